This design comes from an exercise in tuning for small area, a short achievable clock period and few clock cycles on the open sky130 flow, not from production work. At most, simulation tests tie the RTL to the original design; equivalence was not proved. Runs are listed by start time; runs that overlapped did not see each other's results, and the first one shown may already differ from the original design. Not every run is shown, and edits may drop behaviour that the tests do not exercise. The RTL of runs 5 to 14, 16 and 25 was laid out without a check of its function. Power figures rest on the tool's default switching activity, not on a simulated workload.

$ cat flow/config.mk
export PLATFORM = sky130hd
export DESIGN_NAME = laser_stripe_center_extract
export DESIGN_NICKNAME = laser_stripe_center_extract
export VERILOG_FILES = /design/flow/design.v
export SDC_FILE = /design/flow/constraint.sdc
export NUM_CORES = 4
export LEC_CHECK = 0
export CAP_MARGIN = 20
export CORE_MARGIN = 2
export CORE_UTILIZATION = 40
export SLEW_MARGIN = 20
$ cat flow/constraint.sdc
create_clock -name core_clock -period 8.0 [get_ports {clk}]
set_input_delay 1.6000 -clock core_clock [delete_from_list [all_inputs] [get_ports {clk}]]
set_output_delay 1.6000 -clock core_clock [all_outputs]
set_load 0.01 [all_outputs]
$ cat flow/design.v
package lsce_pkg;
  localparam int MAX_COLUMNS = 4096;
  localparam int MAX_ROWS    = 4096;
  localparam int COL_W       = 12;
  localparam int CNT_W       = 13;
  localparam int ROW_W       = 12;
  localparam int GRAD_W      = 9;
  localparam int CENTRE_W    = 20;
  localparam int CENTRE_MAX  = 1048320;
  localparam logic [1:0] REG_GRAD_THRESHOLD = 2'd0;
  localparam logic [1:0] REG_WIDTH_MIN      = 2'd1;
  localparam logic [1:0] REG_WIDTH_MAX      = 2'd2;
  typedef struct packed {
    logic        [8:0]  thr;
    logic signed [12:0] wmin;
    logic signed [12:0] wmax;
  } cfg_t;
  typedef struct packed {
    logic signed [GRAD_W-1:0] pk0;
    logic signed [GRAD_W-1:0] pk1;
    logic signed [GRAD_W-1:0] pk2;
    logic signed [GRAD_W-1:0] tr0;
    logic signed [GRAD_W-1:0] tr1;
    logic signed [GRAD_W-1:0] tr2;
    logic signed [GRAD_W-1:0] prev;
    logic        [COL_W-1:0]  pk_col;
    logic        [COL_W-1:0]  tr_col;
    logic                     pk_pend;
    logic                     tr_pend;
  } track_t;
  typedef struct packed {
    logic signed [GRAD_W-1:0] pk0;
    logic signed [GRAD_W-1:0] pk1;
    logic signed [GRAD_W-1:0] pk2;
    logic signed [GRAD_W-1:0] tr0;
    logic signed [GRAD_W-1:0] tr1;
    logic signed [GRAD_W-1:0] tr2;
    logic        [COL_W-1:0]  m;
    logic        [COL_W-1:0]  nn;
    logic        [CNT_W-1:0]  n;
    logic        [ROW_W-1:0]  row;
    logic                     last;
  } job_t;
endpackage
module lsce_front (
  input  logic              clk,
  input  logic              rst_n,
  input  logic              accept,
  input  logic [7:0]        pixel,
  input  logic              row_end,
  input  logic              frame_end,
  output logic              job_push,
  output lsce_pkg::job_t              job
);
  logic [7:0]       pd0_r, pd1_r;
  logic [lsce_pkg::CNT_W-1:0] col_cnt_r;
  logic [lsce_pkg::ROW_W-1:0] row_cnt_r;
  lsce_pkg::track_t           trk_r;
  logic                     in_room;
  logic signed [lsce_pkg::GRAD_W-1:0] grad;
  logic [lsce_pkg::CNT_W-1:0]         n_cols;
  logic [lsce_pkg::CNT_W-1:0]         k_m1;
  logic [lsce_pkg::CNT_W-1:0]         n_m1;
  lsce_pkg::track_t                   trk1, trk2;
  function automatic lsce_pkg::track_t take_grad(lsce_pkg::track_t s, logic signed [lsce_pkg::GRAD_W-1:0] g,
                                       logic [lsce_pkg::COL_W-1:0] c);
    lsce_pkg::track_t r;
    r = s;
    if (r.pk_pend) begin
      r.pk2 = g;
      r.pk_pend = 1'b0;
    end
    if (r.tr_pend) begin
      r.tr2 = g;
      r.tr_pend = 1'b0;
    end
    if (c == '0 || g >= r.pk1) begin
      r.pk0 = s.prev;
      r.pk1 = g;
      r.pk2 = '0;
      r.pk_col = c;
      r.pk_pend = 1'b1;
    end
    if (c == '0 || g < r.tr1) begin
      r.tr0 = s.prev;
      r.tr1 = g;
      r.tr2 = '0;
      r.tr_col = c;
      r.tr_pend = 1'b1;
    end
    r.prev = g;
    take_grad = r;
  endfunction
  always_comb begin
    in_room = col_cnt_r < lsce_pkg::CNT_W'(lsce_pkg::MAX_COLUMNS);
    k_m1 = col_cnt_r - lsce_pkg::CNT_W'(1);
    if (col_cnt_r == lsce_pkg::CNT_W'(1)) begin
      grad = '0;
    end else begin
      grad = $signed({1'b0, pixel}) - $signed({1'b0, pd1_r});
    end
    trk1 = trk_r;
    if (in_room && col_cnt_r != '0) begin
      trk1 = take_grad(trk_r, grad, k_m1[lsce_pkg::COL_W-1:0]);
    end
    n_cols = in_room ? col_cnt_r + lsce_pkg::CNT_W'(1) : col_cnt_r;
    n_m1 = n_cols - lsce_pkg::CNT_W'(1);
    trk2 = take_grad(trk1, '0, n_m1[lsce_pkg::COL_W-1:0]);
    job_push = accept && row_end;
    job.pk0  = trk2.pk0;
    job.pk1  = trk2.pk1;
    job.pk2  = trk2.pk2;
    job.tr0  = trk2.tr0;
    job.tr1  = trk2.tr1;
    job.tr2  = trk2.tr2;
    job.m    = trk2.pk_col;
    job.nn   = trk2.tr_col;
    job.n    = n_cols;
    job.row  = row_cnt_r;
    job.last = frame_end;
  end
  always_ff @(posedge clk) begin
    if (!rst_n) begin
      pd0_r <= '0;
      pd1_r <= '0;
      col_cnt_r <= '0;
      row_cnt_r <= '0;
      trk_r <= '0;
    end else if (accept) begin
      if (row_end) begin
        pd0_r <= '0;
        pd1_r <= '0;
        col_cnt_r <= '0;
        trk_r <= '0;
        if (frame_end) begin
          row_cnt_r <= '0;
        end else if (row_cnt_r < lsce_pkg::ROW_W'(lsce_pkg::MAX_ROWS - 1)) begin
          row_cnt_r <= row_cnt_r + lsce_pkg::ROW_W'(1);
        end
      end else begin
        trk_r <= trk1;
        if (in_room) begin
          pd1_r <= pd0_r;
          pd0_r <= pixel;
          col_cnt_r <= col_cnt_r + lsce_pkg::CNT_W'(1);
        end
      end
    end
  end
endmodule
module lsce_job_fifo (
  input  logic clk,
  input  logic rst_n,
  input  logic push,
  input  lsce_pkg::job_t push_job,
  input  logic pop,
  output lsce_pkg::job_t pop_job,
  output logic full,
  output logic empty
);
  lsce_pkg::job_t       slot0_r, slot1_r;
  logic       wr_ptr_r, rd_ptr_r;
  logic [1:0] count_r;
  logic       do_push, do_pop;
  assign full    = count_r == 2'd2;
  assign empty   = count_r == 2'd0;
  assign do_push = push && !full;
  assign do_pop  = pop && !empty;
  assign pop_job = rd_ptr_r ? slot1_r : slot0_r;
  always_ff @(posedge clk) begin
    if (do_push && !wr_ptr_r) begin
      slot0_r <= push_job;
    end
    if (do_push && wr_ptr_r) begin
      slot1_r <= push_job;
    end
  end
  always_ff @(posedge clk) begin
    if (!rst_n) begin
      wr_ptr_r <= 1'b0;
      rd_ptr_r <= 1'b0;
      count_r <= '0;
    end else begin
      if (do_push) begin
        wr_ptr_r <= ~wr_ptr_r;
      end
      if (do_pop) begin
        rd_ptr_r <= ~rd_ptr_r;
      end
      if (do_push && !do_pop) begin
        count_r <= count_r + 2'd1;
      end else if (do_pop && !do_push) begin
        count_r <= count_r - 2'd1;
      end
    end
  end
endmodule
module lsce_back (
  input  logic                clk,
  input  logic                rst_n,
  input  lsce_pkg::cfg_t                cfg,
  input  logic                job_empty,
  input  lsce_pkg::job_t                job,
  output logic                job_pop,
  output logic                out_empty,
  input  logic                out_pop,
  output logic [lsce_pkg::ROW_W-1:0]    out_row_number,
  output logic                out_found,
  output logic [lsce_pkg::CENTRE_W-1:0] out_centre_q8,
  output logic                out_last
);
  typedef enum logic [3:0] {
    S_IDLE, S_PREP, S_M1, S_M2, S_M3, S_NORM, S_M4, S_NUM, S_OVF, S_DIV, S_DONE
  } state_t;
  state_t state_r;
  lsce_pkg::job_t   job_r;
  logic   pass_r;
  logic signed [10:0] a1_r, a2_r;
  logic signed [9:0]  b1_r, b2_r;
  logic [lsce_pkg::CNT_W-1:0]   sum_r;
  logic signed [21:0] den_r;
  logic signed [20:0] s1_r;
  logic signed [21:0] s_r;
  logic [33:0]        prod_r;
  logic signed [43:0] num_r;
  logic [42:0]        rem_r, dsh_r;
  logic [20:0]        q_r;
  logic [4:0]         cnt_r;
  logic               out_valid_r;
  logic signed [10:0] thr_s, pk0_e, pk1_e, pk2_e, tr0_e, tr1_e, tr2_e;
  logic signed [12:0] wid;
  logic [lsce_pkg::CNT_W-1:0]   n_m1;
  logic               pass_nxt;
  logic signed [21:0] m1_prod;
  logic signed [20:0] m2_prod;
  logic signed [21:0] m3_prod;
  logic [21:0]        dvs;
  logic [lsce_pkg::CENTRE_W-1:0] centre_sat;
  logic               out_load;
  always_comb begin
    thr_s = $signed({2'b00, cfg.thr});
    pk0_e = 11'(job_r.pk0);
    pk1_e = 11'(job_r.pk1);
    pk2_e = 11'(job_r.pk2);
    tr0_e = 11'(job_r.tr0);
    tr1_e = 11'(job_r.tr1);
    tr2_e = 11'(job_r.tr2);
    wid = $signed({1'b0, job_r.nn}) - $signed({1'b0, job_r.m});
    n_m1 = job_r.n - lsce_pkg::CNT_W'(1);
    pass_nxt = (pk1_e >= thr_s) && (tr1_e <= -thr_s)
               && (wid >= cfg.wmin) && (wid <= cfg.wmax)
               && (job_r.m != '0) && ({1'b0, job_r.m} < n_m1)
               && (job_r.nn != '0) && ({1'b0, job_r.nn} < n_m1);
    m1_prod = a1_r * a2_r;
    m2_prod = b1_r * a2_r;
    m3_prod = b2_r * a1_r;
    dvs = {den_r[20:0], 1'b0};
    centre_sat = (q_r > 21'(lsce_pkg::CENTRE_MAX)) ? lsce_pkg::CENTRE_W'(lsce_pkg::CENTRE_MAX) : q_r[lsce_pkg::CENTRE_W-1:0];
  end
  assign job_pop   = (state_r == S_IDLE) && !job_empty;
  assign out_empty = !out_valid_r;
  assign out_load  = (state_r == S_DONE) && (!out_valid_r || out_pop);
  always_ff @(posedge clk) begin
    if (!rst_n) begin
      state_r <= S_IDLE;
      out_valid_r <= 1'b0;
    end else begin
      if (out_load) begin
        out_valid_r <= 1'b1;
      end else if (out_pop) begin
        out_valid_r <= 1'b0;
      end
      case (state_r)
        S_IDLE: begin
          if (!job_empty) begin
            job_r <= job;
            state_r <= S_PREP;
          end
        end
        S_PREP: begin
          pass_r <= pass_nxt;
          a1_r <= pk0_e + pk2_e - (pk1_e <<< 1);
          a2_r <= tr0_e + tr2_e - (tr1_e <<< 1);
          b1_r <= 10'(pk2_e - pk0_e);
          b2_r <= 10'(tr2_e - tr0_e);
          sum_r <= {1'b0, job_r.m} + {1'b0, job_r.nn};
          state_r <= pass_nxt ? S_M1 : S_DONE;
        end
        S_M1: begin
          den_r <= -m1_prod;
          state_r <= S_M2;
        end
        S_M2: begin
          s1_r <= m2_prod;
          state_r <= S_M3;
        end
        S_M3: begin
          s_r <= 22'(s1_r) + m3_prod;
          state_r <= S_NORM;
        end
        S_NORM: begin
          if (den_r == '0) begin
            pass_r <= 1'b0;
            state_r <= S_DONE;
          end else begin
            if (den_r < 0) begin
              den_r <= -den_r;
              s_r <= -s_r;
            end
            state_r <= S_M4;
          end
        end
        S_M4: begin
          prod_r <= {21'b0, sum_r} * {13'b0, den_r[20:0]};
          state_r <= S_NUM;
        end
        S_NUM: begin
          num_r <= $signed({2'b00, prod_r, 8'b0})
                   + $signed({{15{s_r[21]}}, s_r, 7'b0})
                   + $signed({23'b0, den_r[20:0]});
          state_r <= S_OVF;
        end
        S_OVF: begin
          if (num_r[43]) begin
            q_r <= '0;
            state_r <= S_DONE;
          end else if (num_r[42:0] >= {dvs, 21'b0}) begin
            q_r <= '1;
            state_r <= S_DONE;
          end else begin
            rem_r <= num_r[42:0];
            dsh_r <= {1'b0, dvs, 20'b0};
            q_r <= '0;
            cnt_r <= 5'd20;
            state_r <= S_DIV;
          end
        end
        S_DIV: begin
          if (rem_r >= dsh_r) begin
            rem_r <= rem_r - dsh_r;
            q_r <= {q_r[19:0], 1'b1};
          end else begin
            q_r <= {q_r[19:0], 1'b0};
          end
          dsh_r <= dsh_r >> 1;
          cnt_r <= cnt_r - 5'd1;
          if (cnt_r == '0) begin
            state_r <= S_DONE;
          end
        end
        S_DONE: begin
          if (out_load) begin
            out_row_number <= job_r.row;
            out_found <= pass_r;
            out_centre_q8 <= pass_r ? centre_sat : '0;
            out_last <= job_r.last;
            state_r <= S_IDLE;
          end
        end
        default: begin
          state_r <= S_IDLE;
        end
      endcase
    end
  end
endmodule
module laser_stripe_center_extract (
  input  logic                clk,
  input  logic                rst_n,
  input  logic                in_push,
  output logic                in_full,
  input  logic [7:0]          in_pixel,
  input  logic                in_row_end,
  input  logic                in_frame_end,
  output logic                out_empty,
  input  logic                out_pop,
  output logic [lsce_pkg::ROW_W-1:0]    out_row_number,
  output logic                out_found,
  output logic [lsce_pkg::CENTRE_W-1:0] out_centre_q8,
  output logic                out_last,
  input  logic                cfg_valid,
  output logic                cfg_ready,
  input  logic [1:0]          cfg_index,
  input  logic [12:0]         cfg_data
);
  lsce_pkg::cfg_t cfg_r;
  logic accept;
  logic job_push, job_pop, job_full, job_empty;
  lsce_pkg::job_t push_job, pop_job;
  assign cfg_ready = 1'b1;
  assign in_full   = job_full;
  assign accept    = in_push && !job_full;
  always_ff @(posedge clk) begin
    if (!rst_n) begin
      cfg_r.thr <= 9'd35;
      cfg_r.wmin <= 13'sd1;
      cfg_r.wmax <= 13'sd20;
    end else if (cfg_valid && cfg_ready) begin
      case (cfg_index)
        lsce_pkg::REG_GRAD_THRESHOLD: cfg_r.thr <= cfg_data[8:0];
        lsce_pkg::REG_WIDTH_MIN:      cfg_r.wmin <= $signed(cfg_data);
        lsce_pkg::REG_WIDTH_MAX:      cfg_r.wmax <= $signed(cfg_data);
        default: begin
        end
      endcase
    end
  end
  lsce_front u_front (
    .clk       (clk),
    .rst_n     (rst_n),
    .accept    (accept),
    .pixel     (in_pixel),
    .row_end   (in_row_end),
    .frame_end (in_frame_end),
    .job_push  (job_push),
    .job       (push_job)
  );
  lsce_job_fifo u_fifo (
    .clk      (clk),
    .rst_n    (rst_n),
    .push     (job_push),
    .push_job (push_job),
    .pop      (job_pop),
    .pop_job  (pop_job),
    .full     (job_full),
    .empty    (job_empty)
  );
  lsce_back u_back (
    .clk            (clk),
    .rst_n          (rst_n),
    .cfg            (cfg_r),
    .job_empty      (job_empty),
    .job            (pop_job),
    .job_pop        (job_pop),
    .out_empty      (out_empty),
    .out_pop        (out_pop),
    .out_row_number (out_row_number),
    .out_found      (out_found),
    .out_centre_q8  (out_centre_q8),
    .out_last       (out_last)
  );
endmodule
$ cat flow/run.sh
#!/bin/bash
# synth_recipe.tcl (not shown) runs the flow's synth.tcl, then flattens the netlist and writes it again
# the make line also repeats each setting of config.mk as NAME=value (left out here)
make -C /OpenROAD-flow-scripts/flow DESIGN_CONFIG=/design/flow/config.mk WORK_HOME=/design/flow/orfs CLKGATE_MAP_FILE= SYNTH_SCRIPT=/design/flow/synth_recipe.tcl finish
==> results of run 1 <==
==> critical path, stage by stage (launching register included) <==
cell	delay [ns]
edfxtp_1	0.97
nand2_1	0.18
fa_1	0.58
inv_1	0.05
fa_1	0.47
inv_1	0.05
fa_1	0.50
inv_1	0.06
fa_1	0.54
fa_1	0.42
ha_1	0.34
a21oi_1	0.26
o21ai_0	0.12
o21ai_0	0.30
a21oi_1	0.22
o311a_1	0.41
o31ai_1	0.38
a21boi_0	0.24
o41a_1	0.41
a21o_1	0.22
a31oi_1	0.20
xnor2_1	0.08
==> cell usage after synthesis (18+ instances only) <==
cell type / number / area (um2)
dfxtp_1: 174 / 3483
ha_1: 536 / 6706
o21bai_1: 44 / 330.3
nand3_1: 64 / 320.3
nand2_1: 591 / 2218
or3_1: 23 / 143.9
a22o_1: 39 / 341.6
fa_1: 580 / 11610
nor3_1: 84 / 420.4
a21oi_1: 283 / 1416
nor2b_1: 54 / 337.8
o21a_1: 34 / 255.2
a31oi_1: 18 / 112.6
and3_1: 38 / 237.7
nand2b_1: 69 / 431.7
nor2_1: 426 / 1599
nand4_1: 38 / 237.7
inv_1: 955 / 3585
edfxtp_1: 654 / 19640
mux2i_1: 61 / 610.6
o21ai_0: 204 / 1021
clkbuf_1: 220 / 825.8
mux2_2: 109 / 1227
a22oi_1: 69 / 518.0
and2_1: 259 / 1620
a21o_1: 87 / 653.1
xnor2_1: 206 / 1804
xor2_1: 109 / 954.7
nor4_1: 43 / 269.0
==> placed cells by master, fill, tap and decap left out, drive strengths merged, types with 87 or more instances in the layout <==
cell and n:
a21o 87, clkbuf 118, mux2 109, nand2 591
xor2 109, and2 260, dfxtp 174, fa 580
xnor2 206, nor2 427, a21oi 283, edfxtp 654
o21ai 207, inv 960, ha 536
==> per-stage QoR <==
step / utilization / instances / area (um2)
floorplan: - / 6317 / 64980
global placement: 0.4228 / 8369 / 68040
detailed placement: 0.4228 / 8369 / 68040
CTS: 0.4429 / 8545 / 71270
global route: 0.4429 / 8545 / 71270
finish: 0.4429 / 8545 / 71270
==> how the worst min path moves through the flow <==
stage | start | endpoint | depth (start not counted)
floorplan | u_back.job_r[0] | u_back.out_last | 0
global placement | u_back.job_r[0] | u_back.out_last | 0
detailed placement | u_back.job_r[4] | u_back.out_row_number[3] | 0
CTS | u_back.job_r[6] | u_back.out_row_number[5] | 0
global route | u_back.job_r[3] | u_back.out_row_number[2] | 0
finish | u_back.job_r[4] | u_back.out_row_number[3] | 0
==> cells by family (layout without fill, tap and decap cells) <==
| kind of cell | Yosys count | in the layout | share of synthesized area |
|---|---|---|---|
| AOI/OAI and AO/OA | 926 | 926 | 0.09164 |
| xor gates and xnor gates | 315 | 315 | 0.04246 |
| adders and majority gates | 1118 | 1118 | 0.2822 |
| buffers and inverters | 1199 | 1267 | 0.06998 |
| DFF | 828 | 828 | 0.3559 |
| muxes | 171 | 171 | 0.02850 |
| other | 1 | 1 | 0.00005771 |
| and+or+nand+nor | 1759 | 1759 | 0.1293 |
==> flip-flops by register name (all words and copies together) (netlist names), 8 cells and up <==
| name | flops |
|---|---|
| u_back.out_centre_q8 | 20 |
| u_back.rem_r | 43 |
| u_front.pd0_r | 8 |
| u_back.job_r | 104 |
| u_back.prod_r | 34 |
| u_back.b2_r | 10 |
| cfg_r | 35 |
| u_back.q_r | 21 |
| u_back.num_r | 44 |
| u_front.col_cnt_r | 13 |
| u_back.a2_r | 10 |
| u_back.a1_r | 10 |
| u_front.pd1_r | 8 |
| u_back.sum_r | 13 |
| u_back.den_r | 22 |
| u_fifo.slot0_r | 104 |
| u_back.out_row_number | 12 |
| u_back.dsh_r | 42 |
| u_back.s_r | 22 |
| u_front.row_cnt_r | 12 |
| u_back.s1_r | 21 |
| u_back.b1_r | 10 |
| u_fifo.slot1_r | 104 |
| u_front.trk_r | 89 |
==> final cells by class <==
type | count | area share
multi-input cells | 4290 | 0.5251
flip-flops and latches | 828 | 0.3245
inverters | 955 | 0.05033
well taps | 2160 | 0.03792
clock buffers | 118 | 0.03587
repair buffers | 136 | 0.01678
clock inverters | 58 | 0.009497
==> metal layers <==
layer | share of wire | routed length (um)
met2 | 0.48 | 78750
met4 | 0.023 | 3816
met5 | 0.000079 | 13
met1 | 0.45 | 73170
met3 | 0.049 | 8003
==> run notes, run 1 <==
total gr overflow=0; Mapped Nets=between 7000 and 8000; Vias=between 40000 and 50000; Die Y=407.0 um; WL/cell=approximately 19 um; pin count of the biggest net entering global routing=approximately 110; worst setup margin=between 0.7 and 0.8 ns; Critical Path Source Type=flip-flop; met3 usage=0.03011; number of global-route vias before repair=roughly 46000; CP startpoint=u_back.sum_r[1]; Final setup viols=0; FFs w/ async S/R, synth=0; Post-Syn Area=roughly 65000 um2; Worst Max-Slew Pin Slew=1.200 ns; met2 Use GR=0.3402; clk slew on worst S/H paths=0.06 ns; H-tree Lvls=3; initial drt markers=just over 3000; Initial DRT Pass Iterations=7; worst hold-check path type=reg2reg; core area=around 160000 um2; Area Overhead vs Synth=9.688%; clk latency of the worst-skew pair=0.75 ns; Die X=407.0 um; status=complete, no violations; Slew HR=0.2000; register area share after synthesis=0.3558; initial antenna violation count=1; register area=around 23000 um2; Synth Register Bits=~830; # resized after CTS=0; first-pass GRT wire length=around 260 mm; Sink Count=between 800 and 900; io pins=between 60 and 70; CP arrival=roughly 7.7 ns; Most Crowded Layer GR=met2; DR vias/cell=about 5.2; post-synthesis area per instance=between 10 and 15 um2; # Post-CTS Setup Buffers=0; DP HPWL=between 100 and 150 mm; hold_buf cts=0; setup tns final=0 ns; Site Rows=147; GRT Total Usage=0.2014; Placer Congestion=around 0.90; Cells after Synth=between 6000 and 7000; Initial Utilization=0.4037; Worst R2R Setup Slack=0.76 ns; GRT met1 Usage=0.2714; Antenna Diode Count=0; Fmax achieved=roughly 140 MHz; share of layout cells above drive strength 1=0.06280; Final #Nets=about 7500; Reg-to-Reg End=u_back.prod_r[29]; Final ANT Viol Nets=0; area of the multi-input gates=around 37000 um2; clk_skew=~0.058 ns; final WL=~160 mm; Top FF cell, synth=edfxtp_1; Data required, critical path=about 8.5 ns; CP max FO=21; CTS max path bufs=3; max-cap violation count=0; Final period util=0.9054; final hold vios=0; Residual DRC=0; unique cell type count in the Yosys netlist=93; number of I/O port buffers=65; fin. max-slew vios=0; r2r worst-path depth=21; Fin Hold WS=approximately 0.42 ns; reg2reg start=u_back.sum_r[1]; dpl ws=0.3536 ns; fill count=~15000; Root Driver=clkbuf_16; CP Class=reg2reg; CP Capture Type=flip-flop; Post-synth EDFFs=~650; Yosys warnings=4; Die ar.=between 150000 and 200000 um2; fin crit period=about 7.2 ns; RSZ-0062 raised after global routing=false; worst setup path endpoint=u_back.prod_r[29]; CTS tree=done; CTS Buf Count=between 90 and 100
Testbench counts, summed over its fixed seeds: cycles 85,533.
Power of run 1 is not shown: default switching activity piles up to over one toggle a cycle in this logic, so the estimate is an artifact.
==> run 2, diff against run 1 <==
==> flow/design.v (replaced) <==
package lsce_pkg;
  localparam int COL_W    = 12;
  localparam int ROW_W    = 12;
  localparam int CENTRE_W = 20;
endpackage
module lsce_front (
  input  logic        clk,
  input  logic        rst_n,
  input  logic        in_push,
  output logic        in_full,
  input  logic [7:0]  in_pixel,
  input  logic        in_row_end,
  input  logic        in_frame_end,
  input  logic [8:0]  thr,
  input  logic        job_free,
  output logic        job_load,
  output logic [8:0]  job_p,
  output logic [9:0]  job_d1,
  output logic [8:0]  job_s,
  output logic [9:0]  job_d2,
  output logic [11:0] job_pkc,
  output logic [11:0] job_trc,
  output logic        job_found,
  output logic [11:0] job_row,
  output logic        job_last
);
  logic [7:0]        pd0_r, pd1_r;
  logic [11:0]       kcm_r;         
  logic              rstart_r;      
  logic              ev_v_r;        
  logic              ev_f_r;        
  logic              ev_last_r;
  logic signed [8:0] ev_g_r;
  logic              accept, room;
  logic signed [8:0] pk1_r, tr1_r, prev_r;
  logic [8:0]        pkp_r, trs_r;          
  logic [9:0]        pkd_r, trd_r;          
  logic [11:0]       pkc_r, trc_r;          
  logic              pk_pend_r, tr_pend_r, pk_ok_r, tr_ok_r, pk_at0_r, tr_at0_r;
  logic              fresh_r;               
  logic              fin_pend_r, pend_last_r;
  logic [11:0]       row_r;
  logic signed [8:0] n_pk1, n_tr1, n_prev;
  logic [8:0]        n_pkp, n_trs;
  logic [9:0]        n_pkd, n_trd;
  logic [11:0]       n_pkc, n_trc;
  logic              n_pk_pend, n_tr_pend, n_pk_ok, n_tr_ok, n_pk_at0, n_tr_at0, n_fresh;
  logic              upd_pk, upd_tr, fin_req, fin_last;
  logic signed [8:0] g, g0;
  logic signed [9:0] g10, prev10;
  assign in_full = fin_pend_r;
  assign accept  = in_push && !fin_pend_r;
  assign room    = kcm_r != 12'hfff;
  always_ff @(posedge clk) begin
    if (!rst_n) begin
      rstart_r <= 1'b1;
      ev_v_r <= 1'b0;
      ev_f_r <= 1'b0;
    end else begin
      ev_v_r <= accept && !rstart_r && room;
      ev_f_r <= accept ? in_row_end : (ev_f_r && fin_pend_r);
      if (accept) begin
        rstart_r <= in_row_end;
      end
    end
  end
  always_ff @(posedge clk) begin
    ev_g_r <= $signed({1'b0, in_pixel}) - $signed({1'b0, pd1_r});
    if (accept) begin
      pd1_r <= pd0_r;
      pd0_r <= in_pixel;
      if (rstart_r) begin
        kcm_r <= '0;
      end else if (room) begin
        kcm_r <= kcm_r + 12'd1;
      end
      if (in_row_end) begin
        ev_last_r <= in_frame_end;
      end
    end
  end
  always_comb begin
    g      = ev_g_r;
    g0     = fresh_r ? 9'sd0 : g;
    g10    = 10'(g);
    prev10 = 10'(prev_r);
    n_pk1 = pk1_r;  n_pkp = pkp_r;  n_pkd = pkd_r;  n_pkc = pkc_r;
    n_pk_pend = pk_pend_r;  n_pk_ok = pk_ok_r;  n_pk_at0 = pk_at0_r;
    n_tr1 = tr1_r;  n_trs = trs_r;  n_trd = trd_r;  n_trc = trc_r;
    n_tr_pend = tr_pend_r;  n_tr_ok = tr_ok_r;  n_tr_at0 = tr_at0_r;
    n_prev = prev_r;
    n_fresh = fresh_r;
    upd_pk = fresh_r || (g >= pk1_r);
    upd_tr = fresh_r || (g < tr1_r);
    if (ev_v_r) begin
      if (pk_pend_r) begin
        n_pkd = pkd_r - 10'(g10);
        n_pk_pend = 1'b0;
      end
      if (upd_pk) begin
        n_pk1 = g0;
        n_pkp = 9'(g - prev_r);
        n_pkd = 10'((g10 <<< 1) - prev10);
        n_pkc = kcm_r;
        n_pk_pend = 1'b1;
        n_pk_ok = g10 >= $signed({1'b0, thr});
        n_pk_at0 = fresh_r;
      end
      if (tr_pend_r) begin
        n_trs = trs_r + 9'(g);
        n_trd = trd_r + 10'(g10);
        n_tr_pend = 1'b0;
      end
      if (upd_tr) begin
        n_tr1 = g0;
        n_trs = 9'(-g);
        n_trd = 10'(prev10 - (g10 <<< 1));
        n_trc = kcm_r;
        n_tr_pend = 1'b1;
        n_tr_ok = g10 <= -$signed({1'b0, thr});
        n_tr_at0 = fresh_r;
      end
      n_prev = g0;
      n_fresh = 1'b0;
    end
    fin_req  = fin_pend_r || ev_f_r;
    fin_last = fin_pend_r ? pend_last_r : ev_last_r;
    job_load = fin_req && job_free;
    job_p    = n_pkp;
    job_d1   = n_pkd;
    job_s    = n_trs;
    job_d2   = n_trd;
    job_pkc  = n_pkc;
    job_trc  = n_trc;
    job_found = !n_fresh && n_pk_ok && n_tr_ok && !n_pk_at0 && !n_tr_at0
                && (n_pk1 > 9'sd0) && (n_tr1 <= 9'sd0);
    job_row  = row_r;
    job_last = fin_last;
  end
  always_ff @(posedge clk) begin
    pk1_r <= n_pk1;  pkp_r <= n_pkp;  pkd_r <= n_pkd;  pkc_r <= n_pkc;
    pk_pend_r <= n_pk_pend;  pk_ok_r <= n_pk_ok;  pk_at0_r <= n_pk_at0;
    tr1_r <= n_tr1;  trs_r <= n_trs;  trd_r <= n_trd;  trc_r <= n_trc;
    tr_pend_r <= n_tr_pend;  tr_ok_r <= n_tr_ok;  tr_at0_r <= n_tr_at0;
    prev_r <= n_prev;
    if (fin_req && !fin_pend_r) begin
      pend_last_r <= ev_last_r;
    end
  end
  always_ff @(posedge clk) begin
    if (!rst_n) begin
      fresh_r <= 1'b1;
      fin_pend_r <= 1'b0;
      row_r <= '0;
    end else begin
      fresh_r <= n_fresh || job_load;
      fin_pend_r <= fin_req && !job_free;
      if (job_load) begin
        if (fin_last) begin
          row_r <= '0;
        end else if (row_r != 12'hfff) begin
          row_r <= row_r + 12'd1;
        end
      end
    end
  end
endmodule
module lsce_back (
  input  logic               clk,
  input  logic               rst_n,
  input  logic signed [12:0] wmin,
  input  logic signed [12:0] wmax,
  input  logic               job_load,
  input  logic [8:0]         job_p,
  input  logic [9:0]         job_d1,
  input  logic [8:0]         job_s,
  input  logic [9:0]         job_d2,
  input  logic [11:0]        job_pkc,
  input  logic [11:0]        job_trc,
  input  logic               job_found,
  input  logic [11:0]        job_row,
  input  logic               job_last,
  output logic               job_free,
  output logic               out_empty,
  input  logic               out_pop,
  output logic [lsce_pkg::ROW_W-1:0]    out_row_number,
  output logic               out_found,
  output logic [lsce_pkg::CENTRE_W-1:0] out_centre_q8,
  output logic               out_last
);
  logic [9:0]  r1_r, d1_r, r2_r, d2_r;
  logic [12:0] jm_r;           
  logic [11:0] jn_r;           
  logic        ok_r, last_r;
  logic [11:0] row_r;
  logic        run_r, empty_r;
  logic [4:0]  cnt_r;
  logic [10:0] t1, t2;
  logic        dg1, dg2;
  logic [9:0]  nr1, nr2;
  logic signed [12:0] wid;
  logic [12:0] sum;
  logic        wid_ok, eq, decide, lt;
  logic signed [11:0] tv, tv_inc, tv_dec, tv_step;
  logic [12:0] hi_a, hi_b;
  assign out_empty      = empty_r;
  assign out_row_number = row_r;
  assign out_found      = ok_r;
  assign out_centre_q8  = {jm_r, jn_r[7:1]};
  assign out_last       = last_r;
  assign job_free       = !run_r && (empty_r || out_pop);
  always_comb begin
    t1  = {r1_r, 1'b0} - {1'b0, d1_r};
    t2  = {r2_r, 1'b0} - {1'b0, d2_r};
    dg1 = !t1[10];
    dg2 = !t2[10];
    nr1 = dg1 ? t1[9:0] : {r1_r[8:0], 1'b0};
    nr2 = dg2 ? t2[9:0] : {r2_r[8:0], 1'b0};
    wid = $signed({1'b0, jn_r}) - $signed({1'b0, jm_r[11:0]});
    sum = {1'b0, jm_r[11:0]} + {1'b0, jn_r} - 13'd2;
    wid_ok = (wid >= wmin) && (wid <= wmax);
    tv = $signed(jn_r);
    tv_inc = tv + 12'sd1;
    tv_dec = tv - 12'sd1;
    if (dg1 && !dg2) begin
      tv_step = {tv[10:0], 1'b1};
    end else if (!dg1 && dg2) begin
      tv_step = {tv_dec[10:0], 1'b1};
    end else begin
      tv_step = {tv[10:0], 1'b0};
    end
    eq = ((r1_r == r2_r) && (d1_r == d2_r)) || ((r1_r == '0) && (r2_r == '0));
    decide = eq || (dg1 != dg2) || (cnt_r == 5'd27);
    lt = !eq && !dg1 && dg2;
    hi_b = jm_r + 13'(tv >>> 8);
    hi_a = jm_r + 13'(tv_inc >>> 8);
  end
  always_ff @(posedge clk) begin
    if (!rst_n) begin
      run_r <= 1'b0;
      empty_r <= 1'b1;
    end else begin
      if (job_load) begin
        run_r <= 1'b1;
        empty_r <= 1'b1;
      end else if (run_r) begin
        if ((cnt_r == 5'd0 && !(ok_r && wid_ok)) || (cnt_r >= 5'd8 && decide)) begin
          run_r <= 1'b0;
          empty_r <= 1'b0;
        end
      end else if (out_pop) begin
        empty_r <= 1'b1;
      end
    end
  end
  always_ff @(posedge clk) begin
    if (job_load) begin
      r1_r <= {1'b0, job_p};
      d1_r <= job_d1;
      r2_r <= {1'b0, job_s};
      d2_r <= job_d2;
      jm_r <= {1'b0, job_pkc};
      jn_r <= job_trc;
      ok_r <= job_found;
      row_r <= job_row;
      last_r <= job_last;
      cnt_r <= '0;
    end else if (run_r) begin
      cnt_r <= cnt_r + 5'd1;
      r1_r <= nr1;
      r2_r <= nr2;
      if (cnt_r == 5'd0) begin
        if (ok_r && wid_ok) begin
          jm_r <= sum;
          jn_r <= (dg1 && !dg2) ? 12'd1 : ((!dg1 && dg2) ? 12'hfff : 12'd0);
        end else begin
          ok_r <= 1'b0;
          jm_r <= '0;
          jn_r <= '0;
        end
      end else if (cnt_r < 5'd8) begin
        jn_r <= tv_step;
      end else if (decide) begin
        jn_r <= lt ? tv : tv_inc;
        jm_r <= lt ? hi_b : hi_a;
      end
    end
  end
endmodule
module laser_stripe_center_extract (
  input  logic                clk,
  input  logic                rst_n,
  input  logic                in_push,
  output logic                in_full,
  input  logic [7:0]          in_pixel,
  input  logic                in_row_end,
  input  logic                in_frame_end,
  output logic                out_empty,
  input  logic                out_pop,
  output logic [lsce_pkg::ROW_W-1:0]    out_row_number,
  output logic                out_found,
  output logic [lsce_pkg::CENTRE_W-1:0] out_centre_q8,
  output logic                out_last,
  input  logic                cfg_valid,
  output logic                cfg_ready,
  input  logic [1:0]          cfg_index,
  input  logic [12:0]         cfg_data
);
  logic [8:0]         thr_r;
  logic signed [12:0] wmin_r, wmax_r;
  logic        job_free, job_load, job_found, job_last;
  logic [8:0]  job_p, job_s;
  logic [9:0]  job_d1, job_d2;
  logic [11:0] job_pkc, job_trc, job_row;
  assign cfg_ready = 1'b1;
  always_ff @(posedge clk) begin
    if (!rst_n) begin
      thr_r  <= 9'd35;
      wmin_r <= 13'sd1;
      wmax_r <= 13'sd20;
    end else if (cfg_valid) begin
      case (cfg_index)
        2'd0: thr_r  <= cfg_data[8:0];
        2'd1: wmin_r <= $signed(cfg_data);
        2'd2: wmax_r <= $signed(cfg_data);
        default: begin
        end
      endcase
    end
  end
  lsce_front u_front (
    .clk       (clk),
    .rst_n     (rst_n),
    .in_push   (in_push),
    .in_full   (in_full),
    .in_pixel  (in_pixel),
    .in_row_end(in_row_end),
    .in_frame_end(in_frame_end),
    .thr       (thr_r),
    .job_free  (job_free),
    .job_load  (job_load),
    .job_p     (job_p),
    .job_d1    (job_d1),
    .job_s     (job_s),
    .job_d2    (job_d2),
    .job_pkc   (job_pkc),
    .job_trc   (job_trc),
    .job_found (job_found),
    .job_row   (job_row),
    .job_last  (job_last)
  );
  lsce_back u_back (
    .clk            (clk),
    .rst_n          (rst_n),
    .wmin           (wmin_r),
    .wmax           (wmax_r),
    .job_load       (job_load),
    .job_p          (job_p),
    .job_d1         (job_d1),
    .job_s          (job_s),
    .job_d2         (job_d2),
    .job_pkc        (job_pkc),
    .job_trc        (job_trc),
    .job_found      (job_found),
    .job_row        (job_row),
    .job_last       (job_last),
    .job_free       (job_free),
    .out_empty      (out_empty),
    .out_pop        (out_pop),
    .out_row_number (out_row_number),
    .out_found      (out_found),
    .out_centre_q8  (out_centre_q8),
    .out_last       (out_last)
  );
endmodule
==> run notes, run 2 <==
Top FF cell, synth=dfxtp_1; WL/cell=around 18 um; Worst Max-Slew Pin Slew=approximately 1 ns; Area contributors post-synth=edfxtp_1, dfxtp_1, ha_1; Area Overhead vs Synth=12.46%; CP Capture Type=flip-flop; Fin Hold WS=0.4261 ns; Antenna Diode Count=0; core area=between 40000 and 50000 um2; number of global-route vias before repair=13760; GRT Total Usage=0.1992; Critical Path Source Type=flip-flop; Post-Syn Area=roughly 18000 um2; Yosys warnings=3; max-cap violation count=0; Die X=215.8 um; clk slew on worst S/H paths=roughly 0.060 ns; CTS max path bufs=3; CP arrival=around 6.5 ns; CP startpoint=u_back.jn_r[0]; CP most frequent cell=a21oi_1; Mapped Nets=between 2000 and 2500; RSZ-0062 raised after global routing=false; fin crit period=just over 6 ns; Tot Pwr=0.006055 W; unique cell type count in the Yosys netlist=90; Initial Utilization=0.4059; initial antenna violation count=0; H-tree Lvls=1; Post-synth EDFFs=about 120; Die ar.=46590 um2; Vias=roughly 14000; Initial DRT Pass Iterations=5; fill count=~4200; io pins=67; cell family with most CP delay=compound AO/OA/AOI/OAI gates; pin count of the biggest net entering global routing=73; Placer Congestion=0.8766; Final period util=0.7604; Buf/Inv on CP=2; post-synthesis area per instance=slightly above 9 um2; Final setup viols=0; Peak VDD IR=between 0.15 and 0.2 mV; number of I/O port buffers=65; CTS Buf Count=31; Site Rows=77; # Post-CTS Setup Buffers=0; Final ANT Viol Nets=0; final hold vios=0; first-pass GRT wire length=about 75 mm; DR vias/cell=between 5 and 6; clk latency of the worst-skew pair=slightly below 0.6 ns; CP Class=reg2reg; Die Y=between 200 and 250 um; Worst Min Path Start=u_front.pd0_r[0]; Sink Count=272; most numerous cell in the Yosys netlist=ha_1; leak pwr=a little over 8 nW; register area share after synthesis=0.3686; DP HPWL=34.80 mm; PwrDens=around 300 nW/um2; Slew HR=0.3308; CP max FO=13; hold_buf cts=0; post-synth top area cell=edfxtp_1; max incr delay on CP=between 0.5 and 0.6 ns; setup tns final=0 ns; Cells after Synth=between 1500 and 2000; most frequent cells in the layout=ha_1, inv_1, nand2_1; fin. max-slew vios=0; reg2reg start=u_back.jn_r[0]; post-synth top area share=0.1957; worst hold-check path type=reg2reg; register area=roughly 6600 um2; clk_skew=0.01324 ns; commonest non-fill, non-tap cell in the layout=ha_1; FFs w/ async S/R, synth=0; share of layout cells above drive strength 1=0.07058; Final #Nets=2221; area of the multi-input gates=a little over 10000 um2; # resized after CTS=0; final WL=46.70 mm; Regs by FF count=u_back.jm_r (13), wmax_r (13), wmin_r (13); Synth Register Bits=272; Root Driver=clkbuf_16; Max stage delay cell, worst path=nor2_2; Residual DRC=0; CP Cell Sequence=inv_1 > ha_1 > inv_1 > fa_1 > nor2b_1 > o21a_1 > o21ai_0 > a21oi_1 > nor2_1 > o21bai_1 > a21o_1 > a221oi_1 > xnor2_1 > ha_1 > and4_1 > a21oi_1 > o21ai_0 > a2111oi_0 > o32a_1 > o2111ai_2 > nor2_2 > a21oi_1 > a21oi_1; total gr overflow=0; CTS tree=done; final core occ=0.4565; Synth top cells by count=ha_1, inv_1, nand2_1; Fmax achieved=between 150 and 200 MHz; status=complete, no violations; initial drt markers=905; Data required, critical path=~8.4 ns
==> run 2: power breakdown <==
| part | internal (W) | switching, W |
|---|---|---|
| logic | 0.00118 | 0.00150 |
| registers | 0.00174 | 0.000195 |
| clock network | 0.000838 | 0.000599 |
==> run 2: through the flow <==
stage,instance area (um2),setup WS (ns),std cells
4_1_cts,20190,1.950,2604
3_3_place_gp,19160,2.176,2547
5_1_grt,20190,1.480,2604
3_5_place_dp,19160,1.992,2547
6_report,20190,1.917,2604
2_1_floorplan,17950,3.259,1941
==> run 2: final cells by class <==
type / instances / share of cell area
multi-input combinational: 1413 / 0.5120
sequential: 272 / 0.3278
clock buffer: 44 / 0.04394
timing repair buffer: 78 / 0.03706
tap: 592 / 0.03669
inverter: 192 / 0.03570
clock inverter: 13 / 0.006756
==> run 2: layer usage <==
layer  up-vias  wire length [um]  track usage  share of wire
met1      6736             21060       0.2592           0.45
met3        80              1922      0.02128          0.041
li1       6951                 -            -              -
met5         -                 0            0              0
met2       275             22420       0.3460           0.48
met4         0              1292      0.06345          0.028
==> run 2: path summary, 6_finish.rpt <==
check,end,slack [ns],cells after the start
setup reg to reg,u_back.jn_r[1],1.92,23
hold reg to reg,u_front.pd1_r[0],0.43,0
setup / recovery,u_back.jn_r[1],1.92,23
hold / removal,u_front.pd1_r[0],0.43,0
==> run 2: logic make-up after synthesis <==
family | count (synthesis) | share of synthesized area
fa+ha+maj | 204 | 0.1471
buf+inv | 256 | 0.05660
flops | 272 | 0.3686
mux | 62 | 0.03792
simple gates | 557 | 0.1485
compound gates | 427 | 0.1612
other cells | 1 | 0.0002089
xor+xnor | 162 | 0.07981
Testbench counts for the RTL of run 2, summed over its fixed seeds: cycles 84,936.
==> run 3, diff against run 2 <==
--- a/flow/config.mk
+++ b/flow/config.mk
@@ -5,7 +5,9 @@
 export SDC_FILE = /design/flow/constraint.sdc
 export NUM_CORES = 4
 export LEC_CHECK = 0
+export ABC_CLOCK_PERIOD_IN_PS = 4000
 export CAP_MARGIN = 20
 export CORE_MARGIN = 2
 export CORE_UTILIZATION = 40
+export SETUP_SLACK_MARGIN = 4
 export SLEW_MARGIN = 20
==> run notes, run 3 <==
Comb power frac=0.477; share of layout cells above drive strength 1=0.1213; fin. max-slew vios=0; Critical Path Source Type=flip-flop; register area share after synthesis=0.3686; P_sw=approximately 0.0025 W; Top FF cell, synth=dfxtp_1; worst hold-check path type=reg2reg; GRT Total Usage=0.2082; Max stage delay cell, worst path=edfxtp_1; H-tree Lvls=1; total gr overflow=0; clk slew on worst S/H paths=around 0.06 ns; clk latency of the worst-skew pair=around 0.60 ns; Area contributors post-synth=edfxtp_1, dfxtp_1, ha_1; CP Cell Sequence=inv_2 > ha_4 > inv_2 > fa_2 > nor2b_4 > o21a_1 > o21ai_1 > a21oi_1 > nor2_2 > o21bai_1 > a21o_1 > a221oi_2 > xnor2_1 > ha_1 > nand4_1 > or3_1 > a31oi_2 > a2111oi_2 > o32a_1 > o2111ai_4 > nor2_4 > buf_12 > a221o_1 > o21a_1; status=complete, no violations; Final #Nets=roughly 2300; Buf/Inv on CP=3; Final setup viols=0; Antenna Diode Count=0; Final ANT Viol Nets=0; Sw Ratio=0.3883; Area Overhead vs Synth=16.41%; CP arrival=5.16 ns; Die X=between 200 and 250 um; most numerous cell in the Yosys netlist=ha_1; post-synth top area cell=edfxtp_1; share of power burned in registers=0.302; Residual DRC=0; max-cap violation count=0; RSZ-0062 raised after global routing=true; Final period util=0.6016; Sink Count=between 200 and 300; post-synth top area share=0.1957; Peak VDD IR=0.1978 mV; Site Rows=77; first-pass GRT wire length=just under 80 mm; commonest non-fill, non-tap cell in the layout=ha_1; Slew HR=0.3350; DR vias/cell=around 5.4; Regs by FF count=u_back.jm_r (13), wmax_r (13), wmin_r (13); clock share of power=0.222; Initial DRT Pass Iterations=6; Die Y=215.8 um; Fmax achieved=a little over 200 MHz; io pins=between 60 and 70; number of I/O port buffers=65; fin crit period=4.812 ns; CTS Buf Count=30; WL/cell=around 19 um; Post-synth EDFFs=117; Synth top cells by count=ha_1, inv_1, nand2_1; cell family with most CP delay=compound AO/OA/AOI/OAI gates; Initial Utilization=0.4059; final WL=about 50 mm; Vias=14410; max incr delay on CP=0.41 ns; Worst Max-Slew Pin Slew=between 0.9 and 1 ns; FFs w/ async S/R, synth=0; CTS max path bufs=3; final hold vios=0; Data required, critical path=between 8 and 9 ns; Die ar.=around 47000 um2; Synth Register Bits=approximately 270; fill count=approximately 4000; initial antenna violation count=1; Cells after Synth=approximately 1900; PwrDens=303.2 nW/um2; pin count of the biggest net entering global routing=between 50 and 60; final instance area=20900 um2; CP Capture Type=flip-flop; unique cell type count in the Yosys netlist=90; Yosys warnings=3; leak pwr=around 8.6 nW; CP Class=reg2reg; P_int=about 0.0039 W; setup tns final=0 ns; Mapped Nets=roughly 2200; initial drt markers=1150; CP max FO=6; DP HPWL=35.98 mm; CTS tree=done; Post-Syn Area=between 15000 and 20000 um2; Placer Congestion=0.8897; Area after DPL=19230 um2; post-synthesis area per instance=a little over 9 um2; most frequent cells in the layout=ha_1, inv_1, nand2_1; Root Driver=clkbuf_16; core area=approximately 44000 um2; clk_skew=roughly 0.030 ns; number of global-route vias before repair=14260
-- run 3: cell types whose count changed in the layout (fill, tap and decap cells not counted), sizes merged --
cell,previous run,this run
buf,13,60
clkbuf,44,39
clkinv,9,13
a21oi,90,91
a311o,2,3
clkinvlp,1,2
-- run 3: worst reg2reg max path: cells and delay by family, from the launching register on --
family | cells | cell delay [ns]
fa+ha+maj | 3 | 0.82
buf+inv | 3 | 0.34
simple gates | 5 | 0.87
xor+xnor | 1 | 0.15
flops | 1 | 0.41
compound gates | 12 | 2.02
-- run 3: worst paths after layout --
| kind | from | endpoint | slack, ns | cells past startpoint |
|---|---|---|---|---|
| setup reg to reg | u_back.jn_r[0] | u_back.jm_r[3] | 3.19 | 24 |
| setup / recovery | u_back.jn_r[0] | u_back.jm_r[3] | 3.19 | 24 |
| hold reg to reg | u_front.pd0_r[2] | u_front.pd1_r[2] | 0.42 | 0 |
| hold / removal | u_front.pd0_r[2] | u_front.pd1_r[2] | 0.42 | 0 |
-- run 3: metal layers --
| layer | wire, um | part of all wire | vias to the layer above | GRT usage |
|---|---|---|---|---|
| li1 | - | - | 7056 | - |
| met1 | 22500 | 0.45 | 6878 | 0.2783 |
| met2 | 23070 | 0.46 | 374 | 0.3471 |
| met3 | 2710 | 0.055 | 95 | 0.03143 |
| met4 | 1422 | 0.029 | 2 | 0.06276 |
| met5 | 13 | 0.00026 | - | 0 |
-- run 3: final cells by class --
| cell class | instances | area [um2] | share of cell area |
|---|---|---|---|
| clock buffers | 38 | 812.0 | 0.03886 |
| clock inverters | 18 | 180.2 | 0.008622 |
| flip-flops and latches | 272 | 6618 | 0.3167 |
| well taps | 592 | 740.7 | 0.03545 |
| inverters | 192 | 725.7 | 0.03473 |
| repair buffers | 126 | 1159 | 0.05545 |
| multi-input cells | 1415 | 10660 | 0.5102 |
-- run 3: cells by family (layout without fill, tap and decap cells) --
kind of cell	after synthesis	in the layout	synth area share
other	1	1	0.0002089
AND/OR/NAND/NOR	557	557	0.1485
multiplexers	62	62	0.03792
flip-flops	272	272	0.3686
buffers and inverters	256	374	0.05660
XOR/XNOR	162	162	0.07981
AO/OA/AOI/OAI	427	429	0.1612
adder cells (fa/ha/maj)	204	204	0.1471
-- run 3: power by group through the flow --
stage / registers [W] / clock network (W) / logic (W)
floorplan: 0.00191 / 0 / 0.00205
global placement: 0.00194 / 0 / 0.00267
detailed placement: 0.00195 / 0 / 0.00272
CTS: 0.00191 / 0.00144 / 0.00291
global route: 0.00193 / 0.00149 / 0.00333
finish: 0.00191 / 0.00140 / 0.00302
-- run 3: through the flow --
step | instances | utilization | setup WS [ns] | power, W | hold WS [ns]
finish | 2653 | 0.4725 | 3.188 | 0.006335 | 0.4231
global route | 2653 | 0.4725 | 2.980 | 0.006756 | 0.4363
CTS | 2641 | 0.4676 | 3.272 | 0.006257 | 0.4300
detailed placement | 2548 | 0.4349 | 2.272 | 0.004671 | 0.4086
global placement | 2548 | 0.4349 | 2.475 | 0.004612 | 0.4033
floorplan | 1941 | - | 3.527 | 0.003953 | 0.4003
-- run 3: timing repair --
action                     CTS  global route
setup endpoints to repair   53            66
pin swaps                   24            13
gates resized for setup     40            25
setup buffers               36            10
gates cloned                 1             2
hold buffers                 0             0
==> run 4, diff against run 3 <==
--- a/flow/config.mk
+++ b/flow/config.mk
@@ -5,9 +5,9 @@
 export SDC_FILE = /design/flow/constraint.sdc
 export NUM_CORES = 4
 export LEC_CHECK = 0
-export ABC_CLOCK_PERIOD_IN_PS = 4000
+export ABC_CLOCK_PERIOD_IN_PS = 3000
 export CAP_MARGIN = 20
 export CORE_MARGIN = 2
 export CORE_UTILIZATION = 40
-export SETUP_SLACK_MARGIN = 4
+export SETUP_SLACK_MARGIN = 5
 export SLEW_MARGIN = 20
==> run notes, run 4 <==
setup tns final=0 ns; clk latency of the worst-skew pair=between 0.5 and 0.6 ns; Site Rows=77; H-tree Lvls=1; fin crit period=between 4 and 5 ns; share of power burned in registers=0.291; Sink Count=around 270; most frequent cells in the layout=ha_1, inv_1, nand2_1; max-cap violation count=0; Vias=between 10000 and 15000; Data required, critical path=between 8 and 9 ns; unique cell type count in the Yosys netlist=90; hold_buf cts=0; Post-Syn Area=between 15000 and 20000 um2; Regs by FF count=u_back.jm_r (13), wmax_r (13), wmin_r (13); post-synthesis area per instance=~9.2 um2; commonest non-fill, non-tap cell in the layout=ha_1; CP max FO=6; largest family of logic cells by synthesized area=compound AO/OA/AOI/OAI gates; Critical Path Source Type=flip-flop; Die X=between 200 and 250 um; Post-synth EDFFs=117; r2r worst-path depth=24; DR vias/cell=~5.4; WL/cell=around 19 um; Simple-Gate Fraction of Synth Area=0.1485; Comb power frac=0.496; mux cell area share after synthesis=0.03792; number of global-route vias before repair=about 15000; Reg-to-Reg End=u_back.jm_r[4]; Placer Congestion=just over 0.9; Synth top cells by count=ha_1, inv_1, nand2_1; Die ar.=46590 um2; CTS max path bufs=3; Root Driver=clkbuf_16; final WL=roughly 53 mm; pin count of the biggest net entering global routing=56; CP startpoint=u_back.jn_r[0]; Residual DRC=0; leak pwr=9.131 nW; Slew HR=0.3436; reg2reg start=u_back.jn_r[0]; Final ANT Viol Nets=0; clk_skew=between 0.015 and 0.02 ns; share of layout cells above drive strength 1=0.1721; CP Capture Type=flip-flop; area share of fa/ha/maj cells after synthesis=0.1471; CTS Buf Count=31; DP HPWL=~36 mm; Area after DPL=a little under 20000 um2; core area=~44000 um2; status=complete, no violations; PwrDens=298.1 nW/um2; io pins=67; Final #Nets=approximately 2300; FFs w/ async S/R, synth=0; compound-gate portion of the synthesized area=0.1612; Cells after Synth=slightly below 2000; register area share after synthesis=0.3686; number of I/O port buffers=65; final hold vios=0; P_int=around 0.004 W; final core occ=0.4965; Peak VDD IR=between 0.15 and 0.2 mV; RSZ-0062 raised after global routing=true; xor/xnor share of the synthesized area=0.07981; post-synth top area share=0.1957; CP arrival=roughly 5.1 ns; Synth Register Bits=about 270; Initial DRT Pass Iterations=5; Area Overhead vs Synth=22.31%; initial drt markers=roughly 1100; CP Class=reg2reg; P_sw=0.002537 W; first-pass GRT wire length=81.81 mm; Area contributors post-synth=edfxtp_1, dfxtp_1, ha_1; Worst R2R Setup Slack=approximately 3.2 ns; total gr overflow=0; Worst Max-Slew Pin Slew=just under 1 ns; Sw Ratio=0.3877; GRT Total Usage=0.2219; Fmax achieved=roughly 210 MHz; Top FF cell, synth=dfxtp_1; initial antenna violation count=1; WHS Path Cells=0; worst hold-check path type=reg2reg; Final setup viols=0; most numerous cell in the Yosys netlist=ha_1; clock share of power=0.212; CTS tree=done; Initial Utilization=0.4059; post-synth top area cell=edfxtp_1; worst setup path endpoint=u_back.jm_r[4]; final instance area=~22000 um2; fin. max-slew vios=0; Die Y=around 220 um; Mapped Nets=around 2200; Yosys warnings=3; clk slew on worst S/H paths=0.06 ns; Final period util=0.5983
run 4: cell count changes in the layout (fill, tap and decap cells not counted), moves of 8 or more:
cell and delta:
clkdlybuf4s50_1 -39, buf_6 +31, o21ai_1 +8, buf_4 +34
o21ai_0 -8, dlygate4sd2_1 +21
run 4: power by group through the flow:
stage / Sequential (W) / Clock, W / Combinational (W)
floorplan: 0.00191 / 0 / 0.00207
global placement: 0.00194 / 0 / 0.00269
detailed placement: 0.00195 / 0 / 0.00274
CTS: 0.00190 / 0.00142 / 0.00301
global route: 0.00193 / 0.00148 / 0.00358
finish: 0.00191 / 0.00139 / 0.00325
run 4: what timing repair did:
item | in CTS | in global routing
setup endpoints to repair | 231 | 124
setup buffers | 62 | 47
gates resized for setup | 168 | 77
pin swaps | 32 | 32
gates cloned | 8 | 1
run 4: layer usage:
| layer | wire length, um | vias up | track usage |
|---|---|---|---|
| li1 | - | 7204 | - |
| met1 | 23840 | 7159 | 0.2994 |
| met2 | 24290 | 386 | 0.3654 |
| met3 | 3006 | 105 | 0.03566 |
| met4 | 1587 | 0 | 0.06621 |
| met5 | 0 | - | 0 |
run 4: cell type report:
class	instances	area, um2
clock buffers	42	847.1
fillers	4039	22270
multi-input cells	1417	10920
repair buffers	194	1929
clock inverters	16	140.1
inverters	192	747.0
diodes	1	2.502
flip-flops and latches	272	6631
well taps	592	740.7
run 4: worst min-delay path by stage:
stage | slack (ns) | endpoint | start
finish | 0.43 | u_front.pd1_r[4] | u_front.pd0_r[4]
global route | 0.43 | u_front.pd1_r[7] | u_front.pd0_r[7]
CTS | 0.43 | u_front.pd1_r[7] | u_front.pd0_r[7]
detailed placement | 0.41 | u_front.pd1_r[2] | u_front.pd0_r[2]
global placement | 0.40 | u_front.pd1_r[7] | u_front.pd0_r[7]
floorplan | 0.40 | u_front.pd1_r[0] | u_front.pd0_r[0]
run 4: through the flow:
stage	instances	setup WS, ns	hold WS, ns	power [W]
after CTS	2677	3.229	0.4291	0.006333
after floorplan	1941	3.527	0.4003	0.003973
after global routing	2725	2.912	0.4338	0.006982
after detailed placement	2549	2.371	0.4073	0.004686
after global placement	2549	2.427	0.4031	0.004629
final	2726	3.213	0.4262	0.006545
run 4: cell families (layout without fill, tap and decap cells):
group,count (synthesis),count (layout)
other cells,1,2
xor+xnor,162,162
compound gates,427,431
buf+inv,256,444
flops,272,272
simple gates,557,557
fa+ha+maj,204,204
mux,62,62
run 4: worst max-delay path, stage by stage, from the launching register on:
cell and delay (ns):
edfxtp_1 0.42, inv_2 0.11, ha_4 0.13, inv_2 0.03, fa_2 0.36, nor2b_4 0.13, o21a_1 0.19, o21ai_1 0.13
a21oi_1 0.09, nor2_2 0.12, o21bai_1 0.09, a21o_1 0.18, a221oi_2 0.30, xnor2_1 0.14, ha_1 0.34, nand4_1 0.10
or3_1 0.34, a31oi_2 0.20, a2111oi_2 0.07, o32a_1 0.22, o2111ai_4 0.14, nor2_4 0.10, buf_8 0.19, a221o_1 0.31
o21a_1 0.11
==> run 5, diff against run 4 <==
==> flow/design.v (replaced) <==
package lsce_pkg;
  localparam int COL_W    = 12;
  localparam int ROW_W    = 12;
  localparam int CENTRE_W = 20;
  function automatic logic uge16(input logic [15:0] x, input logic [15:0] z);
    logic [15:0] gt, eq;
    gt = x & ~z;
    eq = ~(x ^ z);
    for (int w = 1; w < 16; w = w * 2) begin
      for (int i = 0; i + w < 16; i = i + 2 * w) begin
        gt[i] = gt[i+w] | (eq[i+w] & gt[i]);
        eq[i] = eq[i+w] & eq[i];
      end
    end
    uge16 = gt[0] | eq[0];
  endfunction
  function automatic logic sge9(input logic [8:0] x, input logic [8:0] z);
    sge9 = uge16({7'd0, ~x[8], x[7:0]}, {7'd0, ~z[8], z[7:0]});
  endfunction
  function automatic logic sge10(input logic [9:0] x, input logic [9:0] z);
    sge10 = uge16({6'd0, ~x[9], x[8:0]}, {6'd0, ~z[9], z[8:0]});
  endfunction
  function automatic logic sge13(input logic [12:0] x, input logic [12:0] z);
    sge13 = uge16({3'd0, ~x[12], x[11:0]}, {3'd0, ~z[12], z[11:0]});
  endfunction
endpackage
module lsce_front (
  input  logic        clk,
  input  logic        rst_n,
  input  logic        in_push,
  output logic        in_full,
  input  logic [7:0]  in_pixel,
  input  logic        in_row_end,
  input  logic        in_frame_end,
  input  logic [8:0]  thr,
  input  logic signed [9:0] nthr,
  input  logic        job_free,
  input  logic        job_idle_next,
  output logic        job_load,
  output logic [8:0]  job_p,
  output logic [8:0]  job_q,
  output logic [8:0]  job_s,
  output logic [8:0]  job_r,
  output logic [11:0] job_pkc,
  output logic [11:0] job_trc,
  output logic        job_found,
  output logic [11:0] job_row,
  output logic        job_last
);
  logic [7:0]        pd0_r, pd1_r;
  logic [11:0]       kcm_r;         
  logic              rstart_r;      
  logic              ev_v_r;        
  logic              ev_f_r;        
  logic              ev_last_r;
  logic signed [8:0] ev_g_r;
  logic              accept, room;
  logic signed [8:0] pk1_r, tr1_r, prev_r;
  logic signed [8:0] pk0_r, pk2_r, tr0_r, tr2_r;
  logic [11:0]       pkc_r, trc_r;          
  logic              pk_pend_r, tr_pend_r, pk_at0_r, tr_at0_r, pk_ok_r, tr_ok_r;
  logic              fresh_r;               
  logic              fin_r, fin_last_r, full_r;
  logic [11:0]       row_r;
  logic signed [8:0] n_pk1, n_tr1, n_prev;
  logic signed [8:0] n_pk0, n_pk2, n_tr0, n_tr2;
  logic [11:0]       n_pkc, n_trc;
  logic              n_pk_pend, n_tr_pend, n_pk_at0, n_tr_at0, n_pk_ok, n_tr_ok, n_fresh;
  logic              upd_pk, upd_tr, fin_take, thr0, idle_next;
  logic signed [8:0] g, g0;
  assign in_full = full_r;
  assign accept  = in_push && !full_r;
  assign room    = kcm_r != 12'hfff;
  always_ff @(posedge clk) begin
    if (!rst_n) begin
      rstart_r <= 1'b1;
      ev_v_r <= 1'b0;
      ev_f_r <= 1'b0;
    end else begin
      ev_v_r <= accept && !rstart_r && room;
      ev_f_r <= accept ? in_row_end : (ev_f_r && !fin_take);
      if (accept) begin
        rstart_r <= in_row_end;
      end
    end
  end
  always_ff @(posedge clk) begin
    ev_g_r <= $signed({1'b0, in_pixel}) - $signed({1'b0, pd1_r});
    if (accept) begin
      pd1_r <= pd0_r;
      pd0_r <= in_pixel;
      if (rstart_r) begin
        kcm_r <= '0;
      end else if (room) begin
        kcm_r <= kcm_r + 12'd1;
      end
      if (in_row_end) begin
        ev_last_r <= in_frame_end;
      end
    end
  end
  always_comb begin
    g    = ev_g_r;
    g0   = fresh_r ? 9'sd0 : g;
    thr0 = thr == 9'd0;
    upd_pk = fresh_r || lsce_pkg::sge9(g, pk1_r);
    upd_tr = fresh_r || !lsce_pkg::sge9(g, tr1_r);
    n_pk1 = pk1_r;  n_pk0 = pk0_r;  n_pk2 = pk2_r;  n_pkc = pkc_r;
    n_pk_pend = pk_pend_r;  n_pk_at0 = pk_at0_r;  n_pk_ok = pk_ok_r;
    n_tr1 = tr1_r;  n_tr0 = tr0_r;  n_tr2 = tr2_r;  n_trc = trc_r;
    n_tr_pend = tr_pend_r;  n_tr_at0 = tr_at0_r;  n_tr_ok = tr_ok_r;
    n_prev = prev_r;
    n_fresh = fresh_r;
    if (ev_v_r) begin
      if (upd_pk) begin
        n_pk1 = g0;
        n_pk0 = prev_r;
        n_pk2 = '0;                           
        n_pkc = kcm_r;
        n_pk_pend = 1'b1;
        n_pk_at0 = fresh_r;
      end else if (pk_pend_r) begin
        n_pk2 = g;
        n_pk_pend = 1'b0;
      end
      if (upd_tr) begin
        n_tr1 = g0;
        n_tr0 = prev_r;
        n_tr2 = '0;
        n_trc = kcm_r;
        n_tr_pend = 1'b1;
        n_tr_at0 = fresh_r;
      end else if (tr_pend_r) begin
        n_tr2 = g;
        n_tr_pend = 1'b0;
      end
      if (fresh_r) begin
        n_pk_ok = thr0;
        n_tr_ok = thr0;
      end else begin
        n_pk_ok = pk_ok_r || lsce_pkg::sge10(10'(g), {1'b0, thr});
        n_tr_ok = tr_ok_r || lsce_pkg::sge10(nthr, 10'(g));
      end
      n_prev = g0;
      n_fresh = 1'b0;
    end
    job_load = fin_r && job_free;
    job_p    = 9'(pk1_r - pk0_r);            
    job_q    = 9'(pk1_r - pk2_r);            
    job_s    = 9'(tr2_r - tr1_r);            
    job_r    = 9'(tr0_r - tr1_r);            
    job_pkc  = pkc_r;
    job_trc  = trc_r;
    job_found = !fresh_r && pk_ok_r && tr_ok_r && !pk_at0_r && !tr_at0_r
                && (pk1_r > 9'sd0) && (tr1_r <= 9'sd0);
    job_row  = row_r;
    job_last = fin_last_r;
    fin_take = ev_f_r && (!fin_r || job_load);
  end
  always_ff @(posedge clk) begin
    pk1_r <= n_pk1;  pk0_r <= n_pk0;  pk2_r <= n_pk2;  pkc_r <= n_pkc;
    pk_pend_r <= n_pk_pend;  pk_at0_r <= n_pk_at0;  pk_ok_r <= n_pk_ok;
    tr1_r <= n_tr1;  tr0_r <= n_tr0;  tr2_r <= n_tr2;  trc_r <= n_trc;
    tr_pend_r <= n_tr_pend;  tr_at0_r <= n_tr_at0;  tr_ok_r <= n_tr_ok;
    prev_r <= n_prev;
    if (fin_take) begin
      fin_last_r <= ev_last_r;
    end
  end
  always_ff @(posedge clk) begin
    if (!rst_n) begin
      fresh_r <= 1'b1;
      fin_r <= 1'b0;
      full_r <= 1'b0;
      row_r <= '0;
    end else begin
      fresh_r <= n_fresh || job_load;
      fin_r <= fin_take || (fin_r && !job_load);
      full_r <= (fin_take || (fin_r && !job_load)) && !job_idle_next;
      if (job_load) begin
        if (fin_last_r) begin
          row_r <= '0;
        end else if (row_r != 12'hfff) begin
          row_r <= row_r + 12'd1;
        end
      end
    end
  end
endmodule
module lsce_back (
  input  logic               clk,
  input  logic               rst_n,
  input  logic signed [12:0] wmin,
  input  logic signed [12:0] wmax,
  input  logic               job_load,
  input  logic [8:0]         job_p,
  input  logic [8:0]         job_q,
  input  logic [8:0]         job_s,
  input  logic [8:0]         job_r,
  input  logic [11:0]        job_pkc,
  input  logic [11:0]        job_trc,
  input  logic               job_found,
  input  logic [11:0]        job_row,
  input  logic               job_last,
  output logic               job_free,
  output logic               job_idle_next,
  output logic               out_empty,
  input  logic               out_pop,
  output logic [lsce_pkg::ROW_W-1:0]    out_row_number,
  output logic               out_found,
  output logic [lsce_pkg::CENTRE_W-1:0] out_centre_q8,
  output logic               out_last
);
  logic [9:0]  r1_r, d1_r, r2_r, d2_r;
  logic [12:0] jm_r;           
  logic [12:0] jn_r;           
  logic        ok_r, last_r;
  logic [11:0] row_r;
  logic        run_r, empty_r, run_n, empty_n;
  logic [4:0]  cnt_r;
  logic [10:0] t1, t2;
  logic        dg1, dg2;
  logic [9:0]  nr1, nr2;
  logic        wid_ok, eq, decide, lt;
  logic signed [12:0] tv, tv_inc, tv_dec, tv_step;
  assign out_empty      = empty_r;
  assign out_row_number = row_r;
  assign out_found      = ok_r;
  assign out_centre_q8  = {jm_r, jn_r[7:1]};
  assign out_last       = last_r;
  assign job_free       = !run_r && (empty_r || out_pop);
  always_comb begin
    t1  = {r1_r, 1'b0} - {1'b0, d1_r};
    t2  = {r2_r, 1'b0} - {1'b0, d2_r};
    dg1 = !t1[10];
    dg2 = !t2[10];
    nr1 = dg1 ? t1[9:0] : {r1_r[8:0], 1'b0};
    nr2 = dg2 ? t2[9:0] : {r2_r[8:0], 1'b0};
    wid_ok = lsce_pkg::sge13(jn_r, wmin) && lsce_pkg::sge13(wmax, jn_r);
    tv = $signed(jn_r);
    tv_inc = tv + 13'sd1;
    tv_dec = tv - 13'sd1;
    if (dg1 && !dg2) begin
      tv_step = {tv[11:0], 1'b1};
    end else if (!dg1 && dg2) begin
      tv_step = {tv_dec[11:0], 1'b1};
    end else begin
      tv_step = {tv[11:0], 1'b0};
    end
    eq = ((r1_r == r2_r) && (d1_r == d2_r)) || ((r1_r == '0) && (r2_r == '0));
    decide = eq || (dg1 != dg2) || (cnt_r == 5'd28);
    lt = !eq && !dg1 && dg2;
  end
  always_comb begin
    run_n = run_r;
    empty_n = empty_r;
    if (job_load) begin
      run_n = 1'b1;
      empty_n = 1'b1;
    end else if (run_r) begin
      if ((cnt_r == 5'd1 && !(ok_r && wid_ok)) || cnt_r == 5'd31) begin
        run_n = 1'b0;
        empty_n = 1'b0;
      end
    end else if (out_pop) begin
      empty_n = 1'b1;
    end
    job_idle_next = !run_n && empty_n;
  end
  always_ff @(posedge clk) begin
    if (!rst_n) begin
      run_r <= 1'b0;
      empty_r <= 1'b1;
    end else begin
      run_r <= run_n;
      empty_r <= empty_n;
    end
  end
  always_ff @(posedge clk) begin
    if (job_load) begin
      r1_r <= {1'b0, job_p};
      d1_r <= {1'b0, job_q};
      r2_r <= {1'b0, job_s};
      d2_r <= {1'b0, job_r};
      jm_r <= {1'b0, job_pkc};
      jn_r <= {1'b0, job_trc};
      ok_r <= job_found;
      row_r <= job_row;
      last_r <= job_last;
      cnt_r <= '0;
    end else if (run_r) begin
      cnt_r <= cnt_r + 5'd1;
      if (cnt_r == 5'd0) begin
        d1_r <= r1_r + d1_r;                    
        d2_r <= r2_r + d2_r;                    
        jn_r <= jn_r - jm_r;                    
      end else if (cnt_r == 5'd1) begin
        r1_r <= nr1;
        r2_r <= nr2;
        if (ok_r && wid_ok) begin
          jm_r <= {jm_r[11:0], 1'b0} + jn_r;    
          jn_r <= (dg1 && !dg2) ? 13'd1 : ((!dg1 && dg2) ? 13'h1fff : 13'd0);
        end else begin
          ok_r <= 1'b0;
          jm_r <= '0;
          jn_r <= '0;
        end
      end else if (cnt_r < 5'd9) begin
        r1_r <= nr1;
        r2_r <= nr2;
        jn_r <= tv_step;
      end else if (cnt_r != 5'd31) begin
        r1_r <= nr1;
        r2_r <= nr2;
        if (decide) begin
          jn_r <= lt ? tv : tv_inc;
          cnt_r <= 5'd31;
        end
      end else begin
        jm_r <= jm_r + {{11{jn_r[9]}}, jn_r[9:8]} - 13'd2;    
      end
    end
  end
endmodule
module laser_stripe_center_extract (
  input  logic                clk,
  input  logic                rst_n,
  input  logic                in_push,
  output logic                in_full,
  input  logic [7:0]          in_pixel,
  input  logic                in_row_end,
  input  logic                in_frame_end,
  output logic                out_empty,
  input  logic                out_pop,
  output logic [lsce_pkg::ROW_W-1:0]    out_row_number,
  output logic                out_found,
  output logic [lsce_pkg::CENTRE_W-1:0] out_centre_q8,
  output logic                out_last,
  input  logic                cfg_valid,
  output logic                cfg_ready,
  input  logic [1:0]          cfg_index,
  input  logic [12:0]         cfg_data
);
  logic [8:0]         thr_r;
  logic signed [9:0]  nthr_r;    
  logic signed [12:0] wmin_r, wmax_r;
  logic        job_free, job_idle_next, job_load, job_found, job_last;
  logic [8:0]  job_p, job_s;
  logic [8:0]  job_q, job_r;
  logic [11:0] job_pkc, job_trc, job_row;
  assign cfg_ready = 1'b1;
  always_ff @(posedge clk) begin
    if (!rst_n) begin
      thr_r  <= 9'd35;
      wmin_r <= 13'sd1;
      wmax_r <= 13'sd20;
    end else if (cfg_valid) begin
      case (cfg_index)
        2'd0: thr_r  <= cfg_data[8:0];
        2'd1: wmin_r <= $signed(cfg_data);
        2'd2: wmax_r <= $signed(cfg_data);
        default: begin
        end
      endcase
    end
  end
  always_ff @(posedge clk) begin
    nthr_r <= -$signed({1'b0, thr_r});
  end
  lsce_front u_front (
    .clk       (clk),
    .rst_n     (rst_n),
    .in_push   (in_push),
    .in_full   (in_full),
    .in_pixel  (in_pixel),
    .in_row_end(in_row_end),
    .in_frame_end(in_frame_end),
    .thr       (thr_r),
    .nthr      (nthr_r),
    .job_free  (job_free),
    .job_idle_next(job_idle_next),
    .job_load  (job_load),
    .job_p     (job_p),
    .job_q    (job_q),
    .job_s     (job_s),
    .job_r    (job_r),
    .job_pkc   (job_pkc),
    .job_trc   (job_trc),
    .job_found (job_found),
    .job_row   (job_row),
    .job_last  (job_last)
  );
  lsce_back u_back (
    .clk            (clk),
    .rst_n          (rst_n),
    .wmin           (wmin_r),
    .wmax           (wmax_r),
    .job_load       (job_load),
    .job_p          (job_p),
    .job_q         (job_q),
    .job_s          (job_s),
    .job_r         (job_r),
    .job_pkc        (job_pkc),
    .job_trc        (job_trc),
    .job_found      (job_found),
    .job_row        (job_row),
    .job_last       (job_last),
    .job_free       (job_free),
    .job_idle_next  (job_idle_next),
    .out_empty      (out_empty),
    .out_pop        (out_pop),
    .out_row_number (out_row_number),
    .out_found      (out_found),
    .out_centre_q8  (out_centre_q8),
    .out_last       (out_last)
  );
endmodule
--- a/flow/config.mk
+++ b/flow/config.mk
@@ -5,9 +5,8 @@
 export SDC_FILE = /design/flow/constraint.sdc
 export NUM_CORES = 4
 export LEC_CHECK = 0
-export ABC_CLOCK_PERIOD_IN_PS = 3000
 export CAP_MARGIN = 20
 export CORE_MARGIN = 2
 export CORE_UTILIZATION = 40
-export SETUP_SLACK_MARGIN = 5
+export SETUP_SLACK_MARGIN = 5.0
 export SLEW_MARGIN = 20
==> run notes, run 5 <==
Die ar.=around 46000 um2; Post-synth EDFFs=approximately 200; H-tree Lvls=1; clk latency of the worst-skew pair=0.59 ns; final cell count without fillers=about 2600; Mapped Nets=approximately 2000; max-cap violation count=0; number of global-route vias before repair=about 13000; fin. max-slew vios=0; Antenna Diode Count=0; Final ANT Viol Nets=0; CP Cell Sequence=fa_2 > nand2b_4 > a211o_1 > and3_1 > or3_4 > buf_12 > nand2b_4 > or4_4 > xnor2_1 > a211o_1 > o221a_2; Buf/Inv on CP=1; io pins=67; max incr delay on CP=between 0.4 and 0.5 ns; GRT Total Usage=0.2026; unique cell type count in the Yosys netlist=70; pin count of the biggest net entering global routing=66; CP Class=reg2reg; Synth Register Bits=between 200 and 300; first-pass GRT wire length=approximately 74 mm; post-synth top area share=0.3323; post-synthesis area per instance=~9.8 um2; Worst R2R Setup Slack=about 4.6 ns; post-synth top area cell=edfxtp_1; Sink Count=around 280; Slew HR=0.3288; Vias=between 10000 and 15000; Yosys warnings=3; Peak VDD IR=between 0.15 and 0.2 mV; Residual DRC=0; final WL=48.06 mm; Post-Syn Area=roughly 18000 um2; clk_skew=about 0.018 ns; Final setup viols=0; number of I/O port buffers=65; Area Overhead vs Synth=21.38%; status=complete, no violations; # placed instances=2436; Synth top cells by count=edfxtp_1, ha_1, inv_1; RSZ-0062 raised after global routing=true; Site Rows=just under 80; Final period util=0.4196; hold_buf cts=0; total gr overflow=0; final hold vios=0; initial drt markers=913; fin crit period=approximately 3.4 ns; FFs w/ async S/R, synth=0; worst hold-check path type=reg2reg; Critical Path Source Type=flip-flop; Root Driver=clkbuf_16; WL/cell=about 18 um; PwrDens=234.6 nW/um2; cell family with most CP delay=simple AND/OR/NAND/NOR gates; register area share after synthesis=0.4279; Initial Utilization=0.4043; Area after DPL=roughly 19000 um2; Data required, critical path=around 8.3 ns; core area=approximately 44000 um2; Die Y=approximately 210 um; Placer Congestion=0.8390; CP Capture Type=flip-flop; setup tns final=0 ns; Area contributors post-synth=edfxtp_1, ha_1, dfxtp_1; final instance area=21600 um2; Final #Nets=2229; Die X=between 200 and 250 um; Initial DRT Pass Iterations=6; CTS tree=done; leak pwr=roughly 8.8 nW; clk slew on worst S/H paths=~0.060 ns; Top FF cell, synth=edfxtp_1; Worst Max-Slew Pin Slew=roughly 1 ns; most frequent cells in the layout=edfxtp_1, ha_1, inv_1; commonest non-fill, non-tap cell in the layout=edfxtp_1; Cells after Synth=1823; most numerous cell in the Yosys netlist=edfxtp_1; CTS Buf Count=31; CP arrival=around 3.7 ns; initial antenna violation count=0; Fmax achieved=between 200 and 300 MHz; share of layout cells above drive strength 1=0.1417; CTS max path bufs=3; Max stage delay cell, worst path=or4_4; DP HPWL=around 34 mm; CP max FO=4; DR vias/cell=between 5 and 6
run 5: per-layer routing:
metal | track usage | vias to the layer above | wire (um)
met5 | 0 | - | 0
met4 | 0.07315 | 0 | 1483
met3 | 0.02803 | 82 | 2521
met2 | 0.3291 | 388 | 22000
met1 | 0.2761 | 6549 | 22060
li1 | - | 6800 | -
run 5: where the power goes:
part	leakage, nW	switching [W]	internal, W	total, W
Sequential	2.55	0.000111	0.00170	0.00182
Clock	0.491	0.000613	0.000843	0.00146
Combinational	5.80	0.000984	0.000812	0.00180
Total	8.84	0.00171	0.00336	0.00507
run 5: area by class of cell:
cell class                 instances  area [um2]
clock buffer                      33       783.3
clock inverter                    25       252.7
fill                            4064       22420
inverter                         181       694.4
multi-input combinational       1312        9879
sequential                       282        7617
tap                              592       740.7
timing repair buffer             185        1637
run 5: timing repair:
item | in CTS | in global routing
pin swaps | 24 | 41
setup buffers | 66 | 44
cloned | 5 | 1
endpoints found under the setup margin | 269 | 146
gates resized for setup | 114 | 73
endpoints found under the hold margin | 0 | 0
run 5: per-stage QoR:
step | setup WS [ns] | utilization | hold slack [ns] | power, W
2_1_floorplan | 4.738 | - | 0.3771 | 0.002922
3_3_place_gp | 3.724 | 0.4343 | 0.4011 | 0.003275
3_5_place_dp | 3.710 | 0.4343 | 0.4045 | 0.003305
4_1_cts | 4.628 | 0.4756 | 0.4195 | 0.004925
5_1_grt | 4.501 | 0.4907 | 0.4130 | 0.005352
6_report | 4.643 | 0.4907 | 0.4196 | 0.005068
run 5: cells by family after synthesis:
logic type               after synthesis  synth area share
AND/OR/NAND/NOR                      526            0.1433
AO/OA/AOI/OAI                        407            0.1432
flip-flops                           282            0.4279
buffers and inverters                234           0.05160
adder cells (fa/ha/maj)              206            0.1499
XOR/XNOR                             144           0.07086
multiplexers                          23           0.01307
other                                  1         0.0002107
run 5: path summary, 6_finish.rpt:
kind                         start          endpoint  cells after the start
setup / recovery    u_back.d1_r[0]   u_back.jn_r[11]                     11
hold / removal    u_front.pd0_r[1]  u_front.pd1_r[1]                      0
hold reg to reg   u_front.pd0_r[1]  u_front.pd1_r[1]                      0
setup reg to reg    u_back.d1_r[0]   u_back.jn_r[11]                     11
==> run 6, diff against run 5 <==
--- a/flow/design.v
+++ b/flow/design.v
@@ -44,7 +44,9 @@
   output logic [11:0] job_pkc,
   output logic [11:0] job_trc,
   output logic        job_found,
-  output logic [11:0] job_row,
+  input  logic        res_pop,
+  input  logic        res_last,
+  output logic [11:0] row_number,
   output logic        job_last
 );
   logic [7:0]        pd0_r, pd1_r;
@@ -69,6 +71,7 @@
   logic              upd_pk, upd_tr, fin_take, thr0, idle_next;
   logic signed [8:0] g, g0;
   assign in_full = full_r;
+  assign row_number = row_r;
   assign accept  = in_push && !full_r;
   assign room    = kcm_r != 12'hfff;
   always_ff @(posedge clk) begin
@@ -153,7 +156,6 @@
     job_trc  = trc_r;
     job_found = !fresh_r && pk_ok_r && tr_ok_r && !pk_at0_r && !tr_at0_r
                 && (pk1_r > 9'sd0) && (tr1_r <= 9'sd0);
-    job_row  = row_r;
     job_last = fin_last_r;
     fin_take = ev_f_r && (!fin_r || job_load);
   end
@@ -177,8 +179,8 @@
       fresh_r <= n_fresh || job_load;
       fin_r <= fin_take || (fin_r && !job_load);
       full_r <= (fin_take || (fin_r && !job_load)) && !job_idle_next;
-      if (job_load) begin
-        if (fin_last_r) begin
+      if (res_pop) begin
+        if (res_last) begin
           row_r <= '0;
         end else if (row_r != 12'hfff) begin
           row_r <= row_r + 12'd1;
@@ -200,13 +202,12 @@
   input  logic [11:0]        job_pkc,
   input  logic [11:0]        job_trc,
   input  logic               job_found,
-  input  logic [11:0]        job_row,
   input  logic               job_last,
   output logic               job_free,
   output logic               job_idle_next,
   output logic               out_empty,
   input  logic               out_pop,
-  output logic [lsce_pkg::ROW_W-1:0]    out_row_number,
+  output logic               res_pop,
   output logic               out_found,
   output logic [lsce_pkg::CENTRE_W-1:0] out_centre_q8,
   output logic               out_last
@@ -215,16 +216,15 @@
   logic [12:0] jm_r;           
   logic [12:0] jn_r;           
   logic        ok_r, last_r;
-  logic [11:0] row_r;
   logic        run_r, empty_r, run_n, empty_n;
   logic [4:0]  cnt_r;
   logic [10:0] t1, t2;
   logic        dg1, dg2;
   logic [9:0]  nr1, nr2;
-  logic        wid_ok, eq, decide, lt;
-  logic signed [12:0] tv, tv_inc, tv_dec, tv_step;
+  logic        wid_ok, eq, decide, lt, dd1_r, dd2_r, eq_r;
+  logic signed [9:0]  tv, tv_inc, tv_dec, tv_step;
   assign out_empty      = empty_r;
-  assign out_row_number = row_r;
+  assign res_pop        = out_pop && !empty_r;
   assign out_found      = ok_r;
   assign out_centre_q8  = {jm_r, jn_r[7:1]};
   assign out_last       = last_r;
@@ -237,19 +237,19 @@
     nr1 = dg1 ? t1[9:0] : {r1_r[8:0], 1'b0};
     nr2 = dg2 ? t2[9:0] : {r2_r[8:0], 1'b0};
     wid_ok = lsce_pkg::sge13(jn_r, wmin) && lsce_pkg::sge13(wmax, jn_r);
-    tv = $signed(jn_r);
-    tv_inc = tv + 13'sd1;
-    tv_dec = tv - 13'sd1;
-    if (dg1 && !dg2) begin
-      tv_step = {tv[11:0], 1'b1};
-    end else if (!dg1 && dg2) begin
-      tv_step = {tv_dec[11:0], 1'b1};
+    tv = $signed(jn_r[9:0]);
+    tv_inc = tv + 10'sd1;
+    tv_dec = tv - 10'sd1;
+    if (dd1_r && !dd2_r) begin
+      tv_step = {tv[8:0], 1'b1};
+    end else if (!dd1_r && dd2_r) begin
+      tv_step = {tv_dec[8:0], 1'b1};
     end else begin
-      tv_step = {tv[11:0], 1'b0};
+      tv_step = {tv[8:0], 1'b0};
     end
     eq = ((r1_r == r2_r) && (d1_r == d2_r)) || ((r1_r == '0) && (r2_r == '0));
-    decide = eq || (dg1 != dg2) || (cnt_r == 5'd28);
-    lt = !eq && !dg1 && dg2;
+    decide = eq_r || (dd1_r != dd2_r) || (cnt_r == 5'd29);
+    lt = !eq_r && !dd1_r && dd2_r;
   end
   always_comb begin
     run_n = run_r;
@@ -277,6 +277,9 @@
     end
   end
   always_ff @(posedge clk) begin
+    dd1_r <= dg1;
+    dd2_r <= dg2;
+    eq_r  <= eq;
     if (job_load) begin
       r1_r <= {1'b0, job_p};
       d1_r <= {1'b0, job_q};
@@ -285,7 +288,6 @@
       jm_r <= {1'b0, job_pkc};
       jn_r <= {1'b0, job_trc};
       ok_r <= job_found;
-      row_r <= job_row;
       last_r <= job_last;
       cnt_r <= '0;
     end else if (run_r) begin
@@ -295,29 +297,29 @@
         d2_r <= r2_r + d2_r;                    
         jn_r <= jn_r - jm_r;                    
       end else if (cnt_r == 5'd1) begin
-        r1_r <= nr1;
+        r1_r <= nr1;                            
         r2_r <= nr2;
         if (ok_r && wid_ok) begin
           jm_r <= {jm_r[11:0], 1'b0} + jn_r;    
-          jn_r <= (dg1 && !dg2) ? 13'd1 : ((!dg1 && dg2) ? 13'h1fff : 13'd0);
+          jn_r <= '0;                           
         end else begin
           ok_r <= 1'b0;
           jm_r <= '0;
           jn_r <= '0;
         end
-      end else if (cnt_r < 5'd9) begin
-        r1_r <= nr1;
+      end else if (cnt_r < 5'd10) begin
+        r1_r <= nr1;                            
         r2_r <= nr2;
-        jn_r <= tv_step;
+        jn_r[9:0] <= tv_step;                   
       end else if (cnt_r != 5'd31) begin
-        r1_r <= nr1;
+        r1_r <= nr1;                            
         r2_r <= nr2;
         if (decide) begin
-          jn_r <= lt ? tv : tv_inc;
+          jn_r[9:0] <= lt ? tv : tv_inc;
           cnt_r <= 5'd31;
         end
       end else begin
-        jm_r <= jm_r + {{11{jn_r[9]}}, jn_r[9:8]} - 13'd2;    
+        jm_r <= jm_r + {11'h7ff, ~jn_r[9], jn_r[8]};    
       end
     end
   end
@@ -347,7 +349,8 @@
   logic        job_free, job_idle_next, job_load, job_found, job_last;
   logic [8:0]  job_p, job_s;
   logic [8:0]  job_q, job_r;
-  logic [11:0] job_pkc, job_trc, job_row;
+  logic [11:0] job_pkc, job_trc;
+  logic        res_pop;
   assign cfg_ready = 1'b1;
   always_ff @(posedge clk) begin
     if (!rst_n) begin
@@ -387,7 +390,9 @@
     .job_pkc   (job_pkc),
     .job_trc   (job_trc),
     .job_found (job_found),
-    .job_row   (job_row),
+    .res_pop   (res_pop),
+    .res_last  (out_last),
+    .row_number(out_row_number),
     .job_last  (job_last)
   );
   lsce_back u_back (
@@ -403,13 +408,12 @@
     .job_pkc        (job_pkc),
     .job_trc        (job_trc),
     .job_found      (job_found),
-    .job_row        (job_row),
     .job_last       (job_last),
     .job_free       (job_free),
     .job_idle_next  (job_idle_next),
     .out_empty      (out_empty),
     .out_pop        (out_pop),
-    .out_row_number (out_row_number),
+    .res_pop        (res_pop),
     .out_found      (out_found),
     .out_centre_q8  (out_centre_q8),
     .out_last       (out_last)
--- a/flow/config.mk
+++ b/flow/config.mk
@@ -8,5 +8,5 @@
 export CAP_MARGIN = 20
 export CORE_MARGIN = 2
 export CORE_UTILIZATION = 40
-export SETUP_SLACK_MARGIN = 5.0
+export SETUP_SLACK_MARGIN = 5
 export SLEW_MARGIN = 20
==> run notes, run 6 <==
DP HPWL=roughly 31 mm; CP max FO=22; Post-synth EDFFs=roughly 190; Residual DRC=0; Cells after Synth=1730; core area=between 40000 and 50000 um2; Initial Utilization=0.4025; Mapped Nets=~1900; CTS max path bufs=3; PwrDens=roughly 220 nW/um2; Peak VDD IR=0.1554 mV; fill count=between 4000 and 5000; Fmax achieved=333.6 MHz; Top FF cell, synth=edfxtp_1; Die ar.=between 40000 and 50000 um2; H-tree Lvls=1; Reg-to-Reg End=u_back.jm_r[11]; area share of fa/ha/maj cells after synthesis=0.1411; unique cell type count in the Yosys netlist=84; Placer Congestion=0.8560; Fin Hold WS=about 0.42 ns; reg2reg start=u_back.jn_r[2]; RSZ-0062 raised after global routing=true; worst hold-check path type=reg2reg; largest family of logic cells by synthesized area=simple AND/OR/NAND/NOR gates; initial drt markers=853; clk_skew=approximately 0.0097 ns; Die X=between 200 and 250 um; setup tns final=0 ns; fin crit period=roughly 3 ns; Final ANT Viol Nets=0; status=complete, no violations; Data required, critical path=approximately 8.3 ns; WHS Path Cells=0; max-cap violation count=0; first-pass GRT wire length=67.69 mm; Synth Register Bits=around 270; most frequent cells in the layout=edfxtp_1, ha_1, inv_1; r2r worst-path depth=10; P_sw=~0.0014 W; Sw Ratio=0.3228; Buf/Inv on CP=4; Worst Max-Slew Pin Slew=~1.1 ns; number of I/O port buffers=65; GRT Total Usage=0.1938; clk slew on worst S/H paths=0.06 ns; io pins=67; CP startpoint=out_pop; number of global-route vias before repair=around 12000; pin count of the biggest net entering global routing=76; FFs w/ async S/R, synth=0; Area contributors post-synth=edfxtp_1, ha_1, dfxtp_1; Site Rows=76; max incr delay on CP=0.53 ns; final hold vios=0; register area share after synthesis=0.4248; CP arrival=3.34 ns; Critical Path Source Type=input pin; Final #Nets=about 2000; compound-gate portion of the synthesized area=0.1448; Final period util=0.3747; mux cell area share after synthesis=0.01758; P_int=roughly 0.0030 W; Slew HR=0.2752; clk latency of the worst-skew pair=approximately 0.58 ns; share of layout cells above drive strength 1=0.09061; initial antenna violation count=0; most numerous cell in the Yosys netlist=edfxtp_1; final cell count without fillers=2400; CP Cell Sequence=clkdlybuf4s50_1 > o21bai_2 > inv_1 > nand2_2 > inv_6 > buf_16 > nor2_1 > a22oi_1 > a21bo_2; leak pwr=roughly 8 nW; post-synth top area share=0.3225; DR vias/cell=5.370; Root Driver=clkbuf_16; CTS Buf Count=31; Final setup viols=0; Max stage delay cell, worst path=clkdlybuf4s50_1; commonest non-fill, non-tap cell in the layout=edfxtp_1; Post-Syn Area=17230 um2; Area Overhead vs Synth=15.45%; Comb power frac=0.285; cell family with most CP delay=buffers and inverters; Antenna Diode Count=0; Die Y=roughly 210 um; Synth top cells by count=edfxtp_1, ha_1, inv_1; # placed instances=2298; hold_buf cts=0; WL/cell=between 15 and 20 um; Sink Count=273; Yosys warnings=3; Initial DRT Pass Iterations=5; Worst R2R Setup Slack=about 5.1 ns; CTS tree=done; Hold Path Sink=u_front.pd1_r[5]; final WL=43.32 mm; xor/xnor share of the synthesized area=0.07068; total gr overflow=0; post-synth top area cell=edfxtp_1; Vias=around 13000; clock share of power=0.317; Worst Min Path Start=u_front.pd0_r[5]; CP Capture Type=flip-flop; post-synthesis area per instance=roughly 10 um2; share of power burned in registers=0.398; CP Class=in2reg; fin. max-slew vios=0; Simple-Gate Fraction of Synth Area=0.1500
[run 6: cell count changes after synthesis, sizes merged, moves of 13 or more]
cell,change
a21oi,-45
and3,+15
ha,-19
inv,-16
nor2,-16
o21ai,-19
xnor2,+13
xor2,-18
[run 6: final cells by class]
| cell class | instances | area (um2) | share of cell area |
|---|---|---|---|
| clock buffers | 32 | 779.5 | 0.03920 |
| clock inverters | 26 | 232.7 | 0.01170 |
| inverters | 165 | 628.1 | 0.03158 |
| multi-input cells | 1241 | 9144 | 0.4598 |
| flip-flops and latches | 273 | 7323 | 0.3683 |
| well taps | 546 | 683.2 | 0.03435 |
| repair buffers | 117 | 1096 | 0.05512 |
[run 6: worst register-to-register path: cells and delay by family, from the launching register on]
family / cells / cell delay (ns)
AO/OA/AOI/OAI: 6 / 1.32
XOR/XNOR: 1 / 0.11
adder cells (fa/ha/maj): 1 / 0.48
buffers and inverters: 2 / 0.37
flip-flops: 1 / 0.39
[run 6: cells by family (layout without fill, tap and decap cells)]
family	after synthesis	after routing
XOR/XNOR	139	139
buffers and inverters	216	340
other	1	1
AO/OA/AOI/OAI	361	361
adder cells (fa/ha/maj)	187	187
flip-flops	273	273
AND/OR/NAND/NOR	523	523
multiplexers	30	30
[run 6: through the flow]
step	cell area [um2]	power [W]	worst slack, ns	utilization
global placement	18380	0.002925	3.490	0.4296
global route	19890	0.004688	4.905	0.4647
CTS	19720	0.004437	5.003	0.4609
detailed placement	18380	0.002961	3.378	0.4296
finish	19890	0.004450	5.003	0.4647
floorplan	17240	0.002652	4.796	-
[run 6: what timing repair did]
action | 4_1_cts | 5_1_grt
endpoints found under the setup margin | 192 | 133
cloned | 1 | 0
gates resized for setup | 70 | 20
setup buffers | 31 | 12
pin swaps | 3 | 6
[run 6: power by group through the flow]
stage                     Clock [W]  Sequential [W]  Combinational (W)
after detailed placement          0         0.00182            0.00114
after CTS                   0.00145         0.00177            0.00122
after floorplan                   0         0.00175           0.000904
final                       0.00141         0.00177            0.00127
after global placement            0         0.00182            0.00111
after global routing        0.00150         0.00178            0.00141
[run 6: how the worst max path moves through the flow]
stage / end / slack [ns] / depth (start not counted)
floorplan: u_back.r1_r[0] / 4.80 / 6
CTS: out_centre_q8[3] / 5.00 / 1
global placement: u_back.d1_r[8] / 3.49 / 6
global route: u_back.jm_r[11] / 4.91 / 9
detailed placement: u_back.d1_r[3] / 3.38 / 6
finish: u_back.jm_r[11] / 5.00 / 9
[run 6: layer usage]
metal / track usage / vias up / routed length [um]
li1: - / 6373 / -
met1: 0.2737 / 6163 / 20300
met4: 0.05172 / 0 / 1034
met5: 0 / - / 0
met2: 0.3093 / 287 / 19680
met3: 0.03026 / 64 / 2302
==> run 7, diff against run 6 <==
--- a/flow/design.v
+++ b/flow/design.v
@@ -216,19 +216,22 @@
   logic [12:0] jm_r;           
   logic [12:0] jn_r;           
   logic        ok_r, last_r;
-  logic        run_r, empty_r, run_n, empty_n;
+  logic        run_r, run_n, empty_r, deliver;
   logic [4:0]  cnt_r;
+  logic        found_r, olast_r;
+  logic [19:0] centre_r;
   logic [10:0] t1, t2;
   logic        dg1, dg2;
   logic [9:0]  nr1, nr2;
   logic        wid_ok, eq, decide, lt, dd1_r, dd2_r, eq_r;
   logic signed [9:0]  tv, tv_inc, tv_dec, tv_step;
-  assign out_empty      = empty_r;
-  assign res_pop        = out_pop && !empty_r;
-  assign out_found      = ok_r;
-  assign out_centre_q8  = {jm_r, jn_r[7:1]};
-  assign out_last       = last_r;
-  assign job_free       = !run_r && (empty_r || out_pop);
+  logic [19:0] centre;
+  assign out_empty     = empty_r;
+  assign out_found     = found_r;
+  assign out_centre_q8 = centre_r;
+  assign out_last      = olast_r;
+  assign res_pop       = out_pop && !empty_r;
+  assign job_free      = !run_r;
   always_comb begin
     t1  = {r1_r, 1'b0} - {1'b0, d1_r};
     t2  = {r2_r, 1'b0} - {1'b0, d2_r};
@@ -250,22 +253,10 @@
     eq = ((r1_r == r2_r) && (d1_r == d2_r)) || ((r1_r == '0) && (r2_r == '0));
     decide = eq_r || (dd1_r != dd2_r) || (cnt_r == 5'd29);
     lt = !eq_r && !dd1_r && dd2_r;
-  end
-  always_comb begin
-    run_n = run_r;
-    empty_n = empty_r;
-    if (job_load) begin
-      run_n = 1'b1;
-      empty_n = 1'b1;
-    end else if (run_r) begin
-      if ((cnt_r == 5'd1 && !(ok_r && wid_ok)) || cnt_r == 5'd31) begin
-        run_n = 1'b0;
-        empty_n = 1'b0;
-      end
-    end else if (out_pop) begin
-      empty_n = 1'b1;
-    end
-    job_idle_next = !run_n && empty_n;
+    centre = {jm_r + {11'h7ff, ~jn_r[9], jn_r[8]}, jn_r[7:1]};
+    deliver = run_r && cnt_r == 5'd31 && empty_r;
+    run_n = job_load || (run_r && !deliver);
+    job_idle_next = !run_n;
   end
   always_ff @(posedge clk) begin
     if (!rst_n) begin
@@ -273,7 +264,18 @@
       empty_r <= 1'b1;
     end else begin
       run_r <= run_n;
-      empty_r <= empty_n;
+      if (deliver) begin
+        empty_r <= 1'b0;
+      end else if (out_pop) begin
+        empty_r <= 1'b1;
+      end
+    end
+  end
+  always_ff @(posedge clk) begin
+    if (deliver) begin
+      centre_r <= centre;
+      found_r <= ok_r;
+      olast_r <= last_r;
     end
   end
   always_ff @(posedge clk) begin
@@ -290,36 +292,30 @@
       ok_r <= job_found;
       last_r <= job_last;
       cnt_r <= '0;
-    end else if (run_r) begin
+    end else if (run_r && cnt_r != 5'd31) begin
       cnt_r <= cnt_r + 5'd1;
+      if (cnt_r != 5'd0) begin
+        r1_r <= nr1;                            
+        r2_r <= nr2;
+      end
       if (cnt_r == 5'd0) begin
         d1_r <= r1_r + d1_r;                    
         d2_r <= r2_r + d2_r;                    
         jn_r <= jn_r - jm_r;                    
       end else if (cnt_r == 5'd1) begin
-        r1_r <= nr1;                            
-        r2_r <= nr2;
+        jn_r <= '0;                             
         if (ok_r && wid_ok) begin
           jm_r <= {jm_r[11:0], 1'b0} + jn_r;    
-          jn_r <= '0;                           
         end else begin
           ok_r <= 1'b0;
-          jm_r <= '0;
-          jn_r <= '0;
+          jm_r <= 13'd2;
+          cnt_r <= 5'd31;
         end
       end else if (cnt_r < 5'd10) begin
-        r1_r <= nr1;                            
-        r2_r <= nr2;
         jn_r[9:0] <= tv_step;                   
-      end else if (cnt_r != 5'd31) begin
-        r1_r <= nr1;                            
-        r2_r <= nr2;
-        if (decide) begin
-          jn_r[9:0] <= lt ? tv : tv_inc;
-          cnt_r <= 5'd31;
-        end
-      end else begin
-        jm_r <= jm_r + {11'h7ff, ~jn_r[9], jn_r[8]};    
+      end else if (decide) begin
+        jn_r[9:0] <= lt ? tv : tv_inc;
+        cnt_r <= 5'd31;
       end
     end
   end
==> run notes, run 7 <==
Vias=roughly 13000; CTS tree=done; final core occ=0.4686; Worst Min Path Start=u_front.fin_last_r; register area share after synthesis=0.4544; share of layout cells above drive strength 1=0.06523; Final period util=0.3691; Residual DRC=0; share of power burned in registers=0.420; final instance area=~20000 um2; cell family with most CP delay=buffers and inverters; Area Overhead vs Synth=15.22%; CP max FO=18; RSZ-0062 raised after global routing=true; reg2reg start=u_back.d1_r[2]; Synth Register Bits=about 300; Die ar.=approximately 46000 um2; most numerous cell in the Yosys netlist=edfxtp_1; Final #Nets=2045; pin count of the biggest net entering global routing=68; Worst Max-Slew Pin Slew=0.9970 ns; most frequent cells in the layout=edfxtp_1, ha_1, inv_1; Die X=213.5 um; Fmax achieved=between 300 and 400 MHz; Antenna Diode Count=0; max-cap violation count=0; initial antenna violation count=0; DR vias/cell=around 5.3; CP Capture Type=flip-flop; CP Class=in2reg; Final setup viols=0; CP most frequent cell=inv_1; final WL=around 43 mm; Reg-to-Reg End=u_back.r1_r[7]; FFs w/ async S/R, synth=0; worst setup path endpoint=u_front.ev_last_r; Die Y=approximately 210 um; leak pwr=around 8.2 nW; clk latency of the worst-skew pair=roughly 0.54 ns; CP arrival=~3.2 ns; P_int=~0.0032 W; Buf/Inv on CP=3; Comb power frac=0.230; CTS max path bufs=3; unique cell type count in the Yosys netlist=64; core area=approximately 43000 um2; Post-Syn Area=about 18000 um2; r2r worst-path depth=9; Worst R2R Setup Slack=approximately 5.1 ns; Largest register FFs=20; Placer Congestion=between 0.8 and 0.9; P_sw=between 0.001 and 0.0015 W; clk slew on worst S/H paths=approximately 0.06 ns; Initial DRT Pass Iterations=5; Initial Utilization=0.4067; post-synthesis area per instance=slightly above 10 um2; number of I/O port buffers=65; worst hold-check path type=reg2reg; Peak VDD IR=0.1359 mV; Mapped Nets=between 1500 and 2000; Cells after Synth=1741; post-synth top area cell=edfxtp_1; Critical Path Source Type=input pin; DP HPWL=~32 mm; final hold vios=0; Yosys warnings=3; CP startpoint=in_push; Sw Ratio=0.2978; fin crit period=a little under 3 ns; io pins=67; Top FF cell, synth=edfxtp_1; WL/cell=around 17 um; Area contributors post-synth=edfxtp_1, ha_1, dfxtp_1; max incr delay on CP=about 0.6 ns; PwrDens=222.4 nW/um2; clock share of power=0.351; Root Driver=clkbuf_16; Site Rows=76; Max stage delay cell, worst path=inv_1; GRT Total Usage=0.1901; fin. max-slew vios=0; CP Cell Sequence=clkdlybuf4s50_1 > nand2b_1 > inv_1 > nand2_1 > inv_1; post-synth top area share=0.3540; status=complete, no violations; Area after DPL=approximately 19000 um2; total gr overflow=0; number of global-route vias before repair=approximately 12000; Data required, critical path=roughly 8.3 ns; clk_skew=between 0.02 and 0.025 ns; Levels on crit path=5; Reg with most FFs=u_back.centre_r; H-tree Lvls=2; Slew HR=0.3329; Synth top cells by count=edfxtp_1, ha_1, inv_1; CTS Buf Count=35; setup tns final=0 ns; Post-synth EDFFs=around 210; initial drt markers=around 860; Final ANT Viol Nets=0; first-pass GRT wire length=67.82 mm; hold_buf cts=0; commonest non-fill, non-tap cell in the layout=edfxtp_1; Sink Count=approximately 300
-- run 7: cell types whose count changed in the layout (fill, tap and decap cells not counted), sizes merged, moves of 7 or more --
cell      before  now
o21a          35   28
edfxtp       185  207
xnor2        108   96
clkinvlp       9    0
buf           50   30
o31ai          9   23
a21o          16   25
nor2         132  123
nand4         13   22
and3          20   13
o21ai         80   90
mux2i         28   18
clkbuf        35   47
nand2        131  153
-- run 7: worst min-delay path by stage --
stage	to	slack, ns	cells after the start
2_1_floorplan	nthr_r[0]	0.38	0
3_3_place_gp	u_front.pd1_r[3]	0.40	0
3_5_place_dp	u_front.pd1_r[3]	0.41	0
4_1_cts	u_back.last_r	0.42	0
5_1_grt	u_back.last_r	0.42	0
6_report	u_back.last_r	0.42	0
-- run 7: cell families (layout without fill, tap and decap cells) --
kind of cell	after synthesis	after routing	share of synthesized area
xor gates and xnor gates	132	132	0.06584
adders and majority gates	187	187	0.1384
buffers and inverters	209	323	0.04660
AOI/OAI and AO/OA	369	369	0.1379
muxes	18	18	0.01026
DFF	295	295	0.4544
and+or+nand+nor	530	530	0.1464
other	1	1	0.0002136
-- run 7: what timing repair did --
item                                    CTS  global route
setup buffers                             7            14
endpoints found under the hold margin     0             0
resized for setup                        49            18
endpoints found under the setup margin  130           109
pin swaps                                 5             3
-- run 7: layer usage --
layer	vias up	global-route usage	share of wire
met4	0	0.06202	0.025
met3	63	0.02856	0.045
li1	6394	-	-
met2	270	0.3006	0.45
met1	6145	0.2677	0.48
met5	-	0	0
-- run 7: layout make-up --
type                            instances  area (um2)
Timing Repair Buffer                   95       882.1
Multi-Input combinational cell       1237        8866
Inverter                              164       615.6
Clock buffer                           47       983.4
Fill cell                            4112       22940
Tap cell                              585       732.0
Clock inverter                         17       167.7
Sequential cell                       295        7984
-- run 7: per-stage QoR --
stage | setup WS, ns | total power (W) | hold WS (ns) | instances
4_1_cts | 5.002 | 0.004498 | 0.4175 | 2426
5_1_grt | 4.953 | 0.004730 | 0.4170 | 2440
2_1_floorplan | 5.027 | 0.002605 | 0.3771 | 1741
3_5_place_dp | 4.369 | 0.002871 | 0.4052 | 2355
3_3_place_gp | 4.413 | 0.002843 | 0.4019 | 2354
6_report | 5.047 | 0.004499 | 0.4164 | 2440
-- run 7: power by group through the flow --
stage / clock (W) / sequential (W) / combinational (W)
after floorplan: 0 / 0.00185 / 0.000753
after global placement: 0 / 0.00192 / 0.000919
after detailed placement: 0 / 0.00193 / 0.000944
after CTS: 0.00161 / 0.00189 / 0.000995
after global routing: 0.00167 / 0.00190 / 0.00116
final: 0.00158 / 0.00189 / 0.00103
==> run 8, diff against run 7 <==
==> flow/flow/run.sh (new file) <==
#!/bin/bash
set -euo pipefail
bash standard.sh SETUP_SLACK_MARGIN=5.2 finish > standard_flow.log 2>&1
==> flow/standard.sh (new file) <==
#!/bin/bash
# synth_recipe.tcl (not shown) runs the flow's synth.tcl, then flattens the netlist and writes it again
# the make line also repeats each setting of config.mk as NAME=value (left out here)
make -C /OpenROAD-flow-scripts/flow DESIGN_CONFIG=/design/flow/config.mk WORK_HOME=/design/flow/orfs CLKGATE_MAP_FILE= SYNTH_SCRIPT=/design/flow/synth_recipe.tcl "${@:-finish}"
--- a/flow/config.mk
+++ b/flow/config.mk
@@ -8,5 +8,4 @@
 export CAP_MARGIN = 20
 export CORE_MARGIN = 2
 export CORE_UTILIZATION = 40
-export SETUP_SLACK_MARGIN = 5
 export SLEW_MARGIN = 20
removed: flow/run.sh
==> run notes, run 8 <==
status=complete, no violations; Data required, critical path=~6.4 ns; Vias=roughly 13000; Levels on crit path=1; post-synth top area share=0.3540; unique cell type count in the Yosys netlist=64; CP Capture Type=output pin; Max stage delay cell, worst path=edfxtp_1; fin crit period=approximately 2.8 ns; CP startpoint=u_back.centre_r[18]; max-cap violation count=0; clk slew on worst S/H paths=0.06 ns; final WL=roughly 44 mm; worst hold-check path type=reg2reg; io pins=67; worst setup path endpoint=out_centre_q8[18]; reg2reg start=u_back.d1_r[5]; Synth top cells by count=edfxtp_1, ha_1, inv_1; CP Cell Sequence=dlygate4sd2_1; Top FF cell, synth=edfxtp_1; FFs w/ async S/R, synth=0; Die ar.=between 40000 and 50000 um2; CP Class=reg2out; Final ANT Viol Nets=0; max incr delay on CP=around 0.35 ns; setup tns final=0 ns; Area Overhead vs Synth=18.08%; most frequent cells in the layout=edfxtp_1, ha_1, inv_1; CP max FO=1; final core occ=0.4802; Final period util=0.3453; Synth Register Bits=295; core area=between 40000 and 50000 um2; CTS Buf Count=35; Placer Congestion=0.8215; Tot Pwr=around 0.0046 W; Residual DRC=0; leak pwr=approximately 8.3 nW; Die Y=between 200 and 250 um; r2r worst-path depth=9; cell family with most CP delay=flip-flops; Yosys warnings=3; Initial Utilization=0.4067; Area contributors post-synth=edfxtp_1, ha_1, dfxtp_1; RSZ-0062 raised after global routing=true; Cells after Synth=approximately 1700; initial antenna violation count=0; Post-synth EDFFs=roughly 210; Critical Path Source Type=flip-flop; Site Rows=76; hold_buf cts=0; Final setup viols=0; share of layout cells above drive strength 1=0.1120; Fmax achieved=362.0 MHz; Sink Count=295; CTS tree=done; number of global-route vias before repair=between 10000 and 15000; register area share after synthesis=0.4544; Initial DRT Pass Iterations=8; Slew HR=0.4959; GRT Total Usage=0.1975; Peak VDD IR=~0.11 mV; Largest register FFs=20; number of I/O port buffers=65; most numerous cell in the Yosys netlist=edfxtp_1; Post-Syn Area=around 18000 um2; CTS max path bufs=3; CP arrival=~1.2 ns; Mapped Nets=1958; Root Driver=clkbuf_16; post-synthesis area per instance=10.09 um2; Final #Nets=~2100; final hold vios=0; Antenna Diode Count=0; pin count of the biggest net entering global routing=81; Reg with most FFs=u_back.centre_r; DR vias/cell=around 5.3; Worst Max-Slew Pin Slew=0.7560 ns; total gr overflow=0; PwrDens=~220 nW/um2; clk_skew=slightly above 0.02 ns; post-synth top area cell=edfxtp_1; DP HPWL=between 30 and 40 mm; Reg-to-Reg End=u_back.r1_r[7]; Worst R2R Setup Slack=5.29 ns; fin. max-slew vios=0; first-pass GRT wire length=around 70 mm; fill count=around 4000; WL/cell=17.88 um; initial drt markers=about 860; Die X=213.5 um; H-tree Lvls=2; clk latency of the worst-skew pair=around 0.52 ns; Buf/Inv on CP=1; commonest non-fill, non-tap cell in the layout=edfxtp_1
run 8: cell counts after synthesis:
No cell type changed its count.
run 8: worst min-delay path by stage:
stage / start / to / slack [ns] / cells after the start
CTS: u_front.pd0_r[3] / u_front.pd1_r[3] / 0.42 / 0
global placement: u_front.pd0_r[7] / u_front.pd1_r[7] / 0.40 / 0
finish: u_front.pd0_r[2] / u_front.pd1_r[2] / 0.42 / 0
global route: u_front.pd0_r[2] / u_front.pd1_r[2] / 0.42 / 0
detailed placement: u_front.pd0_r[3] / u_front.pd1_r[3] / 0.41 / 0
floorplan: thr_r[0] / nthr_r[0] / 0.38 / 0
run 8: power by group:
part           switching (W)  total [W]  internal (W)
sequential          0.000120    0.00188       0.00176
clock               0.000632    0.00159      0.000957
combinational       0.000628    0.00115      0.000519
total                0.00138    0.00461       0.00323
run 8: layout make-up:
class                      count  area, um2  share of cell area
tap                          585      732.0             0.03530
inverter                     164      626.9             0.03024
sequential                   295       7994              0.3856
multi-input combinational   1239       9097              0.4388
clock inverter                13      146.4            0.007061
clock buffer                  48      984.7             0.04750
timing repair buffer         134       1151             0.05552
run 8: stage by stage:
step	setup slack (ns)	cells	instance area, um2	hold WS (ns)
floorplan	5.121	1741	17600	0.3771
global placement	4.393	2356	18870	0.4022
detailed placement	4.375	2356	18870	0.4054
CTS	5.030	2447	20340	0.4188
global route	5.176	2478	20730	0.4237
finish	5.237	2478	20730	0.4170
run 8: logic make-up after synthesis:
group | Yosys count | share of synthesized area
buffers and inverters | 209 | 0.04660
other | 1 | 0.0002136
XOR/XNOR | 132 | 0.06584
adder cells (fa/ha/maj) | 187 | 0.1384
multiplexers | 18 | 0.01026
AND/OR/NAND/NOR | 530 | 0.1464
flip-flops | 295 | 0.4544
AO/OA/AOI/OAI | 369 | 0.1379
run 8: worst reg2reg max path, cell delays in order, from the launching register on:
cell and delay, ns:
edfxtp_1 0.46, inv_1 0.07, ha_1 0.34, nor2b_1 0.15, a311o_1 0.37, a311o_1 0.43, o211ai_4 0.13, buf_12 0.15
mux2i_1 0.24, o31ai_1 0.10
run 8: per-layer routing:
metal | wire length, um | vias up | track usage
met5 | 0 | - | 0
met4 | 1057 | 0 | 0.05699
met3 | 2542 | 61 | 0.03281
met2 | 19830 | 318 | 0.3072
met1 | 20890 | 6252 | 0.2833
li1 | - | 6483 | -
run 8: timing repair:
action                                  in CTS  in global routing
endpoints found under the setup margin     216                101
pin swaps                                    1                 16
cloned                                       2                  0
setup buffers                               28                 31
hold endpoints to repair                     0                  0
resized for setup                          100                 63
==> run 9, diff against run 8 <==
==> flow/flow/run.sh (replaced) <==
#!/bin/bash
set -euo pipefail
bash standard.sh SETUP_SLACK_MARGIN=5.5 finish > standard_flow.log 2>&1
==> run notes, run 9 <==
core area=roughly 43000 um2; Peak VDD IR=0.1219 mV; Max stage delay cell, worst path=edfxtp_1; DR vias/cell=around 5.3; Worst Min Path Start=u_front.pd0_r[1]; CTS tree=done; CP Class=reg2out; clk latency of the worst-skew pair=between 0.5 and 0.6 ns; Root Driver=clkbuf_16; Reg-to-Reg End=u_back.r2_r[8]; initial drt markers=roughly 760; total gr overflow=0; Critical Path Source Type=flip-flop; Initial DRT Pass Iterations=5; Final period util=0.3428; Yosys warnings=3; Final setup viols=0; Placer Congestion=0.8550; Cells after Synth=between 1500 and 2000; Top FF cell, synth=edfxtp_1; Final #Nets=about 2200; io pins=67; Data required, critical path=about 6.4 ns; fin. max-slew vios=0; commonest non-fill, non-tap cell in the layout=edfxtp_1; RSZ-0062 raised after global routing=true; DP HPWL=31.57 mm; WHS Path Cells=0; Fin Hold WS=0.4176 ns; GRT Total Usage=0.2032; CP Cell Sequence=buf_2; Hold Path Sink=u_front.pd1_r[1]; register area share after synthesis=0.4544; Worst Max-Slew Pin Slew=0.5663 ns; unique cell type count in the Yosys netlist=64; Vias=about 14000; fin crit period=between 2 and 3 ns; Antenna Diode Count=0; Slew HR=0.6219; Worst R2R Setup Slack=between 5 and 6 ns; Area contributors post-synth=edfxtp_1, ha_1, dfxtp_1; PwrDens=approximately 210 nW/um2; fill count=3844; r2r worst-path depth=9; leak pwr=8.993 nW; Buf/Inv on CP=1; Synth Register Bits=between 200 and 300; Die ar.=about 46000 um2; final hold vios=0; WL/cell=18.17 um; Reg with most FFs=u_back.centre_r; clk_skew=0.02625 ns; Largest register FFs=20; setup tns final=0 ns; status=complete, no violations; hold_buf cts=0; Fmax achieved=364.7 MHz; cell family with most CP delay=flip-flops; first-pass GRT wire length=about 72 mm; worst hold-check path type=reg2reg; initial antenna violation count=0; CTS Buf Count=34; CTS max path bufs=3; clk slew on worst S/H paths=~0.060 ns; most numerous cell in the Yosys netlist=edfxtp_1; Mapped Nets=slightly below 2000; Initial Utilization=0.4067; max-cap violation count=0; CP arrival=roughly 1.1 ns; Area Overhead vs Synth=27.90%; share of layout cells above drive strength 1=0.2287; number of I/O port buffers=65; FFs w/ async S/R, synth=0; Post-Syn Area=about 18000 um2; pin count of the biggest net entering global routing=80; most frequent cells in the layout=edfxtp_1, ha_1, nand2_1; post-synthesis area per instance=about 10 um2; post-synth top area cell=edfxtp_1; max incr delay on CP=around 0.44 ns; CP Capture Type=output pin; Final ANT Viol Nets=0; number of global-route vias before repair=approximately 13000; post-synth top area share=0.3540; CP max FO=2; reg2reg start=u_back.r2_r[3]; Post-synth EDFFs=approximately 210; Residual DRC=0; Site Rows=76; Synth top cells by count=edfxtp_1, ha_1, inv_1; Die X=~210 um; H-tree Lvls=2; Sink Count=~300; final WL=between 40 and 50 mm; Die Y=about 210 um
## run 9: how the worst max path moves through the flow
stage	from	endpoint	slack [ns]	cells after the start
after floorplan	in_pixel[0]	u_front.ev_g_r[8]	5.12	10
after global placement	in_pixel[0]	u_front.ev_g_r[8]	4.38	11
after detailed placement	in_pixel[0]	u_front.ev_g_r[8]	4.36	11
after CTS	u_back.olast_r	out_last	5.25	1
after global routing	u_back.olast_r	out_last	5.23	1
final	u_back.olast_r	out_last	5.26	1
## run 9: cell type report
cell class	count	area, um2	share of cell area
clock buffer	47	940.9	0.04190
tap	585	732.0	0.03259
clock inverter	15	178.9	0.007967
sequential	295	8013	0.3568
inverter	164	636.9	0.02836
timing repair buffer	241	2203	0.09812
multi-input combinational	1241	9752	0.4343
## run 9: logic make-up after synthesis
family                     count (synthesis)  share of synthesized area
buffers and inverters                    209                    0.04660
and+or+nand+nor                          530                     0.1464
other                                      1                  0.0002136
AOI/OAI and AO/OA                        369                     0.1379
xor gates and xnor gates                 132                    0.06584
muxes                                     18                    0.01026
DFF                                      295                     0.4544
adders and majority gates                187                     0.1384
## run 9: stage by stage
stage / instances / setup slack, ns / power, W / area (um2) / util
after floorplan: 1741 / 5.121 / 0.002621 / 17740 / -
after global placement: 2355 / 4.381 / 0.002859 / 18990 / 0.4399
after detailed placement: 2355 / 4.356 / 0.002886 / 18990 / 0.4399
after CTS: 2537 / 5.254 / 0.004678 / 21430 / 0.4964
after global routing: 2588 / 5.230 / 0.005061 / 22460 / 0.5202
final: 2588 / 5.258 / 0.004824 / 22460 / 0.5202
## run 9: timing repair
item                       4_1_cts  5_1_grt
setup buffers                  116       48
gates resized for setup        275      148
setup endpoints to repair      308      269
hold endpoints to repair         0        0
pin swaps                       48       77
cloned                           4        3
## run 9: per-layer routing
layer | part of all wire | global-route usage
met1 | 0.45 | 0.2733
met2 | 0.46 | 0.3278
met3 | 0.062 | 0.04482
met4 | 0.029 | 0.06202
met5 | 0 | 0
## run 9: where the power goes
group	internal, W	switching [W]	total, W
logic	0.000688	0.000716	0.00140
clock network	0.000903	0.000654	0.00156
registers	0.00175	0.000109	0.00186
total	0.00335	0.00148	0.00482
==> run 10, diff against run 9 <==
==> flow/flow/run.sh (replaced) <==
#!/bin/bash
set -euo pipefail
bash standard.sh SETUP_SLACK_MARGIN=5.2 finish > standard_flow.log 2>&1
--- a/flow/config.mk
+++ b/flow/config.mk
@@ -7,5 +7,5 @@
 export LEC_CHECK = 0
 export CAP_MARGIN = 20
 export CORE_MARGIN = 2
-export CORE_UTILIZATION = 40
+export CORE_UTILIZATION = 75
 export SLEW_MARGIN = 20
==> run notes, run 10 <==
post-synth top area cell=edfxtp_1; Die Y=approximately 160 um; setup tns final=0 ns; register area share after synthesis=0.4544; initial drt markers=1832; Die ar.=24650 um2; core area=between 20000 and 25000 um2; WL/cell=around 22 um; clk slew on worst S/H paths=around 0.06 ns; fin crit period=2.895 ns; Vias=between 10000 and 15000; Final ANT Viol Nets=0; Initial Utilization=0.7708; Area contributors post-synth=edfxtp_1, ha_1, dfxtp_1; Antenna Diode Count=0; Cells after Synth=roughly 1700; Critical Path Source Type=flip-flop; unique cell type count in the Yosys netlist=64; CP Capture Type=flip-flop; Post-synth EDFFs=207; hold_buf cts=0; io pins=67; Sink Count=between 200 and 300; CP arrival=about 3.1 ns; Mapped Nets=slightly below 2000; fill count=between 1000 and 1500; H-tree Lvls=1; pin count of the biggest net entering global routing=between 70 and 80; Final period util=0.3618; Final #Nets=2082; Area after DPL=18540 um2; CTS tree=done; total gr overflow=0; Initial DRT Pass Iterations=5; Peak VDD IR=around 0.18 mV; number of I/O port buffers=between 60 and 70; clk latency of the worst-skew pair=between 0.5 and 0.6 ns; Root Driver=clkbuf_16; initial antenna violation count=0; Residual DRC=0; most frequent cells in the layout=edfxtp_1, ha_1, inv_1; first-pass GRT wire length=approximately 70 mm; commonest non-fill, non-tap cell in the layout=edfxtp_1; share of layout cells above drive strength 1=0.1260; Reg with most FFs=u_back.centre_r; Top FF cell, synth=edfxtp_1; Fin Hold WS=approximately 0.42 ns; clk_skew=around 0.015 ns; leak pwr=~8 nW; final instance area=just over 20000 um2; Final setup viols=0; PwrDens=approximately 220 nW/um2; CTS max path bufs=3; Largest register FFs=20; most numerous cell in the Yosys netlist=edfxtp_1; register area=roughly 8000 um2; Area Overhead vs Synth=15.61%; CTS Buf Count=31; post-synth top area share=0.3540; Worst Max-Slew Pin Slew=roughly 0.73 ns; Placer Congestion=about 0.89; FFs w/ async S/R, synth=0; fin. max-slew vios=0; Site Rows=55; Slew HR=0.5102; worst hold-check path type=reg2reg; final WL=approximately 48 mm; Post-Syn Area=17560 um2; reg2reg start=u_back.jn_r[9]; Data required, critical path=slightly above 8 ns; max-cap violation count=0; Synth top cells by count=edfxtp_1, ha_1, inv_1; number of global-route vias before repair=between 10000 and 15000; Worst Min Path Start=u_front.pd0_r[7]; CP max FO=12; DR vias/cell=between 6 and 7; area of the multi-input gates=around 9000 um2; Fmax achieved=between 300 and 400 MHz; Yosys warnings=3; post-synthesis area per instance=10.09 um2; Die X=157.0 um; Synth Register Bits=around 300; DP HPWL=between 30 and 40 mm; CP startpoint=u_back.jn_r[9]; RSZ-0062 raised after global routing=true; final hold vios=0; GRT Total Usage=0.3694; CP Class=reg2reg; status=complete, no violations
-- run 10: cell counts after synthesis --
Identical to the previous run, type by type.
-- run 10: kinds of logic (layout without fill, tap and decap cells) --
logic type	after synthesis	count (layout)	share of synthesized area
and+or+nand+nor	530	530	0.1464
AOI/OAI and AO/OA	369	371	0.1379
DFF	295	295	0.4544
buffers and inverters	209	355	0.04660
adders and majority gates	187	187	0.1384
xor gates and xnor gates	132	132	0.06584
muxes	18	18	0.01026
other	1	1	0.0002136
-- run 10: what timing repair did --
action                     in CTS  in global routing
pin swaps                       5                 14
setup buffers                  19                 39
gates resized for setup       131                 67
setup endpoints to repair     163                164
cloned                          2                  0
-- run 10: final cells by class --
class,instances,area share
inverter,164,0.03088
sequential,295,0.3946
multi-input combinational,1239,0.4499
clock buffer,40,0.04185
clock inverter,17,0.009678
timing repair buffer,134,0.05387
tap,313,0.01929
-- run 10: through the flow --
| step | setup slack (ns) | std cells | util | total power (W) |
|---|---|---|---|---|
| 5_1_grt | 5.008 | 2202 | 0.8911 | 0.004701 |
| 6_report | 5.105 | 2202 | 0.8911 | 0.004559 |
| 2_1_floorplan | 5.121 | 1741 | - | 0.002607 |
| 4_1_cts | 5.098 | 2163 | 0.8732 | 0.004422 |
| 3_3_place_gp | 4.421 | 2085 | 0.8138 | 0.002817 |
| 3_5_place_dp | 4.297 | 2085 | 0.8138 | 0.002871 |
-- run 10: worst paths after layout --
path | cells after the start | slack (ns) | endpoint
worst max-delay path | 9 | 5.11 | u_back.ok_r
worst min-delay path | 0 | 0.42 | u_front.pd1_r[7]
worst max register to register | 9 | 5.11 | u_back.ok_r
worst min register to register | 0 | 0.42 | u_front.pd1_r[7]
-- run 10: worst max-delay path, cell delays in order (launching register included) --
cell and delay (ns):
edfxtp_1 0.49, inv_1 0.21, ha_1 0.28, a21o_1 0.15, a2111oi_0 0.47, o211ai_1 0.22, nand3_1 0.13, buf_4 0.23
inv_1 0.09, o21ai_0 0.30
-- run 10: layer usage --
| layer | routed length [um] | global-route usage | up-vias | part of all wire |
|---|---|---|---|---|
| li1 | - | - | 6478 | - |
| met1 | 18000 | 0.4881 | 6804 | 0.38 |
| met2 | 22780 | 0.6065 | 961 | 0.48 |
| met3 | 4926 | 0.07406 | 211 | 0.10 |
| met4 | 2200 | 0.1398 | 0 | 0.046 |
| met5 | 0 | 0 | - | 0 |
-- run 10: where the power goes --
part           leakage, nW  switching [W]  internal [W]
Clock                0.511       0.000636      0.000853
Combinational         5.05       0.000682      0.000509
Sequential            2.65       0.000125       0.00175
==> run 11, diff against run 10 <==
--- a/flow/config.mk
+++ b/flow/config.mk
@@ -7,5 +7,5 @@
 export LEC_CHECK = 0
 export CAP_MARGIN = 20
 export CORE_MARGIN = 2
-export CORE_UTILIZATION = 75
+export CORE_UTILIZATION = 60
 export SLEW_MARGIN = 20
==> run notes, run 11 <==
io pins=67; Root Driver=clkbuf_16; setup tns final=0 ns; CP Capture Type=flip-flop; clk slew on worst S/H paths=roughly 0.06 ns; CTS tree=done; fin. max-slew vios=0; Residual DRC=0; Mapped Nets=1958; H-tree Lvls=2; CP max FO=18; Yosys warnings=3; Largest register FFs=20; Final #Nets=around 2100; Initial DRT Pass Iterations=5; DR vias/cell=roughly 5.8; DP HPWL=between 20 and 30 mm; commonest non-fill, non-tap cell in the layout=edfxtp_1; Top FF cell, synth=edfxtp_1; WL/cell=approximately 18 um; fill count=2183; most frequent cells in the layout=edfxtp_1, ha_1, inv_1; number of I/O port buffers=65; Die X=~180 um; clk latency of the worst-skew pair=between 0.5 and 0.6 ns; Post-synth EDFFs=207; Final period util=0.3481; Placer Congestion=between 0.8 and 0.9; Die ar.=between 30000 and 40000 um2; Area contributors post-synth=edfxtp_1, ha_1, dfxtp_1; number of global-route vias before repair=roughly 13000; final hold vios=0; hold_buf cts=0; max-cap violation count=0; Synth top cells by count=edfxtp_1, ha_1, inv_1; Tot Pwr=approximately 0.0046 W; Reg with most FFs=u_back.centre_r; CTS max path bufs=3; fin crit period=roughly 2.8 ns; post-synth top area cell=edfxtp_1; clk_skew=0.01701 ns; PwrDens=about 220 nW/um2; Worst Max-Slew Pin Slew=about 0.94 ns; CP Class=in2reg; share of layout cells above drive strength 1=0.1025; Fin Hold WS=0.4178 ns; Critical Path Source Type=input pin; initial antenna violation count=1; core area=about 29000 um2; status=complete, no violations; Cells after Synth=roughly 1700; initial drt markers=941; CTS Buf Count=34; Peak VDD IR=0.1776 mV; total gr overflow=0; post-synth top area share=0.3540; most numerous cell in the Yosys netlist=edfxtp_1; leak pwr=just over 8 nW; unique cell type count in the Yosys netlist=64; Synth Register Bits=slightly below 300; FFs w/ async S/R, synth=0; Sink Count=295; Area Overhead vs Synth=16.77%; Die Y=approximately 180 um; first-pass GRT wire length=around 67 mm; Final ANT Viol Nets=0; Data required, critical path=between 8 and 9 ns; Final setup viols=0; register area share after synthesis=0.4544; Initial Utilization=0.6101; Vias=roughly 13000; RSZ-0062 raised after global routing=true; final WL=about 42 mm; pin count of the biggest net entering global routing=between 70 and 80; worst hold-check path type=reg2reg; Post-Syn Area=between 15000 and 20000 um2; CP arrival=3.19 ns; Fmax achieved=359.1 MHz; Site Rows=just over 60; post-synthesis area per instance=10.09 um2; GRT Total Usage=0.2737; Slew HR=0.3702
## run 11: cell types whose count changed in the layout (fill, tap and decap cells not counted), sizes merged
cell | previous run | this run
buf | 72 | 68
clkbuf | 59 | 50
clkinv | 7 | 8
clkinvlp | 4 | 3
diode | 0 | 1
dlygate4sd2 | 1 | 20
inv | 167 | 165
## run 11: routing by layer
metal,GRT usage,vias up,wire length [um]
met2,0.4252,383,18500
met3,0.03111,67,2722
met1,0.4093,6217,19730
met5,0,-,0
met4,0.07083,0,835
li1,-,6493,-
## run 11: cell type report
cell class | instances | area, um2 | share of cell area
inverter | 164 | 626.9 | 0.03057
timing repair buffer | 133 | 1154 | 0.05626
clock buffer | 47 | 952.2 | 0.04644
tap | 384 | 480.5 | 0.02343
sequential | 295 | 7996 | 0.3900
clock inverter | 15 | 185.2 | 0.009032
multi-input combinational | 1239 | 9106 | 0.4441
antenna | 1 | 2.502 | 0.0001220
## run 11: metrics by stage
stage / area, um2 / util / worst slack, ns / cells
finish: 20500 / 0.7124 / 5.215 / 2278
floorplan: 17600 / - / 5.121 / 1741
global placement: 18630 / 0.6474 / 4.411 / 2157
detailed placement: 18630 / 0.6474 / 4.418 / 2157
global route: 20500 / 0.7123 / 5.048 / 2277
CTS: 20010 / 0.6954 / 5.201 / 2242
## run 11: logic make-up after synthesis
kind of cell               share of synthesized area
and+or+nand+nor                               0.1464
AOI/OAI and AO/OA                             0.1379
DFF                                           0.4544
buffers and inverters                        0.04660
adders and majority gates                     0.1384
xor gates and xnor gates                     0.06584
muxes                                        0.01026
other                                      0.0002136
## run 11: power by group
group | internal, W | switching [W] | leakage (nW)
Combinational | 0.000521 | 0.000629 | 5.09
Sequential | 0.00176 | 0.000115 | 2.65
Clock | 0.000943 | 0.000632 | 0.547
Total | 0.00322 | 0.00138 | 8.28
## run 11: final timing paths
kind | start | endpoint | slack (ns) | cells past startpoint
max | cfg_index[1] | thr_r[7] | 5.22 | 5
min | u_front.pd0_r[0] | u_front.pd1_r[0] | 0.42 | 0
max reg2reg | u_back.d2_r[2] | u_back.r2_r[2] | 5.28 | 10
min reg2reg | u_front.pd0_r[0] | u_front.pd1_r[0] | 0.42 | 0
## run 11: timing repair
item,4_1_cts,5_1_grt
pin swaps,5,10
gates cloned,2,0
setup endpoints to repair,167,168
gates resized for setup,73,64
hold endpoints to repair,0,0
setup buffers,21,35
## run 11: worst max-delay path, cell delays in order
cell	delay [ns]
clkdlybuf4s50_1	0.48
nor3b_2	0.81
nor2_1	0.09
a21oi_1	0.15
nor2b_1	0.06
==> run 12, diff against run 11 <==
--- a/flow/config.mk
+++ b/flow/config.mk
@@ -7,5 +7,6 @@
 export LEC_CHECK = 0
 export CAP_MARGIN = 20
 export CORE_MARGIN = 2
-export CORE_UTILIZATION = 60
+export CORE_UTILIZATION = 40
+export CTS_BUF_LIST = sky130_fd_sc_hd__clkbuf_4 sky130_fd_sc_hd__clkbuf_8
 export SLEW_MARGIN = 20
==> run notes, run 12 <==
fin crit period=2.774 ns; Top FF cell, synth=edfxtp_1; Yosys warnings=3; CTS max path bufs=3; initial antenna violation count=0; CP Class=reg2out; Slew HR=0.4977; Residual DRC=0; pin count of the biggest net entering global routing=81; total gr overflow=0; share of layout cells above drive strength 1=0.1431; DP HPWL=between 30 and 40 mm; Initial DRT Pass Iterations=5; Reg with most FFs=u_back.centre_r; clock share of power=0.341; Post-synth EDFFs=a little over 200; share of power burned in registers=0.409; Antenna Diode Count=0; CTS tree=done; number of I/O port buffers=between 60 and 70; clk_skew=0.02993 ns; post-synth top area cell=edfxtp_1; Site Rows=between 70 and 80; most frequent cells in the layout=edfxtp_1, ha_1, inv_1; P_int=0.003184 W; clk latency of the worst-skew pair=between 0.6 and 0.7 ns; Largest register FFs=20; Area contributors post-synth=edfxtp_1, ha_1, dfxtp_1; unique cell type count in the Yosys netlist=64; Final setup viols=0; Die X=about 210 um; initial drt markers=between 1000 and 1500; Root Driver=clkbuf_8; Critical Path Source Type=flip-flop; post-synth top area share=0.3540; Die ar.=between 40000 and 50000 um2; DR vias/cell=5.279; Mapped Nets=approximately 2000; Placer Congestion=0.8215; Final #Nets=2104; max-cap violation count=0; Post-Syn Area=17560 um2; CP arrival=1.17 ns; Fmax achieved=around 360 MHz; CP max FO=2; RSZ-0062 raised after global routing=true; setup tns final=0 ns; worst hold-check path type=reg2reg; final WL=between 40 and 50 mm; Sw Ratio=0.3051; P_sw=between 0.001 and 0.0015 W; Area Overhead vs Synth=17.57%; Worst Max-Slew Pin Slew=0.7466 ns; CTS Buf Count=51; hold_buf cts=0; register area share after synthesis=0.4544; post-synthesis area per instance=about 10 um2; Initial Utilization=0.4067; Vias=between 10000 and 15000; GRT Total Usage=0.1981; Data required, critical path=6.40 ns; max incr delay on CP=about 0.42 ns; Synth Register Bits=between 200 and 300; Peak VDD IR=between 0.1 and 0.15 mV; commonest non-fill, non-tap cell in the layout=edfxtp_1; WL/cell=between 15 and 20 um; clk slew on worst S/H paths=about 0.06 ns; Sink Count=approximately 300; H-tree Lvls=2; FFs w/ async S/R, synth=0; # placed instances=~2400; Comb power frac=0.250; status=complete, no violations; fin. max-slew vios=0; PwrDens=about 220 nW/um2; Final period util=0.3468; leak pwr=8.340 nW; Cells after Synth=roughly 1700; Synth top cells by count=edfxtp_1, ha_1, inv_1; final cell count without fillers=approximately 2500; io pins=67; Die Y=213.5 um; core area=43170 um2; CP Cell Sequence=buf_2; most numerous cell in the Yosys netlist=edfxtp_1; fill count=~4100; cell family with most CP delay=flip-flops; first-pass GRT wire length=around 70 mm; number of global-route vias before repair=roughly 13000; final hold vios=0; CP Capture Type=output pin; Buf/Inv on CP=1; Final ANT Viol Nets=0; Max stage delay cell, worst path=edfxtp_1
run 12: cell count changes in the layout (fill, tap and decap cells not counted), sizes merged, moves of 2 or more:
cell	delta
buf	+37
dlygate4sd2	-19
bufinv	+2
clkbuf	+25
clkinv	+7
clkdlybuf4s15	-15
run 12: area by class of cell:
type,count,area (um2),share of cell area
Multi-Input combinational cell,1239,9060,0.4389
Sequential cell,295,8014,0.3882
Timing Repair Buffer,136,1033,0.05007
Clock buffer,73,929.6,0.04504
Tap cell,585,732.0,0.03546
Inverter,164,626.9,0.03037
Clock inverter,22,246.5,0.01194
run 12: logic make-up (layout without fill, tap and decap cells):
group | count (synthesis) | in the layout | synth area share
AOI/OAI and AO/OA | 369 | 371 | 0.1379
buffers and inverters | 209 | 395 | 0.04660
other | 1 | 1 | 0.0002136
muxes | 18 | 18 | 0.01026
xor gates and xnor gates | 132 | 132 | 0.06584
DFF | 295 | 295 | 0.4544
and+or+nand+nor | 530 | 530 | 0.1464
adders and majority gates | 187 | 187 | 0.1384
run 12: path summary, 6_finish.rpt:
check	start	endpoint	slack (ns)	depth (start not counted)
max	u_back.olast_r	out_last	5.23	1
min	u_front.pd0_r[2]	u_front.pd1_r[2]	0.42	0
max reg2reg	u_back.jn_r[9]	u_back.ok_r	5.29	10
min reg2reg	u_front.pd0_r[2]	u_front.pd1_r[2]	0.42	0
run 12: power groups by stage:
stage | sequential [W] | clock [W] | combinational [W]
2_1_floorplan | 0.00185 | 0 | 0.000755
3_3_place_gp | 0.00193 | 0 | 0.000926
3_5_place_dp | 0.00193 | 0 | 0.000951
4_1_cts | 0.00188 | 0.00160 | 0.00107
5_1_grt | 0.00188 | 0.00166 | 0.00128
6_report | 0.00187 | 0.00156 | 0.00115
run 12: layer usage:
metal	track usage	routed length [um]	vias up
met1	0.2825	20720	6313
met3	0.03178	2789	77
met2	0.3101	20110	351
met4	0.05939	1121	0
met5	0	0	-
li1	-	-	6530
run 12: stage by stage:
step / hold WS [ns] / utilization / cell area, um2 / setup slack, ns / total power, W
2_1_floorplan: 0.3771 / - / 17600 / 5.121 / 0.002607
3_3_place_gp: 0.4022 / 0.4371 / 18870 / 4.393 / 0.002851
3_5_place_dp: 0.4054 / 0.4371 / 18870 / 4.375 / 0.002879
4_1_cts: 0.4191 / 0.4699 / 20280 / 5.078 / 0.004547
5_1_grt: 0.4243 / 0.4781 / 20640 / 5.156 / 0.004818
6_report: 0.4167 / 0.4781 / 20640 / 5.226 / 0.004582
run 12: timing repair:
action | 4_1_cts | 5_1_grt
cloned | 2 | 0
resized for setup | 183 | 45
setup buffers | 33 | 28
pin swaps | 0 | 16
setup endpoints to repair | 196 | 75
==> run 13, diff against run 12 <==
--- a/flow/config.mk
+++ b/flow/config.mk
@@ -8,5 +8,7 @@
 export CAP_MARGIN = 20
 export CORE_MARGIN = 2
 export CORE_UTILIZATION = 40
-export CTS_BUF_LIST = sky130_fd_sc_hd__clkbuf_4 sky130_fd_sc_hd__clkbuf_8
+export CTS_BUF_LIST = sky130_fd_sc_hd__clkbuf_16
+export CTS_CLUSTER_DIAMETER = 100
+export CTS_CLUSTER_SIZE = 30
 export SLEW_MARGIN = 20
==> run notes, run 13 <==
status=complete, no violations; core area=43170 um2; DR vias/cell=5.300; fin. max-slew vios=0; Site Rows=76; H-tree Lvls=1; pin count of the biggest net entering global routing=81; Initial DRT Pass Iterations=6; clk slew on worst S/H paths=0.11 ns; Mapped Nets=between 1500 and 2000; most numerous cell in the Yosys netlist=edfxtp_1; Die Y=213.5 um; register area share after synthesis=0.4544; post-synth top area share=0.3540; Antenna Diode Count=0; Area Overhead vs Synth=14.69%; reg2reg start=u_back.jn_r[9]; final WL=around 44 mm; Die ar.=45590 um2; Synth top cells by count=edfxtp_1, ha_1, inv_1; Post-synth EDFFs=around 210; Top FF cell, synth=edfxtp_1; Fin Hold WS=around 0.43 ns; final instance area=20140 um2; post-synthesis area per instance=10.09 um2; CTS tree=done; Worst R2R Setup Slack=5.28 ns; max-cap violation count=0; fin crit period=roughly 2.9 ns; Yosys warnings=3; CP startpoint=in_push; Reg-to-Reg End=u_back.ok_r; initial drt markers=about 900; met3 routed WL=~2.1 mm; Post-Syn Area=between 15000 and 20000 um2; Synth Register Bits=just under 300; final hold vios=0; clk latency of the worst-skew pair=slightly above 0.5 ns; Cells after Synth=between 1500 and 2000; CTS max path bufs=3; DP HPWL=roughly 31 mm; Vias=12960; Reg with most FFs=u_back.centre_r; number of I/O port buffers=65; Fmax achieved=between 300 and 400 MHz; final cell count without fillers=approximately 2400; Initial Utilization=0.4067; Area contributors post-synth=edfxtp_1, ha_1, dfxtp_1; Final setup viols=0; hold_buf cts=0; RSZ-0062 raised after global routing=true; Area after DPL=about 19000 um2; setup tns final=0 ns; GRT Total Usage=0.1929; r2r worst-path depth=10; initial antenna violation count=0; DR WL met2=between 15 and 20 mm; most frequent cells in the layout=edfxtp_1, ha_1, inv_1; FFs w/ async S/R, synth=0; # placed instances=~2400; leak pwr=7.993 nW; Final #Nets=approximately 2100; Largest register FFs=20; CTS Buf Count=15; CP max FO=12; worst hold-check path type=reg2reg; Data required, critical path=8.14 ns; post-synth top area cell=edfxtp_1; PwrDens=195.1 nW/um2; commonest non-fill, non-tap cell in the layout=edfxtp_1; Peak VDD IR=~0.11 mV; Final ANT Viol Nets=0; Slew HR=0.3062; Critical Path Source Type=input pin; io pins=67; Worst Max-Slew Pin Slew=just over 1 ns; worst setup path endpoint=u_front.kcm_r[10]; Residual DRC=0; share of layout cells above drive strength 1=0.09839; Sink Count=295; Root Driver=clkbuf_16; Placer Congestion=0.8215; first-pass GRT wire length=between 60 and 70 mm; clk_skew=between 0.02 and 0.025 ns; unique cell type count in the Yosys netlist=64; CP Class=in2reg; number of global-route vias before repair=approximately 13000; CP Capture Type=flip-flop; CP arrival=around 3 ns; Metal-1 WL=roughly 21 mm; Die X=about 210 um; highest routed layer=met4; Final period util=0.3673; WL/cell=between 15 and 20 um; total gr overflow=0
[run 13: worst max-delay path, stage by stage]
cell and delay (ns):
clkdlybuf4s50_1 0.51, nand2b_1 0.14, nor2_1 0.82
[run 13: final cells by class]
| cell class | count | area [um2] |
|---|---|---|
| fill | 4094 | 23030 |
| multi-input combinational | 1239 | 9105 |
| sequential | 295 | 8009 |
| timing repair buffer | 137 | 1190 |
| tap | 585 | 732.0 |
| inverter | 164 | 623.1 |
| clock buffer | 16 | 400.4 |
| clock inverter | 9 | 77.57 |
[run 13: timing repair]
action,in CTS,in global routing
resized for setup,100,63
setup buffers,28,34
endpoints found under the setup margin,219,119
pin swaps,2,15
gates cloned,2,0
[run 13: routing by layer]
metal / GRT usage / vias to the layer above
met1: 0.2831 / 6201
li1: - / 6426
met4: 0.03927 / 0
met5: 0 / -
met2: 0.3075 / 287
met3: 0.02241 / 45
[run 13: per-stage QoR]
step           total power, W  worst slack (ns)  utilization
2_1_floorplan        0.002607             5.121            -
3_3_place_gp         0.002851             4.393       0.4371
3_5_place_dp         0.002879             4.375       0.4371
4_1_cts              0.003876             5.024       0.4558
5_1_grt              0.004146             4.952       0.4664
6_report             0.003928             5.062       0.4664
[run 13: logic make-up (layout without fill, tap and decap cells)]
family	Yosys count	in the layout	synth area share
other cells	1	1	0.0002136
compound gates	369	371	0.1379
flops	295	295	0.4544
fa+ha+maj	187	187	0.1384
xor+xnor	132	132	0.06584
mux	18	18	0.01026
buf+inv	209	326	0.04660
simple gates	530	530	0.1464
[run 13: power by group]
group	total (W)	switching, W	leakage, nW	internal (W)
combinational	0.00114	0.000626	5.10	0.000515
clock	0.000914	0.000529	0.247	0.000385
sequential	0.00187	0.000120	2.65	0.00175
[run 13: how the worst min path moves through the flow]
stage / startpoint / to / slack, ns / depth (start not counted)
2_1_floorplan: thr_r[0] / nthr_r[0] / 0.38 / 0
3_3_place_gp: u_front.pd0_r[7] / u_front.pd1_r[7] / 0.40 / 0
3_5_place_dp: u_front.pd0_r[3] / u_front.pd1_r[3] / 0.41 / 0
4_1_cts: u_front.pd0_r[3] / u_front.pd1_r[3] / 0.43 / 0
5_1_grt: u_front.pd0_r[2] / u_front.pd1_r[2] / 0.44 / 0
6_report: u_front.pd0_r[3] / u_front.pd1_r[3] / 0.43 / 0
==> run 14, diff against run 13 <==
--- a/flow/config.mk
+++ b/flow/config.mk
@@ -8,7 +8,7 @@
 export CAP_MARGIN = 20
 export CORE_MARGIN = 2
 export CORE_UTILIZATION = 40
-export CTS_BUF_LIST = sky130_fd_sc_hd__clkbuf_16
-export CTS_CLUSTER_DIAMETER = 100
-export CTS_CLUSTER_SIZE = 30
+export CTS_BUF_LIST = sky130_fd_sc_hd__clkbuf_8
+export CTS_CLUSTER_DIAMETER = 60
+export CTS_CLUSTER_SIZE = 16
 export SLEW_MARGIN = 20
==> run notes, run 14 <==
DR vias/cell=5.299; initial drt markers=930; Area contributors post-synth=edfxtp_1, ha_1, dfxtp_1; Site Rows=76; CP Cell Sequence=buf_2; CP Class=reg2out; unique cell type count in the Yosys netlist=64; Synth Register Bits=295; post-synthesis area per instance=between 10 and 15 um2; FFs w/ async S/R, synth=0; RSZ-0062 raised after global routing=true; clk latency of the worst-skew pair=around 0.63 ns; Vias=13130; Residual DRC=0; Final #Nets=~2100; Die ar.=around 46000 um2; number of global-route vias before repair=around 13000; first-pass GRT wire length=between 60 and 70 mm; GRT Total Usage=0.1960; leak pwr=between 8 and 9 nW; Post-Syn Area=17560 um2; final hold vios=0; Area Overhead vs Synth=14.62%; CP Capture Type=output pin; Final period util=0.3546; Peak VDD IR=approximately 0.12 mV; Largest register FFs=20; Levels on crit path=1; clk_skew=around 0.019 ns; most numerous cell in the Yosys netlist=edfxtp_1; Area after DPL=18870 um2; dpl ws=around 4.4 ns; io pins=67; Root Driver=clkbuf_8; post-synth top area share=0.3540; Die Y=213.5 um; Reg with most FFs=u_back.centre_r; WL/cell=17.91 um; Top FF cell, synth=edfxtp_1; CTS max path bufs=3; Cells after Synth=roughly 1700; Initial Utilization=0.4067; Final ANT Viol Nets=0; Antenna Diode Count=0; Final setup viols=0; initial antenna violation count=0; Synth top cells by count=edfxtp_1, ha_1, inv_1; commonest non-fill, non-tap cell in the layout=edfxtp_1; PwrDens=between 200 and 250 nW/um2; post-synth top area cell=edfxtp_1; Fmax achieved=352.5 MHz; Slew HR=0.4816; reg2reg start=u_back.d1_r[4]; core area=about 43000 um2; Worst Max-Slew Pin Slew=slightly below 0.8 ns; register area share after synthesis=0.4544; share of layout cells above drive strength 1=0.1258; WHS Path Cells=0; status=complete, no violations; CTS tree=done; Initial DRT Pass Iterations=5; r2r worst-path depth=10; CP max FO=2; number of I/O port buffers=65; most frequent cells in the layout=edfxtp_1, ha_1, inv_1; clk slew on worst S/H paths=0.10 ns; Mapped Nets=1958; DP HPWL=between 30 and 40 mm; CP startpoint=u_back.olast_r; Yosys warnings=3; Fin Hold WS=~0.43 ns; Post-synth EDFFs=roughly 210; fill count=just over 4000; CTS Buf Count=29; Critical Path Source Type=flip-flop; max-cap violation count=0; Reg-to-Reg End=u_back.r1_r[7]; register area=between 8000 and 9000 um2; Worst R2R Setup Slack=approximately 5.3 ns; max incr delay on CP=between 0.4 and 0.5 ns; final instance area=20130 um2; worst setup margin=5.163 ns; fin crit period=2.837 ns; fin. max-slew vios=0; Sink Count=just under 300; H-tree Lvls=1; worst setup path endpoint=out_last; Placer Congestion=around 0.82; final WL=44.37 mm; area of the multi-input gates=just over 9000 um2; CP arrival=1.24 ns; Buf/Inv on CP=1; cell family with most CP delay=flip-flops; final core occ=0.4662; hold_buf cts=0; total gr overflow=0; Die X=approximately 210 um; setup tns final=0 ns; Data required, critical path=6.40 ns; pin count of the biggest net entering global routing=between 80 and 90; Max stage delay cell, worst path=edfxtp_1; worst hold-check path type=reg2reg
run 14: power by group:
group	leakage [nW]	switching, W	total (W)	internal (W)
sequential	2.65	0.000120	0.00187	0.00175
combinational	5.10	0.000622	0.00113	0.000504
clock	0.352	0.000604	0.00105	0.000445
run 14: area by class of cell:
class | instances | area share
inverters | 164 | 0.03115
multi-input cells | 1239 | 0.4495
repair buffers | 141 | 0.05297
flip-flops and latches | 295 | 0.3982
clock buffers | 30 | 0.02052
clock inverters | 23 | 0.01125
well taps | 585 | 0.03637
run 14: worst min path at each step:
| stage | startpoint | end | slack [ns] |
|---|---|---|---|
| detailed placement | u_front.pd0_r[3] | u_front.pd1_r[3] | 0.41 |
| global placement | u_front.pd0_r[7] | u_front.pd1_r[7] | 0.40 |
| CTS | u_front.pd0_r[3] | u_front.pd1_r[3] | 0.43 |
| floorplan | thr_r[0] | nthr_r[0] | 0.38 |
| finish | u_front.pd0_r[2] | u_front.pd1_r[2] | 0.43 |
| global route | u_front.pd0_r[2] | u_front.pd1_r[2] | 0.44 |
run 14: per-stage QoR:
step	total power (W)	instances
after floorplan	0.002607	1741
after global placement	0.002851	2356
after detailed placement	0.002879	2356
after CTS	0.004014	2451
after global routing	0.004269	2477
final	0.004047	2477
run 14: timing repair:
item / CTS / global route
cloned: 2 / 0
resized for setup: 186 / 39
setup buffers: 40 / 25
endpoints found under the setup margin: 188 / 72
pin swaps: 1 / 14
run 14: cells by family (layout without fill, tap and decap cells):
logic type                 after synthesis  count (layout)  share of synthesized area
muxes                                   18              18                    0.01026
buffers and inverters                  209             358                    0.04660
AOI/OAI and AO/OA                      369             371                     0.1379
and+or+nand+nor                        530             530                     0.1464
adders and majority gates              187             187                     0.1384
other                                    1               1                  0.0002136
DFF                                    295             295                     0.4544
xor gates and xnor gates               132             132                    0.06584
run 14: worst register-to-register path, cell delays in order (launching register included):
cell and delay (ns):
edfxtp_1 0.44, inv_1 0.09, ha_2 0.31, a21oi_2 0.14, nor2b_1 0.06, a311o_1 0.38, a311o_2 0.48, o211ai_4 0.11
buf_12 0.15, mux2i_1 0.24, o31ai_1 0.10
run 14: metal layers:
layer | vias to the layer above | routed length [um] | global-route usage
met2 | 306 | 19840 | 0.3069
met4 | 0 | 1189 | 0.05747
met3 | 72 | 2470 | 0.02665
li1 | 6473 | - | -
met1 | 6275 | 20870 | 0.2829
met5 | - | 0 | 0
==> run 15, diff against run 14 <==
--- a/flow/design.v
+++ b/flow/design.v
@@ -33,7 +33,6 @@
   input  logic        in_row_end,
   input  logic        in_frame_end,
   input  logic [8:0]  thr,
-  input  logic signed [9:0] nthr,
   input  logic        job_free,
   input  logic        job_idle_next,
   output logic        job_load,
@@ -60,15 +59,16 @@
   logic signed [8:0] pk1_r, tr1_r, prev_r;
   logic signed [8:0] pk0_r, pk2_r, tr0_r, tr2_r;
   logic [11:0]       pkc_r, trc_r;          
-  logic              pk_pend_r, tr_pend_r, pk_at0_r, tr_at0_r, pk_ok_r, tr_ok_r;
+  logic              pk_pend_r, tr_pend_r, pk_at0_r, tr_at0_r;
   logic              fresh_r;               
   logic              fin_r, fin_last_r, full_r;
   logic [11:0]       row_r;
   logic signed [8:0] n_pk1, n_tr1, n_prev;
   logic signed [8:0] n_pk0, n_pk2, n_tr0, n_tr2;
   logic [11:0]       n_pkc, n_trc;
-  logic              n_pk_pend, n_tr_pend, n_pk_at0, n_tr_at0, n_pk_ok, n_tr_ok, n_fresh;
-  logic              upd_pk, upd_tr, fin_take, thr0, idle_next;
+  logic              n_pk_pend, n_tr_pend, n_pk_at0, n_tr_at0, n_fresh;
+  logic              upd_pk, upd_tr, fin_take;
+  logic signed [9:0] trt;
   logic signed [8:0] g, g0;
   assign in_full = full_r;
   assign row_number = row_r;
@@ -105,13 +105,12 @@
   always_comb begin
     g    = ev_g_r;
     g0   = fresh_r ? 9'sd0 : g;
-    thr0 = thr == 9'd0;
     upd_pk = fresh_r || lsce_pkg::sge9(g, pk1_r);
     upd_tr = fresh_r || !lsce_pkg::sge9(g, tr1_r);
     n_pk1 = pk1_r;  n_pk0 = pk0_r;  n_pk2 = pk2_r;  n_pkc = pkc_r;
-    n_pk_pend = pk_pend_r;  n_pk_at0 = pk_at0_r;  n_pk_ok = pk_ok_r;
+    n_pk_pend = pk_pend_r;  n_pk_at0 = pk_at0_r;
     n_tr1 = tr1_r;  n_tr0 = tr0_r;  n_tr2 = tr2_r;  n_trc = trc_r;
-    n_tr_pend = tr_pend_r;  n_tr_at0 = tr_at0_r;  n_tr_ok = tr_ok_r;
+    n_tr_pend = tr_pend_r;  n_tr_at0 = tr_at0_r;
     n_prev = prev_r;
     n_fresh = fresh_r;
     if (ev_v_r) begin
@@ -137,13 +136,6 @@
         n_tr2 = g;
         n_tr_pend = 1'b0;
       end
-      if (fresh_r) begin
-        n_pk_ok = thr0;
-        n_tr_ok = thr0;
-      end else begin
-        n_pk_ok = pk_ok_r || lsce_pkg::sge10(10'(g), {1'b0, thr});
-        n_tr_ok = tr_ok_r || lsce_pkg::sge10(nthr, 10'(g));
-      end
       n_prev = g0;
       n_fresh = 1'b0;
     end
@@ -154,16 +146,19 @@
     job_r    = 9'(tr0_r - tr1_r);            
     job_pkc  = pkc_r;
     job_trc  = trc_r;
-    job_found = !fresh_r && pk_ok_r && tr_ok_r && !pk_at0_r && !tr_at0_r
+    trt = 10'(tr1_r) + $signed({1'b0, thr});
+    job_found = !fresh_r && !pk_at0_r && !tr_at0_r
+                && lsce_pkg::sge10(10'(pk1_r), {1'b0, thr})    
+                && (trt[9] || trt == 10'sd0)                    
                 && (pk1_r > 9'sd0) && (tr1_r <= 9'sd0);
     job_last = fin_last_r;
     fin_take = ev_f_r && (!fin_r || job_load);
   end
   always_ff @(posedge clk) begin
     pk1_r <= n_pk1;  pk0_r <= n_pk0;  pk2_r <= n_pk2;  pkc_r <= n_pkc;
-    pk_pend_r <= n_pk_pend;  pk_at0_r <= n_pk_at0;  pk_ok_r <= n_pk_ok;
+    pk_pend_r <= n_pk_pend;  pk_at0_r <= n_pk_at0;
     tr1_r <= n_tr1;  tr0_r <= n_tr0;  tr2_r <= n_tr2;  trc_r <= n_trc;
-    tr_pend_r <= n_tr_pend;  tr_at0_r <= n_tr_at0;  tr_ok_r <= n_tr_ok;
+    tr_pend_r <= n_tr_pend;  tr_at0_r <= n_tr_at0;
     prev_r <= n_prev;
     if (fin_take) begin
       fin_last_r <= ev_last_r;
@@ -340,7 +335,6 @@
   input  logic [12:0]         cfg_data
 );
   logic [8:0]         thr_r;
-  logic signed [9:0]  nthr_r;    
   logic signed [12:0] wmin_r, wmax_r;
   logic        job_free, job_idle_next, job_load, job_found, job_last;
   logic [8:0]  job_p, job_s;
@@ -363,9 +357,6 @@
       endcase
     end
   end
-  always_ff @(posedge clk) begin
-    nthr_r <= -$signed({1'b0, thr_r});
-  end
   lsce_front u_front (
     .clk       (clk),
     .rst_n     (rst_n),
@@ -375,7 +366,6 @@
     .in_row_end(in_row_end),
     .in_frame_end(in_frame_end),
     .thr       (thr_r),
-    .nthr      (nthr_r),
     .job_free  (job_free),
     .job_idle_next(job_idle_next),
     .job_load  (job_load),
==> run notes, run 15 <==
CTS tree=done; post-synthesis area per instance=just over 10 um2; Vias=around 13000; Post-synth EDFFs=about 200; compound-gate portion of the synthesized area=0.1324; share of layout cells above drive strength 1=0.1362; Mapped Nets=between 1500 and 2000; total gr overflow=0; unique cell type count in the Yosys netlist=between 70 and 80; Peak VDD IR=0.1422 mV; cell family with most CP delay=flip-flops; commonest non-fill, non-tap cell in the layout=edfxtp_1; DP HPWL=roughly 32 mm; CP arrival=1.21 ns; CP Cell Sequence=buf_2; GRT Total Usage=0.1983; WHS Path Cells=0; clk slew on worst S/H paths=0.10 ns; Critical Path Source Type=flip-flop; r2r worst-path depth=10; Site Rows=76; first-pass GRT wire length=between 60 and 70 mm; Data required, critical path=around 6.4 ns; max-cap violation count=0; Final #Nets=roughly 2100; most numerous cell in the Yosys netlist=edfxtp_1; status=complete, no violations; fin crit period=about 2.8 ns; RSZ-0062 raised after global routing=true; Worst Max-Slew Pin Slew=0.9748 ns; CP Class=reg2out; Cells after Synth=around 1700; core area=42980 um2; Buf/Inv on CP=1; Sw Ratio=0.3314; Synth top cells by count=edfxtp_1, ha_1, inv_1; Synth Register Bits=approximately 280; Max stage delay cell, worst path=edfxtp_1; Final period util=0.3518; Placer Congestion=about 0.86; Die Y=212.3 um; xor/xnor share of the synthesized area=0.07259; Fmax achieved=roughly 360 MHz; FFs w/ async S/R, synth=0; most frequent cells in the layout=edfxtp_1, ha_1, inv_1, nand2_1, nor2_1; Top FF cell, synth=edfxtp_1; final hold vios=0; Final ANT Viol Nets=0; Yosys warnings=3; area of the multi-input gates=between 9000 and 10000 um2; worst hold-check path type=reg2reg; clock share of power=0.285; clk_skew=roughly 0.022 ns; leak pwr=7.941 nW; final core occ=0.4663; CTS max path bufs=3; Die ar.=45070 um2; final WL=44.55 mm; Area contributors post-synth=edfxtp_1, ha_1, dfxtp_1; post-synth top area share=0.3547; clk latency of the worst-skew pair=~0.64 ns; CP max FO=2; PwrDens=199.4 nW/um2; Root Driver=clkbuf_8; Reg with most FFs=u_back.centre_r; DR vias/cell=between 5 and 6; WL/cell=roughly 18 um; number of global-route vias before repair=around 13000; Die X=212.3 um; io pins=67; Sink Count=around 280; initial drt markers=927; Residual DRC=0; CTS Buf Count=31; Simple-Gate Fraction of Synth Area=0.1512; area share of fa/ha/maj cells after synthesis=0.1390; CP Capture Type=output pin; Largest register FFs=20; Final setup viols=0; initial antenna violation count=0; P_sw=between 0.001 and 0.0015 W; share of power burned in registers=0.447; Post-Syn Area=~17000 um2; Levels on crit path=1; largest family of logic cells by synthesized area=simple AND/OR/NAND/NOR gates; Tot Pwr=around 0.0040 W; number of I/O port buffers=between 60 and 70; H-tree Lvls=1; fill count=roughly 4100; fin. max-slew vios=0; Initial Utilization=0.4038; max incr delay on CP=around 0.41 ns; Area Overhead vs Synth=15.48%; mux cell area share after synthesis=0.01456; Comb power frac=0.268; register area share after synthesis=0.4446; setup tns final=0 ns; register area=just under 8000 um2; Slew HR=0.3458; pin count of the biggest net entering global routing=between 70 and 80; post-synth top area cell=edfxtp_1; P_int=0.002672 W; Initial DRT Pass Iterations=6
==> run 15: cell count changes in the layout (fill, tap and decap cells not counted), sizes merged, moves of 6 or more <==
cell    before  now
a21boi      40   33
a21o        25   16
a21oi       79   88
a22o         0    6
dfxtp       88   78
inv        177  163
nor3        33   39
o211ai      22    9
o21a        28   17
xor2        36   42
==> run 15: layout make-up <==
| class | count | area share |
|---|---|---|
| inverter | 156 | 0.02984 |
| multi-input combinational | 1245 | 0.4564 |
| clock buffer | 32 | 0.02197 |
| sequential | 283 | 0.3872 |
| antenna | 2 | 0.0002497 |
| tap | 585 | 0.03652 |
| clock inverter | 25 | 0.01523 |
| timing repair buffer | 139 | 0.05256 |
==> run 15: power by group through the flow <==
stage / clock network (W) / registers [W] / logic, W
finish: 0.00114 / 0.00179 / 0.00107
global route: 0.00122 / 0.00179 / 0.00119
CTS: 0.00117 / 0.00179 / 0.000992
detailed placement: 0 / 0.00184 / 0.000923
global placement: 0 / 0.00184 / 0.000900
floorplan: 0 / 0.00178 / 0.000735
==> run 15: worst paths after layout <==
| kind | start | end | slack (ns) |
|---|---|---|---|
| min | u_front.pd0_r[4] | u_front.pd1_r[4] | 0.43 |
| max reg2reg | u_back.jn_r[1] | u_back.jn_r[11] | 5.29 |
| min reg2reg | u_front.pd0_r[4] | u_front.pd1_r[4] | 0.43 |
| max | u_back.olast_r | out_last | 5.19 |
==> run 15: through the flow <==
stage / setup WS (ns) / cells / instance area, um2 / hold slack (ns)
after floorplan: 5.067 / 1725 / 17410 / 0.4003
after global placement: 4.335 / 2340 / 18660 / 0.4016
after detailed placement: 4.326 / 2340 / 18660 / 0.4059
after CTS: 5.135 / 2437 / 19690 / 0.4267
after global routing: 5.129 / 2465 / 20040 / 0.4343
final: 5.185 / 2467 / 20040 / 0.4307
==> run 15: kinds of logic (layout without fill, tap and decap cells) <==
group / count (synthesis) / count (layout)
compound gates: 353 / 353
xor+xnor: 143 / 143
fa+ha+maj: 185 / 185
buf+inv: 200 / 352
flops: 283 / 283
mux: 25 / 25
other cells: 1 / 3
simple gates: 535 / 538
==> run 15: timing repair <==
item,CTS,global route
endpoints found under the hold margin,0,0
gates resized for setup,194,27
endpoints found under the setup margin,165,166
cloned,2,1
setup buffers,38,27
hold buffers,0,0
pin swaps,1,8
==> run 15: worst register-to-register path: cells and delay by family (launching register included) <==
family | cells | cell delay (ns)
buffers and inverters | 2 | 0.29
flip-flops | 1 | 0.43
AO/OA/AOI/OAI | 4 | 1.09
XOR/XNOR | 1 | 0.16
adder cells (fa/ha/maj) | 1 | 0.26
AND/OR/NAND/NOR | 2 | 0.26
==> run 15: metal layers <==
layer	global-route usage	up-vias	wire length, um	part of all wire
met1	0.2707	6221	20690	0.46
met4	0.05763	0	993	0.022
met5	0	-	0	0
met2	0.3324	263	21100	0.47
li1	-	6434	-	-
met3	0.02245	64	1772	0.040
Testbench counts for the RTL of run 15, summed over its fixed seeds: cycles 85,204.
==> run 16, diff against run 15 <==
==> flow/design.v: back to that of run 6 <==
==> run notes, run 16 <==
Die ar.=44740 um2; Cells after Synth=roughly 1700; Metal-1 WL=21.69 mm; Site Rows=76; unique cell type count in the Yosys netlist=between 80 and 90; clk_skew=0.03582 ns; first-pass GRT wire length=roughly 70 mm; Post-Syn Area=~17000 um2; Worst Max-Slew Pin Slew=0.9998 ns; Critical Path Source Type=flip-flop; Peak VDD IR=0.1072 mV; DR WL met2=20.68 mm; fill count=around 4000; DR vias/cell=about 5.3; FFs w/ async S/R, synth=0; number of global-route vias before repair=12650; WL/cell=between 15 and 20 um; Final setup viols=0; commonest non-fill, non-tap cell in the layout=edfxtp_1; CTS tree=done; Synth Register Bits=273; Data required, critical path=roughly 6.4 ns; Final #Nets=approximately 2100; RSZ-0062 raised after global routing=true; core area=between 40000 and 50000 um2; Post-synth EDFFs=about 190; clk latency of the worst-skew pair=between 0.6 and 0.7 ns; fin crit period=2.945 ns; Slew HR=0.3335; DP HPWL=between 30 and 40 mm; final WL=approximately 46 mm; Area Overhead vs Synth=19.47%; final hold vios=0; dpl ws=~3.4 ns; share of layout cells above drive strength 1=0.1704; clk slew on worst S/H paths=around 0.10 ns; Yosys warnings=3; H-tree Lvls=1; status=complete, no violations; CP max FO=2; Area contributors post-synth=edfxtp_1, ha_1, dfxtp_1; register area share after synthesis=0.4248; Die Y=about 210 um; leak pwr=between 8 and 9 nW; pin count of the biggest net entering global routing=45; Residual DRC=0; highest routed layer=met5; Vias=around 13000; Sink Count=between 200 and 300; initial antenna violation count=3; setup tns final=0 ns; worst hold-check path type=reg2reg; number of I/O port buffers=65; met3 routed WL=~2.6 mm; Top FF cell, synth=edfxtp_1; post-synth top area cell=edfxtp_1; CP Class=reg2out; Root Driver=clkbuf_8; total gr overflow=0; most numerous cell in the Yosys netlist=edfxtp_1; io pins=67; PwrDens=roughly 210 nW/um2; most frequent cells in the layout=edfxtp_1, ha_1, inv_1; Initial DRT Pass Iterations=5; Synth top cells by count=edfxtp_1, ha_1, inv_1; post-synth top area share=0.3225; worst setup margin=slightly above 5 ns; Final ANT Viol Nets=0; max-cap violation count=0; CTS Buf Count=30; Placer Congestion=approximately 0.84; Die X=211.5 um; fin. max-slew vios=0; initial drt markers=916; Final period util=0.3681; Fmax achieved=between 300 and 400 MHz; Initial Utilization=0.4025; CTS max path bufs=3; GRT Total Usage=0.2033; CP arrival=~1.3 ns; CP Capture Type=output pin; Mapped Nets=around 2000; post-synthesis area per instance=9.957 um2
[run 16: changes by cell type after synthesis, sizes merged, moves of 10 or more]
cell / change
o21ai: -13
o21a: +18
and3: +10
nand2: -23
xor2: -11
a21oi: -13
dfxtp: +10
a21boi: +10
edfxtp: -20
nor2: +11
[run 16: timing repair]
action	in CTS	in global routing
endpoints found under the setup margin	270	154
resized for setup	207	85
setup buffers	65	36
pin swaps	9	31
hold buffers	0	0
cloned	4	2
[run 16: final timing paths]
path / startpoint / end / slack (ns) / cells past startpoint
max: u_back.jn_r[1] / out_centre_q8[0] / 5.06 / 2
min: u_front.pd0_r[4] / u_front.pd1_r[4] / 0.43 / 0
max reg2reg: u_back.jn_r[1] / u_back.jm_r[11] / 5.13 / 12
min reg2reg: u_front.pd0_r[4] / u_front.pd1_r[4] / 0.43 / 0
[run 16: worst max-delay path: stages, from the launching register on]
cell and delay, ns:
edfxtp_1 0.44, buf_6 0.16, buf_6 0.11
[run 16: layer usage]
layer,track usage,vias to the layer above
li1,-,6492
met1,0.2868,6210
met2,0.3243,337
met3,0.03664,60
met4,0.04735,2
met5,0,-
[run 16: logic make-up after synthesis]
logic type	synth area share
flip-flops	0.4248
adder cells (fa/ha/maj)	0.1411
multiplexers	0.01758
buffers and inverters	0.05085
AND/OR/NAND/NOR	0.1500
other	0.0002177
AO/OA/AOI/OAI	0.1448
XOR/XNOR	0.07068
[run 16: final cells by class]
class / instances / area, um2 / share of cell area
clock inverters: 23 / 284.0 / 0.01380
clock buffers: 33 / 454.2 / 0.02207
repair buffers: 177 / 1598 / 0.07764
multi-input cells: 1242 / 9554 / 0.4643
flip-flops and latches: 273 / 7352 / 0.3572
well taps: 546 / 683.2 / 0.03320
inverters: 165 / 649.4 / 0.03155
diodes: 2 / 5.005 / 0.0002432
[run 16: metrics by stage]
step / util / cell area (um2) / total power, W / std cells / hold slack [ns]
5_1_grt: 0.4808 / 20570 / 0.004536 / 2459 / 0.4390
3_3_place_gp: 0.4306 / 18420 / 0.002926 / 2296 / 0.4019
2_1_floorplan: - / 17310 / 0.002656 / 1730 / 0.3771
6_report: 0.4809 / 20580 / 0.004302 / 2461 / 0.4256
3_5_place_dp: 0.4306 / 18420 / 0.002963 / 2296 / 0.4045
4_1_cts: 0.4644 / 19870 / 0.004182 / 2421 / 0.4280
[run 16: power breakdown]
group	internal, W	switching [W]
registers	0.00164	0.000129
clock network	0.000502	0.000610
logic	0.000651	0.000773
total	0.00279	0.00151
==> run 17, diff against run 16 <==
--- a/flow/design.v
+++ b/flow/design.v
@@ -33,14 +33,13 @@
   input  logic        in_row_end,
   input  logic        in_frame_end,
   input  logic [8:0]  thr,
-  input  logic signed [9:0] nthr,
   input  logic        job_free,
   input  logic        job_idle_next,
   output logic        job_load,
   output logic [8:0]  job_p,
-  output logic [8:0]  job_q,
+  output logic [9:0]  job_d1,
   output logic [8:0]  job_s,
-  output logic [8:0]  job_r,
+  output logic [9:0]  job_d2,
   output logic [11:0] job_pkc,
   output logic [11:0] job_trc,
   output logic        job_found,
@@ -60,15 +59,16 @@
   logic signed [8:0] pk1_r, tr1_r, prev_r;
   logic signed [8:0] pk0_r, pk2_r, tr0_r, tr2_r;
   logic [11:0]       pkc_r, trc_r;          
-  logic              pk_pend_r, tr_pend_r, pk_at0_r, tr_at0_r, pk_ok_r, tr_ok_r;
+  logic              pk_pend_r, tr_pend_r, pk_at0_r, tr_at0_r;
   logic              fresh_r;               
   logic              fin_r, fin_last_r, full_r;
   logic [11:0]       row_r;
   logic signed [8:0] n_pk1, n_tr1, n_prev;
   logic signed [8:0] n_pk0, n_pk2, n_tr0, n_tr2;
   logic [11:0]       n_pkc, n_trc;
-  logic              n_pk_pend, n_tr_pend, n_pk_at0, n_tr_at0, n_pk_ok, n_tr_ok, n_fresh;
-  logic              upd_pk, upd_tr, fin_take, thr0, idle_next;
+  logic              n_pk_pend, n_tr_pend, n_pk_at0, n_tr_at0, n_fresh;
+  logic              upd_pk, upd_tr, fin_take;
+  logic signed [9:0] trt;
   logic signed [8:0] g, g0;
   assign in_full = full_r;
   assign row_number = row_r;
@@ -105,13 +105,12 @@
   always_comb begin
     g    = ev_g_r;
     g0   = fresh_r ? 9'sd0 : g;
-    thr0 = thr == 9'd0;
     upd_pk = fresh_r || lsce_pkg::sge9(g, pk1_r);
     upd_tr = fresh_r || !lsce_pkg::sge9(g, tr1_r);
     n_pk1 = pk1_r;  n_pk0 = pk0_r;  n_pk2 = pk2_r;  n_pkc = pkc_r;
-    n_pk_pend = pk_pend_r;  n_pk_at0 = pk_at0_r;  n_pk_ok = pk_ok_r;
+    n_pk_pend = pk_pend_r;  n_pk_at0 = pk_at0_r;
     n_tr1 = tr1_r;  n_tr0 = tr0_r;  n_tr2 = tr2_r;  n_trc = trc_r;
-    n_tr_pend = tr_pend_r;  n_tr_at0 = tr_at0_r;  n_tr_ok = tr_ok_r;
+    n_tr_pend = tr_pend_r;  n_tr_at0 = tr_at0_r;
     n_prev = prev_r;
     n_fresh = fresh_r;
     if (ev_v_r) begin
@@ -137,33 +136,29 @@
         n_tr2 = g;
         n_tr_pend = 1'b0;
       end
-      if (fresh_r) begin
-        n_pk_ok = thr0;
-        n_tr_ok = thr0;
-      end else begin
-        n_pk_ok = pk_ok_r || lsce_pkg::sge10(10'(g), {1'b0, thr});
-        n_tr_ok = tr_ok_r || lsce_pkg::sge10(nthr, 10'(g));
-      end
       n_prev = g0;
       n_fresh = 1'b0;
     end
     job_load = fin_r && job_free;
-    job_p    = 9'(pk1_r - pk0_r);            
-    job_q    = 9'(pk1_r - pk2_r);            
-    job_s    = 9'(tr2_r - tr1_r);            
-    job_r    = 9'(tr0_r - tr1_r);            
+    job_p    = 9'(pk1_r - pk0_r);                               
+    job_d1   = 10'({pk1_r, 1'b0} - 10'(pk0_r) - 10'(pk2_r));   
+    job_s    = 9'(tr2_r - tr1_r);                               
+    job_d2   = 10'(10'(tr0_r) + 10'(tr2_r) - {tr1_r, 1'b0});   
     job_pkc  = pkc_r;
     job_trc  = trc_r;
-    job_found = !fresh_r && pk_ok_r && tr_ok_r && !pk_at0_r && !tr_at0_r
+    trt = 10'(tr1_r) + $signed({1'b0, thr});
+    job_found = !fresh_r && !pk_at0_r && !tr_at0_r
+                && lsce_pkg::sge10(10'(pk1_r), {1'b0, thr})    
+                && (trt[9] || trt == 10'sd0)                    
                 && (pk1_r > 9'sd0) && (tr1_r <= 9'sd0);
     job_last = fin_last_r;
     fin_take = ev_f_r && (!fin_r || job_load);
   end
   always_ff @(posedge clk) begin
     pk1_r <= n_pk1;  pk0_r <= n_pk0;  pk2_r <= n_pk2;  pkc_r <= n_pkc;
-    pk_pend_r <= n_pk_pend;  pk_at0_r <= n_pk_at0;  pk_ok_r <= n_pk_ok;
+    pk_pend_r <= n_pk_pend;  pk_at0_r <= n_pk_at0;
     tr1_r <= n_tr1;  tr0_r <= n_tr0;  tr2_r <= n_tr2;  trc_r <= n_trc;
-    tr_pend_r <= n_tr_pend;  tr_at0_r <= n_tr_at0;  tr_ok_r <= n_tr_ok;
+    tr_pend_r <= n_tr_pend;  tr_at0_r <= n_tr_at0;
     prev_r <= n_prev;
     if (fin_take) begin
       fin_last_r <= ev_last_r;
@@ -196,9 +191,9 @@
   input  logic signed [12:0] wmax,
   input  logic               job_load,
   input  logic [8:0]         job_p,
-  input  logic [8:0]         job_q,
+  input  logic [9:0]         job_d1,
   input  logic [8:0]         job_s,
-  input  logic [8:0]         job_r,
+  input  logic [9:0]         job_d2,
   input  logic [11:0]        job_pkc,
   input  logic [11:0]        job_trc,
   input  logic               job_found,
@@ -213,22 +208,30 @@
   output logic               out_last
 );
   logic [9:0]  r1_r, d1_r, r2_r, d2_r;
-  logic [12:0] jm_r;           
-  logic [12:0] jn_r;           
+  logic [13:0] jm_r;           
+  logic [11:0] jn_r;           
+  logic [9:0]  tv_r;           
+  logic        cs_r, bd_r, bmin_r, bmax_r;    
   logic        ok_r, last_r;
-  logic        run_r, empty_r, run_n, empty_n;
+  logic        run_r, run_n, empty_r, deliver;
   logic [4:0]  cnt_r;
+  logic        found_r, olast_r;
+  logic [19:0] centre_r;
   logic [10:0] t1, t2;
   logic        dg1, dg2;
   logic [9:0]  nr1, nr2;
-  logic        wid_ok, eq, decide, lt, dd1_r, dd2_r, eq_r;
-  logic signed [9:0]  tv, tv_inc, tv_dec, tv_step;
-  assign out_empty      = empty_r;
-  assign res_pop        = out_pop && !empty_r;
-  assign out_found      = ok_r;
-  assign out_centre_q8  = {jm_r, jn_r[7:1]};
-  assign out_last       = last_r;
-  assign job_free       = !run_r && (empty_r || out_pop);
+  logic        eq, decide, lt, dd1_r, dd2_r, eq_r;
+  logic signed [9:0]  tv_inc, tv_dec, tv_step;
+  logic [19:0] centre;
+  logic [13:0] wmin14, wmax14;
+  logic [1:0]  wmin2, wmax2, sum2, dif2, emin2, emax2;
+  logic        cs_n, bd_n, bmin_n, bmax_n, wid_ok;
+  assign out_empty     = empty_r;
+  assign out_found     = found_r;
+  assign out_centre_q8 = centre_r;
+  assign out_last      = olast_r;
+  assign res_pop       = out_pop && !empty_r;
+  assign job_free      = !run_r;
   always_comb begin
     t1  = {r1_r, 1'b0} - {1'b0, d1_r};
     t2  = {r2_r, 1'b0} - {1'b0, d2_r};
@@ -236,36 +239,31 @@
     dg2 = !t2[10];
     nr1 = dg1 ? t1[9:0] : {r1_r[8:0], 1'b0};
     nr2 = dg2 ? t2[9:0] : {r2_r[8:0], 1'b0};
-    wid_ok = lsce_pkg::sge13(jn_r, wmin) && lsce_pkg::sge13(wmax, jn_r);
-    tv = $signed(jn_r[9:0]);
-    tv_inc = tv + 10'sd1;
-    tv_dec = tv - 10'sd1;
+    tv_inc = tv_r + 10'sd1;
+    tv_dec = tv_r - 10'sd1;
     if (dd1_r && !dd2_r) begin
-      tv_step = {tv[8:0], 1'b1};
+      tv_step = {tv_r[8:0], 1'b1};
     end else if (!dd1_r && dd2_r) begin
       tv_step = {tv_dec[8:0], 1'b1};
     end else begin
-      tv_step = {tv[8:0], 1'b0};
+      tv_step = {tv_r[8:0], 1'b0};
     end
     eq = ((r1_r == r2_r) && (d1_r == d2_r)) || ((r1_r == '0) && (r2_r == '0));
-    decide = eq_r || (dd1_r != dd2_r) || (cnt_r == 5'd29);
+    decide = eq_r || (dd1_r != dd2_r) || (cnt_r == 5'd28);
     lt = !eq_r && !dd1_r && dd2_r;
-  end
-  always_comb begin
-    run_n = run_r;
-    empty_n = empty_r;
-    if (job_load) begin
-      run_n = 1'b1;
-      empty_n = 1'b1;
-    end else if (run_r) begin
-      if ((cnt_r == 5'd1 && !(ok_r && wid_ok)) || cnt_r == 5'd31) begin
-        run_n = 1'b0;
-        empty_n = 1'b0;
-      end
-    end else if (out_pop) begin
-      empty_n = 1'b1;
-    end
-    job_idle_next = !run_n && empty_n;
+    wmin14 = {wmin[12], wmin};
+    wmax14 = {wmax[12], wmax};
+    wmin2  = wmin14[2*cnt_r[2:0] +: 2];
+    wmax2  = wmax14[2*cnt_r[2:0] +: 2];
+    {cs_n, sum2}   = {1'b0, jm_r[1:0]} + {1'b0, jn_r[1:0]} + {2'b0, cs_r};
+    {bd_n, dif2}   = {1'b0, jn_r[1:0]} - {1'b0, jm_r[1:0]} - {2'b0, bd_r};
+    {bmin_n, emin2} = {1'b0, dif2} - {1'b0, wmin2} - {2'b0, bmin_r};
+    {bmax_n, emax2} = {1'b0, wmax2} - {1'b0, dif2} - {2'b0, bmax_r};
+    wid_ok = !bmin_r && !bmax_r;
+    centre = {jm_r[12:0] + {11'h7ff, ~tv_r[9], tv_r[8]}, tv_r[7:1]};
+    deliver = run_r && cnt_r == 5'd31 && empty_r;
+    run_n = job_load || (run_r && !deliver);
+    job_idle_next = !run_n;
   end
   always_ff @(posedge clk) begin
     if (!rst_n) begin
@@ -273,7 +271,18 @@
       empty_r <= 1'b1;
     end else begin
       run_r <= run_n;
-      empty_r <= empty_n;
+      if (deliver) begin
+        empty_r <= 1'b0;
+      end else if (out_pop) begin
+        empty_r <= 1'b1;
+      end
+    end
+  end
+  always_ff @(posedge clk) begin
+    if (deliver) begin
+      centre_r <= centre;
+      found_r <= ok_r;
+      olast_r <= last_r;
     end
   end
   always_ff @(posedge clk) begin
@@ -282,44 +291,45 @@
     eq_r  <= eq;
     if (job_load) begin
       r1_r <= {1'b0, job_p};
-      d1_r <= {1'b0, job_q};
+      d1_r <= job_d1;
       r2_r <= {1'b0, job_s};
-      d2_r <= {1'b0, job_r};
-      jm_r <= {1'b0, job_pkc};
-      jn_r <= {1'b0, job_trc};
+      d2_r <= job_d2;
+      jm_r <= {2'b0, job_pkc};
+      jn_r <= job_trc;
       ok_r <= job_found;
       last_r <= job_last;
-      cnt_r <= '0;
-    end else if (run_r) begin
+      cnt_r <= job_found ? 5'd0 : 5'd31;
+      tv_r <= '0;
+      cs_r <= 1'b0;
+      bd_r <= 1'b0;
+      bmin_r <= 1'b0;
+      bmax_r <= 1'b0;
+      if (!job_found) begin
+        jm_r <= 14'd2;
+      end
+    end else if (run_r && cnt_r != 5'd31) begin
       cnt_r <= cnt_r + 5'd1;
-      if (cnt_r == 5'd0) begin
-        d1_r <= r1_r + d1_r;                    
-        d2_r <= r2_r + d2_r;                    
-        jn_r <= jn_r - jm_r;                    
-      end else if (cnt_r == 5'd1) begin
-        r1_r <= nr1;                            
-        r2_r <= nr2;
-        if (ok_r && wid_ok) begin
-          jm_r <= {jm_r[11:0], 1'b0} + jn_r;    
-          jn_r <= '0;                           
-        end else begin
-          ok_r <= 1'b0;
-          jm_r <= '0;
-          jn_r <= '0;
-        end
-      end else if (cnt_r < 5'd10) begin
-        r1_r <= nr1;                            
-        r2_r <= nr2;
-        jn_r[9:0] <= tv_step;                   
-      end else if (cnt_r != 5'd31) begin
-        r1_r <= nr1;                            
-        r2_r <= nr2;
-        if (decide) begin
-          jn_r[9:0] <= lt ? tv : tv_inc;
-          cnt_r <= 5'd31;
-        end
-      end else begin
-        jm_r <= jm_r + {11'h7ff, ~jn_r[9], jn_r[8]};    
+      r1_r <= nr1;                              
+      r2_r <= nr2;
+      if (cnt_r < 5'd7) begin
+        jm_r <= {sum2, jm_r[13:2]};
+        jn_r <= {2'b0, jn_r[11:2]};
+        cs_r <= cs_n;
+        bd_r <= bd_n;
+        bmin_r <= (cnt_r == 5'd6) ? emin2[1] : bmin_n;
+        bmax_r <= (cnt_r == 5'd6) ? emax2[1] : bmax_n;
+      end
+      if (cnt_r >= 5'd1 && cnt_r <= 5'd8) begin
+        tv_r <= tv_step;                        
+      end
+      if (cnt_r == 5'd7 && !wid_ok) begin
+        ok_r <= 1'b0;
+        jm_r <= 14'd2;
+        tv_r <= '0;
+        cnt_r <= 5'd31;
+      end else if (cnt_r >= 5'd9 && decide) begin
+        tv_r <= lt ? tv_r : tv_inc;
+        cnt_r <= 5'd31;
       end
     end
   end
@@ -344,11 +354,10 @@
   input  logic [12:0]         cfg_data
 );
   logic [8:0]         thr_r;
-  logic signed [9:0]  nthr_r;    
   logic signed [12:0] wmin_r, wmax_r;
   logic        job_free, job_idle_next, job_load, job_found, job_last;
   logic [8:0]  job_p, job_s;
-  logic [8:0]  job_q, job_r;
+  logic [9:0]  job_d1, job_d2;
   logic [11:0] job_pkc, job_trc;
   logic        res_pop;
   assign cfg_ready = 1'b1;
@@ -367,9 +376,6 @@
       endcase
     end
   end
-  always_ff @(posedge clk) begin
-    nthr_r <= -$signed({1'b0, thr_r});
-  end
   lsce_front u_front (
     .clk       (clk),
     .rst_n     (rst_n),
@@ -379,14 +385,13 @@
     .in_row_end(in_row_end),
     .in_frame_end(in_frame_end),
     .thr       (thr_r),
-    .nthr      (nthr_r),
     .job_free  (job_free),
     .job_idle_next(job_idle_next),
     .job_load  (job_load),
     .job_p     (job_p),
-    .job_q    (job_q),
+    .job_d1    (job_d1),
     .job_s     (job_s),
-    .job_r    (job_r),
+    .job_d2    (job_d2),
     .job_pkc   (job_pkc),
     .job_trc   (job_trc),
     .job_found (job_found),
@@ -402,9 +407,9 @@
     .wmax           (wmax_r),
     .job_load       (job_load),
     .job_p          (job_p),
-    .job_q         (job_q),
+    .job_d1         (job_d1),
     .job_s          (job_s),
-    .job_r         (job_r),
+    .job_d2         (job_d2),
     .job_pkc        (job_pkc),
     .job_trc        (job_trc),
     .job_found      (job_found),
==> run notes, run 17 <==
hold_buf cts=0; first-pass GRT wire length=between 60 and 70 mm; setup tns final=0 ns; CP arrival=about 1.1 ns; cell family with most CP delay=flip-flops; Sink Count=roughly 300; Post-synth EDFFs=between 200 and 250; CTS tree=done; WHS Path Cells=0; Worst R2R Setup Slack=roughly 5.3 ns; fin. max-slew vios=0; post-synth top area share=0.3840; unique cell type count in the Yosys netlist=between 60 and 70; worst hold-check path type=reg2reg; Synth Register Bits=between 200 and 300; post-synthesis area per instance=10.47 um2; Reg-to-Reg End=u_back.tv_r[5]; Buf/Inv on CP=1; most frequent cells in the layout=edfxtp_1, inv_1, nand2_1; post-synth top area cell=edfxtp_1; Largest register FFs=20; clk_skew=approximately 0.024 ns; initial drt markers=675; most numerous cell in the Yosys netlist=edfxtp_1; pin count of the biggest net entering global routing=between 50 and 60; clk slew on worst S/H paths=around 0.090 ns; CP Class=reg2out; Hold Path Sink=u_back.olast_r; Initial DRT Pass Iterations=5; initial antenna violation count=0; WL/cell=approximately 17 um; Vias=roughly 12000; FFs w/ async S/R, synth=0; DR vias/cell=~5.3; Final ANT Viol Nets=0; Final #Nets=roughly 1900; max incr delay on CP=approximately 0.33 ns; Worst Max-Slew Pin Slew=just over 1 ns; Fin Hold WS=0.4300 ns; Peak VDD IR=0.1148 mV; final cell count without fillers=~2300; clk latency of the worst-skew pair=0.62 ns; Antenna Diode Count=0; number of global-route vias before repair=~12000; reg2reg start=u_back.cnt_r[0]; Post-Syn Area=~17000 um2; CP Cell Sequence=clkdlybuf4s15_2; total gr overflow=0; Root Driver=clkbuf_8; Die ar.=between 40000 and 50000 um2; Yosys warnings=3; Site Rows=74; Fmax achieved=between 300 and 400 MHz; Reg with most FFs=u_back.centre_r; share of layout cells above drive strength 1=0.1277; PwrDens=approximately 190 nW/um2; final WL=39.38 mm; RSZ-0062 raised after global routing=true; GRT Total Usage=0.1790; final core occ=0.4655; Mapped Nets=about 1800; Area Overhead vs Synth=14.36%; Worst Min Path Start=u_back.last_r; final hold vios=0; CTS Buf Count=28; CP max FO=2; Data required, critical path=6.40 ns; Die X=around 210 um; DP HPWL=28.21 mm; number of I/O port buffers=65; H-tree Lvls=1; commonest non-fill, non-tap cell in the layout=edfxtp_1; r2r worst-path depth=8; Regs by FF count=u_back.centre_r (20), u_back.jm_r (14); Initial Utilization=0.4071; Cells after Synth=1599; max-cap violation count=0; Slew HR=0.3160; Max stage delay cell, worst path=dfxtp_2; fin crit period=about 2.7 ns; Critical Path Source Type=flip-flop; Residual DRC=0; CP startpoint=u_front.full_r; Synth top cells by count=edfxtp_1, inv_1, nand2_1; # placed instances=between 2000 and 2500; Final setup viols=0; Top FF cell, synth=edfxtp_1; Placer Congestion=0.8561; status=complete, no violations; register area share after synthesis=0.4833; CTS max path bufs=3; Die Y=208.5 um; leak pwr=roughly 7.5 nW; core area=slightly above 40000 um2; CP Capture Type=output pin; io pins=67; Area contributors post-synth=edfxtp_1, dfxtp_1, ha_1; Final period util=0.3429
==> run 17: changes by cell type after synthesis, moves of 22 or more <==
cell	delta
nor2_1	-22
edfxtp_1	+29
nand3_1	+26
xnor2_1	-53
ha_1	-62
o21ai_0	-25
nand2_1	+30
a21oi_1	-23
==> run 17: stage by stage <==
| step | area, um2 | setup slack, ns | total power [W] |
|---|---|---|---|
| floorplan | 16760 | 5.171 | 0.002349 |
| global placement | 17950 | 4.424 | 0.002512 |
| detailed placement | 17960 | 4.462 | 0.002526 |
| CTS | 18820 | 5.151 | 0.003534 |
| global route | 19140 | 5.182 | 0.003752 |
| finish | 19140 | 5.256 | 0.003562 |
==> run 17: cell families (layout without fill, tap and decap cells) <==
| logic type | Yosys count | count (layout) | synth area share |
|---|---|---|---|
| AO/OA/AOI/OAI | 270 | 271 | 0.1120 |
| XOR/XNOR | 103 | 103 | 0.05391 |
| adder cells (fa/ha/maj) | 143 | 143 | 0.1204 |
| buffers and inverters | 213 | 351 | 0.05024 |
| flip-flops | 297 | 297 | 0.4833 |
| multiplexers | 33 | 33 | 0.02295 |
| other | 1 | 1 | 0.0002241 |
| AND/OR/NAND/NOR | 539 | 539 | 0.1570 |
==> run 17: cell type report <==
cell class / count / area, um2
tap: 532 / 665.6
fill: 3838 / 21970
multi-input combinational: 1090 / 8056
inverter: 164 / 630.6
timing repair buffer: 134 / 1064
sequential: 297 / 8113
timing repair inverter: 1 / 7.507
clock buffer: 31 / 426.7
clock inverter: 21 / 175.2
==> run 17: per-layer routing <==
layer  track usage  share of wire
met2        0.3100           0.48
met1        0.2264           0.43
met4       0.06158          0.039
met5             0              0
met3       0.03049          0.050
==> run 17: what timing repair did <==
| item | 4_1_cts | 5_1_grt |
|---|---|---|
| resized for setup | 180 | 34 |
| endpoints found under the setup margin | 178 | 129 |
| pin swaps | 1 | 10 |
| setup buffers | 34 | 21 |
| gates cloned | 2 | 1 |
==> run 17: worst max-delay path by stage <==
stage,to,cells past startpoint
finish,in_full,1
global route,u_back.r1_r[3],9
CTS,u_back.cnt_r[2],6
detailed placement,u_front.ev_g_r[8],10
global placement,u_front.kcm_r[10],3
floorplan,u_front.ev_g_r[6],9
==> run 17: power breakdown <==
group / internal (W) / leakage [nW] / switching (W)
registers: 0.00174 / 2.66 / 0.000106
logic: 0.000326 / 4.54 / 0.000397
clock network: 0.000413 / 0.322 / 0.000579
total: 0.00248 / 7.52 / 0.00108
Testbench counts for the RTL of run 17, summed over its fixed seeds: cycles 85,102.
==> run 18, diff against run 17 <==
--- a/flow/design.v
+++ b/flow/design.v
@@ -40,8 +40,8 @@
   output logic [9:0]  job_d1,
   output logic [8:0]  job_s,
   output logic [9:0]  job_d2,
-  output logic [11:0] job_pkc,
-  output logic [11:0] job_trc,
+  output logic [12:0] job_sum,
+  output logic [12:0] job_wid,
   output logic        job_found,
   input  logic        res_pop,
   input  logic        res_last,
@@ -144,8 +144,8 @@
     job_d1   = 10'({pk1_r, 1'b0} - 10'(pk0_r) - 10'(pk2_r));   
     job_s    = 9'(tr2_r - tr1_r);                               
     job_d2   = 10'(10'(tr0_r) + 10'(tr2_r) - {tr1_r, 1'b0});   
-    job_pkc  = pkc_r;
-    job_trc  = trc_r;
+    job_sum  = {1'b0, pkc_r} + {1'b0, trc_r};                   
+    job_wid  = {1'b0, trc_r} - {1'b0, pkc_r};                   
     trt = 10'(tr1_r) + $signed({1'b0, thr});
     job_found = !fresh_r && !pk_at0_r && !tr_at0_r
                 && lsce_pkg::sge10(10'(pk1_r), {1'b0, thr})    
@@ -194,8 +194,8 @@
   input  logic [9:0]         job_d1,
   input  logic [8:0]         job_s,
   input  logic [9:0]         job_d2,
-  input  logic [11:0]        job_pkc,
-  input  logic [11:0]        job_trc,
+  input  logic [12:0]        job_sum,
+  input  logic [12:0]        job_wid,
   input  logic               job_found,
   input  logic               job_last,
   output logic               job_free,
@@ -208,10 +208,8 @@
   output logic               out_last
 );
   logic [9:0]  r1_r, d1_r, r2_r, d2_r;
-  logic [13:0] jm_r;           
-  logic [11:0] jn_r;           
-  logic [9:0]  tv_r;           
-  logic        cs_r, bd_r, bmin_r, bmax_r;    
+  logic [12:0] jm_r;           
+  logic [12:0] jn_r;           
   logic        ok_r, last_r;
   logic        run_r, run_n, empty_r, deliver;
   logic [4:0]  cnt_r;
@@ -220,12 +218,9 @@
   logic [10:0] t1, t2;
   logic        dg1, dg2;
   logic [9:0]  nr1, nr2;
-  logic        eq, decide, lt, dd1_r, dd2_r, eq_r;
-  logic signed [9:0]  tv_inc, tv_dec, tv_step;
+  logic        wid_ok, eq, decide, lt, dd1_r, dd2_r, eq_r;
+  logic signed [9:0]  tv, tv_inc, tv_dec, tv_step;
   logic [19:0] centre;
-  logic [13:0] wmin14, wmax14;
-  logic [1:0]  wmin2, wmax2, sum2, dif2, emin2, emax2;
-  logic        cs_n, bd_n, bmin_n, bmax_n, wid_ok;
   assign out_empty     = empty_r;
   assign out_found     = found_r;
   assign out_centre_q8 = centre_r;
@@ -239,28 +234,21 @@
     dg2 = !t2[10];
     nr1 = dg1 ? t1[9:0] : {r1_r[8:0], 1'b0};
     nr2 = dg2 ? t2[9:0] : {r2_r[8:0], 1'b0};
-    tv_inc = tv_r + 10'sd1;
-    tv_dec = tv_r - 10'sd1;
+    wid_ok = lsce_pkg::sge13(jn_r, wmin) && lsce_pkg::sge13(wmax, jn_r);
+    tv = $signed(jn_r[9:0]);
+    tv_inc = tv + 10'sd1;
+    tv_dec = tv - 10'sd1;
     if (dd1_r && !dd2_r) begin
-      tv_step = {tv_r[8:0], 1'b1};
+      tv_step = {tv[8:0], 1'b1};
     end else if (!dd1_r && dd2_r) begin
       tv_step = {tv_dec[8:0], 1'b1};
     end else begin
-      tv_step = {tv_r[8:0], 1'b0};
+      tv_step = {tv[8:0], 1'b0};
     end
     eq = ((r1_r == r2_r) && (d1_r == d2_r)) || ((r1_r == '0) && (r2_r == '0));
     decide = eq_r || (dd1_r != dd2_r) || (cnt_r == 5'd28);
     lt = !eq_r && !dd1_r && dd2_r;
-    wmin14 = {wmin[12], wmin};
-    wmax14 = {wmax[12], wmax};
-    wmin2  = wmin14[2*cnt_r[2:0] +: 2];
-    wmax2  = wmax14[2*cnt_r[2:0] +: 2];
-    {cs_n, sum2}   = {1'b0, jm_r[1:0]} + {1'b0, jn_r[1:0]} + {2'b0, cs_r};
-    {bd_n, dif2}   = {1'b0, jn_r[1:0]} - {1'b0, jm_r[1:0]} - {2'b0, bd_r};
-    {bmin_n, emin2} = {1'b0, dif2} - {1'b0, wmin2} - {2'b0, bmin_r};
-    {bmax_n, emax2} = {1'b0, wmax2} - {1'b0, dif2} - {2'b0, bmax_r};
-    wid_ok = !bmin_r && !bmax_r;
-    centre = {jm_r[12:0] + {11'h7ff, ~tv_r[9], tv_r[8]}, tv_r[7:1]};
+    centre = {jm_r + {11'h7ff, ~jn_r[9], jn_r[8]}, jn_r[7:1]};
     deliver = run_r && cnt_r == 5'd31 && empty_r;
     run_n = job_load || (run_r && !deliver);
     job_idle_next = !run_n;
@@ -294,41 +282,26 @@
       d1_r <= job_d1;
       r2_r <= {1'b0, job_s};
       d2_r <= job_d2;
-      jm_r <= {2'b0, job_pkc};
-      jn_r <= job_trc;
+      jm_r <= job_sum;
+      jn_r <= job_wid;
       ok_r <= job_found;
       last_r <= job_last;
-      cnt_r <= job_found ? 5'd0 : 5'd31;
-      tv_r <= '0;
-      cs_r <= 1'b0;
-      bd_r <= 1'b0;
-      bmin_r <= 1'b0;
-      bmax_r <= 1'b0;
-      if (!job_found) begin
-        jm_r <= 14'd2;
-      end
+      cnt_r <= '0;
     end else if (run_r && cnt_r != 5'd31) begin
       cnt_r <= cnt_r + 5'd1;
       r1_r <= nr1;                              
       r2_r <= nr2;
-      if (cnt_r < 5'd7) begin
-        jm_r <= {sum2, jm_r[13:2]};
-        jn_r <= {2'b0, jn_r[11:2]};
-        cs_r <= cs_n;
-        bd_r <= bd_n;
-        bmin_r <= (cnt_r == 5'd6) ? emin2[1] : bmin_n;
-        bmax_r <= (cnt_r == 5'd6) ? emax2[1] : bmax_n;
-      end
-      if (cnt_r >= 5'd1 && cnt_r <= 5'd8) begin
-        tv_r <= tv_step;                        
-      end
-      if (cnt_r == 5'd7 && !wid_ok) begin
-        ok_r <= 1'b0;
-        jm_r <= 14'd2;
-        tv_r <= '0;
-        cnt_r <= 5'd31;
-      end else if (cnt_r >= 5'd9 && decide) begin
-        tv_r <= lt ? tv_r : tv_inc;
+      if (cnt_r == 5'd0) begin
+        jn_r <= '0;                             
+        if (!(ok_r && wid_ok)) begin
+          ok_r <= 1'b0;
+          jm_r <= 13'd2;
+          cnt_r <= 5'd31;
+        end
+      end else if (cnt_r < 5'd9) begin
+        jn_r[9:0] <= tv_step;                   
+      end else if (decide) begin
+        jn_r[9:0] <= lt ? tv : tv_inc;
         cnt_r <= 5'd31;
       end
     end
@@ -358,7 +331,7 @@
   logic        job_free, job_idle_next, job_load, job_found, job_last;
   logic [8:0]  job_p, job_s;
   logic [9:0]  job_d1, job_d2;
-  logic [11:0] job_pkc, job_trc;
+  logic [12:0] job_sum, job_wid;
   logic        res_pop;
   assign cfg_ready = 1'b1;
   always_ff @(posedge clk) begin
@@ -392,8 +365,8 @@
     .job_d1    (job_d1),
     .job_s     (job_s),
     .job_d2    (job_d2),
-    .job_pkc   (job_pkc),
-    .job_trc   (job_trc),
+    .job_sum   (job_sum),
+    .job_wid   (job_wid),
     .job_found (job_found),
     .res_pop   (res_pop),
     .res_last  (out_last),
@@ -410,8 +383,8 @@
     .job_d1         (job_d1),
     .job_s          (job_s),
     .job_d2         (job_d2),
-    .job_pkc        (job_pkc),
-    .job_trc        (job_trc),
+    .job_sum        (job_sum),
+    .job_wid        (job_wid),
     .job_found      (job_found),
     .job_last       (job_last),
     .job_free       (job_free),
==> run notes, run 18 <==
Top FF cell, synth=edfxtp_1; H-tree Lvls=1; r2r worst-path depth=9; Worst Min Path Start=u_front.pd0_r[6]; Synth top cells by count=edfxtp_1, inv_1, ha_1; Site Rows=75; initial antenna violation count=0; Post-Syn Area=16950 um2; DP HPWL=about 32 mm; FFs w/ async S/R, synth=0; CP Cell Sequence=buf_2; unique cell type count in the Yosys netlist=76; WHS Path Cells=0; Tot Pwr=0.003457 W; Sw Ratio=0.3042; CP Capture Type=output pin; total gr overflow=0; Final period util=0.3491; share of power burned in registers=0.509; CTS max path bufs=3; Sink Count=roughly 280; Mapped Nets=1837; Area contributors post-synth=edfxtp_1, ha_1, dfxtp_1; worst hold-check path type=reg2reg; number of global-route vias before repair=~12000; most frequent cells in the layout=edfxtp_1, inv_1, ha_1; Max stage delay cell, worst path=edfxtp_1; max-cap violation count=0; Post-synth EDFFs=roughly 210; GRT Total Usage=0.1929; io pins=67; core area=41850 um2; post-synth top area share=0.3703; Final setup viols=0; Worst Max-Slew Pin Slew=slightly above 1 ns; Die X=209.8 um; clk latency of the worst-skew pair=0.63 ns; Area Overhead vs Synth=13.15%; Die ar.=between 40000 and 50000 um2; fill count=3986; CTS tree=done; Final ANT Viol Nets=0; share of layout cells above drive strength 1=0.1134; fin. max-slew vios=0; Initial Utilization=0.4049; pin count of the biggest net entering global routing=50; Slew HR=0.3116; DR vias/cell=~5.3; Worst R2R Setup Slack=~5.3 ns; number of I/O port buffers=65; Placer Congestion=roughly 0.90; CP Class=reg2out; Fmax achieved=approximately 360 MHz; final hold vios=0; most numerous cell in the Yosys netlist=edfxtp_1; hold_buf cts=0; RSZ-0062 raised after global routing=true; Antenna Diode Count=0; Cells after Synth=roughly 1600; P_sw=approximately 0.0011 W; Residual DRC=0; post-synthesis area per instance=10.45 um2; first-pass GRT wire length=between 60 and 70 mm; commonest non-fill, non-tap cell in the layout=edfxtp_1; final WL=between 40 and 50 mm; Final #Nets=1948; CP arrival=between 1 and 1.5 ns; Buf/Inv on CP=1; clk slew on worst S/H paths=~0.1 ns; PwrDens=about 180 nW/um2; Area after DPL=between 15000 and 20000 um2; final instance area=about 19000 um2; WL/cell=roughly 18 um; reg2reg start=u_back.d1_r[0]; Synth Register Bits=between 200 and 300; Data required, critical path=roughly 6.4 ns; Root Driver=clkbuf_8; Vias=between 10000 and 15000; initial drt markers=slightly above 1000; status=complete, no violations; cell family with most CP delay=flip-flops; Yosys warnings=3; Peak VDD IR=around 0.14 mV; setup tns final=0 ns; fin crit period=2.793 ns; register area share after synthesis=0.4578; clock share of power=0.282; Initial DRT Pass Iterations=6; leak pwr=7.705 nW; CTS Buf Count=28; post-synth top area cell=edfxtp_1; Largest register FFs=20; max incr delay on CP=between 0.4 and 0.5 ns; P_int=0.002405 W; Reg with most FFs=u_back.centre_r; Reg-to-Reg End=u_back.r1_r[5]; Critical Path Source Type=flip-flop; Die Y=between 200 and 250 um; CP max FO=1; Comb power frac=0.208; clk_skew=about 0.028 ns; Hold Path Sink=u_front.pd1_r[6]
## run 18: cell types whose count changed after synthesis, sizes merged, moves of 14 or more
cell / before / now
a21oi: 53 / 75
ha: 113 / 160
inv: 164 / 186
nand3: 67 / 34
nand2: 161 / 105
o21ai: 53 / 67
## run 18: power groups by stage
stage	combinational, W	clock (W)	sequential [W]
after floorplan	0.000505	0	0.00175
after global placement	0.000641	0	0.00180
after detailed placement	0.000653	0	0.00180
after CTS	0.000696	0.00101	0.00176
after global routing	0.000805	0.00106	0.00177
final	0.000721	0.000976	0.00176
## run 18: per-layer routing
layer,up-vias,track usage,wire [um]
met3,71,0.02798,2134
met1,5866,0.2732,20130
li1,5997,-,-
met5,-,0,0
met4,0,0.05674,1181
met2,311,0.3071,18860
## run 18: cell type report
class	instances	area, um2	share of cell area
clock inverter	22	195.2	0.01018
inverter	187	710.7	0.03706
clock buffer	30	412.9	0.02153
timing repair buffer	118	924.6	0.04822
tap	539	674.4	0.03517
sequential	283	7785	0.4060
multi-input combinational	1115	8472	0.4418
## run 18: worst max path at each step
stage / startpoint / to / slack (ns) / cells after the start
after detailed placement: cfg_valid / thr_r[7] / 4.49 / 5
after floorplan: in_pixel[0] / u_front.ev_g_r[6] / 5.20 / 9
final: u_back.found_r / out_found / 5.21 / 1
after global placement: cfg_valid / thr_r[8] / 4.55 / 4
after CTS: u_front.tr1_r[0] / u_front.tr2_r[7] / 5.05 / 8
after global routing: u_back.found_r / out_found / 5.17 / 1
## run 18: timing repair
action | 4_1_cts | 5_1_grt
cloned | 1 | 0
setup buffers | 30 | 16
pin swaps | 2 | 6
gates resized for setup | 172 | 19
setup endpoints to repair | 149 | 102
endpoints found under the hold margin | 0 | 0
## run 18: cells by family (layout without fill, tap and decap cells)
| kind of cell | count (synthesis) | count (layout) | synth area share |
|---|---|---|---|
| xor+xnor | 114 | 114 | 0.05892 |
| simple gates | 459 | 460 | 0.1384 |
| compound gates | 332 | 332 | 0.1323 |
| mux | 23 | 23 | 0.01418 |
| fa+ha+maj | 185 | 185 | 0.1477 |
| other cells | 1 | 1 | 0.0002213 |
| buf+inv | 225 | 357 | 0.05050 |
| flops | 283 | 283 | 0.4578 |
## run 18: metrics by stage
step / instances / utilization / setup WS [ns] / hold WS (ns)
after detailed placement: 2195 / 0.4350 / 4.494 / 0.4072
after CTS: 2278 / 0.4538 / 5.053 / 0.4227
after floorplan: 1622 / - / 5.202 / 0.4003
after global routing: 2294 / 0.4581 / 5.166 / 0.4380
final: 2294 / 0.4581 / 5.207 / 0.4240
after global placement: 2195 / 0.4350 / 4.549 / 0.4001
Testbench counts for the RTL of run 18, summed over its fixed seeds: cycles 85,097.
==> run 19, diff against run 18 <==
==> flow/flow/run.sh (replaced) <==
#!/bin/bash
set -euo pipefail
bash standard.sh SETUP_SLACK_MARGIN=5.2 "BUFFER_PORTS_ARGS=-buffer_cell sky130_fd_sc_hd__buf_2" finish > standard_flow.log 2>&1
==> run notes, run 19 <==
initial drt markers=about 900; Buf/Inv on CP=1; Worst Max-Slew Pin Slew=between 1 and 1.5 ns; number of global-route vias before repair=roughly 12000; first-pass GRT wire length=65.65 mm; CTS tree=done; fill count=between 3000 and 4000; CP max FO=1; Area Overhead vs Synth=11.52%; Max stage delay cell, worst path=edfxtp_1; leak pwr=7.598 nW; Data required, critical path=between 6 and 7 ns; H-tree Lvls=1; Final #Nets=1931; cell family with most CP delay=flip-flops; fin crit period=between 2 and 3 ns; CP arrival=between 1 and 1.5 ns; Reg with most FFs=u_back.centre_r; number of I/O port buffers=65; share of layout cells above drive strength 1=0.1197; Final setup viols=0; Initial DRT Pass Iterations=5; final hold vios=0; Die ar.=about 44000 um2; core area=approximately 42000 um2; P_sw=around 0.0011 W; max-cap violation count=0; Final ANT Viol Nets=0; Top FF cell, synth=edfxtp_1; final cell count without fillers=about 2300; FFs w/ async S/R, synth=0; GRT Total Usage=0.1902; Fmax achieved=around 360 MHz; CP Capture Type=output pin; post-synth top area share=0.3703; worst hold-check path type=reg2reg; Vias=roughly 12000; status=complete, no violations; clk_skew=0.02440 ns; Comb power frac=0.199; DR vias/cell=around 5.3; Site Rows=between 70 and 80; share of power burned in registers=0.507; io pins=67; Sink Count=around 280; Cells after Synth=between 1500 and 2000; commonest non-fill, non-tap cell in the layout=edfxtp_1; P_int=approximately 0.0024 W; Critical Path Source Type=flip-flop; final WL=between 40 and 50 mm; DP HPWL=about 32 mm; CTS max path bufs=3; Mapped Nets=1837; Synth Register Bits=roughly 280; Post-synth EDFFs=~210; clock share of power=0.294; Largest register FFs=20; hold_buf cts=0; unique cell type count in the Yosys netlist=between 70 and 80; CP Class=reg2out; Slew HR=0.2803; pin count of the biggest net entering global routing=just over 50; Post-Syn Area=~17000 um2; register area share after synthesis=0.4578; WL/cell=about 18 um; Yosys warnings=3; Area contributors post-synth=edfxtp_1, ha_1, dfxtp_1; dpl ws=around 4.7 ns; Residual DRC=0; Peak VDD IR=roughly 0.12 mV; most numerous cell in the Yosys netlist=edfxtp_1; worst setup margin=roughly 5.2 ns; CTS Buf Count=28; Die X=approximately 210 um; Sw Ratio=0.3037; Final period util=0.3475; clk slew on worst S/H paths=roughly 0.10 ns; setup tns final=0 ns; Die Y=about 210 um; Initial Utilization=0.4049; post-synth top area cell=edfxtp_1; clk latency of the worst-skew pair=~0.62 ns; post-synthesis area per instance=~10 um2; Placer Congestion=about 0.9; total gr overflow=0; Area after DPL=approximately 18000 um2; max incr delay on CP=~0.4 ns; Synth top cells by count=edfxtp_1, inv_1, ha_1; CP Cell Sequence=buf_2; fin. max-slew vios=0; # placed instances=2195; Root Driver=clkbuf_8; final instance area=between 15000 and 20000 um2; initial antenna violation count=1; RSZ-0062 raised after global routing=true; PwrDens=184.0 nW/um2; most frequent cells in the layout=edfxtp_1, inv_1, ha_1
-- run 19: cell count changes in the layout (fill, tap and decap cells not counted), moves of 3 or more --
cell             previous run  this run
o21ai_0                    56        59
clkdlybuf4s50_1            28         0
buf_2                      36        65
clkinv_4                    1         6
clkinv_2                    3         0
o21ai_1                     9         6
clkbuf_8                   30        33
inv_1                     189       186
buf_4                      48        31
-- run 19: logic make-up after synthesis --
| group | synth area share |
|---|---|
| other cells | 0.0002213 |
| xor+xnor | 0.05892 |
| fa+ha+maj | 0.1477 |
| simple gates | 0.1384 |
| buf+inv | 0.05050 |
| mux | 0.01418 |
| flops | 0.4578 |
| compound gates | 0.1323 |
-- run 19: area by class of cell --
class,instances,area (um2),area share
Tap cell,539,674.4,0.03569
Antenna cell,1,2.502,0.0001324
Sequential cell,283,7779,0.4116
Clock buffer,31,426.7,0.02258
Inverter,187,714.4,0.03780
Timing Repair Buffer,101,645.6,0.03416
Multi-Input combinational cell,1115,8438,0.4465
Clock inverter,21,217.7,0.01152
-- run 19: through the flow --
stage,util,hold WS (ns),power [W]
2_1_floorplan,-,0.4003,0.002258
3_3_place_gp,0.4272,0.4015,0.002441
3_5_place_dp,0.4272,0.4045,0.002451
4_1_cts,0.4476,0.4262,0.003494
5_1_grt,0.4515,0.4377,0.003644
6_report,0.4515,0.4257,0.003476
-- run 19: layer usage --
metal  track usage  vias to the layer above  wire [um]
li1              -                     5959          -
met1        0.2677                     5771      20170
met2        0.3128                      283      19010
met3       0.02230                       67       1643
met4       0.04793                        0        937
met5             0                        -          0
-- run 19: power groups by stage --
stage / combinational, W / sequential, W / clock (W)
2_1_floorplan: 0.000505 / 0.00175 / 0
3_3_place_gp: 0.000642 / 0.00180 / 0
3_5_place_dp: 0.000651 / 0.00180 / 0
4_1_cts: 0.000684 / 0.00176 / 0.00105
5_1_grt: 0.000778 / 0.00177 / 0.00109
6_report: 0.000692 / 0.00176 / 0.00102
-- run 19: path summary, 6_finish.rpt --
kind	start	end	slack, ns	depth (start not counted)
setup reg to reg	u_back.r2_r[1]	u_back.r2_r[6]	5.28	9
setup / recovery	u_back.found_r	out_found	5.22	1
hold / removal	u_front.pd0_r[1]	u_front.pd1_r[1]	0.43	0
hold reg to reg	u_front.pd0_r[1]	u_front.pd1_r[1]	0.43	0
-- run 19: repair_timing --
item,CTS,global route
pin swaps,3,2
setup endpoints to repair,101,105
resized for setup,18,19
setup buffers,16,13
cloned,1,0
==> run 20, diff against run 19 <==
==> flow/design.v: back to that of run 17 <==
==> flow/flow/run.sh (replaced) <==
#!/bin/bash
set -euo pipefail
bash standard.sh SETUP_SLACK_MARGIN=5.1 "BUFFER_PORTS_ARGS=-buffer_cell sky130_fd_sc_hd__buf_2" finish > standard_flow.log 2>&1
==> run notes, run 20 <==
status=complete, no violations; DR vias/cell=about 5.3; PwrDens=roughly 190 nW/um2; max-cap violation count=0; reg2reg start=u_front.tr1_r[0]; register area share after synthesis=0.4833; clk_skew=between 0.02 and 0.025 ns; Area contributors post-synth=edfxtp_1, dfxtp_1, ha_1; CP max FO=3; Reg with most FFs=u_back.centre_r; Cells after Synth=about 1600; Peak VDD IR=~0.13 mV; setup tns final=0 ns; worst hold-check path type=reg2reg; Mapped Nets=1772; Area Overhead vs Synth=11.05%; clk latency of the worst-skew pair=0.63 ns; FFs w/ async S/R, synth=0; Vias=roughly 12000; Top FF cell, synth=edfxtp_1; Buf/Inv on CP=1; Initial DRT Pass Iterations=5; share of layout cells above drive strength 1=0.1113; core area=slightly above 40000 um2; most frequent cells in the layout=edfxtp_1, inv_1, nand2_1; Post-Syn Area=around 17000 um2; CP Class=reg2out; leak pwr=~7.3 nW; Worst Min Path Start=u_front.ev_last_r; first-pass GRT wire length=between 60 and 70 mm; Synth Register Bits=between 200 and 300; Final setup viols=0; fin. max-slew vios=0; Residual DRC=0; r2r worst-path depth=14; Initial Utilization=0.4071; post-synthesis area per instance=around 10 um2; unique cell type count in the Yosys netlist=between 60 and 70; Worst Max-Slew Pin Slew=a little under 1 ns; CTS max path bufs=3; Hold Path Sink=u_front.fin_last_r; most numerous cell in the Yosys netlist=edfxtp_1; Antenna Diode Count=0; pin count of the biggest net entering global routing=54; Post-synth EDFFs=214; initial drt markers=just over 800; final WL=between 30 and 40 mm; CP Cell Sequence=buf_2; Root Driver=clkbuf_8; Largest register FFs=20; final hold vios=0; Final period util=0.3547; Yosys warnings=3; GRT Total Usage=0.1784; cell family with most CP delay=flip-flops; Critical Path Source Type=flip-flop; total gr overflow=0; final instance area=around 19000 um2; number of I/O port buffers=65; io pins=67; commonest non-fill, non-tap cell in the layout=edfxtp_1; DP HPWL=between 20 and 30 mm; number of global-route vias before repair=roughly 11000; Site Rows=74; CTS tree=done; CTS Buf Count=29; Die ar.=43490 um2; CP arrival=~1.2 ns; Worst R2R Setup Slack=a little over 5 ns; Synth top cells by count=edfxtp_1, inv_1, nand2_1; Die X=roughly 210 um; Max stage delay cell, worst path=edfxtp_1; hold_buf cts=0; WL/cell=about 17 um; post-synth top area share=0.3840; Placer Congestion=0.8517; Tot Pwr=roughly 0.0035 W; CP Capture Type=output pin; Area after DPL=roughly 18000 um2; fin crit period=2.838 ns; Data required, critical path=between 6 and 7 ns; WHS Path Cells=0; Slew HR=0.3367; Final #Nets=roughly 1900; Sink Count=~300; clk slew on worst S/H paths=0.10 ns; RSZ-0062 raised after global routing=true; Die Y=~210 um; initial antenna violation count=2; post-synth top area cell=edfxtp_1; Regs by FF count=u_back.centre_r (20), u_back.jm_r (14); Final ANT Viol Nets=0; H-tree Lvls=1; max incr delay on CP=0.45 ns; Fmax achieved=352.4 MHz; Reg-to-Reg End=u_back.ok_r
[run 20: per-layer routing]
layer	GRT usage	vias to the layer above	routed length (um)	part of all wire
li1	-	5869	-	-
met1	0.2377	5693	17640	0.45
met2	0.3067	259	18950	0.48
met3	0.02143	63	1487	0.038
met4	0.05049	0	998	0.026
met5	0	-	0	0
[run 20: worst max-delay path by stage]
stage                                    to              from  slack (ns)  cells past startpoint
final                              out_last    u_back.olast_r        5.16                      1
after global routing         u_back.r1_r[3]    u_back.d1_r[9]        5.05                      9
after CTS                   u_back.cnt_r[1]  u_front.pk1_r[8]        5.10                      6
after detailed placement    u_back.cnt_r[1]  u_front.tr1_r[0]        4.61                      9
after global placement      u_back.cnt_r[4]  u_front.tr1_r[4]        4.65                      7
after floorplan           u_front.ev_g_r[6]       in_pixel[0]        5.13                      9
[run 20: cell families after synthesis]
logic type | after synthesis | synth area share
AOI/OAI and AO/OA | 270 | 0.1120
xor gates and xnor gates | 103 | 0.05391
adders and majority gates | 143 | 0.1204
buffers and inverters | 213 | 0.05024
DFF | 297 | 0.4833
muxes | 33 | 0.02295
other | 1 | 0.0002241
and+or+nand+nor | 539 | 0.1570
[run 20: report_power, final]
part           internal (W)  leakage [nW]  switching, W  total [W]
Sequential          0.00174          2.66      0.000109    0.00185
Clock              0.000410         0.314      0.000587   0.000997
Combinational      0.000294          4.36      0.000388   0.000681
Total               0.00245          7.32       0.00108    0.00353
[run 20: area by class of cell]
class                           count  area, um2
Fill cell                        3923      22530
Clock buffer                       30      412.9
Timing Repair Buffer              102      639.4
Multi-Input combinational cell   1090       7949
Timing Repair inverter              1      5.005
Inverter                          164      619.3
Sequential cell                   297       8088
Tap cell                          532      665.6
Clock inverter                     23      205.2
[run 20: what timing repair did]
item,4_1_cts,5_1_grt
pin swaps,1,3
gates resized for setup,7,16
setup buffers,13,13
setup endpoints to repair,108,135
cloned,1,1
[run 20: through the flow]
step | worst slack [ns] | utilization | hold slack, ns | std cells
floorplan | 5.126 | - | 0.4003 | 1599
global placement | 4.654 | 0.4278 | 0.4038 | 2157
detailed placement | 4.614 | 0.4282 | 0.4077 | 2158
CTS | 5.098 | 0.4473 | 0.4320 | 2225
global route | 5.054 | 0.4521 | 0.4391 | 2239
finish | 5.162 | 0.4521 | 0.4282 | 2239
Testbench counts for the RTL of run 20, summed over its fixed seeds: cycles 85,102.
==> run 21, diff against run 20 <==
==> flow/flow/run.sh (replaced) <==
#!/bin/bash
set -euo pipefail
bash standard.sh SETUP_SLACK_MARGIN=5.35 "BUFFER_PORTS_ARGS=-buffer_cell sky130_fd_sc_hd__buf_2" finish > standard_flow.log 2>&1
==> run notes, run 21 <==
status=complete, no violations; share of power burned in registers=0.512; Yosys warnings=3; commonest non-fill, non-tap cell in the layout=edfxtp_1; Slew HR=0.4207; H-tree Lvls=1; Mapped Nets=about 1800; hold_buf cts=0; Residual DRC=0; Peak VDD IR=between 0.1 and 0.15 mV; initial antenna violation count=1; clk latency of the worst-skew pair=just over 0.6 ns; Cells after Synth=1599; core area=41110 um2; CP Cell Sequence=buf_2; RSZ-0062 raised after global routing=true; CTS tree=done; CP Class=reg2out; Site Rows=74; worst setup margin=5.241 ns; Sw Ratio=0.3045; Worst Max-Slew Pin Slew=0.8673 ns; final hold vios=0; Final ANT Viol Nets=0; most numerous cell in the Yosys netlist=edfxtp_1; Die X=~210 um; fin. max-slew vios=0; CP startpoint=u_back.olast_r; Fmax achieved=between 300 and 400 MHz; Placer Congestion=between 0.8 and 0.9; Synth top cells by count=edfxtp_1, inv_1, nand2_1; io pins=67; Worst R2R Setup Slack=around 5.3 ns; number of global-route vias before repair=~12000; Synth Register Bits=slightly below 300; leak pwr=a little under 8 nW; initial drt markers=roughly 800; Area Overhead vs Synth=17.19%; FFs w/ async S/R, synth=0; Largest register FFs=20; reg2reg start=u_front.pk1_r[8]; worst hold-check path type=reg2reg; share of layout cells above drive strength 1=0.1763; Final #Nets=1915; Reg-to-Reg End=u_back.jm_r[8]; Die ar.=~43000 um2; DR vias/cell=around 5.3; post-synth top area share=0.3840; setup tns final=0 ns; pin count of the biggest net entering global routing=54; Comb power frac=0.210; total gr overflow=0; P_int=0.002506 W; Reg with most FFs=u_back.centre_r; post-synthesis area per instance=approximately 10 um2; r2r worst-path depth=8; Max stage delay cell, worst path=edfxtp_1; Die Y=208.5 um; dpl ws=approximately 4.7 ns; Top FF cell, synth=edfxtp_1; Initial Utilization=0.4071; register area share after synthesis=0.4833; post-synth top area cell=edfxtp_1; Final period util=0.3449; Data required, critical path=6.40 ns; CP max FO=2; CTS Buf Count=28; WHS Path Cells=0; clk slew on worst S/H paths=0.09 ns; DP HPWL=just under 30 mm; Worst Min Path Start=u_front.pd0_r[6]; Sink Count=between 200 and 300; Critical Path Source Type=flip-flop; fill count=about 3900; P_sw=around 0.0011 W; max-cap violation count=0; Final setup viols=0; first-pass GRT wire length=around 65 mm; Hold Path Sink=u_front.pd1_r[6]; clk_skew=approximately 0.021 ns; fin crit period=about 2.8 ns; Initial DRT Pass Iterations=9; most frequent cells in the layout=edfxtp_1, inv_1, nand2_1; final WL=between 40 and 50 mm; max incr delay on CP=around 0.40 ns; PwrDens=between 150 and 200 nW/um2; Vias=12150; Area contributors post-synth=edfxtp_1, dfxtp_1, ha_1; Post-synth EDFFs=214; GRT Total Usage=0.1868; number of I/O port buffers=65; clock share of power=0.278; CP arrival=~1.2 ns; Root Driver=clkbuf_8; CTS max path bufs=3; WL/cell=~18 um; Buf/Inv on CP=1; Regs by FF count=u_back.centre_r (20), u_back.jm_r (14); CP Capture Type=output pin; unique cell type count in the Yosys netlist=68; Post-Syn Area=around 17000 um2; cell family with most CP delay=flip-flops; Tot Pwr=between 0.003 and 0.004 W
-- run 21: cell counts after synthesis --
No cell type changed its count.
-- run 21: per-layer routing --
metal  wire (um)  global-route usage
met5           0                   0
met4        1529             0.07389
met3        1754             0.02989
met2       19870              0.3143
met1       18490              0.2412
-- run 21: worst max path at each step --
stage               slack, ns                 to  depth (start not counted)
finish                   5.24           out_last                          1
global route             5.17           out_last                          1
CTS                      5.18           out_last                          1
detailed placement       4.65    u_back.cnt_r[3]                          9
global placement         4.66    u_back.cnt_r[4]                          7
floorplan                5.17  u_front.ev_g_r[6]                          9
-- run 21: through the flow --
step	hold slack [ns]	instance area (um2)	std cells	utilization
global placement	0.4049	17640	2156	0.4290
floorplan	0.4003	16800	1599	-
finish	0.4266	19610	2297	0.4771
detailed placement	0.4054	17650	2157	0.4293
CTS	0.4291	19010	2260	0.4623
global route	0.4325	19610	2297	0.4771
-- run 21: cell families after synthesis --
group	after synthesis	share of synthesized area
mux	33	0.02295
simple gates	539	0.1570
xor+xnor	103	0.05391
flops	297	0.4833
fa+ha+maj	143	0.1204
buf+inv	213	0.05024
compound gates	270	0.1120
other cells	1	0.0002241
-- run 21: final cells by class --
cell class                      count  area, um2  share of cell area
Inverter                          164      629.4             0.03209
Clock inverter                     21      187.7            0.009570
Clock buffer                       31      426.7             0.02176
Timing Repair inverter              1      7.507           0.0003828
Sequential cell                   297       8113              0.4137
Tap cell                          532      665.6             0.03394
Antenna cell                        1      2.502           0.0001276
Multi-Input combinational cell   1092       8324              0.4245
Timing Repair Buffer              158       1255             0.06399
-- run 21: timing repair --
item | CTS | global route
endpoints found under the setup margin | 222 | 167
pin swaps | 15 | 26
gates resized for setup | 76 | 65
gates cloned | 4 | 4
setup buffers | 47 | 32
-- run 21: power by group through the flow --
stage	logic [W]	clock network [W]	registers [W]
2_1_floorplan	0.000524	0	0.00183
3_3_place_gp	0.000622	0	0.00188
3_5_place_dp	0.000639	0	0.00189
4_1_cts	0.000701	0.00104	0.00185
5_1_grt	0.000841	0.00109	0.00186
6_report	0.000756	0.00100	0.00185
==> run 22, diff against run 21 <==
==> flow/flow/run.sh (replaced) <==
#!/bin/bash
set -euo pipefail
bash standard.sh SETUP_SLACK_MARGIN=5.2 "BUFFER_PORTS_ARGS=-buffer_cell sky130_fd_sc_hd__buf_2" finish > standard_flow.log 2>&1
==> run notes, run 22 <==
Top FF cell, synth=edfxtp_1; dpl ws=between 4 and 5 ns; unique cell type count in the Yosys netlist=a little under 70; CP arrival=~1.1 ns; final WL=slightly below 40 mm; GRT Total Usage=0.1749; worst hold-check path type=reg2reg; Peak VDD IR=about 0.13 mV; Data required, critical path=6.40 ns; Final period util=0.3429; H-tree Lvls=1; Tot Pwr=around 0.0035 W; CP Cell Sequence=buf_2; r2r worst-path depth=7; final hold vios=0; Area after DPL=roughly 18000 um2; Levels on crit path=1; Site Rows=74; Die Y=about 210 um; commonest non-fill, non-tap cell in the layout=edfxtp_1; Post-synth EDFFs=about 210; clk_skew=~0.03 ns; CP Class=reg2out; Cells after Synth=1599; Residual DRC=0; Buf/Inv on CP=1; most numerous cell in the Yosys netlist=edfxtp_1; total gr overflow=0; Mapped Nets=approximately 1800; Post-Syn Area=16730 um2; Initial Utilization=0.4071; Final ANT Viol Nets=0; Area Overhead vs Synth=11.65%; final instance area=around 19000 um2; leak pwr=about 7.4 nW; RSZ-0062 raised after global routing=true; worst setup margin=5.257 ns; post-synth top area share=0.3840; Final #Nets=~1900; fill count=between 3000 and 4000; status=complete, no violations; Root Driver=clkbuf_8; CP startpoint=u_front.row_r[3]; Reg with most FFs=u_back.centre_r; number of global-route vias before repair=between 10000 and 15000; max-cap violation count=0; Yosys warnings=3; fin. max-slew vios=0; io pins=67; CTS Buf Count=29; Regs by FF count=u_back.centre_r (20), u_back.jm_r (14); Sink Count=297; DR vias/cell=approximately 5.3; Placer Congestion=0.8755; fin crit period=between 2 and 3 ns; first-pass GRT wire length=a little over 60 mm; Synth top cells by count=edfxtp_1, inv_1, nand2_1; Initial DRT Pass Iterations=5; Die X=208.5 um; core area=about 40000 um2; Critical Path Source Type=flip-flop; Worst R2R Setup Slack=about 5.3 ns; FFs w/ async S/R, synth=0; Max stage delay cell, worst path=dfxtp_2; CTS max path bufs=3; Final setup viols=0; Slew HR=0.3263; DP HPWL=around 28 mm; final core occ=0.4545; CP max FO=5; WL/cell=between 15 and 20 um; most frequent cells in the layout=edfxtp_1, inv_1, nand2_1; Area contributors post-synth=edfxtp_1, dfxtp_1, ha_1; CP Capture Type=output pin; max incr delay on CP=between 0.3 and 0.4 ns; clk slew on worst S/H paths=about 0.10 ns; reg2reg start=u_front.pk1_r[2]; Antenna Diode Count=0; PwrDens=approximately 190 nW/um2; Synth Register Bits=just under 300; post-synthesis area per instance=approximately 10 um2; pin count of the biggest net entering global routing=between 50 and 60; worst setup path endpoint=out_row_number[3]; Largest register FFs=20; Fmax achieved=roughly 360 MHz; post-synth top area cell=edfxtp_1; clk latency of the worst-skew pair=~0.63 ns; share of layout cells above drive strength 1=0.1251; setup tns final=0 ns; Reg-to-Reg End=u_back.d1_r[9]; Vias=between 10000 and 15000; CTS tree=done; initial antenna violation count=1; cell family with most CP delay=flip-flops; Die ar.=between 40000 and 50000 um2; Worst Max-Slew Pin Slew=roughly 1.0 ns; register area share after synthesis=0.4833; number of I/O port buffers=between 60 and 70; initial drt markers=738
-- run 22: cell counts after synthesis --
No cell type changed its count.
-- run 22: layout make-up --
class	instances	area [um2]	share of cell area
Tap cell	532	665.6	0.03563
Timing Repair inverter	1	7.507	0.0004018
Timing Repair Buffer	107	684.4	0.03663
Clock buffer	29	399.1	0.02136
Sequential cell	297	8103	0.4337
Clock inverter	23	220.2	0.01179
Inverter	164	626.9	0.03355
Multi-Input combinational cell	1090	7978	0.4270
-- run 22: through the flow --
stage | hold slack [ns] | cells
floorplan | 0.4003 | 1599
global placement | 0.4022 | 2157
detailed placement | 0.4045 | 2158
CTS | 0.4250 | 2226
global route | 0.4277 | 2243
finish | 0.4228 | 2243
-- run 22: cells by family after synthesis --
group,count (synthesis),synth area share
muxes,33,0.02295
adders and majority gates,143,0.1204
xor gates and xnor gates,103,0.05391
DFF,297,0.4833
other,1,0.0002241
and+or+nand+nor,539,0.1570
buffers and inverters,213,0.05024
AOI/OAI and AO/OA,270,0.1120
-- run 22: power breakdown --
group          switching, W  internal [W]  total (W)
logic              0.000386      0.000291   0.000677
registers          0.000106       0.00174    0.00185
clock network      0.000583      0.000430    0.00101
-- run 22: metal layers --
layer | share of wire | up-vias | GRT usage
met2 | 0.48 | 222 | 0.3041
met1 | 0.45 | 5676 | 0.2299
met3 | 0.038 | 63 | 0.02158
met4 | 0.028 | 0 | 0.04877
met5 | 0 | - | 0
li1 | - | 5868 | -
-- run 22: worst min-delay path by stage --
| stage | start | endpoint | cells after the start |
|---|---|---|---|
| floorplan | u_back.ok_r | u_back.found_r | 0 |
| global placement | u_front.ev_last_r | u_front.fin_last_r | 0 |
| detailed placement | u_front.ev_last_r | u_front.fin_last_r | 0 |
| CTS | u_front.pd0_r[1] | u_front.pd1_r[1] | 0 |
| global route | u_front.pd0_r[1] | u_front.pd1_r[1] | 0 |
| finish | u_front.pd0_r[1] | u_front.pd1_r[1] | 0 |
-- run 22: repair_timing --
action                                  in CTS  in global routing
endpoints found under the setup margin     130                120
pin swaps                                    2                  2
gates resized for setup                     22                 23
cloned                                       2                  0
hold endpoints to repair                     0                  0
hold buffers                                 0                  0
setup buffers                               14                 16
==> run 23, diff against run 22 <==
--- a/flow/config.mk
+++ b/flow/config.mk
@@ -8,7 +8,7 @@
 export CAP_MARGIN = 20
 export CORE_MARGIN = 2
 export CORE_UTILIZATION = 40
-export CTS_BUF_LIST = sky130_fd_sc_hd__clkbuf_8
-export CTS_CLUSTER_DIAMETER = 60
-export CTS_CLUSTER_SIZE = 16
+export CTS_BUF_LIST = sky130_fd_sc_hd__clkbuf_8 sky130_fd_sc_hd__clkbuf_16
+export CTS_CLUSTER_DIAMETER = 50
+export CTS_CLUSTER_SIZE = 12
 export SLEW_MARGIN = 20
==> run notes, run 23 <==
Top FF cell, synth=edfxtp_1; H-tree Lvls=2; Buf/Inv on CP=1; clk slew on worst S/H paths=around 0.06 ns; register area share after synthesis=0.4833; max incr delay on CP=between 0.4 and 0.5 ns; CP max FO=5; CP Class=reg2out; final hold vios=0; CP Cell Sequence=buf_2; Placer Congestion=roughly 0.88; post-synth top area share=0.3840; final WL=between 30 and 40 mm; Worst Max-Slew Pin Slew=about 1 ns; number of I/O port buffers=65; Synth top cells by count=edfxtp_1, inv_1, nand2_1; Post-Syn Area=~17000 um2; GRT Total Usage=0.1789; fin crit period=2.730 ns; Final setup viols=0; first-pass GRT wire length=roughly 62 mm; Final ANT Viol Nets=0; Reg with most FFs=u_back.centre_r; most frequent cells in the layout=edfxtp_1, inv_1, nand2_1; Root Driver=clkbuf_16; number of global-route vias before repair=~12000; Yosys warnings=3; clk latency of the worst-skew pair=~0.55 ns; initial drt markers=roughly 860; io pins=67; leak pwr=about 7.6 nW; CP arrival=~1.1 ns; Data required, critical path=6.40 ns; Slew HR=0.3317; post-synthesis area per instance=approximately 10 um2; most numerous cell in the Yosys netlist=edfxtp_1; WL/cell=17.15 um; commonest non-fill, non-tap cell in the layout=edfxtp_1; Antenna Diode Count=0; Sink Count=slightly below 300; CTS tree=done; setup tns final=0 ns; total gr overflow=0; Die Y=208.5 um; hold_buf cts=0; CTS max path bufs=3; Area contributors post-synth=edfxtp_1, dfxtp_1, ha_1; CTS Buf Count=38; max-cap violation count=0; status=complete, no violations; Final period util=0.3413; Area after DPL=approximately 18000 um2; Initial DRT Pass Iterations=6; clk_skew=between 0.015 and 0.02 ns; core area=41110 um2; DR vias/cell=about 5.3; Residual DRC=0; worst hold-check path type=reg2reg; post-synth top area cell=edfxtp_1; Critical Path Source Type=flip-flop; Mapped Nets=approximately 1800; Max stage delay cell, worst path=dfxtp_1; CP Capture Type=output pin; PwrDens=approximately 220 nW/um2; pin count of the biggest net entering global routing=55; Vias=~12000; fin. max-slew vios=0; unique cell type count in the Yosys netlist=68; Post-synth EDFFs=~210; Peak VDD IR=around 0.13 mV; Die X=around 210 um; Site Rows=74; Die ar.=43490 um2; Initial Utilization=0.4071; share of layout cells above drive strength 1=0.1187; Synth Register Bits=approximately 300; Regs by FF count=u_back.centre_r (20), u_back.jm_r (14); FFs w/ async S/R, synth=0; Largest register FFs=20; initial antenna violation count=1; RSZ-0062 raised after global routing=true; Final #Nets=about 1900; Fmax achieved=366.2 MHz; Area Overhead vs Synth=14.65%; DP HPWL=28.48 mm; final instance area=between 15000 and 20000 um2; final core occ=0.4667; Cells after Synth=between 1500 and 2000; cell family with most CP delay=flip-flops
-- run 23: cell counts after synthesis --
Identical to the previous run, type by type.
-- run 23: report_power, final --
| part | internal (W) | total, W | switching, W |
|---|---|---|---|
| registers | 0.00174 | 0.00185 | 0.000107 |
| clock network | 0.000944 | 0.00162 | 0.000674 |
| logic | 0.000287 | 0.000672 | 0.000385 |
-- run 23: per-layer routing --
metal | routed length [um] | global-route usage | vias to the layer above
met5 | 0 | 0 | -
met4 | 1330 | 0.06576 | 0
met3 | 1647 | 0.03079 | 84
met2 | 18370 | 0.3033 | 257
met1 | 17250 | 0.2297 | 5695
li1 | - | - | 5896
-- run 23: repair_timing --
| action | CTS | global route |
|---|---|---|
| pin swaps | 2 | 2 |
| endpoints found under the hold margin | 0 | 0 |
| gates resized for setup | 14 | 22 |
| setup buffers | 12 | 10 |
| setup endpoints to repair | 120 | 99 |
| gates cloned | 2 | 0 |
-- run 23: layout make-up --
class                           count  area, um2
Inverter                          164      626.9
Timing Repair inverter              1      7.507
Clock buffer                       43       1042
Tap cell                          532      665.6
Fill cell                        3844      21920
Timing Repair Buffer               99      626.9
Clock inverter                     24      152.6
Multi-Input combinational cell   1090       7978
Sequential cell                   297       8088
-- run 23: logic make-up (layout without fill, tap and decap cells) --
family                   after synthesis  in the layout  synth area share
buffers and inverters                213            331           0.05024
other                                  1              1         0.0002241
AO/OA/AOI/OAI                        270            271            0.1120
AND/OR/NAND/NOR                      539            539            0.1570
adder cells (fa/ha/maj)              143            143            0.1204
flip-flops                           297            297            0.4833
multiplexers                          33             33           0.02295
XOR/XNOR                             103            103           0.05391
-- run 23: final timing paths --
kind / startpoint / end / depth (start not counted) / slack [ns]
min reg2reg: u_front.ev_last_r / u_front.fin_last_r / 0 / 0.42
min: u_front.ev_last_r / u_front.fin_last_r / 0 / 0.42
max reg2reg: u_front.tr1_r[0] / u_back.jm_r[5] / 11 / 5.30
max: u_front.row_r[2] / out_row_number[2] / 1 / 5.27
-- run 23: through the flow --
step	setup slack [ns]	hold WS, ns	total power, W	std cells
3_3_place_gp	4.728	0.4022	0.002504	2157
6_report	5.270	0.4181	0.004141	2250
3_5_place_dp	4.683	0.4045	0.002520	2158
4_1_cts	5.199	0.4190	0.004156	2239
2_1_floorplan	5.171	0.4003	0.002349	1599
5_1_grt	5.174	0.4248	0.004331	2250
==> run 24, diff against run 23 <==
--- a/flow/config.mk
+++ b/flow/config.mk
@@ -8,7 +8,7 @@
 export CAP_MARGIN = 20
 export CORE_MARGIN = 2
 export CORE_UTILIZATION = 40
-export CTS_BUF_LIST = sky130_fd_sc_hd__clkbuf_8 sky130_fd_sc_hd__clkbuf_16
-export CTS_CLUSTER_DIAMETER = 50
-export CTS_CLUSTER_SIZE = 12
+export CTS_BUF_LIST = sky130_fd_sc_hd__clkbuf_16
+export CTS_CLUSTER_DIAMETER = 60
+export CTS_CLUSTER_SIZE = 16
 export SLEW_MARGIN = 20
==> run notes, run 24 <==
Fmax achieved=364.6 MHz; GRT Total Usage=0.1761; WL/cell=between 15 and 20 um; Area contributors post-synth=edfxtp_1, dfxtp_1, ha_1; Die ar.=43490 um2; most numerous cell in the Yosys netlist=edfxtp_1; FFs w/ async S/R, synth=0; max-cap violation count=0; Antenna Diode Count=0; Yosys warnings=3; number of global-route vias before repair=11510; Data required, critical path=6.40 ns; commonest non-fill, non-tap cell in the layout=edfxtp_1; Regs by FF count=u_back.centre_r (20), u_back.jm_r (14); Area Overhead vs Synth=13.35%; Vias=around 12000; post-synth top area share=0.3840; Die Y=around 210 um; Synth Register Bits=297; CTS max path bufs=3; most frequent cells in the layout=edfxtp_1, inv_1, nand2_1; leak pwr=7.496 nW; Final period util=0.3428; clk_skew=between 0.01 and 0.015 ns; Mapped Nets=approximately 1800; Fin Hold WS=roughly 0.42 ns; DP HPWL=between 20 and 30 mm; Final ANT Viol Nets=0; RSZ-0062 raised after global routing=true; fin. max-slew vios=0; cell family with most CP delay=flip-flops; fin crit period=roughly 2.7 ns; hold_buf cts=0; Site Rows=74; Final setup viols=0; CP arrival=around 1.1 ns; Sink Count=approximately 300; Post-synth EDFFs=between 200 and 250; Reg with most FFs=u_back.centre_r; Critical Path Source Type=flip-flop; Final #Nets=between 1500 and 2000; DR vias/cell=about 5.3; register area share after synthesis=0.4833; Initial DRT Pass Iterations=5; CP Capture Type=output pin; Max stage delay cell, worst path=dfxtp_1; clk slew on worst S/H paths=0.07 ns; Die X=208.5 um; Largest register FFs=20; clk latency of the worst-skew pair=between 0.5 and 0.6 ns; io pins=67; Root Driver=clkbuf_16; final WL=38.56 mm; worst hold-check path type=reg2reg; Residual DRC=0; unique cell type count in the Yosys netlist=between 60 and 70; first-pass GRT wire length=61.24 mm; max incr delay on CP=around 0.41 ns; Synth top cells by count=edfxtp_1, inv_1, nand2_1; status=complete, no violations; register area=8090 um2; PwrDens=between 200 and 250 nW/um2; initial drt markers=between 800 and 900; Top FF cell, synth=edfxtp_1; CTS Buf Count=29; number of I/O port buffers=65; Worst Max-Slew Pin Slew=between 1 and 1.5 ns; Slew HR=0.3302; CTS tree=done; area of the multi-input gates=about 8000 um2; Buf/Inv on CP=1; Initial Utilization=0.4071; initial antenna violation count=1; CP Cell Sequence=buf_2; Post-Syn Area=16730 um2; share of layout cells above drive strength 1=0.1189; pin count of the biggest net entering global routing=between 50 and 60; H-tree Lvls=1; setup tns final=0 ns; final hold vios=0; total gr overflow=0; post-synth top area cell=edfxtp_1; Cells after Synth=roughly 1600; Placer Congestion=a little under 0.9; CP max FO=4; fill count=3862; post-synthesis area per instance=between 10 and 15 um2; core area=slightly above 40000 um2; Peak VDD IR=between 0.1 and 0.15 mV; CP Class=reg2out
## run 24: final cells by class
cell class	count	area share
timing repair inverter	1	0.0003958
sequential	297	0.4265
clock buffer	29	0.03826
clock inverter	23	0.01167
tap	532	0.03509
timing repair buffer	104	0.03423
multi-input combinational	1090	0.4208
inverter	164	0.03305
## run 24: path summary, 6_finish.rpt
path                     start                  to  slack (ns)  cells past startpoint
max           u_front.row_r[0]   out_row_number[0]        5.26                      1
min          u_front.ev_last_r  u_front.fin_last_r        0.42                      0
max reg2reg   u_front.pk1_r[4]      u_back.d1_r[9]        5.30                      7
min reg2reg  u_front.ev_last_r  u_front.fin_last_r        0.42                      0
## run 24: where the power goes
| group | internal, W | total (W) | switching (W) |
|---|---|---|---|
| Combinational | 0.000290 | 0.000677 | 0.000387 |
| Clock | 0.000744 | 0.00138 | 0.000632 |
| Sequential | 0.00174 | 0.00185 | 0.000107 |
| Total | 0.00278 | 0.00390 | 0.00113 |
## run 24: metrics by stage
step | cells | instance area, um2 | setup WS [ns] | util | total power, W
floorplan | 1599 | 16760 | 5.171 | - | 0.002349
global placement | 2157 | 17610 | 4.728 | 0.4283 | 0.002504
detailed placement | 2158 | 17620 | 4.683 | 0.4286 | 0.002520
CTS | 2224 | 18730 | 5.194 | 0.4557 | 0.003911
global route | 2240 | 18970 | 5.188 | 0.4614 | 0.004085
finish | 2240 | 18970 | 5.257 | 0.4614 | 0.003903
## run 24: logic make-up (layout without fill, tap and decap cells)
| kind of cell | after synthesis | count (layout) | share of synthesized area |
|---|---|---|---|
| fa+ha+maj | 143 | 143 | 0.1204 |
| compound gates | 270 | 271 | 0.1120 |
| mux | 33 | 33 | 0.02295 |
| buf+inv | 213 | 321 | 0.05024 |
| simple gates | 539 | 539 | 0.1570 |
| other cells | 1 | 1 | 0.0002241 |
| xor+xnor | 103 | 103 | 0.05391 |
| flops | 297 | 297 | 0.4833 |
## run 24: routing by layer
layer	GRT usage	share of wire	wire length (um)
met3	0.02204	0.036	1379
met5	0	0	0
met1	0.2298	0.45	17510
met2	0.3056	0.48	18530
met4	0.05394	0.030	1148
## run 24: timing repair
action,4_1_cts,5_1_grt
resized for setup,11,26
setup endpoints to repair,120,146
pin swaps,2,3
endpoints found under the hold margin,0,0
gates cloned,2,0
setup buffers,12,15
==> run 25, diff against run 24 <==
--- a/flow/design.v
+++ b/flow/design.v
@@ -59,14 +59,14 @@
   logic signed [8:0] pk1_r, tr1_r, prev_r;
   logic signed [8:0] pk0_r, pk2_r, tr0_r, tr2_r;
   logic [11:0]       pkc_r, trc_r;          
-  logic              pk_pend_r, tr_pend_r, pk_at0_r, tr_at0_r;
+  logic              pk_pend_r, tr_pend_r;
   logic              fresh_r;               
   logic              fin_r, fin_last_r, full_r;
   logic [11:0]       row_r;
   logic signed [8:0] n_pk1, n_tr1, n_prev;
   logic signed [8:0] n_pk0, n_pk2, n_tr0, n_tr2;
   logic [11:0]       n_pkc, n_trc;
-  logic              n_pk_pend, n_tr_pend, n_pk_at0, n_tr_at0, n_fresh;
+  logic              n_pk_pend, n_tr_pend, n_fresh;
   logic              upd_pk, upd_tr, fin_take;
   logic signed [9:0] trt;
   logic signed [8:0] g, g0;
@@ -108,9 +108,9 @@
     upd_pk = fresh_r || lsce_pkg::sge9(g, pk1_r);
     upd_tr = fresh_r || !lsce_pkg::sge9(g, tr1_r);
     n_pk1 = pk1_r;  n_pk0 = pk0_r;  n_pk2 = pk2_r;  n_pkc = pkc_r;
-    n_pk_pend = pk_pend_r;  n_pk_at0 = pk_at0_r;
+    n_pk_pend = pk_pend_r;
     n_tr1 = tr1_r;  n_tr0 = tr0_r;  n_tr2 = tr2_r;  n_trc = trc_r;
-    n_tr_pend = tr_pend_r;  n_tr_at0 = tr_at0_r;
+    n_tr_pend = tr_pend_r;
     n_prev = prev_r;
     n_fresh = fresh_r;
     if (ev_v_r) begin
@@ -120,7 +120,6 @@
         n_pk2 = '0;                           
         n_pkc = kcm_r;
         n_pk_pend = 1'b1;
-        n_pk_at0 = fresh_r;
       end else if (pk_pend_r) begin
         n_pk2 = g;
         n_pk_pend = 1'b0;
@@ -131,7 +130,6 @@
         n_tr2 = '0;
         n_trc = kcm_r;
         n_tr_pend = 1'b1;
-        n_tr_at0 = fresh_r;
       end else if (tr_pend_r) begin
         n_tr2 = g;
         n_tr_pend = 1'b0;
@@ -147,7 +145,7 @@
     job_pkc  = pkc_r;
     job_trc  = trc_r;
     trt = 10'(tr1_r) + $signed({1'b0, thr});
-    job_found = !fresh_r && !pk_at0_r && !tr_at0_r
+    job_found = !fresh_r && (pkc_r != 12'd1) && (trc_r != 12'd1)
                 && lsce_pkg::sge10(10'(pk1_r), {1'b0, thr})    
                 && (trt[9] || trt == 10'sd0)                    
                 && (pk1_r > 9'sd0) && (tr1_r <= 9'sd0);
@@ -156,9 +154,9 @@
   end
   always_ff @(posedge clk) begin
     pk1_r <= n_pk1;  pk0_r <= n_pk0;  pk2_r <= n_pk2;  pkc_r <= n_pkc;
-    pk_pend_r <= n_pk_pend;  pk_at0_r <= n_pk_at0;
+    pk_pend_r <= n_pk_pend;
     tr1_r <= n_tr1;  tr0_r <= n_tr0;  tr2_r <= n_tr2;  trc_r <= n_trc;
-    tr_pend_r <= n_tr_pend;  tr_at0_r <= n_tr_at0;
+    tr_pend_r <= n_tr_pend;
     prev_r <= n_prev;
     if (fin_take) begin
       fin_last_r <= ev_last_r;
==> run notes, run 25 <==
CP max FO=7; P_sw=approximately 0.0011 W; Die X=approximately 210 um; Area contributors post-synth=edfxtp_1, dfxtp_1, ha_1; Yosys warnings=3; GRT Total Usage=0.1771; PwrDens=approximately 210 nW/um2; CP arrival=3.18 ns; Largest register FFs=20; Critical Path Source Type=flip-flop; CP Cell Sequence=ha_1 > and3_1 > a21oi_1 > a31oi_2 > buf_4 > o311ai_2 > buf_6 > mux2_1 > mux2i_1; Tot Pwr=between 0.003 and 0.004 W; core area=roughly 40000 um2; setup tns final=0 ns; RSZ-0062 raised after global routing=true; max-cap violation count=0; Final #Nets=between 1500 and 2000; CTS tree=done; Worst Max-Slew Pin Slew=0.9341 ns; share of power burned in registers=0.467; clk slew on worst S/H paths=about 0.07 ns; post-synthesis area per instance=approximately 11 um2; Die ar.=approximately 42000 um2; Top FF cell, synth=edfxtp_1; DR vias/cell=roughly 5.2; P_int=0.002804 W; initial antenna violation count=0; WL/cell=around 17 um; Mapped Nets=1677; DP HPWL=roughly 27 mm; Placer Congestion=0.8542; final WL=37.31 mm; Cells after Synth=1506; clk latency of the worst-skew pair=~0.58 ns; share of layout cells above drive strength 1=0.1395; leak pwr=7.363 nW; Sink Count=between 200 and 300; max incr delay on CP=~0.44 ns; Fmax achieved=about 360 MHz; Slew HR=0.3750; Peak VDD IR=between 0.15 and 0.2 mV; status=complete, no violations; Post-Syn Area=16230 um2; CTS Buf Count=29; Regs by FF count=u_back.centre_r (20), u_back.jm_r (14); number of global-route vias before repair=roughly 11000; total gr overflow=0; worst hold-check path type=reg2reg; io pins=67; final core occ=0.4687; Area Overhead vs Synth=15.25%; clk_skew=about 0.035 ns; H-tree Lvls=1; Antenna Diode Count=0; fin. max-slew vios=0; Post-synth EDFFs=between 200 and 250; commonest non-fill, non-tap cell in the layout=edfxtp_1; Final period util=0.3464; most frequent cells in the layout=edfxtp_1, inv_1, nand2_1; CP Capture Type=flip-flop; Final ANT Viol Nets=0; Sw Ratio=0.2868; Vias=11290; Root Driver=clkbuf_16; FFs w/ async S/R, synth=0; number of I/O port buffers=between 60 and 70; Max stage delay cell, worst path=edfxtp_1; fill count=3615; Die Y=approximately 200 um; Fin Hold WS=around 0.42 ns; CP Class=reg2reg; final hold vios=0; CTS max path bufs=3; Comb power frac=0.180; first-pass GRT wire length=approximately 59 mm; initial drt markers=roughly 740; # placed instances=roughly 2100; Initial Utilization=0.4067; clock share of power=0.354; Data required, critical path=between 8 and 9 ns; pin count of the biggest net entering global routing=54; Initial DRT Pass Iterations=4; Synth Register Bits=just under 300; Site Rows=73; register area share after synthesis=0.4946; final cell count without fillers=approximately 2200; Residual DRC=0; post-synth top area share=0.3922; post-synth top area cell=edfxtp_1; Reg with most FFs=u_back.centre_r; Final setup viols=0; fin crit period=~2.8 ns; most numerous cell in the Yosys netlist=edfxtp_1; Synth top cells by count=edfxtp_1, inv_1, nand2_1; unique cell type count in the Yosys netlist=slightly below 80
==> run 25: changes by cell type in the layout (fill, tap and decap cells not counted), moves of 8 or more <==
cell	previous run	this run
xnor2_1	55	75
nand3_1	66	37
inv_1	164	152
o21ai_0	50	37
nor2_1	108	91
o21ai_1	3	15
xor2_1	47	39
nand2_1	160	144
and2_1	14	22
a21oi_1	50	58
o21a_1	23	12
nand4_1	26	13
a22o_1	0	11
==> run 25: kinds of logic (layout without fill, tap and decap cells) <==
kind of cell,count (synthesis),in the layout,synth area share
AND/OR/NAND/NOR,480,481,0.1461
flip-flops,295,295,0.4946
AO/OA/AOI/OAI,253,254,0.1062
buffers and inverters,190,316,0.04586
adder cells (fa/ha/maj),141,141,0.1226
XOR/XNOR,115,115,0.06205
multiplexers,31,31,0.02235
other,1,1,0.0002310
==> run 25: worst paths after layout <==
path         cells after the start        startpoint                to  slack [ns]
max reg2reg                      9    u_back.r2_r[4]    u_back.r2_r[1]        5.23
min reg2reg                      0  u_front.pd0_r[4]  u_front.pd1_r[4]        0.42
max                              9    u_back.r2_r[4]    u_back.r2_r[1]        5.23
min                              0  u_front.pd0_r[4]  u_front.pd1_r[4]        0.42
==> run 25: area by class of cell <==
class	count	area, um2	area share
clock inverters	25	249.0	0.01331
multi-input cells	1023	7714	0.4123
repair inverters	1	7.507	0.0004013
clock buffers	29	725.7	0.03879
inverters	151	578.1	0.03090
well taps	525	656.9	0.03511
flip-flops and latches	295	8031	0.4293
repair buffers	110	745.7	0.03986
==> run 25: routing by layer <==
layer | vias to the layer above | track usage | wire [um]
met5 | - | 0 | 0
met4 | 0 | 0.05113 | 1004
met3 | 58 | 0.02597 | 1763
met2 | 223 | 0.2958 | 17170
met1 | 5453 | 0.2390 | 17370
li1 | 5553 | - | -
==> run 25: worst max-delay path: cells and delay by family (launching register included) <==
family	cells	cell delay, ns
flip-flops	1	0.44
buffers and inverters	2	0.37
AND/OR/NAND/NOR	1	0.20
AO/OA/AOI/OAI	3	0.72
multiplexers	2	0.47
adder cells (fa/ha/maj)	1	0.40
==> run 25: timing repair <==
item,CTS,global route
gates resized for setup,18,24
setup buffers,22,16
setup endpoints to repair,195,131
cloned,3,1
pin swaps,5,4
hold buffers,0,0
==> run 25: stage by stage <==
| step | worst slack [ns] | cell area (um2) |
|---|---|---|
| 3_3_place_gp | 4.495 | 17150 |
| 5_1_grt | 5.191 | 18710 |
| 2_1_floorplan | 5.069 | 16300 |
| 3_5_place_dp | 4.429 | 17170 |
| 4_1_cts | 5.209 | 18490 |
| 6_report | 5.228 | 18710 |
==> run 25: power groups by stage <==
| stage | logic, W | clock network [W] | registers [W] |
|---|---|---|---|
| final | 0.000706 | 0.00139 | 0.00184 |
| after global routing | 0.000791 | 0.00148 | 0.00185 |
| after CTS | 0.000684 | 0.00142 | 0.00184 |
| after detailed placement | 0.000626 | 0 | 0.00187 |
| after global placement | 0.000611 | 0 | 0.00187 |
| after floorplan | 0.000514 | 0 | 0.00182 |

==> static timing again, ports no longer ideal <==
No port has a modelled driver above. Below, the same layouts with a new extraction and two added sets of constraints. Step 1 (the two cells are an assumption about what drives the block):
set clk [get_ports {clk}]
set_driving_cell -lib_cell sky130_fd_sc_hd__clkbuf_16 $clk
set_driving_cell -lib_cell sky130_fd_sc_hd__buf_2 [delete_from_list [all_inputs] $clk]
Step 2 also shifts input and output timing later by t, the mid clock arrival at the registers, as if the neighbouring blocks saw the same clock. Slacks: ideal ports / drivers / drivers and shift; pairs: ideal ports / drivers.
| run | t, ns | slack for setup (ns) | hold slack, ns | worst setup path after step 2 |
|---|---|---|---|---|
| run 1 | 0.801 | 0.757 / 0.757 / 0.386 | 0.419 / 0.419 / 0.419 | input to register |
| run 2 | 0.639 | 1.917 / 1.917 / 1.917 | 0.426 / 0.426 / 0.426 | register to register |
| run 3 | 0.645 | 3.188 / 3.188 / 3.188 | 0.423 / 0.423 / 0.423 | register to register |
| run 4 | 0.643 | 3.213 / 3.213 / 3.213 | 0.426 / 0.426 / 0.426 | register to register |
| run 5 | 0.630 | 4.643 / 4.643 / 4.430 | 0.420 / 0.420 / 0.420 | input to register |
| run 6 | 0.634 | 5.003 / 4.989 / 4.389 | 0.417 / 0.417 / 0.417 | input to register |
| run 7 | 0.575 | 5.047 / 5.041 / 4.498 | 0.416 / 0.416 / 0.416 | input to register |
| run 8 | 0.570 | 5.237 / 5.181 / 4.741 | 0.417 / 0.417 / 0.417 | input to register |
| run 9 | 0.584 | 5.258 / 5.206 / 4.882 | 0.418 / 0.418 / 0.418 | input to register |
| run 10 | 0.623 | 5.105 / 5.105 / 4.642 | 0.421 / 0.421 / 0.421 | input to register |
| run 11 | 0.561 | 5.215 / 5.186 / 4.684 | 0.418 / 0.418 / 0.418 | input to register |
| run 12 | 0.646 | 5.226 / 5.176 / 4.704 | 0.417 / 0.417 / 0.417 | input to register |
| run 13 | 0.551 | 5.062 / 5.088 / 4.537 | 0.429 / 0.429 / 0.429 | input to register |
| run 14 | 0.668 | 5.163 / 5.112 / 4.664 | 0.428 / 0.428 / 0.428 | input to register |
| run 15 | 0.681 | 5.185 / 5.136 / 4.599 | 0.431 / 0.431 / 0.431 | input to register |
| run 16 | 0.669 | 5.055 / 5.005 / 4.673 | 0.426 / 0.426 / 0.426 | input to register |
| run 17 | 0.654 | 5.256 / 5.206 / 4.644 | 0.430 / 0.430 / 0.430 | input to register |
| run 18 | 0.663 | 5.207 / 5.159 / 4.639 | 0.424 / 0.424 / 0.424 | input to register |
| run 19 | 0.660 | 5.220 / 5.167 / 4.931 | 0.426 / 0.426 / 0.426 | input to register |
| run 20 | 0.665 | 5.162 / 5.115 / 4.907 | 0.428 / 0.428 / 0.428 | input to register |
| run 21 | 0.653 | 5.241 / 5.196 / 4.899 | 0.427 / 0.427 / 0.427 | input to register |
| run 22 | 0.665 | 5.257 / 5.211 / 4.868 | 0.423 / 0.423 / 0.423 | input to register |
| run 23 | 0.589 | 5.270 / 5.221 / 4.868 | 0.418 / 0.418 / 0.418 | input to register |
| run 24 | 0.619 | 5.257 / 5.206 / 4.865 | 0.420 / 0.420 / 0.420 | input to register |
| run 25 | 0.619 | 5.228 / 5.186 / 4.784 | 0.419 / 0.419 / 0.419 | input to register |
After both steps every run listed still meets setup and hold. The setup slack of run 6, which loses most, moves by -0.014 ns with the drivers and by -0.614 ns with both steps.
